Context: an optimization exercise on an open-source flow, tuned for small area, a short achievable clock period and few clock cycles per item. The choices shown serve that exercise and are no tape-out recipe.
RTL that was checked went through simulation tests only; none was proved equivalent to the original.
Order is by start time. A run may have started before the one above it ended, and the first run may already hold edits.
Not every run is shown, and edits may drop behaviour that the tests do not exercise.
Function not checked in runs 2 to 7 and 25: the RTL went through the layout flow alone.

File: run.sh
#!/bin/bash
# synth_recipe.tcl (not shown) runs the flow's synth.tcl, then flattens the netlist and writes it again
# the make line also repeats each setting of config.mk as NAME=value (left out here)
make -C /OpenROAD-flow-scripts/flow DESIGN_CONFIG=/design/flow/config.mk WORK_HOME=/design/flow/orfs CLKGATE_MAP_FILE= SYNTH_SCRIPT=/design/flow/synth_recipe.tcl finish
File: config.mk
export PLATFORM = sky130hd
export DESIGN_NAME = dmem_responder
export DESIGN_NICKNAME = dmem_responder
export VERILOG_FILES = /design/flow/design.v
export SDC_FILE = /design/flow/constraint.sdc
export NUM_CORES = 4
export LEC_CHECK = 0
export CAP_MARGIN = 20
export CORE_MARGIN = 2
export CORE_UTILIZATION = 40
export SLEW_MARGIN = 20
File: constraint.sdc
create_clock -name core_clock -period 5.0 [get_ports {clk}]
set_input_delay 1.0000 -clock core_clock [delete_from_list [all_inputs] [get_ports {clk}]]
set_output_delay 1.0000 -clock core_clock [all_outputs]
set_load 0.01 [all_outputs]
File: design.v
module dmem_responder #(
    parameter int unsigned DEPTH   = 64,
    parameter int unsigned ADDR_W  = 32,
    parameter int unsigned LATENCY = 2
) (
    input  logic              clk,
    input  logic              rst,
    input  logic              req_valid,
    output logic              req_ready,
    input  logic              req_we,
    input  logic [ADDR_W-1:0] req_addr,
    input  logic [2:0]        req_funct3,
    input  logic [31:0]       req_wdata,
    output logic              rsp_valid,
    input  logic              rsp_ready,
    output logic [31:0]       rsp_rdata,
    output logic              rsp_err,
    output logic              busy
);
    localparam int unsigned IDX_W = $clog2(DEPTH);
    localparam int unsigned LA_W  = IDX_W + 2;
    localparam int unsigned CNT_W = (LATENCY > 1) ? $clog2(LATENCY) : 1;
    typedef enum logic [1:0] {IDLE, WAIT, RESP} state_t;
    state_t             state, nxt_state;
    logic [CNT_W-1:0]   cnt, nxt_cnt;
    logic               nxt_rsp_valid, nxt_rsp_err;
    logic [31:0]        nxt_rsp_rdata;
    logic               accept_c, commit_c, mem_we_c;
    logic               lat_we;
    logic [LA_W-1:0]    lat_addr;
    logic [2:0]         lat_f3;
    logic [31:0]        lat_wdata;
    logic [31:0]        mem [DEPTH];
    logic               unused_addr_c;
    assign unused_addr_c = ^req_addr[ADDR_W-1:LA_W];
    logic               op_we;
    logic [LA_W-1:0]    op_addr;
    logic [2:0]         op_f3;
    logic [31:0]        op_wdata;
    logic [IDX_W-1:0]   op_idx;
    logic [1:0]         op_off;
    always_comb begin
        if (state == IDLE) begin
            op_we    = req_we;
            op_addr  = req_addr[LA_W-1:0];
            op_f3    = req_funct3;
            op_wdata = req_wdata;
        end else begin
            op_we    = lat_we;
            op_addr  = lat_addr;
            op_f3    = lat_f3;
            op_wdata = lat_wdata;
        end
        op_idx = op_addr[LA_W-1:2];
        op_off = op_addr[1:0];
    end
    logic op_err;
    always_comb begin
        op_err = 1'b0;
        if (op_f3[1:0] == 2'b11)                       op_err = 1'b1;
        if (op_f3 == 3'b110)                           op_err = 1'b1;
        if (op_we && op_f3[2])                         op_err = 1'b1;
        if (op_f3[1:0] == 2'b01 && op_off[0])          op_err = 1'b1;
        if (op_f3[1:0] == 2'b10 && op_off != 2'b00)    op_err = 1'b1;
    end
    logic [31:0] rd_word, load_data;
    logic [7:0]  rd_byte;
    logic [15:0] rd_half;
    always_comb begin
        rd_word = mem[op_idx];
        case (op_off)
            2'd0:    rd_byte = rd_word[7:0];
            2'd1:    rd_byte = rd_word[15:8];
            2'd2:    rd_byte = rd_word[23:16];
            default: rd_byte = rd_word[31:24];
        endcase
        rd_half = op_off[1] ? rd_word[31:16] : rd_word[15:0];
        case (op_f3)
            3'b000:  load_data = {{24{rd_byte[7]}}, rd_byte};
            3'b100:  load_data = {24'd0, rd_byte};
            3'b001:  load_data = {{16{rd_half[15]}}, rd_half};
            3'b101:  load_data = {16'd0, rd_half};
            3'b010:  load_data = rd_word;
            default: load_data = 32'd0;
        endcase
    end
    logic [3:0]  st_be;
    logic [31:0] st_wd;
    always_comb begin
        case (op_f3[1:0])
            2'b00: begin
                st_be = 4'b0001 << op_off;
                st_wd = {4{op_wdata[7:0]}};
            end
            2'b01: begin
                st_be = op_off[1] ? 4'b1100 : 4'b0011;
                st_wd = {2{op_wdata[15:0]}};
            end
            2'b10: begin
                st_be = 4'b1111;
                st_wd = op_wdata;
            end
            default: begin
                st_be = 4'b0000;
                st_wd = 32'd0;
            end
        endcase
    end
    always_comb begin
        nxt_state     = state;
        nxt_cnt       = cnt;
        nxt_rsp_valid = rsp_valid;
        nxt_rsp_rdata = rsp_rdata;
        nxt_rsp_err   = rsp_err;
        accept_c      = 1'b0;
        commit_c      = 1'b0;
        case (state)
            IDLE: begin
                if (req_valid) begin
                    accept_c = 1'b1;
                    nxt_cnt  = CNT_W'(LATENCY - 1);
                    if (LATENCY == 1) begin
                        nxt_state = RESP;
                        commit_c  = 1'b1;
                    end else begin
                        nxt_state = WAIT;
                    end
                end
            end
            WAIT: begin
                nxt_cnt = cnt - CNT_W'(1);
                if (cnt == CNT_W'(1)) begin
                    nxt_state = RESP;
                    commit_c  = 1'b1;
                end
            end
            RESP: begin
                if (rsp_ready) begin
                    nxt_state     = IDLE;
                    nxt_rsp_valid = 1'b0;
                end
            end
            default: nxt_state = IDLE;
        endcase
        if (commit_c) begin
            nxt_rsp_valid = 1'b1;
            nxt_rsp_err   = op_err;
            nxt_rsp_rdata = (op_err || op_we) ? 32'd0 : load_data;
        end
    end
    assign mem_we_c = commit_c && op_we && !op_err && rst;
    always_ff @(posedge clk or negedge rst) begin
        if (!rst) begin
            state     <= IDLE;
            cnt       <= '0;
            req_ready <= 1'b1;
            rsp_valid <= 1'b0;
            rsp_rdata <= 32'd0;
            rsp_err   <= 1'b0;
            busy      <= 1'b0;
            lat_we    <= 1'b0;
            lat_addr  <= '0;
            lat_f3    <= 3'd0;
            lat_wdata <= 32'd0;
        end else begin
            state     <= nxt_state;
            cnt       <= nxt_cnt;
            req_ready <= (nxt_state == IDLE);
            rsp_valid <= nxt_rsp_valid;
            rsp_rdata <= nxt_rsp_rdata;
            rsp_err   <= nxt_rsp_err;
            busy      <= (nxt_state != IDLE);
            if (accept_c) begin
                lat_we    <= req_we;
                lat_addr  <= req_addr[LA_W-1:0];
                lat_f3    <= req_funct3;
                lat_wdata <= req_wdata;
            end
        end
    end
    always_ff @(posedge clk) begin
        if (mem_we_c) begin
            for (int b = 0; b < 4; b++) begin
                if (st_be[b]) mem[op_idx][8*b +: 8] <= st_wd[8*b +: 8];
            end
        end
    end
endmodule
==> flow_metrics.tcl, run 1 <==
set metrics [dict create \
    numCtsBuffers 211 \
    start_util 0.401 \
    cts_hold_buf 0 \
    via_per_inst 6.05 \
    fmaxAchievable_mhz 219 \
    critPathCaptureType "flop" \
    area_growth_pct 19.8 \
    fin_nets 6219 \
    top_level_ports 108 \
    path_class "flop to flop" \
    fillers 17500 \
    synth_top_area_share 0.742 \
    clk_latency_ps 870 \
    fin_util 0.481 \
    setup-violations-final 0 \
    start_kind "flop" \
    synthMostInstantiatedCell "edfxtp_1" \
    hold_viol 0 \
    synth_edf_count 2048 \
    antenna_cells 0 \
    grt_max_degree 71 \
    postRouteAntennaNets 0 \
    die_x_um 459 \
    cts_max_path_buffers 3 \
    tightest_slew_ps 1220 \
    worst-endpoint-arrival_ps 5330 \
    grt_antenna_before_repair 7 \
    yosysTopAreaCell "edfxtp_1" \
    dp_slack_ps 113 \
    via_count 54600 \
    rsz0062_at_grt "false" \
    met3RoutedLength_mm 25.8 \
    ctsRootBufferMaster "clkbuf_16" \
    cts_tree "built" \
    cts_setup_buffers 0 \
    worstPathRequired_ps 5750 \
    io_buffers 83 \
    fin_skew_ps 53.6 \
    clkTransAtPathRegs_ps 60 \
    yosysSeqAreaShare 0.767 \
    synthCells 5544 \
    period_minus_slack_ps 4580 \
    clkSinkCount 2131 \
    finalWorstSetupSlack_ps 424 \
    post-dp-hpwl_mm 167 \
    period_share 0.915 \
    drc 0 \
    slew_headroom 0.183 \
    grt_pass1_wl_mm 377 \
    core_mm2 0.206 \
    syn_avg_cell_area_um2 14.9 \
    drt_iter0_markers 7358 \
    first_pass_iters 8 \
    syn_area_mm2 0.0829 \
    cp_max_fo 38 \
    route.met2.wl_mm 122 \
    synthArstFlopShare 0.0389 \
    synth.net_count 5616 \
    post_cts_resize_count 0 \
    grt_usage 0.244 \
    die_y_um 459 \
    rows 167 \
    routed.top_layer "met5" \
    min_path_type "primary input to async pin" \
    slew_viol_final 0 \
    ys_ff_latch 2131 \
    post_drt_wl_per_cell_um 29.1 \
    finalWeightedCongestion 0.886 \
    fin_area_mm2 0.0993 \
    drive_above_1_share 0.183 \
    globalRoute.totalOverflow 0 \
    die-area_mm2 0.211 \
    drt-total-wl_mm 263 \
    synth_flop_cell "edfxtp_1" \
    cap_violations 0 \
    status "finished clean" \
    wl_met1_mm 104 \
    placed_area_mm2 0.0921 \
    synth_cell_type_count 86 \
    synthTopCellsByArea "edfxtp_1 (74%), o22ai_1 (3.7%), nand2_1 (2.7%), dfrtp_1 (2.5%), nor3_1 (2.0%)" \
    htree_levels 4 \
    synth_top_cells_by_count "edfxtp_1 (2,048), nand2_1 (591), o22ai_1 (492)" \
    first_global_vias 52600 \
    yosysWarnings 1 \
]
[stage by stage]
stage | TNS, ps | instances | hold slack [ps]
2_1_floorplan | -106500 | 5544 | 457
3_3_place_gp | 0 | 8637 | 473
3_5_place_dp | 0 | 8637 | 486
4_1_cts | 0 | 9025 | 46.5
5_1_grt | 0 | 9026 | 80.1
6_report | 0 | 9026 | 86.6
[final cells by class]
cell class	instances	area, µm²	area share
Sequential cell	2131	63600	0.640
Multi-Input combinational cell	2989	17800	0.179
Timing Repair Buffer	802	7350	0.0740
Clock buffer	263	5570	0.0561
Tap cell	2704	3380	0.0341
Clock inverter	125	1530	0.0154
Inverter	12	45.0	0.000454
[critical path, stage by stage (launching register included)]
cell and delay [ps]:
dfrtp_1 530, or2_2 640, buf_4 310, o21ai_4 430, buf_12 310, o22ai_1 140
o211ai_1 260, o21ai_0 200, nor4_1 380, buf_4 190, nand2_1 180, a311oi_2 340
o211ai_2 160, buf_4 190, o221ai_1 170
[cells by family after synthesis]
group,count (synthesis),share of synthesized area
compound gates,1294,0.103
buf+inv,424,0.0248
flops,2131,0.767
mux,204,0.0256
simple gates,1491,0.0798
[cells in the final DEF (no fill, tap or decap), drive strengths merged, types with 9 or more instances in the layout]
cell type / n
nand2: 592
nor3: 333
clkinv: 87
o21ai: 171
a32oi: 52
o21a: 12
nand2b: 17
a222oi: 14
a22oi: 22
clkdlybuf4s50: 82
or4: 14
buf: 720
a221oi: 9
a41oi: 9
a211oi: 10
and3: 10
inv: 16
a31oi: 116
dfrtp: 82
o31ai: 16
nor4: 30
a32o: 19
mux2i: 146
nor2b: 9
edfxtp: 2048
a21oi: 179
nor2: 277
o221ai: 86
mux2: 58
nand3: 170
bufinv: 28
and2: 10
clkbuf: 263
o22ai: 492
o211ai: 27
[layer usage]
metal / GRT usage / vias up
li1: - / 23200
met1: 0.339 / 27900
met2: 0.383 / 3038
met3: 0.0449 / 479
met4: 0.0901 / 6
met5: 0 / -
[final timing paths]
check	from	to	slack (ps)	cells past startpoint
worst max register to register	state[0]$_DFF_PN0_	rsp_rdata[31]$_DFFE_PN0P_	420	14
worst min-delay path	rst	busy$_DFF_PN0_	90	1
worst max-delay path	state[0]$_DFF_PN0_	rsp_rdata[31]$_DFFE_PN0P_	420	14
min in group core_clock	cnt$_DFFE_PN0P_	state[0]$_DFF_PN0_	500	1
worst min register to register	cnt$_DFFE_PN0P_	state[0]$_DFF_PN0_	500	1
max in group asynchronous	rst	rsp_rdata[17]$_DFFE_PN0P_	3750	2
[registers in the layout, summed over array words and instances, names as in the netlist]
register	cells
rsp_valid	1
lat_addr	8
rsp_err	1
lat_we	1
lat_wdata	32
busy	1
rsp_rdata	32
mem	2048
cnt	1
req_ready	1
state	2
lat_f3	3
Testbench counts, summed over its fixed seeds: cycles 14,400, items 4,800.
Power of run 1 is not shown: the default activity estimate is doubtful for this run.
==> run 2, diff against run 1 <==
==> design.v (replaced) <==
module dmem_responder #(
    parameter int unsigned DEPTH   = 64,
    parameter int unsigned ADDR_W  = 32,
    parameter int unsigned LATENCY = 2
) (
    input  logic              clk,
    input  logic              rst,
    input  logic              req_valid,
    output logic              req_ready,
    input  logic              req_we,
    input  logic [ADDR_W-1:0] req_addr,
    input  logic [2:0]        req_funct3,
    input  logic [31:0]       req_wdata,
    output logic              rsp_valid,
    input  logic              rsp_ready,
    output logic [31:0]       rsp_rdata,
    output logic              rsp_err,
    output logic              busy
);
    localparam int unsigned IDX_W = $clog2(DEPTH);
    logic [31:0] mem [DEPTH];
    logic unused_c;
    assign unused_c = ^{req_addr[ADDR_W-1:IDX_W+2]};
    logic [IDX_W-1:0] idx;
    logic [1:0]       off;
    logic [2:0]       f3;
    assign idx = req_addr[IDX_W+1:2];
    assign off = req_addr[1:0];
    assign f3  = req_funct3;
    logic err;
    assign err = (f3[1:0] == 2'b11) || (f3 == 3'b110) || (req_we && f3[2]) ||
                 (f3[1:0] == 2'b01 && off[0]) || (f3[1:0] == 2'b10 && off != 2'b00);
    logic acc;
    assign acc = req_valid && req_ready;
    logic [3:0]  st_be;
    logic [31:0] st_wd;
    always_comb begin
        case (f3[1:0])
            2'b00: begin
                st_be = 4'b0001 << off;
                st_wd = {4{req_wdata[7:0]}};
            end
            2'b01: begin
                st_be = off[1] ? 4'b1100 : 4'b0011;
                st_wd = {2{req_wdata[15:0]}};
            end
            default: begin
                st_be = 4'b1111;
                st_wd = req_wdata;
            end
        endcase
    end
    logic do_st;
    assign do_st = acc && req_we && !err;
    always_ff @(posedge clk) begin
        for (int w = 0; w < DEPTH; w++) begin
            for (int b = 0; b < 4; b++) begin
                if (do_st && idx == IDX_W'(w) && st_be[b]) mem[w][8*b +: 8] <= st_wd[8*b +: 8];
            end
        end
    end
    logic        s1_v, s1_ld, s1_err, s1_uns;
    logic [1:0]  s1_off, s1_sz;
    logic [31:0] s1_word;
    logic        o_v, sk_v;
    logic        s1_hold;
    assign s1_hold = s1_v && o_v && sk_v;
    always_ff @(posedge clk) begin
        if (req_ready) begin
            s1_word <= mem[idx];
            s1_ld   <= !req_we && !err;
            s1_err  <= err;
            s1_off  <= off;
            s1_sz   <= f3[1:0];
            s1_uns  <= f3[2];
        end
    end
    logic [7:0]  rd_byte;
    logic [15:0] rd_half;
    logic [31:0] ext;
    always_comb begin
        case (s1_off)
            2'd0:    rd_byte = s1_word[7:0];
            2'd1:    rd_byte = s1_word[15:8];
            2'd2:    rd_byte = s1_word[23:16];
            default: rd_byte = s1_word[31:24];
        endcase
        rd_half = s1_off[1] ? s1_word[31:16] : s1_word[15:0];
        case (s1_sz)
            2'b00:   ext = {{24{rd_byte[7] & !s1_uns}}, rd_byte};
            2'b01:   ext = {{16{rd_half[15] & !s1_uns}}, rd_half};
            default: ext = s1_word;
        endcase
        if (!s1_ld) ext = 32'd0;
    end
    logic [31:0] sk_data;
    logic        sk_err;
    logic        take;
    assign take = o_v && rsp_ready;
    logic s1_move;
    assign s1_move = s1_v && !(o_v && sk_v);
    logic n_s1_v, n_o_v, n_sk_v;
    always_comb begin
        n_s1_v = acc || (s1_v && s1_hold);
        n_o_v  = (o_v && !take) || sk_v || s1_move;
        n_sk_v = (sk_v && !take) || (s1_move && o_v && !take);
    end
    always_ff @(posedge clk or negedge rst) begin
        if (!rst) begin
            s1_v      <= 1'b0;
            o_v       <= 1'b0;
            sk_v      <= 1'b0;
            req_ready <= 1'b0;
            busy      <= 1'b0;
        end else begin
            s1_v      <= n_s1_v;
            o_v       <= n_o_v;
            sk_v      <= n_sk_v;
            req_ready <= !(n_s1_v && n_o_v && n_sk_v);
            busy      <= n_s1_v || n_o_v || n_sk_v;
        end
    end
    assign rsp_valid = o_v;
    always_ff @(posedge clk) begin
        if (!o_v || take) begin
            if (sk_v) begin
                rsp_rdata <= sk_data;
                rsp_err   <= sk_err;
            end else begin
                rsp_rdata <= ext;
                rsp_err   <= s1_err;
            end
        end
        if (!sk_v || take) begin
            sk_data <= ext;
            sk_err  <= s1_err;
        end
    end
endmodule
==> run 2 against run 1 <==
  * Clock-buffer cell count rose by 8
  * Via count increased by 2.7%
  * Global-route usage rose by 11 points
  * Clock skew is 2.3 ps lower
  * Non-clock buffer count fell by 115
  * Final cell count decreased by 9.0%
  * Critical path depth down 4
  * Hold slack improved by 290 ps
==> flow_metrics.tcl, run 2 <==
set metrics [dict create \
    status "finished clean" \
    routed.top_layer "met5" \
    start_util 0.402 \
    ctsRootBufferMaster "clkbuf_16" \
    globalRoute.totalOverflow 0 \
    grt_usage 0.352 \
    critPathCaptureType "flop" \
    numCtsBuffers 208 \
    cts_hold_buf 0 \
    post_drt_wl_per_cell_um 45.2 \
    syn_avg_cell_area_um2 17.1 \
    yosysTopAreaCell "edfxtp_1" \
    grt_max_degree 68 \
    largest_register_ffs 2048 \
    worst-endpoint-arrival_ps 4740 \
    stdcell_count 8213 \
    met3RoutedLength_mm 65.9 \
    synth_cell_type_count 76 \
    worstPathRequired_ps 5710 \
    crit_start "req_addr[2]" \
    finalWeightedCongestion 1.06 \
    postRouteAntennaNets 0 \
    htree_levels 4 \
    cts_max_path_buffers 3 \
    synthArstFlopShare 0.00232 \
    cp_max_fo 35 \
    hold_viol 0 \
    synth_flop_cell "edfxtp_1" \
    tightest_slew_ps 1300 \
    yosysWarnings 2 \
    fin_nets 5421 \
    rsz0062_at_grt "false" \
    drt_iter0_markers 11600 \
    wl_met1_mm 124 \
    ys_ff_latch 2158 \
    rows 165 \
    first_global_vias 50500 \
    area_growth_pct 18.3 \
    cts_setup_buffers 0 \
    via_per_inst 6.83 \
    cts_tree "built" \
    yosysSeqAreaShare 0.797 \
    min_path_type "primary input to async pin" \
    synthTopCellsByArea "edfxtp_1 (79%), a22oi_1 (6.5%), nor2_1 (1.6%), mux2_2 (1.3%), nand4_1 (1.2%)" \
    grt_pass1_wl_mm 478 \
    setup-violations-final 0 \
    yosys.area_share.simple 0.0632 \
    slew_headroom 0.134 \
    core_mm2 0.202 \
    synthCells 4744 \
    synth_top_cells_by_count "edfxtp_1 (2,153), a22oi_1 (700), nor2_1 (348)" \
    die-area_mm2 0.207 \
    first_pass_iters 6 \
    synth_comb_area_leader "compound AO/OA/AOI/OAI gates" \
    dpl.cell_count 7807 \
    drc 0 \
    post-dp-hpwl_mm 244 \
    period_minus_slack_ps 4030 \
    drt-total-wl_mm 371 \
    synthMuxAreaShare 0.0230 \
    fin_util 0.476 \
    drive_above_1_share 0.205 \
    die_x_um 455 \
    synthXorXnorAreaFrac 0 \
    clkTransAtPathRegs_ps 60 \
    synth.net_count 4816 \
    route.met2.wl_mm 151 \
    fin_skew_ps 51.3 \
    mostFrequentLayoutCell "edfxtp_1" \
    cap_violations 0 \
    die_y_um 455 \
    start_kind "primary input" \
    fin_tns_setup_ps 0 \
    r2r-start "s1_off[1]$_DFFE_PP_" \
    layout_common_cells "edfxtp_1 (2,153), a22oi_1 (700), buf_4 (570)" \
    slew_viol_final 0 \
    path_class "primary input to flop" \
    clkSinkCount 2158 \
    top_level_ports 108 \
    fmaxAchievable_mhz 248 \
    period_share 0.805 \
    clk_latency_ps 890 \
    synthAdderAreaFrac 0 \
    synth_top_area_share 0.795 \
    post_cts_resize_count 0 \
    largest-register "mem" \
    grt_antenna_before_repair 33 \
    fillers 17000 \
    synth-compound-area-share 0.0992 \
    synth_edf_count 2153 \
    io_buffers 83 \
    via_count 56100 \
    synthMostInstantiatedCell "edfxtp_1" \
    syn_area_mm2 0.0813 \
]
## run 2: cell count changes after synthesis, moves of 105 or more
cell / delta
o22ai_1: -489
a22oi_1: +680
o21ai_0: -129
edfxtp_1: +105
nand3_1: -122
nand4_1: +144
nor3_1: -280
nand2_1: -410
## run 2: through the flow
stage               area (µm²)  setup slack, ps  hold slack [ps]
finish                   96200              973              379
global route             96200             1120              377
CTS                      96100             1090              348
detailed placement       89800              211              437
global placement         89700              195              436
floorplan                81300              223              422
## run 2: final timing paths
| check | to | slack [ps] | cells past startpoint |
|---|---|---|---|
| worst max-delay path | s1_word[10]$_DFFE_PP_ | 970 | 10 |
| worst min register to register | sk_err$_DFFE_PP_ | 450 | 0 |
| min in group core_clock | sk_err$_DFFE_PP_ | 450 | 0 |
| worst min-delay path | s1_v$_DFF_PN0_ | 380 | 1 |
| worst max register to register | rsp_rdata[18]$_DFFE_PN_ | 1640 | 6 |
| max in group asynchronous | req_ready$_DFF_PN0_ | 4420 | 1 |
## run 2: routing by layer
metal,up-vias,global-route usage
met5,-,0.00735
met4,38,0.228
met3,1265,0.157
met2,5766,0.488
met1,28300,0.446
li1,20700,-
## run 2: layout make-up
type	instances	area [µm²]	area share
Multi-Input combinational cell	2269	15800	0.164
Tap cell	2672	3340	0.0347
Clock inverter	106	821	0.00853
Timing Repair Buffer	687	5810	0.0604
Sequential cell	2158	64800	0.673
Inverter	25	93.8	0.000975
Clock buffer	271	5510	0.0572
Antenna cell	25	62.6	0.000650
## run 2: worst max-delay path, stage by stage
cell,delay [ps]
buf_4,370
buf_12,310
nand4b_2,420
nor2_4,920
buf_4,390
a22oi_1,140
nand3_1,120
nor4_1,100
a21oi_1,580
buf_4,260
## run 2: cell families (layout without fill, tap and decap cells)
family / count (synthesis) / count (layout)
simple gates: 1022 / 1022
other cells: 0 / 25
buf+inv: 317 / 1089
mux: 172 / 172
compound gates: 1075 / 1075
flops: 2158 / 2158
Power of run 2 is not shown: the default activity estimate is doubtful for this run.
==> run 3, diff against run 2 <==
--- a/design.v
+++ b/design.v
@@ -59,65 +59,49 @@
             end
         end
     end
-    logic        s1_v, s1_ld, s1_err, s1_uns;
-    logic [1:0]  s1_off, s1_sz;
-    logic [31:0] s1_word;
-    logic        o_v, sk_v;
-    logic        s1_hold;
-    assign s1_hold = s1_v && o_v && sk_v;
-    always_ff @(posedge clk) begin
-        if (req_ready) begin
-            s1_word <= mem[idx];
-            s1_ld   <= !req_we && !err;
-            s1_err  <= err;
-            s1_off  <= off;
-            s1_sz   <= f3[1:0];
-            s1_uns  <= f3[2];
-        end
-    end
+    logic [31:0] rd_word;
     logic [7:0]  rd_byte;
     logic [15:0] rd_half;
     logic [31:0] ext;
+    logic        ld;
+    assign ld = !req_we && !err;
     always_comb begin
-        case (s1_off)
-            2'd0:    rd_byte = s1_word[7:0];
-            2'd1:    rd_byte = s1_word[15:8];
-            2'd2:    rd_byte = s1_word[23:16];
-            default: rd_byte = s1_word[31:24];
+        rd_word = mem[idx];
+        case (off)
+            2'd0:    rd_byte = rd_word[7:0];
+            2'd1:    rd_byte = rd_word[15:8];
+            2'd2:    rd_byte = rd_word[23:16];
+            default: rd_byte = rd_word[31:24];
         endcase
-        rd_half = s1_off[1] ? s1_word[31:16] : s1_word[15:0];
-        case (s1_sz)
-            2'b00:   ext = {{24{rd_byte[7] & !s1_uns}}, rd_byte};
-            2'b01:   ext = {{16{rd_half[15] & !s1_uns}}, rd_half};
-            default: ext = s1_word;
+        rd_half = off[1] ? rd_word[31:16] : rd_word[15:0];
+        case (f3[1:0])
+            2'b00:   ext = {{24{rd_byte[7] & !f3[2]}}, rd_byte};
+            2'b01:   ext = {{16{rd_half[15] & !f3[2]}}, rd_half};
+            default: ext = rd_word;
         endcase
-        if (!s1_ld) ext = 32'd0;
+        if (!ld) ext = 32'd0;
     end
+    logic        o_v, sk_v;
     logic [31:0] sk_data;
     logic        sk_err;
     logic        take;
     assign take = o_v && rsp_ready;
-    logic s1_move;
-    assign s1_move = s1_v && !(o_v && sk_v);
-    logic n_s1_v, n_o_v, n_sk_v;
+    logic n_o_v, n_sk_v;
     always_comb begin
-        n_s1_v = acc || (s1_v && s1_hold);
-        n_o_v  = (o_v && !take) || sk_v || s1_move;
-        n_sk_v = (sk_v && !take) || (s1_move && o_v && !take);
+        n_o_v  = (o_v && !take) || sk_v || acc;
+        n_sk_v = (sk_v && !take) || (acc && (sk_v || (o_v && !take)));
     end
     always_ff @(posedge clk or negedge rst) begin
         if (!rst) begin
-            s1_v      <= 1'b0;
             o_v       <= 1'b0;
             sk_v      <= 1'b0;
             req_ready <= 1'b0;
             busy      <= 1'b0;
         end else begin
-            s1_v      <= n_s1_v;
             o_v       <= n_o_v;
             sk_v      <= n_sk_v;
-            req_ready <= !(n_s1_v && n_o_v && n_sk_v);
-            busy      <= n_s1_v || n_o_v || n_sk_v;
+            req_ready <= !(n_o_v && n_sk_v);
+            busy      <= n_o_v || n_sk_v;
         end
     end
     assign rsp_valid = o_v;
@@ -128,12 +112,12 @@
                 rsp_err   <= sk_err;
             end else begin
                 rsp_rdata <= ext;
-                rsp_err   <= s1_err;
+                rsp_err   <= err;
             end
         end
         if (!sk_v || take) begin
             sk_data <= ext;
-            sk_err  <= s1_err;
+            sk_err  <= err;
         end
     end
 endmodule
--- a/config.mk
+++ b/config.mk
@@ -8,4 +8,5 @@
 export CAP_MARGIN = 20
 export CORE_MARGIN = 2
 export CORE_UTILIZATION = 40
+export SETUP_SLACK_MARGIN = 2.5
 export SLEW_MARGIN = 20
==> run 3 against run 2 <==
  * Maximum frequency up 5.4%
  * Clock skew shrank 19 ps
  * Final cell count increased by 7.6%
  * Synthesized cell count is 6.3% higher
  * Wire length is 1.9% higher
  * Critical endpoint is now rsp_rdata[5]$_DFFE_PN_
==> flow_metrics.tcl, run 3 <==
set metrics [dict create \
    synth_flop_cell "edfxtp_1" \
    synthMostInstantiatedCell "edfxtp_1" \
    rrSetupSlack_ps 1540 \
    ys_ff_latch 2118 \
    synthArstFlopShare 0.00189 \
    cp_max_fo 5 \
    min_path_type "primary input to async pin" \
    globalRoute.totalOverflow 0 \
    worstPathCellList "bufbuf_16, or4_4, buf_6, nor2_4, buf_6, a2111oi_4, buf_4, and3_4, nand4_1, o32ai_4, buf_12, o211ai_1, a32o_2, mux2_4" \
    fmaxAchievable_mhz 262 \
    ctsRootBufferMaster "clkbuf_16" \
    cts_tree "built" \
    path_class "primary input to flop" \
    layout_common_cells "edfxtp_1 (2,114), buf_4 (536), a22oi_1 (483)" \
    synth.net_count 5114 \
    io_buffers 83 \
    rsz0062_at_grt "true" \
    finalWeightedCongestion 1.01 \
    synth_top_area_share 0.784 \
    worstPathRequired_ps 5610 \
    largest-register "mem" \
    grt_usage 0.355 \
    tightest_slew_ps 1090 \
    synthTopCellsByArea "edfxtp_1 (78%), a22oi_1 (4.6%), nand3_1 (2.2%), nor2_1 (1.8%), and3_1 (1.7%)" \
    grt_max_degree 74 \
    slew_headroom 0.272 \
    syn_avg_cell_area_um2 16.1 \
    top_regs "mem: 2048 flops, rsp_rdata: 32 flops, sk_data: 32 flops" \
    mostFrequentLayoutCell "edfxtp_1" \
    core_mm2 0.202 \
    worst-endpoint-arrival_ps 4430 \
    cap_violations 0 \
    cts_hold_buf 0 \
    slowest_delay_ps 560 \
    fin_skew_ps 32.0 \
    setup-violations-final 0 \
    die_x_um 454 \
    drive_above_1_share 0.316 \
    yosysWarnings 2 \
    rows 165 \
    syn_area_mm2 0.0810 \
    start_util 0.401 \
    fillers 16000 \
    clkTransAtPathRegs_ps 60 \
    yosysTopAreaCell "edfxtp_1" \
    via_per_inst 6.80 \
    synth_edf_count 2114 \
    first_pass_iters 7 \
    cts_max_path_buffers 3 \
    area_growth_pct 30.5 \
    period_minus_slack_ps 3820 \
    via_count 60100 \
    status "finished clean" \
    htree_levels 4 \
    numCtsBuffers 207 \
    hold_viol 0 \
    slew_viol_final 0 \
    top_level_ports 108 \
    synth_top_cells_by_count "edfxtp_1 (2,114), a22oi_1 (501), nor2_1 (386)" \
    first_global_vias 54000 \
    slowest_stage "a2111oi_4" \
    start_kind "primary input" \
    drc 0 \
    synth_cell_type_count 85 \
    largest_register_ffs 2048 \
    critPathMostFrequentCell "buf_6" \
    postRouteAntennaNets 0 \
    die_y_um 454 \
    drt_iter0_markers 12000 \
    yosysSeqAreaShare 0.785 \
    drt-total-wl_mm 378 \
    fin_nets 6052 \
    synthCells 5042 \
    worst_hold_slack_ps 339 \
    grt_antenna_before_repair 19 \
    clk_latency_ps 880 \
    post_drt_wl_per_cell_um 42.7 \
    grt_pass1_wl_mm 487 \
    period_share 0.764 \
    post-dp-hpwl_mm 238 \
    die-area_mm2 0.206 \
    clkSinkCount 2118 \
    critPathCaptureType "flop" \
]
## run 3: changes by cell type in the layout (fill, tap and decap cells not counted), moves of 116 or more
cell and change:
buf_12 +146, and3_1 +116, nand3_1 +297, buf_6 +190, nor2_4 +121, a22oi_1 -217, nor2_1 -179
## run 3: metrics by stage
step / util / setup slack (ps) / setup TNS, ps / std cells / area [µm²]
after floorplan: - / 1120 / 0 / 5042 / 81400
after global placement: 0.448 / -808 / -12740 / 8148 / 90400
after detailed placement: 0.449 / -533 / -2220 / 8152 / 90500
after CTS: 0.507 / 1480 / 0 / 8753 / 102000
after global routing: 0.524 / 1240 / 0 / 8828 / 106000
final: 0.524 / 1180 / 0 / 8839 / 106000
## run 3: worst paths after layout
check / startpoint / to / depth (start not counted)
worst min-delay path: rst / req_ready$_DFF_PN0_ / 1
min in group core_clock: sk_data[19]$_DFFE_PP_ / rsp_rdata[19]$_DFFE_PN_ / 2
worst min register to register: sk_data[19]$_DFFE_PP_ / rsp_rdata[19]$_DFFE_PN_ / 2
max in group asynchronous: rst / busy$_DFF_PN0_ / 1
worst max register to register: mem[61][29]$_DFFE_PP_ / rsp_rdata[5]$_DFFE_PN_ / 10
worst max-delay path: req_addr[5] / rsp_rdata[5]$_DFFE_PN_ / 14
## run 3: timing repair
item	CTS	global route
cloned	21	18
pin swaps	136	91
resized for setup	730	652
setup endpoints to repair	2857	2070
setup buffers	198	53
endpoints found under the hold margin	0	0
## run 3: final cells by class
cell class / instances / area (µm²) / area share
Antenna cell: 14 / 35.0 / 0.000332
Clock buffer: 255 / 5420 / 0.0513
Clock inverter: 127 / 1120 / 0.0106
Inverter: 8 / 30.0 / 0.000284
Multi-Input combinational cell: 2570 / 19800 / 0.188
Sequential cell: 2118 / 63600 / 0.602
Tap cell: 2672 / 3340 / 0.0317
Timing Repair Buffer: 1075 / 12300 / 0.116
## run 3: worst max-delay path, delay by kind of cell
family | cells | cell delay [ps]
buffers and inverters | 5 | 950
and+or+nand+nor | 4 | 750
muxes | 1 | 260
AOI/OAI and AO/OA | 4 | 1440
## run 3: logic make-up (layout without fill, tap and decap cells)
logic type	after synthesis	count (layout)	synth area share
simple gates	1599	1604	0.102
other cells	0	14	0
buf+inv	361	1465	0.0190
compound gates	921	923	0.0879
flops	2118	2118	0.785
mux	43	43	0.00575
## run 3: routing by layer
metal,wire [µm],up-vias,global-route usage
met1,126000,30200,0.454
li1,-,22400,-
met5,340,-,0
met4,31100,20,0.230
met3,64600,1446,0.140
met2,156000,6078,0.500
Power of run 3 is not shown: the default activity estimate is doubtful for this run.
==> run 4, diff against run 3 <==
--- a/config.mk
+++ b/config.mk
@@ -8,5 +8,5 @@
 export CAP_MARGIN = 20
 export CORE_MARGIN = 2
 export CORE_UTILIZATION = 40
-export SETUP_SLACK_MARGIN = 2.5
+export SETUP_SLACK_MARGIN = 1.5
 export SLEW_MARGIN = 20
==> run 4 against run 3 <==
  * Wire length is 3.5% lower
  * Register-to-register slack worse by 30 ps
  * Maximum frequency is 2.8% higher
  * Die area stayed put
  * Largest cell class unchanged
==> flow_metrics.tcl, run 4 <==
set metrics [dict create \
    status "finished clean" \
    min_path_type "primary input to async pin" \
    synthTopCellsByArea "edfxtp_1 (78%), a22oi_1 (4.6%), nand3_1 (2.2%), nor2_1 (1.8%), and3_1 (1.7%)" \
    synth_flop_cell "edfxtp_1" \
    start_kind "primary input" \
    fin_nets 5865 \
    drt-total-wl_mm 365 \
    via_count 58100 \
    layout_common_cells "edfxtp_1 (2,114), buf_4 (676), a22oi_1 (500)" \
    cts_tree "built" \
    synth.net_count 5114 \
    drt_iter0_markers 12200 \
    clkTransAtPathRegs_ps 60 \
    core_mm2 0.202 \
    cts_max_path_buffers 3 \
    clk_latency_ps 860 \
    rsz0062_at_grt "true" \
    area_growth_pct 23.2 \
    rows 165 \
    worst-endpoint-arrival_ps 4430 \
    drive_above_1_share 0.243 \
    globalRoute.totalOverflow 0 \
    die_y_um 454 \
    top_regs "mem: 2048 flops, rsp_rdata: 32 flops, sk_data: 32 flops" \
    htree_levels 4 \
    clkSinkCount 2118 \
    post_drt_wl_per_cell_um 42.2 \
    slew_viol_final 0 \
    post-dp-hpwl_mm 238 \
    start_util 0.401 \
    synthArstFlopShare 0.00189 \
    io_buffers 83 \
    synth_top_area_share 0.784 \
    cap_violations 0 \
    ys_ff_latch 2118 \
    top_level_ports 108 \
    setup-violations-final 0 \
    path_class "primary input to flop" \
    synthCells 5042 \
    slew_headroom 0.222 \
    syn_avg_cell_area_um2 16.1 \
    cp_max_fo 18 \
    period_minus_slack_ps 3720 \
    fin_util 0.494 \
    worstPathRequired_ps 5710 \
    postRouteAntennaNets 0 \
    yosysWarnings 2 \
    grt_pass1_wl_mm 476 \
    yosysSeqAreaShare 0.785 \
    finalWeightedCongestion 1.01 \
    synth_edf_count 2114 \
    period_share 0.744 \
    fmaxAchievable_mhz 269 \
    synth_top_cells_by_count "edfxtp_1 (2,114), a22oi_1 (501), nor2_1 (386)" \
    fin_skew_ps 39.1 \
    largest_register_ffs 2048 \
    synthMostInstantiatedCell "edfxtp_1" \
    drc 0 \
    syn_area_mm2 0.0810 \
    grt_antenna_before_repair 19 \
    grt_usage 0.348 \
    first_pass_iters 7 \
    critPathCaptureType "flop" \
    ctsRootBufferMaster "clkbuf_16" \
    numCtsBuffers 208 \
    hold_viol 0 \
    synth_cell_type_count 85 \
    tightest_slew_ps 1160 \
    die_x_um 454 \
    die-area_mm2 0.206 \
    yosysTopAreaCell "edfxtp_1" \
    grt_max_degree 67 \
    largest-register "mem" \
    first_global_vias 52600 \
    mostFrequentLayoutCell "edfxtp_1" \
    via_per_inst 6.72 \
]
## run 4: cell counts after synthesis
Identical to the previous run, type by type.
## run 4: worst paths after layout
| path | cells after the start | from | slack (ps) | to |
|---|---|---|---|---|
| worst max-delay path | 17 | req_addr[5] | 1280 | sk_data[31]$_DFFE_PP_ |
| worst min-delay path | 1 | rst | 340 | o_v$_DFF_PN0_ |
| worst max register to register | 14 | mem[47][31]$_DFFE_PP_ | 1510 | sk_data[23]$_DFFE_PP_ |
| worst min register to register | 2 | sk_data[26]$_DFFE_PP_ | 530 | rsp_rdata[26]$_DFFE_PN_ |
| max in group asynchronous | 1 | rst | 4490 | busy$_DFF_PN0_ |
| min in group core_clock | 2 | sk_data[26]$_DFFE_PP_ | 530 | rsp_rdata[26]$_DFFE_PN_ |
## run 4: logic make-up after synthesis
logic type             after synthesis  share of synthesized area
AOI/OAI and AO/OA                  921                     0.0879
buffers and inverters              361                     0.0190
DFF                               2118                      0.785
muxes                               43                    0.00575
and+or+nand+nor                   1599                      0.102
## run 4: what timing repair did
item                       4_1_cts  5_1_grt
gates cloned                     6        1
setup endpoints to repair      532       59
hold buffers                     0        0
setup buffers                   89       18
gates resized for setup        177       83
pin swaps                       46       20
## run 4: layout make-up
class	count	area [µm²]
Antenna cell	15	37.5
Clock buffer	264	5480
Clock inverter	112	1030
Fill cell	16700	102000
Inverter	8	30.0
Multi-Input combinational cell	2565	17900
Sequential cell	2118	63600
Tap cell	2672	3340
Timing Repair Buffer	892	8300
## run 4: per-stage QoR
step / cells / area, µm² / setup WS [ps] / hold WS (ps) / setup TNS (ps)
floorplan: 5042 / 81600 / 1110 / 497 / 0
global placement: 8137 / 90700 / -375 / 509 / -13640
detailed placement: 8140 / 90700 / -401 / 512 / -9240
CTS: 8611 / 99000 / 1400 / 319 / 0
global route: 8636 / 99700 / 1300 / 342 / 0
finish: 8646 / 99700 / 1280 / 341 / 0
## run 4: routing by layer
metal | part of all wire | wire length, µm | vias up | track usage
li1 | - | - | 22000 | -
met2 | 0.42 | 152000 | 5666 | 0.490
met5 | 0.00092 | 336 | - | 0
met4 | 0.084 | 30800 | 18 | 0.239
met1 | 0.34 | 123000 | 29200 | 0.445
met3 | 0.16 | 59000 | 1274 | 0.127
## run 4: worst max-delay path, cell delays in order
cell      delay [ps]
buf_16           140
buf_8            140
buf_6            120
nor4bb_4         780
buf_4            380
nand3_1          120
nand4_1          200
nor4_4            80
nand4_1          210
buf_4            190
o22ai_4           60
and4bb_4         390
buf_6            140
o31ai_4           60
buf_6            140
buf_12           120
a21oi_1          110
Power of run 4 is not shown: the default activity estimate is doubtful for this run.
==> run 5, diff against run 4 <==
==> design.v: back to that of run 2 <==
--- a/config.mk
+++ b/config.mk
@@ -8,5 +8,5 @@
 export CAP_MARGIN = 20
 export CORE_MARGIN = 2
 export CORE_UTILIZATION = 40
-export SETUP_SLACK_MARGIN = 1.5
+export SETUP_SLACK_MARGIN = 2.6
 export SLEW_MARGIN = 20
==> run 5 against run 4 <==
  * Critical path depth down 9
  * Wire length up 11%
  * Via count up 4.6%
  * Sequential share of layout area down 4.9 points
  * Synthesized area up 0.44%
  * Maximum frequency up 26%
  * Still clean on timing, DRC and antenna
  * Clock skew up 21 ps
  * Clock-buffer cell count up 14
  * Global-route usage up 3.1 points
  * Synthesized cell count down 5.9%
  * Die area up 0.44%
  * Cell area up 10%
==> flow_metrics.tcl, run 5 <==
set metrics [dict create \
    status "finished clean" \
    grt_max_degree 67 \
    synth_flop_cell "edfxtp_1" \
    post_drt_wl_per_cell_um 46.5 \
    cts_tree "built" \
    ys_ff_latch 2158 \
    core_mm2 0.202 \
    synth_top_cells_by_count "edfxtp_1 (2,153), a22oi_1 (700), nor2_1 (348)" \
    start_util 0.402 \
    slew_viol_final 0 \
    drt-total-wl_mm 404 \
    die_x_um 455 \
    rows 165 \
    path_class "primary input to flop" \
    grt_pass1_wl_mm 513 \
    yosys.area_share.simple 0.0632 \
    synthMuxAreaShare 0.0230 \
    yosysWarnings 2 \
    via_per_inst 6.98 \
    clkTransAtPathRegs_ps 60 \
    synth_comb_area_leader "compound AO/OA/AOI/OAI gates" \
    min_path_type "primary input to async pin" \
    synth_cell_type_count 76 \
    worst-endpoint-arrival_ps 3590 \
    yosysSeqAreaShare 0.797 \
    drive_above_1_share 0.374 \
    worstPathCellList "buf_16, buf_6, nor2_4, a22o_1, a32oi_1, nand4_1, or4_4, o32a_1" \
    postRouteAntennaNets 0 \
    fillers 15200 \
    numCtsBuffers 211 \
    syn_area_mm2 0.0813 \
    io_buffers 83 \
    yosysTopAreaCell "edfxtp_1" \
    hold_viol 0 \
    first_pass_iters 12 \
    slowest_stage "or4_4" \
    fin_skew_ps 60.5 \
    syn_avg_cell_area_um2 17.1 \
    fin_tns_setup_ps 0 \
    synthMostInstantiatedCell "edfxtp_1" \
    synthTopCellsByArea "edfxtp_1 (79%), a22oi_1 (6.5%), nor2_1 (1.6%), mux2_2 (1.3%), nand4_1 (1.2%)" \
    post-dp-hpwl_mm 246 \
    slew_headroom 0.301 \
    globalRoute.totalOverflow 0 \
    htree_levels 4 \
    period_minus_slack_ps 2960 \
    clkSinkCount 2158 \
    grt_antenna_before_repair 33 \
    largest-register "mem" \
    critPathCaptureType "flop" \
    dpl.cell_count 7607 \
    clk_latency_ps 920 \
    layout_common_cells "edfxtp_1 (2,153), a22oi_1 (581), buf_4 (547)" \
    rsz0062_at_grt "true" \
    synthXorXnorAreaFrac 0 \
    synth-compound-area-share 0.0992 \
    area_growth_pct 35.4 \
    ctsRootBufferMaster "clkbuf_16" \
    die-area_mm2 0.207 \
    synth.net_count 4816 \
    synthAdderAreaFrac 0 \
    synthCells 4744 \
    synth_top_area_share 0.795 \
    grt_usage 0.379 \
    synthArstFlopShare 0.00232 \
    tightest_slew_ps 1050 \
    drt_iter0_markers 13100 \
    start_kind "primary input" \
    largest_register_ffs 2048 \
    fmaxAchievable_mhz 338 \
    finalWeightedCongestion 1.02 \
    die_y_um 455 \
    synth_edf_count 2153 \
    slowest_delay_ps 620 \
    setup-violations-final 0 \
    via_count 60800 \
    top_level_ports 108 \
    cp_max_fo 9 \
    worstPathRequired_ps 5640 \
    cts_max_path_buffers 3 \
    period_share 0.591 \
    first_global_vias 54000 \
    stdcell_count 8704 \
    mostFrequentLayoutCell "edfxtp_1" \
    cap_violations 0 \
    fin_nets 5910 \
    drc 0 \
]
-- run 5: cell count changes after synthesis, moves of 40 or more --
cell,before,now
mux2_2,28,94
o22ai_1,43,3
nand2_1,240,181
a22oi_1,501,700
a21oi_1,27,92
buf_2,34,101
mux2i_1,15,75
and3_1,220,85
a221oi_1,82,26
clkbuf_1,255,144
nand3b_1,45,2
nand3_1,353,47
-- run 5: cells by family (layout without fill, tap and decap cells) --
kind of cell | Yosys count | count (layout)
DFF | 2158 | 2158
AOI/OAI and AO/OA | 1075 | 1075
and+or+nand+nor | 1022 | 1025
buffers and inverters | 317 | 1582
muxes | 172 | 172
other | 0 | 20
-- run 5: area by class of cell --
cell class | count | area, µm² | share of cell area
Antenna cell | 20 | 50.0 | 0.000455
Clock buffer | 278 | 5550 | 0.0504
Clock inverter | 109 | 1200 | 0.0109
Inverter | 25 | 93.8 | 0.000852
Multi-Input combinational cell | 2272 | 20500 | 0.186
Sequential cell | 2158 | 64800 | 0.588
Tap cell | 2672 | 3340 | 0.0304
Timing Repair Buffer | 1170 | 14600 | 0.132
-- run 5: final timing paths --
| path | startpoint | end | slack (ps) | depth (start not counted) |
|---|---|---|---|---|
| max in group asynchronous | rst | req_ready$_DFF_PN0_ | 4440 | 1 |
| min reg2reg | s1_err$_DFFE_PP_ | sk_err$_DFFE_PP_ | 450 | 0 |
| min in group core_clock | req_addr[0] | s1_off[0]$_DFFE_PP_ | 450 | 1 |
| max reg2reg | mem[58][16]$_DFFE_PP_ | s1_word[16]$_DFFE_PP_ | 2320 | 5 |
| min | rst | busy$_DFF_PN0_ | 350 | 1 |
| max | req_addr[2] | s1_word[16]$_DFFE_PP_ | 2040 | 8 |
-- run 5: critical path: cells and delay by family --
family / cells / cell delay (ps)
simple gates: 3 / 1180
compound gates: 3 / 990
buf+inv: 2 / 380
-- run 5: what timing repair did --
item | CTS | global route
gates resized for setup | 680 | 230
setup buffers | 480 | 182
setup endpoints to repair | 2974 | 1110
gates cloned | 26 | 2
hold buffers | 0 | 0
pin swaps | 343 | 246
-- run 5: through the flow --
| stage | setup WS, ps | instance area [µm²] | hold slack, ps | utilization |
|---|---|---|---|---|
| after floorplan | 1930 | 85100 | 422 | - |
| after global placement | 331 | 90900 | 439 | 0.450 |
| after detailed placement | 300 | 91000 | 436 | 0.450 |
| after CTS | 2260 | 107000 | 346 | 0.527 |
| after global routing | 2180 | 110000 | 353 | 0.544 |
| final | 2040 | 110000 | 348 | 0.545 |
-- run 5: metal layers --
metal | routed length (µm) | vias up | share of wire | GRT usage
met4 | 37700 | 44 | 0.093 | 0.274
met3 | 75000 | 1897 | 0.19 | 0.196
met5 | 1020 | - | 0.0025 | 0.0159
met1 | 129000 | 30300 | 0.32 | 0.458
li1 | - | 21700 | - | -
met2 | 161000 | 6800 | 0.40 | 0.514
Power of run 5 is not shown: the default activity estimate is doubtful for this run.
==> run 6, diff against run 5 <==
--- a/design.v
+++ b/design.v
@@ -51,7 +51,7 @@
         endcase
     end
     logic do_st;
-    assign do_st = acc && req_we && !err;
+    assign do_st = acc && req_we && !err && rst;    
     always_ff @(posedge clk) begin
         for (int w = 0; w < DEPTH; w++) begin
             for (int b = 0; b < 4; b++) begin
@@ -62,9 +62,10 @@
     logic        s1_v, s1_ld, s1_err, s1_uns;
     logic [1:0]  s1_off, s1_sz;
     logic [31:0] s1_word;
-    logic        o_v, sk_v;
-    logic        s1_hold;
-    assign s1_hold = s1_v && o_v && sk_v;
+    logic        take, s1_move;
+    assign take    = rsp_valid && rsp_ready;
+    assign s1_move = !rsp_valid || rsp_ready;       
+    assign req_ready = !s1_v || s1_move;
     always_ff @(posedge clk) begin
         if (req_ready) begin
             s1_word <= mem[idx];
@@ -93,47 +94,24 @@
         endcase
         if (!s1_ld) ext = 32'd0;
     end
-    logic [31:0] sk_data;
-    logic        sk_err;
-    logic        take;
-    assign take = o_v && rsp_ready;
-    logic s1_move;
-    assign s1_move = s1_v && !(o_v && sk_v);
-    logic n_s1_v, n_o_v, n_sk_v;
-    always_comb begin
-        n_s1_v = acc || (s1_v && s1_hold);
-        n_o_v  = (o_v && !take) || sk_v || s1_move;
-        n_sk_v = (sk_v && !take) || (s1_move && o_v && !take);
-    end
+    logic n_s1_v, n_o_v;
+    assign n_s1_v = acc || (s1_v && !s1_move);
+    assign n_o_v  = (s1_v && s1_move) || (rsp_valid && !take);
     always_ff @(posedge clk or negedge rst) begin
         if (!rst) begin
             s1_v      <= 1'b0;
-            o_v       <= 1'b0;
-            sk_v      <= 1'b0;
-            req_ready <= 1'b0;
+            rsp_valid <= 1'b0;
             busy      <= 1'b0;
         end else begin
             s1_v      <= n_s1_v;
-            o_v       <= n_o_v;
-            sk_v      <= n_sk_v;
-            req_ready <= !(n_s1_v && n_o_v && n_sk_v);
-            busy      <= n_s1_v || n_o_v || n_sk_v;
+            rsp_valid <= n_o_v;
+            busy      <= n_s1_v || n_o_v;
         end
     end
-    assign rsp_valid = o_v;
     always_ff @(posedge clk) begin
-        if (!o_v || take) begin
-            if (sk_v) begin
-                rsp_rdata <= sk_data;
-                rsp_err   <= sk_err;
-            end else begin
-                rsp_rdata <= ext;
-                rsp_err   <= s1_err;
-            end
-        end
-        if (!sk_v || take) begin
-            sk_data <= ext;
-            sk_err  <= s1_err;
+        if (s1_move) begin
+            rsp_rdata <= ext;
+            rsp_err   <= s1_err;
         end
     end
 endmodule
==> run 6 against run 5 <==
  * The layout now fails its checks (capacitance limit, slew limit)
  * Register-to-register slack better by 30 ps
  * Clock-buffer cell count decreased by 18
  * Clock skew shrank 20 ps
  * Sequential share of layout area fell by 0.45 points
  * Core utilization increased by 0.88 points
  * Global-route usage is 0.74 points higher
  * Critical path type unchanged
  * Critical endpoint is now s1_word[19]$_DFFE_PN_
  * Largest cell class unchanged
==> flow_metrics.tcl, run 6 <==
set metrics [dict create \
    status "finished with violations" \
    violations "capacitance limit, slew limit" \
    drive_above_1_share 0.363 \
    synth_edf_count 2120 \
    finalWeightedCongestion 1.06 \
    drt-total-wl_mm 412 \
    synthCells 4610 \
    drt_iter0_markers 13700 \
    clkTransAtPathRegs_ps 60 \
    postRouteAntennaNets 0 \
    die_y_um 449 \
    top_level_ports 108 \
    slew_viol_final 6 \
    min_path_type "primary input to async pin" \
    synthTopCellsByArea "edfxtp_1 (80%), a22oi_1 (7.0%), nor2_1 (1.7%), nand4_1 (1.3%), mux2i_1 (1.0%)" \
    ys_ff_latch 2123 \
    clkSinkCount 2123 \
    drc 0 \
    syn_avg_cell_area_um2 17.2 \
    fillers 14500 \
    rsz0062_at_grt "true" \
    hold_viol 0 \
    largest_register_ffs 2048 \
    critPathCaptureType "flop" \
    grt_max_degree 66 \
    core_mm2 0.197 \
    slowest_delay_ps 1340 \
    cts_tree "built" \
    worstPathRequired_ps 5720 \
    slowest_stage "nor3_4" \
    htree_levels 4 \
    tightest_slew_ps 1740 \
    cts_max_path_buffers 3 \
    setup-violations-final 0 \
    synth_cell_type_count 68 \
    use_met1 0.441 \
    io_buffers 83 \
    yosysWarnings 2 \
    numCtsBuffers 206 \
    fin_tns_setup_ps 0 \
    grt_antenna_before_repair 49 \
    worstPathCellList "buf_16, buf_8, or2_4, buf_8, nor3_4, clkbuf_16, a22oi_1, nand4_1, nor4_1, a21oi_2" \
    die-area_mm2 0.202 \
    path_class "primary input to flop" \
    die_x_um 449 \
    grt_use_met2 0.509 \
    synthMostInstantiatedCell "edfxtp_1" \
    synthArstFlopShare 0.00141 \
    layout_common_cells "edfxtp_1 (2,120), a22oi_1 (642), buf_4 (436)" \
    start_kind "primary input" \
    globalRoute.totalOverflow 0 \
    ctsRootBufferMaster "clkbuf_16" \
    cp_max_fo 7 \
    synth_top_cells_by_count "edfxtp_1 (2,120), a22oi_1 (737), nor2_1 (370)" \
    syn_area_mm2 0.0794 \
    mostFrequentLayoutCell "edfxtp_1" \
    area_growth_pct 37.5 \
    first_global_vias 54100 \
    grt.busiest_layer "met2" \
    synth_top_area_share 0.802 \
    fmaxAchievable_mhz 288 \
    synth.net_count 4682 \
    fin_nets 5810 \
    via_per_inst 7.18 \
    yosysSeqAreaShare 0.803 \
    period_minus_slack_ps 3480 \
    yosysTopAreaCell "edfxtp_1" \
    via_count 61700 \
    period_share 0.695 \
    worst-endpoint-arrival_ps 4190 \
    critPathMostFrequentCell "buf_8" \
    rows 163 \
    cap_violations 1 \
    slew_headroom -0.161 \
    post_drt_wl_per_cell_um 47.9 \
    grt_pass1_wl_mm 513 \
    grt_usage 0.386 \
    top_regs "mem: 2048 flops, rsp_rdata: 32 flops, s1_word: 32 flops" \
    synth_flop_cell "edfxtp_1" \
    clk_latency_ps 890 \
    start_util 0.402 \
    post-dp-hpwl_mm 228 \
    cts_hold_buf 0 \
    largest-register "mem" \
    fin_skew_ps 40.1 \
    grtUsageMet3 0.226 \
    first_pass_iters 9 \
]
## run 6: cell types whose count changed after synthesis, sizes merged, moves of 24 or more
cell / change
a21boi: +24
a22oi: +37
and3: -27
buf: -64
clkbuf: +55
edfxtp: -33
mux2: -56
nand2: -34
## run 6: what timing repair did
item	4_1_cts	5_1_grt
resized for setup	738	271
gates cloned	48	15
endpoints found under the setup margin	2320	2440
pin swaps	411	246
setup buffers	621	89
## run 6: critical path, delay by kind of cell
family / cells / cell delay [ps]
AND/OR/NAND/NOR: 4 / 1890
AO/OA/AOI/OAI: 2 / 350
buffers and inverters: 4 / 910
## run 6: final cells by class
type / count / area (µm²) / share of cell area
timing repair buffer: 1198 / 16400 / 0.150
antenna: 53 / 133 / 0.00122
tap: 2640 / 3300 / 0.0303
clock inverter: 116 / 975 / 0.00893
clock buffer: 260 / 5510 / 0.0504
sequential: 2123 / 63700 / 0.584
multi-input combinational: 2194 / 19100 / 0.175
inverter: 15 / 56.3 / 0.000516
## run 6: per-stage QoR
| stage | cell area (µm²) | std cells | utilization | worst slack, ps | hold WS, ps |
|---|---|---|---|---|---|
| after floorplan | 82700 | 4610 | - | 1880 | 400 |
| after global placement | 88200 | 7388 | 0.447 | 431 | 404 |
| after detailed placement | 88300 | 7395 | 0.448 | 322 | 415 |
| after CTS | 107000 | 8440 | 0.540 | 2200 | 299 |
| after global routing | 109000 | 8568 | 0.553 | 1820 | 305 |
| final | 109000 | 8599 | 0.553 | 1520 | 308 |
## run 6: cells by family after synthesis
logic type	after synthesis	synth area share
AO/OA/AOI/OAI	1094	0.103
flip-flops	2123	0.803
multiplexers	122	0.0162
buffers and inverters	298	0.0161
AND/OR/NAND/NOR	973	0.0612
## run 6: worst paths after layout
check / start / to / slack, ps / depth (start not counted)
max reg2reg: rsp_valid$_DFF_PN0_ / mem[3][0]$_DFFE_PP_ / 2350 / 13
max: req_addr[5] / s1_word[19]$_DFFE_PN_ / 1520 / 10
max in group asynchronous: rst / s1_v$_DFF_PN0_ / 4520 / 1
min reg2reg: s1_err$_DFFE_PN_ / rsp_err$_DFFE_PP_ / 430 / 0
min in group core_clock: s1_err$_DFFE_PN_ / rsp_err$_DFFE_PP_ / 430 / 0
min: rst / rsp_valid$_DFF_PN0_ / 310 / 1
## run 6: routing by layer
layer / vias up / wire length [µm]
met1: 30400 / 125000
li1: 21400 / -
met4: 79 / 45700
met5: - / 2800
met3: 2473 / 78900
met2: 7395 / 159000
Power of run 6 is not shown: the default activity estimate is doubtful for this run.
==> run 7, diff against run 6 <==
--- a/design.v
+++ b/design.v
@@ -51,7 +51,7 @@
         endcase
     end
     logic do_st;
-    assign do_st = acc && req_we && !err && rst;    
+    assign do_st = acc && req_we && !err;
     always_ff @(posedge clk) begin
         for (int w = 0; w < DEPTH; w++) begin
             for (int b = 0; b < 4; b++) begin
@@ -62,13 +62,27 @@
     logic        s1_v, s1_ld, s1_err, s1_uns;
     logic [1:0]  s1_off, s1_sz;
     logic [31:0] s1_word;
-    logic        take, s1_move;
-    assign take    = rsp_valid && rsp_ready;
-    assign s1_move = !rsp_valid || rsp_ready;       
-    assign req_ready = !s1_v || s1_move;
+    logic        o_v, sk_v;
+    logic        s1_hold;
+    assign s1_hold = s1_v && o_v && sk_v;
+    logic [7:0]  sel_lo, sel_hi;
+    logic [31:0] rd_grp [8];
+    logic [31:0] rd_word;
+    always_comb begin
+        for (int k = 0; k < 8; k++) begin
+            sel_lo[k] = idx[2:0] == 3'(k);
+            sel_hi[k] = idx[5:3] == 3'(k);
+        end
+        for (int g = 0; g < 8; g++) begin
+            rd_grp[g] = 32'd0;
+            for (int k = 0; k < 8; k++) rd_grp[g] = rd_grp[g] | (mem[8*g+k] & {32{sel_lo[k]}});
+        end
+        rd_word = 32'd0;
+        for (int g = 0; g < 8; g++) rd_word = rd_word | (rd_grp[g] & {32{sel_hi[g]}});
+    end
     always_ff @(posedge clk) begin
         if (req_ready) begin
-            s1_word <= mem[idx];
+            s1_word <= rd_word;
             s1_ld   <= !req_we && !err;
             s1_err  <= err;
             s1_off  <= off;
@@ -94,24 +108,47 @@
         endcase
         if (!s1_ld) ext = 32'd0;
     end
-    logic n_s1_v, n_o_v;
-    assign n_s1_v = acc || (s1_v && !s1_move);
-    assign n_o_v  = (s1_v && s1_move) || (rsp_valid && !take);
+    logic [31:0] sk_data;
+    logic        sk_err;
+    logic        take;
+    assign take = o_v && rsp_ready;
+    logic s1_move;
+    assign s1_move = s1_v && !(o_v && sk_v);
+    logic n_s1_v, n_o_v, n_sk_v;
+    always_comb begin
+        n_s1_v = acc || (s1_v && s1_hold);
+        n_o_v  = (o_v && !take) || sk_v || s1_move;
+        n_sk_v = (sk_v && !take) || (s1_move && o_v && !take);
+    end
     always_ff @(posedge clk or negedge rst) begin
         if (!rst) begin
             s1_v      <= 1'b0;
-            rsp_valid <= 1'b0;
+            o_v       <= 1'b0;
+            sk_v      <= 1'b0;
+            req_ready <= 1'b0;
             busy      <= 1'b0;
         end else begin
             s1_v      <= n_s1_v;
-            rsp_valid <= n_o_v;
-            busy      <= n_s1_v || n_o_v;
+            o_v       <= n_o_v;
+            sk_v      <= n_sk_v;
+            req_ready <= !(n_s1_v && n_o_v && n_sk_v);
+            busy      <= n_s1_v || n_o_v || n_sk_v;
         end
     end
+    assign rsp_valid = o_v;
     always_ff @(posedge clk) begin
-        if (s1_move) begin
-            rsp_rdata <= ext;
-            rsp_err   <= s1_err;
+        if (!o_v || take) begin
+            if (sk_v) begin
+                rsp_rdata <= sk_data;
+                rsp_err   <= sk_err;
+            end else begin
+                rsp_rdata <= ext;
+                rsp_err   <= s1_err;
+            end
+        end
+        if (!sk_v || take) begin
+            sk_data <= ext;
+            sk_err  <= s1_err;
         end
     end
 endmodule
==> run 7 against run 6 <==
  * The run now finishes clean
  * Sequential share of layout area grew 0.88 points
  * Via count shrank 15%
  * Critical path type unchanged
  * Wire length shrank 29%
  * First-iteration DRC count shrank 42%
  * Flip-flop and latch count grew 35
  * Non-clock buffer count shrank 344
==> flow_metrics.tcl, run 7 <==
set metrics [dict create \
    fin_util 0.520 \
    cap_violations 0 \
    largest-register "mem" \
    yosysTopAreaCell "edfxtp_1" \
    drt-total-wl_mm 294 \
    synthArstFlopShare 0.00232 \
    setup-violations-final 0 \
    core_mm2 0.210 \
    numCtsBuffers 217 \
    clkTransAtPathRegs_ps 60 \
    cts_tree "built" \
    r2r_end "mem[45][29]$_DFFE_PP_" \
    rrSetupSlack_ps 2660 \
    clk_latency_ps 870 \
    critPathCaptureType "flop" \
    fmaxAchievable_mhz 384 \
    grt_pass1_wl_mm 401 \
    synthXorXnorAreaFrac 0 \
    synth_cell_type_count 73 \
    first_pass_iters 5 \
    period_share 0.520 \
    yosys.area_share.simple 0.0393 \
    slew_viol_final 0 \
    ys_ff_latch 2158 \
    slew_headroom 0.405 \
    yosysSeqAreaShare 0.765 \
    crit_start "req_addr[4]" \
    start_kind "primary input" \
    worstPathRequired_ps 5530 \
    die_x_um 464 \
    synthAdderAreaFrac 0 \
    fin_tns_setup_ps 0 \
    tightest_slew_ps 889 \
    r2r-start "req_ready$_DFF_PN0_" \
    clkSinkCount 2158 \
    via_count 52500 \
    fin_nets 5540 \
    globalRoute.totalOverflow 0 \
    synthMostInstantiatedCell "edfxtp_1" \
    top_level_ports 108 \
    min_path_type "primary input to async pin" \
    synth-compound-area-share 0.0816 \
    regArea_mm2 0.0648 \
    hold_viol 0 \
    fillers 16300 \
    synth_flop_cell "edfxtp_1" \
    drt_iter0_markers 7893 \
    cts_max_path_buffers 3 \
    start_util 0.403 \
    path_class "primary input to flop" \
    synthCells 4732 \
    first_global_vias 49800 \
    grt_max_degree 65 \
    r2r_cells 9 \
    drive_above_1_share 0.371 \
    die_y_um 464 \
    syn_avg_cell_area_um2 17.9 \
    layout_common_cells "edfxtp_1 (2,153), buf_4 (405), buf_12 (247)" \
    period_minus_slack_ps 2600 \
    largest_register_ffs 2048 \
    post_drt_wl_per_cell_um 34.7 \
    synth_top_area_share 0.763 \
    synthTopCellsByArea "edfxtp_1 (76%), mux4_2 (4.1%), mux2_2 (3.0%), mux2i_1 (2.4%), a221oi_1 (2.1%)" \
    synth_comb_area_leader "multiplexers" \
    multi_input_area_mm2 0.0226 \
    yosysWarnings 3 \
    mostFrequentLayoutCell "edfxtp_1" \
    syn_area_mm2 0.0847 \
    via_per_inst 6.21 \
    status "finished clean" \
    ctsRootBufferMaster "clkbuf_16" \
    synth_top_cells_by_count "edfxtp_1 (2,153), nor2_1 (287), mux2_2 (222)" \
    synthMuxAreaShare 0.0944 \
    drc 0 \
    area_growth_pct 29.1 \
    grt_usage 0.265 \
    die-area_mm2 0.215 \
    rsz0062_at_grt "true" \
    synth_edf_count 2153 \
    worst-endpoint-arrival_ps 3130 \
    synth.net_count 4804 \
    rows 168 \
    finalWeightedCongestion 0.882 \
    postRouteAntennaNets 0 \
    fin_skew_ps 45.8 \
    cp_max_fo 18 \
    post-dp-hpwl_mm 170 \
    htree_levels 4 \
    grt_antenna_before_repair 11 \
    io_buffers 83 \
]
-- run 7: cell types whose count changed after synthesis, sizes merged, moves of 110 or more --
cell and delta:
mux2i +117, buf +110, nand4 -139, mux4 +154, a22oi -557, a221oi +183
mux2 +184
-- run 7: worst max-delay path: stages --
cell and delay [ps]:
buf_16 180, buf_4 170, buf_12 100, buf_4 110
nor3b_4 60, buf_8 220, a22oi_1 180, o211ai_1 290
a222oi_1 430, nand4b_1 310
-- run 7: worst max path at each step --
stage,slack [ps],to
after CTS,2400,req_ready
final,2400,s1_word[31]$_DFFE_PP_
after floorplan,2050,mem[4][10]$_DFFE_PP_
after global routing,2410,req_ready
after global placement,730,s1_word[7]$_DFFE_PP_
after detailed placement,670,s1_word[7]$_DFFE_PP_
-- run 7: stage by stage --
stage | area, µm² | setup slack (ps) | instances | hold slack, ps
2_1_floorplan | 88500 | 2050 | 4732 | 422
3_3_place_gp | 92600 | 725 | 7520 | 430
3_5_place_dp | 92700 | 665 | 7520 | 445
4_1_cts | 107000 | 2400 | 8338 | 301
5_1_grt | 109000 | 2410 | 8458 | 345
6_report | 109000 | 2400 | 8462 | 349
-- run 7: final cells by class --
cell class,instances,share of cell area
antenna,8,0.000183
clock buffer,262,0.0518
clock inverter,138,0.0122
inverter,8,0.000653
multi-input combinational,2228,0.206
sequential,2158,0.593
tap,2805,0.0321
timing repair buffer,854,0.104
timing repair inverter,1,0.0000801
-- run 7: kinds of logic (layout without fill, tap and decap cells) --
logic type | count (synthesis) | count (layout)
other | 0 | 8
buffers and inverters | 347 | 1263
AO/OA/AOI/OAI | 922 | 922
AND/OR/NAND/NOR | 728 | 729
multiplexers | 577 | 577
flip-flops | 2158 | 2158
-- run 7: repair_timing --
| action | in CTS | in global routing |
|---|---|---|
| setup endpoints to repair | 3147 | 1422 |
| pin swaps | 275 | 119 |
| gates resized for setup | 418 | 176 |
| hold buffers | 0 | 0 |
| setup buffers | 378 | 105 |
| gates cloned | 40 | 11 |
| hold endpoints to repair | 0 | 0 |
-- run 7: per-layer routing --
metal  vias to the layer above  routed length (µm)  part of all wire  GRT usage
li1                      21000                   -                 -          -
met1                     27300              111000              0.38      0.362
met2                      3557              134000              0.45      0.401
met3                       650               33800              0.11     0.0573
met4                         4               15600             0.053      0.131
met5                         -                  21          0.000071          0
Power of run 7 is not shown: the default activity estimate is doubtful for this run.
==> run 8, diff against run 7 <==
--- a/design.v
+++ b/design.v
@@ -65,20 +65,32 @@
     logic        o_v, sk_v;
     logic        s1_hold;
     assign s1_hold = s1_v && o_v && sk_v;
-    logic [7:0]  sel_lo, sel_hi;
-    logic [31:0] rd_grp [8];
+    logic [31:0] rd_l1 [DEPTH/4];
+    logic [31:0] rd_l2 [DEPTH/16];
     logic [31:0] rd_word;
     always_comb begin
-        for (int k = 0; k < 8; k++) begin
-            sel_lo[k] = idx[2:0] == 3'(k);
-            sel_hi[k] = idx[5:3] == 3'(k);
+        for (int g = 0; g < DEPTH/4; g++) begin
+            case (idx[1:0])
+                2'd0:    rd_l1[g] = mem[4*g];
+                2'd1:    rd_l1[g] = mem[4*g+1];
+                2'd2:    rd_l1[g] = mem[4*g+2];
+                default: rd_l1[g] = mem[4*g+3];
+            endcase
         end
-        for (int g = 0; g < 8; g++) begin
-            rd_grp[g] = 32'd0;
-            for (int k = 0; k < 8; k++) rd_grp[g] = rd_grp[g] | (mem[8*g+k] & {32{sel_lo[k]}});
+        for (int h = 0; h < DEPTH/16; h++) begin
+            case (idx[3:2])
+                2'd0:    rd_l2[h] = rd_l1[4*h];
+                2'd1:    rd_l2[h] = rd_l1[4*h+1];
+                2'd2:    rd_l2[h] = rd_l1[4*h+2];
+                default: rd_l2[h] = rd_l1[4*h+3];
+            endcase
         end
-        rd_word = 32'd0;
-        for (int g = 0; g < 8; g++) rd_word = rd_word | (rd_grp[g] & {32{sel_hi[g]}});
+        case (idx[5:4])
+            2'd0:    rd_word = rd_l2[0];
+            2'd1:    rd_word = rd_l2[1];
+            2'd2:    rd_word = rd_l2[2];
+            default: rd_word = rd_l2[3];
+        endcase
     end
     always_ff @(posedge clk) begin
         if (req_ready) begin
--- a/config.mk
+++ b/config.mk
@@ -7,6 +7,6 @@
 export LEC_CHECK = 0
 export CAP_MARGIN = 20
 export CORE_MARGIN = 2
-export CORE_UTILIZATION = 40
+export CORE_UTILIZATION = 65
 export SETUP_SLACK_MARGIN = 2.6
 export SLEW_MARGIN = 20
==> run 8 against run 7 <==
  * Non-clock buffer count fell by 390
  * Synthesized area barely moved
  * Flip-flop and latch count did not move
  * First-iteration DRC count fell by 16%
  * Still clean
  * Synthesized cell count fell by 7.5%
  * Sequential share of layout area rose by 5.2 points
  * Core utilization rose by 26 points
  * Final cell count fell by 21%
  * Global-route usage rose by 9.0 points
  * Clock skew fell by 18 ps
==> flow_metrics.tcl, run 8 <==
set metrics [dict create \
    cts_hold_buf 0 \
    first_pass_iters 6 \
    via_per_inst 6.92 \
    fmaxAchievable_mhz 397 \
    grt_max_degree 86 \
    via_count 46200 \
    cap_violations 0 \
    synthTopCellsByArea "edfxtp_1 (76%), mux4_2 (9.8%), mux2i_1 (2.0%), mux2_2 (1.8%), nor2_1 (1.6%)" \
    tightest_slew_ps 1180 \
    fin_tns_setup_ps 0 \
    ctsRootBufferMaster "clkbuf_16" \
    yosysWarnings 4 \
    cp_max_fo 20 \
    worst-endpoint-arrival_ps 3020 \
    start_util 0.654 \
    synth.net_count 4450 \
    synth_flop_cell "edfxtp_1" \
    slew_headroom 0.211 \
    first_global_vias 44600 \
    post-dp-hpwl_mm 137 \
    drc 0 \
    largest-register "mem" \
    route.met2.wl_mm 111 \
    fillers 7020 \
    clk_latency_ps 840 \
    met3RoutedLength_mm 25.1 \
    fin_nets 4847 \
    worstPathRequired_ps 5500 \
    synthCells 4378 \
    rrSetupSlack_ps 2670 \
    yosysTopAreaCell "edfxtp_1" \
    slew_viol_final 0 \
    period_minus_slack_ps 2520 \
    numCtsBuffers 204 \
    fin_skew_ps 27.5 \
    die-area_mm2 0.133 \
    rsz0062_at_grt "true" \
    period_share 0.504 \
    post_drt_wl_per_cell_um 34.9 \
    globalRoute.totalOverflow 0 \
    fin_area_mm2 0.100 \
    start_kind "primary input" \
    drive_above_1_share 0.339 \
    hold_viol 0 \
    syn_avg_cell_area_um2 19.3 \
    clkSinkCount 2158 \
    top_level_ports 108 \
    synth_top_cells_by_count "edfxtp_1 (2,153), mux4_2 (367), nor2_1 (365)" \
    ys_ff_latch 2158 \
    area_growth_pct 18.7 \
    largest_register_ffs 2048 \
    min_path_type "primary input to async pin" \
    io_buffers 83 \
    synth_top_area_share 0.763 \
    fin_util 0.776 \
    mostFrequentLayoutCell "edfxtp_1" \
    die_x_um 365 \
    grt_antenna_before_repair 9 \
    drt_iter0_markers 6626 \
    synth_cell_type_count 59 \
    die_y_um 365 \
    yosysSeqAreaShare 0.765 \
    htree_levels 4 \
    cts_max_path_buffers 3 \
    grt_usage 0.355 \
    postRouteAntennaNets 0 \
    dp_slack_ps 682 \
    layout_common_cells "edfxtp_1 (2,153), mux4_2 (368), nor2_4 (266)" \
    syn_area_mm2 0.0847 \
    cts_tree "built" \
    path_class "primary input to flop" \
    placed_area_mm2 0.0904 \
    drt-total-wl_mm 233 \
    setup-violations-final 0 \
    finalWeightedCongestion 0.867 \
    core_mm2 0.129 \
    synth_edf_count 2153 \
    synthArstFlopShare 0.00232 \
    routed.top_layer "met5" \
    finalWorstSetupSlack_ps 2480 \
    grt_pass1_wl_mm 327 \
    clkTransAtPathRegs_ps 60 \
    rows 132 \
    wl_met1_mm 86.9 \
    critPathCaptureType "flop" \
    status "finished clean" \
    synthMostInstantiatedCell "edfxtp_1" \
]
-- run 8: logic make-up after synthesis --
family | share of synthesized area
buffers and inverters | 0.0195
AOI/OAI and AO/OA | 0.0494
DFF | 0.765
and+or+nand+nor | 0.0294
muxes | 0.137
-- run 8: worst max-delay path: stages --
cell and delay, ps:
buf_16 170, nand2b_4 250, buf_4 240, nor2_4 440, nand2_1 460, nor2_4 410
-- run 8: area by class of cell --
class	instances	area, µm²	share of cell area
clock inverter	102	702	0.00699
multi-input combinational	1923	21500	0.214
clock buffer	263	5480	0.0545
timing repair buffer	464	5680	0.0566
sequential	2158	64800	0.645
inverter	24	121	0.00121
tap	1742	2180	0.0217
antenna	1	2.50	0.0000249
-- run 8: routing by layer --
metal	GRT usage	vias to the layer above
li1	-	18800
met1	0.508	24000
met2	0.546	2870
met3	0.0768	482
met4	0.137	14
met5	0	-
-- run 8: path summary, 6_finish.rpt --
| kind | startpoint | end | cells past startpoint |
|---|---|---|---|
| max in group asynchronous | rst | req_ready$_DFF_PN0_ | 1 |
| worst max register to register | s1_word[31]$_DFFE_PP_ | rsp_rdata[19]$_DFFE_PN_ | 6 |
| worst min register to register | s1_err$_DFFE_PP_ | sk_err$_DFFE_PP_ | 0 |
| min in group core_clock | req_addr[0] | s1_off[0]$_DFFE_PP_ | 1 |
| worst min-delay path | rst | sk_v$_DFF_PN0_ | 1 |
| worst max-delay path | req_addr[4] | mem[57][8]$_DFFE_PP_ | 6 |
-- run 8: timing repair --
action,4_1_cts,5_1_grt
resized for setup,330,72
setup buffers,118,74
setup endpoints to repair,2317,1234
pin swaps,95,32
cloned,27,5
-- run 8: stage by stage --
stage	instances	hold WS, ps
after floorplan	4378	422
after global placement	6085	434
after detailed placement	6087	443
after CTS	6597	368
after global routing	6676	392
final	6677	414
Testbench counts for the RTL of run 8, summed over its fixed seeds: cycles 4,816, items 4,800.
Power of run 8 is not shown: the default activity estimate is doubtful for this run.
==> run 9, diff against run 8 <==
--- a/design.v
+++ b/design.v
@@ -51,7 +51,7 @@
         endcase
     end
     logic do_st;
-    assign do_st = acc && req_we && !err;
+    assign do_st = acc && req_we && !err && rst;    
     always_ff @(posedge clk) begin
         for (int w = 0; w < DEPTH; w++) begin
             for (int b = 0; b < 4; b++) begin
@@ -62,9 +62,6 @@
     logic        s1_v, s1_ld, s1_err, s1_uns;
     logic [1:0]  s1_off, s1_sz;
     logic [31:0] s1_word;
-    logic        o_v, sk_v;
-    logic        s1_hold;
-    assign s1_hold = s1_v && o_v && sk_v;
     logic [31:0] rd_l1 [DEPTH/4];
     logic [31:0] rd_l2 [DEPTH/16];
     logic [31:0] rd_word;
@@ -93,14 +90,12 @@
         endcase
     end
     always_ff @(posedge clk) begin
-        if (req_ready) begin
-            s1_word <= rd_word;
-            s1_ld   <= !req_we && !err;
-            s1_err  <= err;
-            s1_off  <= off;
-            s1_sz   <= f3[1:0];
-            s1_uns  <= f3[2];
-        end
+        s1_word <= rd_word;
+        s1_ld   <= !req_we && !err;
+        s1_err  <= err;
+        s1_off  <= off;
+        s1_sz   <= f3[1:0];
+        s1_uns  <= f3[2];
     end
     logic [7:0]  rd_byte;
     logic [15:0] rd_half;
@@ -120,47 +115,49 @@
         endcase
         if (!s1_ld) ext = 32'd0;
     end
-    logic [31:0] sk_data;
-    logic        sk_err;
+    logic        v0, v1, v2;
+    logic [31:0] q1_data, q2_data;
+    logic        q1_err, q2_err;
     logic        take;
-    assign take = o_v && rsp_ready;
-    logic s1_move;
-    assign s1_move = s1_v && !(o_v && sk_v);
-    logic n_s1_v, n_o_v, n_sk_v;
+    assign take = v0 && rsp_ready;
+    logic [1:0] k, k_next;
     always_comb begin
-        n_s1_v = acc || (s1_v && s1_hold);
-        n_o_v  = (o_v && !take) || sk_v || s1_move;
-        n_sk_v = (sk_v && !take) || (s1_move && o_v && !take);
+        k      = 2'(v0) + 2'(v1) + 2'(v2);
+        k_next = k - 2'(take) + 2'(s1_v);
     end
-    always_ff @(posedge clk or negedge rst) begin
+    always_ff @(posedge clk) begin
         if (!rst) begin
             s1_v      <= 1'b0;
-            o_v       <= 1'b0;
-            sk_v      <= 1'b0;
+            v0        <= 1'b0;
+            v1        <= 1'b0;
+            v2        <= 1'b0;
             req_ready <= 1'b0;
             busy      <= 1'b0;
         end else begin
-            s1_v      <= n_s1_v;
-            o_v       <= n_o_v;
-            sk_v      <= n_sk_v;
-            req_ready <= !(n_s1_v && n_o_v && n_sk_v);
-            busy      <= n_s1_v || n_o_v || n_sk_v;
+            s1_v      <= acc;
+            v0        <= k_next >= 2'd1;
+            v1        <= k_next >= 2'd2;
+            v2        <= k_next == 2'd3;
+            req_ready <= (3'(k_next) + 3'(acc)) <= 3'd2;
+            busy      <= (k_next != 2'd0) || acc;
         end
     end
-    assign rsp_valid = o_v;
+    assign rsp_valid = v0;
     always_ff @(posedge clk) begin
-        if (!o_v || take) begin
-            if (sk_v) begin
-                rsp_rdata <= sk_data;
-                rsp_err   <= sk_err;
-            end else begin
-                rsp_rdata <= ext;
-                rsp_err   <= s1_err;
-            end
+        if (!v0 || take) begin
+            rsp_rdata <= v1 ? q1_data : ext;
+            rsp_err   <= v1 ? q1_err  : s1_err;
         end
-        if (!sk_v || take) begin
-            sk_data <= ext;
-            sk_err  <= s1_err;
+        if (take) begin
+            q1_data <= v2 ? q2_data : ext;
+            q1_err  <= v2 ? q2_err  : s1_err;
+        end else if (!v1) begin
+            q1_data <= ext;
+            q1_err  <= s1_err;
+        end
+        if (!v2 || take) begin
+            q2_data <= ext;
+            q2_err  <= s1_err;
         end
     end
 endmodule
--- a/config.mk
+++ b/config.mk
@@ -8,5 +8,7 @@
 export CAP_MARGIN = 20
 export CORE_MARGIN = 2
 export CORE_UTILIZATION = 65
+export CTS_CLUSTER_DIAMETER = 70
+export CTS_CLUSTER_SIZE = 26
 export SETUP_SLACK_MARGIN = 2.6
 export SLEW_MARGIN = 20
==> run 9 against run 8 <==
  * Non-clock buffer count rose by 117
  * Synthesized cell count rose by 5.8%
  * Sequential share of layout area fell by 0.73 points
  * Highest routed layer unchanged
  * Die area rose by 1.3%
  * Global-route usage rose by 1.7 points
  * Setup slack improved by 19 ps
  * Hold slack got worse by 96 ps
  * Still clean
  * Flip-flop and latch count rose by 34
  * Critical path type unchanged
  * Wire length rose by 6.0%
==> flow_metrics.tcl, run 9 <==
set metrics [dict create \
    cpLargestDelayFamily "compound AO/OA/AOI/OAI gates" \
    ctsRootBufferMaster "clkbuf_16" \
    fillers 6977 \
    period_share 0.500 \
    period_minus_slack_ps 2500 \
    cts_tree "built" \
    critPathBufInv 2 \
    die_y_um 367 \
    path_class "primary input to flop" \
    mostFrequentLayoutCell "edfxtp_1" \
    clkSinkCount 2192 \
    largest_register_ffs 2048 \
    slowest_delay_ps 560 \
    yosysWarnings 4 \
    largest-register "mem" \
    slew_viol_final 0 \
    multi_input_area_mm2 0.0224 \
    post_drt_wl_per_cell_um 35.8 \
    finalWeightedCongestion 0.909 \
    grt_usage 0.371 \
    clk_latency_ps 830 \
    status "finished clean" \
    htree_levels 4 \
    postRouteAntennaNets 0 \
    synthMostInstantiatedCell "edfxtp_1" \
    top_level_ports 108 \
    yosysSeqAreaShare 0.758 \
    layout_common_cells "edfxtp_1 (2,114), mux4_2 (325), nor2_4 (259)" \
    drt-total-wl_mm 247 \
    via_count 48500 \
    synth_top_cells_by_count "edfxtp_1 (2,114), nor2_1 (342), mux4_2 (325)" \
    io_buffers 83 \
    grt_antenna_before_repair 10 \
    drt_iter0_markers 7842 \
    worstPathRequired_ps 5660 \
    ys_ff_latch 2192 \
    cp_max_fo 17 \
    slew_headroom 0.235 \
    fin_nets 5133 \
    start_util 0.653 \
    synthTopCellsByArea "edfxtp_1 (74%), mux4_2 (8.5%), mux2i_1 (2.8%), dfxtp_1 (1.8%), mux2_2 (1.8%)" \
    worstPathCellList "buf_16, buf_6, mux4_2, a221oi_2, a211oi_1, a31oi_1, a31oi_1" \
    cts_max_path_buffers 3 \
    drc 0 \
    regArea_mm2 0.0651 \
    cap_violations 0 \
    critPathMostFrequentCell "a31oi_1" \
    synth_top_area_share 0.740 \
    synthCells 4630 \
    fin_skew_ps 30.9 \
    die-area_mm2 0.135 \
    tightest_slew_ps 1150 \
    hold_viol 0 \
    slowest_stage "mux4_2" \
    area_growth_pct 19.0 \
    numCtsBuffers 131 \
    first_pass_iters 7 \
    worst-endpoint-arrival_ps 3160 \
    synth.net_count 4707 \
    via_per_inst 7.01 \
    grt_max_degree 67 \
    post-dp-hpwl_mm 148 \
    syn_area_mm2 0.0858 \
    core_mm2 0.131 \
    setup-violations-final 0 \
    min_path_type "primary input to flop" \
    first_global_vias 47200 \
    drive_above_1_share 0.335 \
    rows 133 \
    die_x_um 367 \
    synth_flop_cell "edfxtp_1" \
    critPathCaptureType "flop" \
    antenna_cells 0 \
    rsz0062_at_grt "true" \
    globalRoute.totalOverflow 0 \
    fin_tns_setup_ps 0 \
    yosysTopAreaCell "edfxtp_1" \
    synth_edf_count 2114 \
    syn_avg_cell_area_um2 18.5 \
    grt_pass1_wl_mm 350 \
    synth_cell_type_count 67 \
    rrSetupSlack_ps 2690 \
    clkTransAtPathRegs_ps 100 \
    fmaxAchievable_mhz 400 \
    start_kind "primary input" \
    synthArstFlopShare 0 \
]
[run 9: changes by cell type after synthesis, moves of 27 or more]
cell,delta
dfxtp_1,+78
o22ai_1,+44
a21oi_1,+40
mux2i_1,+65
o21ai_0,+51
inv_1,+27
mux4_2,-42
edfxtp_1,-39
[run 9: cells by family after synthesis]
logic type,Yosys count,share of synthesized area
multiplexers,700,0.131
XOR/XNOR,1,0.000102
buffers and inverters,351,0.0214
flip-flops,2192,0.758
AND/OR/NAND/NOR,612,0.0297
adder cells (fa/ha/maj),5,0.000817
AO/OA/AOI/OAI,769,0.0587
[run 9: timing repair]
action,in CTS,in global routing
pin swaps,197,22
setup buffers,275,11
cloned,30,3
hold buffers,0,0
setup endpoints to repair,2354,1825
resized for setup,393,85
[run 9: area by class of cell]
cell class | instances | area share
clock inverters | 93 | 0.0107
well taps | 1755 | 0.0215
inverters | 51 | 0.00205
flip-flops and latches | 2192 | 0.637
repair inverters | 1 | 0.0000490
clock buffers | 142 | 0.0339
repair buffers | 581 | 0.0747
multi-input cells | 2098 | 0.220
[run 9: path summary, 6_finish.rpt]
path                                       startpoint                       to  depth (start not counted)
worst max register to register    s1_word[31]$_DFF_P_  rsp_rdata[14]$_DFFE_PP_                          5
worst max-delay path                      req_addr[2]       s1_word[9]$_DFF_P_                          7
worst min register to register  q2_data[12]$_DFFE_PP_      q1_data[12]$_DFF_P_                          2
worst min-delay path                      req_addr[0]        s1_off[0]$_DFF_P_                          1
[run 9: per-layer routing]
layer	global-route usage	part of all wire	up-vias
met5	0	0.00015	-
met4	0.148	0.047	6
met3	0.104	0.14	542
met2	0.541	0.45	3288
met1	0.541	0.37	25000
li1	-	-	19700
[run 9: through the flow]
stage	area [µm²]	worst slack [ps]	hold WS, ps	std cells	utilization
global route	102000	2550	287	6913	0.777
floorplan	89300	1950	422	4630	-
detailed placement	91400	651	498	6358	0.696
CTS	102000	2520	337	6898	0.773
finish	102000	2500	318	6913	0.777
global placement	91400	677	486	6357	0.696
Testbench counts for the RTL of run 9, summed over its fixed seeds: cycles 4,816, items 4,800.
Power of run 9 is not shown: the default activity estimate is doubtful for this run.
==> run 10, diff against run 9 <==
--- a/config.mk
+++ b/config.mk
@@ -7,7 +7,7 @@
 export LEC_CHECK = 0
 export CAP_MARGIN = 20
 export CORE_MARGIN = 2
-export CORE_UTILIZATION = 65
+export CORE_UTILIZATION = 75
 export CTS_CLUSTER_DIAMETER = 70
 export CTS_CLUSTER_SIZE = 26
 export SETUP_SLACK_MARGIN = 2.6
==> run 10 against run 9 <==
  * Hold slack better by 25 ps
  * Maximum frequency fell by 17%
  * First-iteration DRC count grew 57%
==> flow_metrics.tcl, run 10 <==
set metrics [dict create \
    status "finished clean" \
    yosysSeqAreaShare 0.758 \
    min_path_type "primary input to flop" \
    die_y_um 342 \
    start_util 0.753 \
    slew_viol_final 0 \
    largest-register "mem" \
    period_share 0.601 \
    drt_iter0_markers 12300 \
    synth_top_area_share 0.740 \
    slew_headroom 0.174 \
    setup-violations-final 0 \
    critPathCaptureType "flop" \
    htree_levels 3 \
    path_class "primary input to flop" \
    placed_area_mm2 0.0910 \
    rows 124 \
    layout_common_cells "edfxtp_1 (2,114), mux4_2 (325), nor2_4 (260)" \
    syn_avg_cell_area_um2 18.5 \
    die-area_mm2 0.117 \
    syn_area_mm2 0.0858 \
    post-dp-hpwl_mm 144 \
    r2r_cells 4 \
    die_x_um 342 \
    worstPathRequired_ps 5580 \
    cp_max_fo 11 \
    clk_latency_ps 800 \
    post_drt_wl_per_cell_um 46.5 \
    cts_hold_buf 0 \
    mostFrequentLayoutCell "edfxtp_1" \
    worst_hold_slack_ps 343 \
    rsz0062_at_grt "true" \
    fmaxAchievable_mhz 333 \
    multi_input_area_mm2 0.0229 \
    cts_max_path_buffers 3 \
    fin_tns_setup_ps 0 \
    largest_register_ffs 2048 \
    ys_ff_latch 2192 \
    synth_flop_cell "edfxtp_1" \
    drt-total-wl_mm 311 \
    grt_antenna_before_repair 33 \
    numCtsBuffers 108 \
    fin_util 0.903 \
    ctsRootBufferMaster "clkbuf_16" \
    fillers 3475 \
    synthArstFlopShare 0 \
    via_per_inst 8.38 \
    whs_path_depth 1 \
    synthTopCellsByArea "edfxtp_1 (74%), mux4_2 (8.5%), mux2i_1 (2.8%), dfxtp_1 (1.8%), mux2_2 (1.8%)" \
    first_pass_iters 10 \
    top_level_ports 108 \
    grt_max_degree 66 \
    clkTransAtPathRegs_ps 100 \
    cap_violations 0 \
    clkSinkCount 2192 \
    grt_usage 0.483 \
    start_kind "primary input" \
    synthMostInstantiatedCell "edfxtp_1" \
    io_buffers 83 \
    hold_viol 0 \
    grt_pass1_wl_mm 389 \
    finalWeightedCongestion 0.941 \
    cts_tree "built" \
    period_minus_slack_ps 3010 \
    first_global_vias 51800 \
    via_count 56100 \
    synth_cell_type_count 67 \
    synthCells 4630 \
    postRouteAntennaNets 0 \
    fin_area_mm2 0.103 \
    globalRoute.totalOverflow 0 \
    regArea_mm2 0.0651 \
    worst-endpoint-arrival_ps 3590 \
    synth.net_count 4707 \
    tightest_slew_ps 1230 \
    yosysTopAreaCell "edfxtp_1" \
    core_mm2 0.114 \
    area_growth_pct 19.9 \
    synth_edf_count 2114 \
    fin_skew_ps 73.6 \
    drc 0 \
    yosysWarnings 4 \
    drive_above_1_share 0.336 \
    fin_nets 5164 \
    synth_top_cells_by_count "edfxtp_1 (2,114), nor2_1 (342), mux4_2 (325)" \
]
run 10: cell counts after synthesis:
Identical to the previous run, type by type.
run 10: through the flow:
stage / instances / worst slack (ps)
2_1_floorplan: 4630 / 1950
3_3_place_gp: 6096 / 620
3_5_place_dp: 6097 / 579
4_1_cts: 6585 / 2460
5_1_grt: 6670 / 2030
6_report: 6690 / 1990
run 10: worst paths after layout:
path                         start                   to  slack, ps
min                  req_funct3[0]     s1_sz[0]$_DFF_P_        340
min reg2reg  q2_data[14]$_DFFE_PP_  q1_data[14]$_DFF_P_        510
max                    req_addr[2]  s1_word[28]$_DFF_P_       1990
max reg2reg  mem[27][28]$_DFFE_PP_  s1_word[28]$_DFF_P_       2540
run 10: final cells by class:
cell class | count | area share
timing repair buffer | 632 | 0.0893
antenna | 22 | 0.000535
timing repair inverter | 1 | 0.0000487
sequential | 2192 | 0.633
clock buffer | 126 | 0.0279
multi-input combinational | 2101 | 0.223
inverter | 51 | 0.00207
clock inverter | 53 | 0.00590
tap | 1512 | 0.0184
run 10: routing by layer:
| layer | vias up | wire, µm | track usage |
|---|---|---|---|
| met1 | 26800 | 85900 | 0.624 |
| li1 | 19700 | - | - |
| met2 | 7345 | 133000 | 0.702 |
| met3 | 2202 | 60000 | 0.181 |
| met4 | 22 | 31400 | 0.309 |
| met5 | - | 365 | 0 |
run 10: kinds of logic after synthesis:
logic type	count (synthesis)	synth area share
multiplexers	700	0.131
XOR/XNOR	1	0.000102
adder cells (fa/ha/maj)	5	0.000817
flip-flops	2192	0.758
AO/OA/AOI/OAI	769	0.0587
buffers and inverters	351	0.0214
AND/OR/NAND/NOR	612	0.0297
run 10: critical path: stages:
cell and delay [ps]:
bufbuf_16 360, bufbuf_16 350, mux4_2 570, a22o_1 290
o21ai_1 710, a31oi_1 280
run 10: timing repair:
item,in CTS,in global routing
resized for setup,460,176
pin swaps,207,103
gates cloned,48,17
setup endpoints to repair,2510,2265
setup buffers,261,65
Power of run 10 is not shown: the default activity estimate is doubtful for this run.
==> run 11, diff against run 10 <==
--- a/design.v
+++ b/design.v
@@ -59,61 +59,95 @@
             end
         end
     end
-    logic        s1_v, s1_ld, s1_err, s1_uns;
-    logic [1:0]  s1_off, s1_sz;
-    logic [31:0] s1_word;
-    logic [31:0] rd_l1 [DEPTH/4];
-    logic [31:0] rd_l2 [DEPTH/16];
-    logic [31:0] rd_word;
+    logic [31:0] rd_c  [2];
     always_comb begin
-        for (int g = 0; g < DEPTH/4; g++) begin
-            case (idx[1:0])
-                2'd0:    rd_l1[g] = mem[4*g];
-                2'd1:    rd_l1[g] = mem[4*g+1];
-                2'd2:    rd_l1[g] = mem[4*g+2];
-                default: rd_l1[g] = mem[4*g+3];
-            endcase
+        rd_c[0] = mem[{1'b0, idx[IDX_W-2:0]}];
+        rd_c[1] = mem[{1'b1, idx[IDX_W-2:0]}];
+    end
+    logic       ld;
+    logic [1:0] hs;                                  
+    logic [3:0] lane0;
+    logic [1:0] lane1;
+    logic [3:0] sgl;
+    logic [7:0] n_b0, n_sg;
+    logic [3:0] n_b1;
+    logic [1:0] n_wd;
+    logic       n_x1, n_x2;
+    always_comb begin
+        ld    = !req_we && !err;
+        hs    = idx[5] ? 2'b10 : 2'b01;
+        lane0 = 4'd0;
+        lane1 = 2'd0;
+        sgl   = 4'd0;
+        n_x1  = 1'b0;
+        n_x2  = 1'b0;
+        case (f3[1:0])
+            2'b00: begin                             
+                lane0 = 4'b0001 << off;
+                if (!f3[2]) begin
+                    sgl  = 4'b0001 << off;
+                    n_x1 = 1'b1;
+                    n_x2 = 1'b1;
+                end
+            end
+            2'b01: begin                             
+                lane0 = off[1] ? 4'b0100 : 4'b0001;
+                lane1 = off[1] ? 2'b10 : 2'b01;
+                if (!f3[2]) begin
+                    sgl  = off[1] ? 4'b1000 : 4'b0010;
+                    n_x2 = 1'b1;
+                end
+            end
+            default: begin                           
+                lane0 = 4'b0001;
+                lane1 = 2'b01;
+            end
+        endcase
+        if (!ld) begin
+            lane0 = 4'd0;
+            lane1 = 2'd0;
+            sgl   = 4'd0;
         end
-        for (int h = 0; h < DEPTH/16; h++) begin
-            case (idx[3:2])
-                2'd0:    rd_l2[h] = rd_l1[4*h];
-                2'd1:    rd_l2[h] = rd_l1[4*h+1];
-                2'd2:    rd_l2[h] = rd_l1[4*h+2];
-                default: rd_l2[h] = rd_l1[4*h+3];
-            endcase
+        for (int c = 0; c < 2; c++) begin
+            n_b0[4*c +: 4] = hs[c] ? lane0 : 4'd0;
+            n_b1[2*c +: 2] = hs[c] ? lane1 : 2'd0;
+            n_sg[4*c +: 4] = hs[c] ? sgl : 4'd0;
+            n_wd[c]        = hs[c] && ld && f3[1:0] == 2'b10;
         end
-        case (idx[5:4])
-            2'd0:    rd_word = rd_l2[0];
-            2'd1:    rd_word = rd_l2[1];
-            2'd2:    rd_word = rd_l2[2];
-            default: rd_word = rd_l2[3];
-        endcase
     end
+    logic        s1_v, s1_err;
+    logic [31:0] s1_c [2];
+    logic [7:0]  s1_b0, s1_sg;
+    logic [3:0]  s1_b1;
+    logic [1:0]  s1_wd;
+    logic        s1_x1, s1_x2;
     always_ff @(posedge clk) begin
-        s1_word <= rd_word;
-        s1_ld   <= !req_we && !err;
+        s1_c[0] <= rd_c[0];
+        s1_c[1] <= rd_c[1];
         s1_err  <= err;
-        s1_off  <= off;
-        s1_sz   <= f3[1:0];
-        s1_uns  <= f3[2];
+        s1_b0   <= n_b0;
+        s1_b1   <= n_b1;
+        s1_sg   <= n_sg;
+        s1_wd   <= n_wd;
+        s1_x1   <= n_x1 && ld;
+        s1_x2   <= n_x2 && ld;
     end
-    logic [7:0]  rd_byte;
-    logic [15:0] rd_half;
+    logic        sign;
     logic [31:0] ext;
     always_comb begin
-        case (s1_off)
-            2'd0:    rd_byte = s1_word[7:0];
-            2'd1:    rd_byte = s1_word[15:8];
-            2'd2:    rd_byte = s1_word[23:16];
-            default: rd_byte = s1_word[31:24];
-        endcase
-        rd_half = s1_off[1] ? s1_word[31:16] : s1_word[15:0];
-        case (s1_sz)
-            2'b00:   ext = {{24{rd_byte[7] & !s1_uns}}, rd_byte};
-            2'b01:   ext = {{16{rd_half[15] & !s1_uns}}, rd_half};
-            default: ext = s1_word;
-        endcase
-        if (!s1_ld) ext = 32'd0;
+        sign = 1'b0;
+        ext  = 32'd0;
+        for (int c = 0; c < 2; c++) begin
+            for (int l = 0; l < 4; l++) begin
+                sign      = sign | (s1_sg[4*c+l] & s1_c[c][8*l+7]);
+                ext[7:0]  = ext[7:0] | (s1_c[c][8*l +: 8] & {8{s1_b0[4*c+l]}});
+            end
+            ext[15:8]  = ext[15:8] | (s1_c[c][15:8] & {8{s1_b1[2*c]}})
+                                   | (s1_c[c][31:24] & {8{s1_b1[2*c+1]}});
+            ext[31:16] = ext[31:16] | (s1_c[c][31:16] & {16{s1_wd[c]}});
+        end
+        ext[15:8]  = ext[15:8]  | {8{sign & s1_x1}};
+        ext[31:16] = ext[31:16] | {16{sign & s1_x2}};
     end
     logic        v0, v1, v2;
     logic [31:0] q1_data, q2_data;
--- a/config.mk
+++ b/config.mk
@@ -7,7 +7,7 @@
 export LEC_CHECK = 0
 export CAP_MARGIN = 20
 export CORE_MARGIN = 2
-export CORE_UTILIZATION = 75
+export CORE_UTILIZATION = 65
 export CTS_CLUSTER_DIAMETER = 70
 export CTS_CLUSTER_SIZE = 26
 export SETUP_SLACK_MARGIN = 2.6
==> run 11 against run 10 <==
  * Still clean
  * Hold slack gained 140 ps
  * Via count increased by 1.0%
  * Clock skew shrank 43 ps
  * Wire length is 8.4% lower
  * Critical path depth up 2
  * Register-to-register slack improved by 30 ps
==> flow_metrics.tcl, run 11 <==
set metrics [dict create \
    period_share 0.504 \
    postRouteAntennaNets 0 \
    synthMuxAreaShare 0.0407 \
    critPathBufInv 3 \
    grt_pass1_wl_mm 392 \
    drive_above_1_share 0.259 \
    drt_iter0_markers 9217 \
    synthAdderAreaFrac 0.000807 \
    synth_flop_cell "edfxtp_1" \
    yosys.area_share.simple 0.0999 \
    cpLargestDelayFamily "simple AND/OR/NAND/NOR gates" \
    via_count 56700 \
    synth-compound-area-share 0.0736 \
    synth_comb_area_leader "simple AND/OR/NAND/NOR gates" \
    globalRoute.totalOverflow 0 \
    ys_ff_latch 2242 \
    critPathMostFrequentCell "buf_12" \
    rows 134 \
    path_class "primary input to flop" \
    drc 0 \
    synth.net_count 5617 \
    synthCells 5540 \
    area_growth_pct 19.0 \
    cap_violations 0 \
    grt_max_degree 70 \
    numCtsBuffers 133 \
    synthTopCellsByArea "edfxtp_1 (73%), nand3_1 (3.7%), mux2_2 (3.0%), dfxtp_1 (3.0%), a22oi_1 (1.9%)" \
    worstPathCellList "buf_12, and4b_4, buf_12, a22oi_1, nand4_1, nor4_1, buf_4, a31oi_1" \
    synth_cell_type_count 80 \
    ctsRootBufferMaster "clkbuf_16" \
    clkSinkCount 2242 \
    dpl.cell_count 7166 \
    mostFrequentLayoutCell "edfxtp_1" \
    start_util 0.653 \
    hold_viol 0 \
    status "finished clean" \
    die-area_mm2 0.137 \
    slowest_stage "and4b_4" \
    slew_headroom 0.276 \
    start_kind "primary input" \
    largest_register_ffs 2048 \
    stdcell_count 7736 \
    post-dp-hpwl_mm 166 \
    worstPathRequired_ps 5650 \
    worst-endpoint-arrival_ps 3170 \
    yosysSeqAreaShare 0.761 \
    min_path_type "flop to flop" \
    grt_usage 0.413 \
    largest-register "mem" \
    tightest_slew_ps 1090 \
    syn_avg_cell_area_um2 15.7 \
    fin_skew_ps 31.1 \
    grt_antenna_before_repair 17 \
    slowest_delay_ps 400 \
    synth_top_area_share 0.731 \
    die_x_um 369 \
    period_minus_slack_ps 2520 \
    layout_common_cells "edfxtp_1 (2,114), nand3_1 (620), buf_4 (280)" \
    syn_area_mm2 0.0868 \
    clk_latency_ps 820 \
    clkTransAtPathRegs_ps 80 \
    yosysTopAreaCell "edfxtp_1" \
    synth_top_cells_by_count "edfxtp_1 (2,114), nand3_1 (637), nor2_1 (324)" \
    synthArstFlopShare 0 \
    fin_nets 5935 \
    slew_viol_final 0 \
    synth_edf_count 2114 \
    top_regs "mem: 2048 flops, s1_c: 64 flops" \
    htree_levels 4 \
    via_per_inst 7.32 \
    cp_max_fo 34 \
    synthMostInstantiatedCell "edfxtp_1" \
    rsz0062_at_grt "true" \
    drt-total-wl_mm 285 \
    io_buffers 83 \
    fin_tns_setup_ps 0 \
    finalWeightedCongestion 0.965 \
    die_y_um 369 \
    critPathCaptureType "flop" \
    core_mm2 0.133 \
    yosysWarnings 4 \
    setup-violations-final 0 \
    cts_max_path_buffers 3 \
    cts_tree "built" \
    fillers 7477 \
    fmaxAchievable_mhz 397 \
    first_pass_iters 9 \
    synthXorXnorAreaFrac 0.000202 \
    post_drt_wl_per_cell_um 36.8 \
    top_level_ports 108 \
    first_global_vias 53200 \
]
==> run 11: cell types whose count changed in the layout (fill, tap and decap cells not counted), moves of 82 or more <==
cell,change
mux2i_1,-165
mux4_2,-325
a21oi_1,-128
a22o_1,+136
and3_1,+86
o22ai_1,-114
nand4_1,+153
nand3_1,+617
mux2_2,+103
a22oi_1,+176
nor2_4,-82
==> run 11: worst paths after layout <==
path	from	endpoint	slack, ps	cells after the start
setup / recovery	req_addr[6]	s1_c[1][8]$_DFF_P_	2480	8
hold / removal	q2_data[30]$_DFFE_PP_	q1_data[30]$_DFF_P_	480	2
hold reg to reg	q2_data[30]$_DFFE_PP_	q1_data[30]$_DFF_P_	480	2
setup reg to reg	s1_c[0][7]$_DFF_P_	q1_data[8]$_DFF_P_	2570	5
==> run 11: tightest hold or removal path, stage by stage, from the launching register on <==
cell      delay, ps
edfxtp_1        330
nand3_1          60
nand3_1          70
==> run 11: cell type report <==
class / count / area [µm²] / share of cell area
Clock buffer: 151 / 3630 / 0.0351
Sequential cell: 2242 / 66000 / 0.639
Inverter: 60 / 231 / 0.00224
Tap cell: 1768 / 2210 / 0.0214
Timing Repair Buffer: 596 / 7290 / 0.0705
Multi-Input combinational cell: 2825 / 22800 / 0.221
Clock inverter: 86 / 1110 / 0.0107
Antenna cell: 8 / 20.0 / 0.000194
==> run 11: metal layers <==
| layer | up-vias | global-route usage | routed length, µm |
|---|---|---|---|
| li1 | 22900 | - | - |
| met1 | 28300 | 0.557 | 96600 |
| met2 | 4587 | 0.606 | 126000 |
| met3 | 879 | 0.108 | 40800 |
| met4 | 20 | 0.260 | 21100 |
| met5 | - | 0 | 133 |
==> run 11: cells by family (layout without fill, tap and decap cells) <==
logic type	after synthesis	count (layout)
AO/OA/AOI/OAI	830	832
XOR/XNOR	2	2
adder cells (fa/ha/maj)	5	5
buffers and inverters	489	893
flip-flops	2242	2242
multiplexers	320	320
other	0	8
AND/OR/NAND/NOR	1652	1666
==> run 11: through the flow <==
step                 util  instance area, µm²  hold slack, ps  setup slack (ps)
finish              0.777              103000             483              2480
global route        0.777              103000             513              2490
CTS                 0.769              102000             477              2540
detailed placement  0.699               93000             457               875
global placement    0.699               93000             451               905
floorplan               -               90900             426              2150
==> run 11: what timing repair did <==
action / 4_1_cts / 5_1_grt
pin swaps: 135 / 46
setup buffers: 234 / 52
gates resized for setup: 347 / 83
cloned: 32 / 7
hold buffers: 0 / 0
endpoints found under the setup margin: 3158 / 1355
Testbench counts for the RTL of run 11, summed over its fixed seeds: cycles 4,816, items 4,800.
Power of run 11 is not shown: the default activity estimate is doubtful for this run.
==> run 12, diff against run 11 <==
--- a/config.mk
+++ b/config.mk
@@ -10,5 +10,5 @@
 export CORE_UTILIZATION = 65
 export CTS_CLUSTER_DIAMETER = 70
 export CTS_CLUSTER_SIZE = 26
-export SETUP_SLACK_MARGIN = 2.6
+export SETUP_SLACK_MARGIN = 2.8
 export SLEW_MARGIN = 20
==> run 12 against run 11 <==
  * Still clean on timing, DRC and antenna
  * Clock skew rose by 33 ps
  * Core utilization increased by 4.6 points
  * Synthesized area unchanged
  * Non-clock buffer count is 321 higher
  * Die area unchanged
  * Global-route usage up 4.0 points
  * Maximum frequency shrank 2.4%
  * Hold slack got worse by 5.7 ps
  * Cell area grew 6.0%
  * Via count increased by 10%
  * Flip-flop and latch count is the same
  * Critical path depth is 1 lower
  * Critical path type unchanged
==> flow_metrics.tcl, run 12 <==
set metrics [dict create \
    min_path_type "flop to flop" \
    grt_usage 0.453 \
    top_level_ports 108 \
    min-delay-start "q2_data[30]$_DFFE_PP_" \
    grt_antenna_before_repair 47 \
    syn_avg_cell_area_um2 15.7 \
    cap_violations 0 \
    tightest_slew_ps 1020 \
    start_kind "primary input" \
    ctsRootBufferMaster "clkbuf_16" \
    synthMostInstantiatedCell "edfxtp_1" \
    fin_tns_setup_ps 0 \
    regArea_mm2 0.0661 \
    use_met1 0.581 \
    post-dp-hpwl_mm 166 \
    post_drt_wl_per_cell_um 41.4 \
    rows 134 \
    multi_input_area_mm2 0.0240 \
    status "finished clean" \
    worst-endpoint-arrival_ps 3270 \
    area_growth_pct 26.1 \
    worstPathCellList "buf_16, and3b_1, buf_4, a32oi_1, nand3_1, a2111oi_4, a31oi_2" \
    fmaxAchievable_mhz 387 \
    path_class "primary input to flop" \
    grt_pass1_wl_mm 427 \
    crit_start "req_addr[4]" \
    via_per_inst 7.74 \
    globalRoute.totalOverflow 0 \
    grt_use_met2 0.642 \
    grt_max_degree 79 \
    critPathBufInv 2 \
    top_regs "mem: 2048 flops, s1_c: 64 flops" \
    largest-register "mem" \
    synth_top_area_share 0.731 \
    mostFrequentLayoutCell "edfxtp_1" \
    fillers 6249 \
    io_buffers 83 \
    via_count 62500 \
    synthArstFlopShare 0 \
    rsz0062_at_grt "true" \
    die_x_um 369 \
    cp_max_fo 21 \
    synth_flop_cell "edfxtp_1" \
    start_util 0.653 \
    period_minus_slack_ps 2580 \
    slowest_delay_ps 830 \
    numCtsBuffers 119 \
    drt_iter0_markers 12500 \
    period_share 0.516 \
    cts_max_path_buffers 3 \
    first_pass_iters 10 \
    syn_area_mm2 0.0868 \
    grtUsageMet3 0.160 \
    r2r-start "req_ready$_SDFF_PN0_" \
    clk_latency_ps 840 \
    clkSinkCount 2242 \
    slew_headroom 0.320 \
    fin_nets 6252 \
    largest_register_ffs 2048 \
    critPathCaptureType "flop" \
    layout_common_cells "edfxtp_1 (2,114), nand3_1 (615), buf_4 (346)" \
    drive_above_1_share 0.312 \
    slew_viol_final 0 \
    setup-violations-final 0 \
    worstPathRequired_ps 5690 \
    ys_ff_latch 2242 \
    hold_viol 0 \
    fin_skew_ps 63.6 \
    grt.busiest_layer "met2" \
    drt-total-wl_mm 335 \
    yosysTopAreaCell "edfxtp_1" \
    first_global_vias 56200 \
    die-area_mm2 0.137 \
    drc 0 \
    htree_levels 3 \
    slowest_stage "and3b_1" \
    core_mm2 0.133 \
    synth_edf_count 2114 \
    synth_cell_type_count 80 \
    cpLargestDelayFamily "simple AND/OR/NAND/NOR gates" \
    postRouteAntennaNets 0 \
    die_y_um 369 \
    synthCells 5540 \
    yosysSeqAreaShare 0.761 \
    finalWeightedCongestion 0.932 \
    yosysWarnings 4 \
    clkTransAtPathRegs_ps 110 \
    synth.net_count 5617 \
    synthTopCellsByArea "edfxtp_1 (73%), nand3_1 (3.7%), mux2_2 (3.0%), dfxtp_1 (3.0%), a22oi_1 (1.9%)" \
    cts_tree "built" \
    synth_top_cells_by_count "edfxtp_1 (2,114), nand3_1 (637), nor2_1 (324)" \
]
[run 12: kinds of logic after synthesis]
| logic type | after synthesis | synth area share |
|---|---|---|
| XOR/XNOR | 2 | 0.000202 |
| adder cells (fa/ha/maj) | 5 | 0.000807 |
| flip-flops | 2242 | 0.761 |
| buffers and inverters | 489 | 0.0242 |
| AND/OR/NAND/NOR | 1652 | 0.0999 |
| AO/OA/AOI/OAI | 830 | 0.0736 |
| multiplexers | 320 | 0.0407 |
[run 12: cell type report]
cell class,instances,share of cell area
Timing Repair Buffer,917,0.117
Antenna cell,30,0.000686
Tap cell,1768,0.0202
Inverter,60,0.00217
Clock inverter,85,0.00876
Clock buffer,137,0.0284
Sequential cell,2242,0.603
Multi-Input combinational cell,2835,0.219
[run 12: worst register-to-register path: stages, from the launching register on]
cell and delay [ps]:
dfxtp_2 340, buf_4 100, and3_4 220, and4b_4 320, buf_6 120, buf_12 160
nand2_8 180, nor4_4 330, buf_4 230
[run 12: path summary, 6_finish.rpt]
kind                                               to  slack [ps]  cells past startpoint
worst max-delay path               s1_c[0][5]$_DFF_P_        2420                      7
worst min-delay path              q1_data[30]$_DFF_P_         480                      2
worst max register to register  mem[34][25]$_DFFE_PP_        2740                      8
worst min register to register    q1_data[30]$_DFF_P_         480                      2
[run 12: what timing repair did]
item / 4_1_cts / 5_1_grt
setup endpoints to repair: 3227 / 1863
pin swaps: 275 / 269
setup buffers: 421 / 136
hold buffers: 0 / 0
resized for setup: 550 / 253
gates cloned: 70 / 30
[run 12: per-stage QoR]
stage	setup WS, ps	instance area [µm²]	cells	hold WS [ps]	utilization
after floorplan	2150	91300	5540	426	-
after global placement	770	93100	7164	449	0.700
after detailed placement	751	93200	7165	455	0.701
after CTS	2620	106000	7878	478	0.799
after global routing	2420	109000	8051	485	0.823
final	2420	109000	8074	477	0.824
[run 12: layer usage]
layer / share of wire / vias up
met5: 0.0032 / -
met4: 0.11 / 54
met3: 0.17 / 1904
met2: 0.41 / 6717
met1: 0.30 / 30300
li1: - / 23500
Power of run 12 is not shown: the default activity estimate is doubtful for this run.
==> run 13, diff against run 12 <==
==> design.v (replaced) <==
module dmem_responder #(
    parameter int unsigned DEPTH   = 64,
    parameter int unsigned ADDR_W  = 32,
    parameter int unsigned LATENCY = 2
) (
    input  logic              clk,
    input  logic              rst,
    input  logic              req_valid,
    output logic              req_ready,
    input  logic              req_we,
    input  logic [ADDR_W-1:0] req_addr,
    input  logic [2:0]        req_funct3,
    input  logic [31:0]       req_wdata,
    output logic              rsp_valid,
    input  logic              rsp_ready,
    output logic [31:0]       rsp_rdata,
    output logic              rsp_err,
    output logic              busy
);
    localparam int unsigned IDX_W = $clog2(DEPTH);
    logic [31:0] mem [DEPTH];
    logic unused_c;
    assign unused_c = ^{req_addr[ADDR_W-1:IDX_W+2]};
    logic [IDX_W-1:0] idx;
    logic [1:0]       off;
    logic [2:0]       f3;
    assign idx = req_addr[IDX_W+1:2];
    assign off = req_addr[1:0];
    assign f3  = req_funct3;
    logic err;
    assign err = (f3[1:0] == 2'b11) || (f3 == 3'b110) || (req_we && f3[2]) ||
                 (f3[1:0] == 2'b01 && off[0]) || (f3[1:0] == 2'b10 && off != 2'b00);
    logic acc;
    assign acc = req_valid && req_ready && rst;     
    logic [3:0]  st_be;
    logic [31:0] st_wd;
    always_comb begin
        case (f3[1:0])
            2'b00: begin
                st_be = 4'b0001 << off;
                st_wd = {4{req_wdata[7:0]}};
            end
            2'b01: begin
                st_be = off[1] ? 4'b1100 : 4'b0011;
                st_wd = {2{req_wdata[15:0]}};
            end
            default: begin
                st_be = 4'b1111;
                st_wd = req_wdata;
            end
        endcase
    end
    logic       ld;
    logic [3:0] n_b0, n_sg;
    logic [1:0] n_b1;
    logic       n_wd, n_x1, n_x2;
    always_comb begin
        ld   = !req_we && !err;
        n_b0 = 4'd0;
        n_b1 = 2'd0;
        n_sg = 4'd0;
        n_wd = 1'b0;
        n_x1 = 1'b0;
        n_x2 = 1'b0;
        if (ld) begin
            case (f3[1:0])
                2'b00: begin                         
                    n_b0 = 4'b0001 << off;
                    if (!f3[2]) begin
                        n_sg = 4'b0001 << off;
                        n_x1 = 1'b1;
                        n_x2 = 1'b1;
                    end
                end
                2'b01: begin                         
                    n_b0 = off[1] ? 4'b0100 : 4'b0001;
                    n_b1 = off[1] ? 2'b10 : 2'b01;
                    if (!f3[2]) begin
                        n_sg = off[1] ? 4'b1000 : 4'b0010;
                        n_x2 = 1'b1;
                    end
                end
                default: begin                       
                    n_b0 = 4'b0001;
                    n_b1 = 2'b01;
                    n_wd = 1'b1;
                end
            endcase
        end
    end
    logic             s1_v, s1_st, s1_err;
    logic [IDX_W-1:0] s1_idx;
    logic [3:0]       s1_be;
    logic [31:0]      s1_wd;
    logic [3:0]       s1_b0, s1_sg;
    logic [1:0]       s1_b1;
    logic             s1_wdw, s1_x1, s1_x2;
    always_ff @(posedge clk) begin
        s1_idx <= idx;
        s1_be  <= st_be;
        s1_wd  <= st_wd;
        s1_err <= err;
        s1_b0  <= n_b0;
        s1_b1  <= n_b1;
        s1_sg  <= n_sg;
        s1_wdw <= n_wd;
        s1_x1  <= n_x1;
        s1_x2  <= n_x2;
    end
    always_ff @(posedge clk) begin
        for (int w = 0; w < DEPTH; w++) begin
            for (int b = 0; b < 4; b++) begin
                if (s1_st && s1_idx == IDX_W'(w) && s1_be[b]) mem[w][8*b +: 8] <= s1_wd[8*b +: 8];
            end
        end
    end
    logic [31:0] rd_l1 [DEPTH/4];
    logic [31:0] rd_l2 [DEPTH/16];
    logic [31:0] rd_word;
    always_comb begin
        for (int g = 0; g < DEPTH/4; g++) begin
            case (s1_idx[1:0])
                2'd0:    rd_l1[g] = mem[4*g];
                2'd1:    rd_l1[g] = mem[4*g+1];
                2'd2:    rd_l1[g] = mem[4*g+2];
                default: rd_l1[g] = mem[4*g+3];
            endcase
        end
        for (int h = 0; h < DEPTH/16; h++) begin
            case (s1_idx[3:2])
                2'd0:    rd_l2[h] = rd_l1[4*h];
                2'd1:    rd_l2[h] = rd_l1[4*h+1];
                2'd2:    rd_l2[h] = rd_l1[4*h+2];
                default: rd_l2[h] = rd_l1[4*h+3];
            endcase
        end
        case (s1_idx[5:4])
            2'd0:    rd_word = rd_l2[0];
            2'd1:    rd_word = rd_l2[1];
            2'd2:    rd_word = rd_l2[2];
            default: rd_word = rd_l2[3];
        endcase
    end
    logic        s2_v, s2_err;
    logic [31:0] s2_word;
    logic [3:0]  s2_b0, s2_sg;
    logic [1:0]  s2_b1;
    logic        s2_wdw, s2_x1, s2_x2;
    always_ff @(posedge clk) begin
        s2_word <= rd_word;
        s2_err  <= s1_err;
        s2_b0   <= s1_b0;
        s2_b1   <= s1_b1;
        s2_sg   <= s1_sg;
        s2_wdw  <= s1_wdw;
        s2_x1   <= s1_x1;
        s2_x2   <= s1_x2;
    end
    logic        sign;
    logic [31:0] ext;
    always_comb begin
        sign = 1'b0;
        ext  = 32'd0;
        for (int l = 0; l < 4; l++) begin
            sign     = sign | (s2_sg[l] & s2_word[8*l+7]);
            ext[7:0] = ext[7:0] | (s2_word[8*l +: 8] & {8{s2_b0[l]}});
        end
        ext[15:8]  = (s2_word[15:8] & {8{s2_b1[0]}}) | (s2_word[31:24] & {8{s2_b1[1]}})
                   | {8{sign & s2_x1}};
        ext[31:16] = (s2_word[31:16] & {16{s2_wdw}}) | {16{sign & s2_x2}};
    end
    logic        v0, v1, v2, v3;
    logic [31:0] q1_data, q2_data, q3_data;
    logic        q1_err, q2_err, q3_err;
    logic        take;
    assign take = v0 && rsp_ready;
    logic [2:0] k, k_next;
    always_comb begin
        k      = 3'(v0) + 3'(v1) + 3'(v2) + 3'(v3);
        k_next = k - 3'(take) + 3'(s2_v);
    end
    always_ff @(posedge clk) begin
        if (!rst) begin
            s1_v      <= 1'b0;
            s1_st     <= 1'b0;
            s2_v      <= 1'b0;
            v0        <= 1'b0;
            v1        <= 1'b0;
            v2        <= 1'b0;
            v3        <= 1'b0;
            req_ready <= 1'b0;
            busy      <= 1'b0;
        end else begin
            s1_v      <= acc;
            s1_st     <= acc && req_we && !err;
            s2_v      <= s1_v;
            v0        <= k_next >= 3'd1;
            v1        <= k_next >= 3'd2;
            v2        <= k_next >= 3'd3;
            v3        <= k_next >= 3'd4;
            req_ready <= (k_next + 3'(s1_v) + 3'(acc)) <= 3'd3;
            busy      <= (k_next != 3'd0) || s1_v || acc;
        end
    end
    assign rsp_valid = v0;
    always_ff @(posedge clk) begin
        if (!v0 || take) begin
            rsp_rdata <= v1 ? q1_data : ext;
            rsp_err   <= v1 ? q1_err  : s2_err;
        end
        if (take) begin
            q1_data <= v2 ? q2_data : ext;
            q1_err  <= v2 ? q2_err  : s2_err;
        end else if (!v1) begin
            q1_data <= ext;
            q1_err  <= s2_err;
        end
        if (take) begin
            q2_data <= v3 ? q3_data : ext;
            q2_err  <= v3 ? q3_err  : s2_err;
        end else if (!v2) begin
            q2_data <= ext;
            q2_err  <= s2_err;
        end
        if (!v3 || take) begin
            q3_data <= ext;
            q3_err  <= s2_err;
        end
    end
endmodule
--- a/config.mk
+++ b/config.mk
@@ -10,5 +10,5 @@
 export CORE_UTILIZATION = 65
 export CTS_CLUSTER_DIAMETER = 70
 export CTS_CLUSTER_SIZE = 26
-export SETUP_SLACK_MARGIN = 2.8
+export SETUP_SLACK_MARGIN = 2.6
 export SLEW_MARGIN = 20
==> run 13 against run 12 <==
  * Hold slack got worse by 140 ps
  * Die area rose by 2.4%
  * Still clean on timing, DRC and antenna
  * Flip-flop and latch count is 49 higher
  * Largest cell class unchanged
  * Wire length decreased by 24%
  * Critical path depth up 3
  * Sequential share of layout area is 4.7 points higher
==> flow_metrics.tcl, run 13 <==
set metrics [dict create \
    status "finished clean" \
    yosysTopAreaCell "edfxtp_1" \
    setup-violations-final 0 \
    cts_max_path_buffers 3 \
    mostFrequentLayoutCell "edfxtp_1" \
    cap_violations 0 \
    grt_use_met2 0.531 \
    finalWeightedCongestion 0.858 \
    htree_levels 4 \
    fin_tns_setup_ps 0 \
    start_util 0.656 \
    cts_tree "built" \
    clkSinkCount 2291 \
    grt.busiest_layer "met2" \
    start_kind "flop" \
    post_drt_wl_per_cell_um 35.4 \
    synthArstFlopShare 0 \
    post-dp-hpwl_mm 144 \
    placed_area_mm2 0.0922 \
    critPathCaptureType "flop" \
    numCtsBuffers 135 \
    syn_area_mm2 0.0890 \
    die-area_mm2 0.140 \
    layout_common_cells "edfxtp_1 (2,114), mux2i_1 (372), mux4_2 (250)" \
    largest-register "mem" \
    hold_viol 0 \
    whs_path_depth 0 \
    synthMostInstantiatedCell "edfxtp_1" \
    rsz0062_at_grt "true" \
    synth_cell_type_count 54 \
    synthTopCellsByArea "edfxtp_1 (71%), mux4_2 (6.3%), mux2i_1 (4.4%), dfxtp_1 (4.0%), mux2_2 (2.0%)" \
    path_class "flop to flop" \
    area_growth_pct 16.1 \
    fillers 7642 \
    drt-total-wl_mm 255 \
    drt_iter0_markers 7169 \
    grt_pass1_wl_mm 346 \
    fin_area_mm2 0.103 \
    globalRoute.totalOverflow 0 \
    rows 135 \
    synthCells 4915 \
    drc 0 \
    via_per_inst 6.96 \
    top_level_ports 108 \
    core_mm2 0.136 \
    fmaxAchievable_mhz 355 \
    grtUsageMet3 0.0855 \
    use_met1 0.495 \
    synth_flop_cell "edfxtp_1" \
    grt_max_degree 67 \
    first_pass_iters 7 \
    ys_ff_latch 2291 \
    io_buffers 83 \
    clkTransAtPathRegs_ps 90 \
    synth_top_area_share 0.714 \
    cts_hold_buf 0 \
    ctsRootBufferMaster "clkbuf_16" \
    worst_hold_slack_ps 335 \
    syn_avg_cell_area_um2 18.1 \
    slew_viol_final 0 \
    fin_util 0.761 \
    synth_top_cells_by_count "edfxtp_1 (2,114), mux2i_1 (390), mux4_2 (250)" \
    die_x_um 374 \
    worstPathRequired_ps 5650 \
    via_count 50000 \
    cp_max_fo 7 \
    period_minus_slack_ps 2820 \
    fin_skew_ps 52.4 \
    synth.net_count 4992 \
    fin_nets 5358 \
    postRouteAntennaNets 0 \
    first_global_vias 46800 \
    drive_above_1_share 0.306 \
    yosysWarnings 4 \
    tightest_slew_ps 1140 \
    min_path_type "flop to flop" \
    yosysSeqAreaShare 0.753 \
    worst-endpoint-arrival_ps 3460 \
    grt_antenna_before_repair 19 \
    clk_latency_ps 830 \
    die_y_um 374 \
    slew_headroom 0.243 \
    period_share 0.563 \
    r2r_cells 10 \
    synth_edf_count 2114 \
    largest_register_ffs 2048 \
    grt_usage 0.352 \
]
==> run 13: final cells by class <==
class	instances	area, µm²	area share
flip-flops and latches	2291	67100	0.650
inverters	14	68.8	0.000666
well taps	1781	2230	0.0216
repair buffers	546	6870	0.0665
clock inverters	91	925	0.00895
diodes	22	55.1	0.000533
clock buffers	149	3570	0.0346
multi-input cells	2293	22400	0.217
==> run 13: worst paths after layout <==
check | from | end | slack, ps
worst min-delay path | s1_sg[0]$_SDFF_PN0_ | s2_sg[0]$_DFF_P_ | 340
worst max register to register | s1_idx[1]$_DFF_P_ | s2_word[14]$_DFF_P_ | 2180
worst max-delay path | s1_idx[1]$_DFF_P_ | s2_word[14]$_DFF_P_ | 2180
worst min register to register | s1_sg[0]$_SDFF_PN0_ | s2_sg[0]$_DFF_P_ | 340
==> run 13: per-stage QoR <==
step,worst slack (ps),cells
after CTS,2250,7053
final,2180,7187
after detailed placement,1260,6641
after global routing,2190,7167
after global placement,1160,6640
after floorplan,1750,4915
==> run 13: per-layer routing <==
layer	wire length, µm	part of all wire	vias up
li1	-	-	20500
met4	12900	0.051	10
met3	29500	0.12	626
met5	180	0.00071	-
met1	94100	0.37	25700
met2	118000	0.46	3154
==> run 13: kinds of logic after synthesis <==
logic type	Yosys count	share of synthesized area
buf+inv	337	0.0184
flops	2291	0.753
other cells	1	0.0000421
mux	800	0.127
simple gates	681	0.0394
compound gates	799	0.0603
xor+xnor	1	0.0000985
fa+ha+maj	5	0.00104
==> run 13: critical path, stage by stage (launching register included) <==
cell      delay (ps)
dfxtp_4          380
buf_12           160
buf_6            130
nor2_4            90
buf_12           200
buf_16           190
buf_8            150
a221oi_2          70
or3_1            460
a222oi_1         630
a21oi_1          140
==> run 13: timing repair <==
| item | 4_1_cts | 5_1_grt |
|---|---|---|
| resized for setup | 808 | 310 |
| cloned | 36 | 22 |
| endpoints found under the setup margin | 2158 | 1811 |
| pin swaps | 86 | 89 |
| setup buffers | 136 | 90 |
Testbench counts for the RTL of run 13, summed over its fixed seeds: cycles 4,824, items 4,800.
Power of run 13 is not shown: the default activity estimate is doubtful for this run.
==> run 14, diff against run 13 <==
==> design.v: back to that of run 8 <==
--- a/config.mk
+++ b/config.mk
@@ -8,7 +8,7 @@
 export CAP_MARGIN = 20
 export CORE_MARGIN = 2
 export CORE_UTILIZATION = 65
-export CTS_CLUSTER_DIAMETER = 70
-export CTS_CLUSTER_SIZE = 26
+export CTS_CLUSTER_DIAMETER = 80
+export CTS_CLUSTER_SIZE = 30
 export SETUP_SLACK_MARGIN = 2.6
 export SLEW_MARGIN = 20
==> run 14 against run 13 <==
  * Still clean on timing, DRC and antenna
  * Cell area fell by 4.7%
  * Synthesized cell count fell by 11%
  * Register-to-register slack improved by 500 ps
  * Largest cell class unchanged
==> flow_metrics.tcl, run 14 <==
set metrics [dict create \
    r2r-start "s1_word[31]$_DFFE_PP_" \
    crit_start "req_addr[2]" \
    start_kind "primary input" \
    grt_usage 0.354 \
    yosysTopAreaCell "edfxtp_1" \
    slowest_stage "a21oi_1" \
    r2r_end "rsp_rdata[15]$_DFFE_PN_" \
    first_global_vias 43500 \
    synthMostInstantiatedCell "edfxtp_1" \
    hold_viol 0 \
    synth_top_area_share 0.763 \
    numCtsBuffers 89 \
    grt_max_degree 68 \
    synth_flop_cell "edfxtp_1" \
    stdcell_count 6491 \
    min_path_type "primary input to async pin" \
    cp_max_fo 10 \
    synthCells 4378 \
    mostFrequentLayoutCell "edfxtp_1" \
    layout_common_cells "edfxtp_1 (2,153), mux4_2 (368), nor2_4 (267)" \
    ctsRootBufferMaster "clkbuf_16" \
    postRouteAntennaNets 0 \
    fin_tns_setup_ps 0 \
    cp-endpoint "s1_word[28]$_DFFE_PP_" \
    fin_skew_ps 32.7 \
    worstPathCellList "buf_16, buf_12, clkbuf_16, buf_4, inv_4, o21a_1, o221ai_1, o211ai_1, o2111ai_1, a21oi_1" \
    placed_area_mm2 0.0904 \
    path_class "primary input to flop" \
    drive_above_1_share 0.333 \
    fin_area_mm2 0.0984 \
    core_mm2 0.129 \
    worst-endpoint-arrival_ps 3060 \
    grt_pass1_wl_mm 326 \
    finalWeightedCongestion 0.867 \
    fmaxAchievable_mhz 395 \
    htree_levels 3 \
    clkSinkCount 2158 \
    rows 132 \
    drt-total-wl_mm 235 \
    synth_top_cells_by_count "edfxtp_1 (2,153), mux4_2 (367), nor2_1 (365)" \
    yosysWarnings 4 \
    die_y_um 365 \
    worst_hold_slack_ps 475 \
    syn_area_mm2 0.0847 \
    syn_avg_cell_area_um2 19.3 \
    period_minus_slack_ps 2530 \
    r2r_cells 6 \
    die_x_um 365 \
    setup-violations-final 0 \
    top_level_ports 108 \
    rrSetupSlack_ps 2680 \
    synthArstFlopShare 0.00232 \
    critPathCaptureType "flop" \
    post_drt_wl_per_cell_um 36.3 \
    via_per_inst 7.03 \
    largest_register_ffs 2048 \
    first_pass_iters 6 \
    multi_input_area_mm2 0.0218 \
    synth_edf_count 2153 \
    cap_violations 0 \
    fin_nets 4774 \
    cts_hold_buf 0 \
    dpl.cell_count 6087 \
    period_share 0.507 \
    drt_iter0_markers 6776 \
    regArea_mm2 0.0648 \
    area_growth_pct 16.2 \
    clkTransAtPathRegs_ps 110 \
    die-area_mm2 0.133 \
    slowest_delay_ps 350 \
    synth_cell_type_count 59 \
    yosysSeqAreaShare 0.765 \
    worstPathRequired_ps 5520 \
    synthTopCellsByArea "edfxtp_1 (76%), mux4_2 (9.8%), mux2i_1 (2.0%), mux2_2 (1.8%), nor2_1 (1.6%)" \
    post-dp-hpwl_mm 137 \
    largest-register "mem" \
    cts_max_path_buffers 3 \
    grt_antenna_before_repair 8 \
    start_util 0.654 \
    drc 0 \
    via_count 45600 \
    slew_viol_final 0 \
    fillers 7255 \
    cts_tree "built" \
    synth.net_count 4450 \
    io_buffers 83 \
    ys_ff_latch 2158 \
    slew_headroom 0.273 \
    clk_latency_ps 750 \
    globalRoute.totalOverflow 0 \
    status "finished clean" \
    tightest_slew_ps 1090 \
    rsz0062_at_grt "true" \
]
## run 14: cell types whose count changed after synthesis, moves of 26 or more
cell,previous run,this run
nor2_1,129,365
mux2i_1,390,173
clkbuf_1,170,128
o21ai_0,184,115
or3_1,50,2
o211ai_1,79,11
edfxtp_1,2114,2153
mux4_2,250,367
nand3_1,64,38
o22ai_1,175,81
dfxtp_1,177,0
a31oi_1,6,35
and2_1,246,4
## run 14: layer usage
| metal | routed length [µm] | vias to the layer above | track usage |
|---|---|---|---|
| met4 | 10600 | 12 | 0.131 |
| li1 | - | 18500 | - |
| met2 | 112000 | 2777 | 0.550 |
| met1 | 86400 | 23800 | 0.510 |
| met3 | 26200 | 464 | 0.0673 |
| met5 | 89 | - | 0 |
## run 14: worst max-delay path, delay by kind of cell
kind,cells,cell delay [ps]
buffers and inverters,5,910
AO/OA/AOI/OAI,5,1100
## run 14: area by class of cell
| type | instances | share of cell area |
|---|---|---|
| Timing Repair Buffer | 504 | 0.0682 |
| Multi-Input combinational cell | 1925 | 0.221 |
| Antenna cell | 2 | 0.0000509 |
| Sequential cell | 2158 | 0.658 |
| Tap cell | 1742 | 0.0222 |
| Inverter | 24 | 0.00130 |
| Clock buffer | 104 | 0.0242 |
| Clock inverter | 32 | 0.00431 |
## run 14: how the worst min path moves through the flow
stage / startpoint / to / slack [ps] / depth (start not counted)
global placement: s1_err$_DFFE_PP_ / sk_err$_DFFE_PP_ / 430 / 0
detailed placement: s1_err$_DFFE_PP_ / sk_err$_DFFE_PP_ / 440 / 0
global route: rst / sk_v$_DFF_PN0_ / 480 / 1
CTS: rst / s1_v$_DFF_PN0_ / 440 / 1
finish: rst / sk_v$_DFF_PN0_ / 470 / 1
floorplan: s1_err$_DFFE_PP_ / sk_err$_DFFE_PP_ / 420 / 0
## run 14: logic make-up after synthesis
group | synth area share
simple gates | 0.0294
flops | 0.765
buf+inv | 0.0195
compound gates | 0.0494
mux | 0.137
## run 14: timing repair
item	4_1_cts	5_1_grt
endpoints found under the setup margin	2408	686
pin swaps	129	54
gates resized for setup	322	104
cloned	40	8
setup buffers	143	75
## run 14: through the flow
step | util | setup slack, ps
detailed placement | 0.698 | 682
floorplan | - | 2000
global placement | 0.698 | 673
global route | 0.760 | 2470
CTS | 0.750 | 2470
finish | 0.760 | 2470
Testbench counts for the RTL of run 14, summed over its fixed seeds: cycles 4,816, items 4,800.
Power of run 14 is not shown: the default activity estimate is doubtful for this run.
==> run 15, diff against run 14 <==
==> design.v: back to that of run 9 <==
--- a/config.mk
+++ b/config.mk
@@ -10,5 +10,5 @@
 export CORE_UTILIZATION = 65
 export CTS_CLUSTER_DIAMETER = 80
 export CTS_CLUSTER_SIZE = 30
-export SETUP_SLACK_MARGIN = 2.6
+export SETUP_SLACK_MARGIN = 2.4
 export SLEW_MARGIN = 20
==> run 15 against run 14 <==
  * Still clean
  * Synthesized cell count up 5.8%
  * Sequential share of layout area shrank 0.28 points
  * Cell area is 0.86% higher
  * Die area grew 1.3%
  * Clock skew is 23 ps higher
  * Final cell count grew 4.2%
  * Non-clock buffer count is 17 lower
  * Critical path depth fell by 2
  * Hold slack worse by 110 ps
  * Clock-buffer cell count is 18 higher
  * Register-to-register slack got worse by 170 ps
  * Critical endpoint is now s1_word[21]$_DFF_P_
==> flow_metrics.tcl, run 15 <==
set metrics [dict create \
    top_level_ports 108 \
    drive_above_1_share 0.295 \
    postRouteAntennaNets 0 \
    via_per_inst 7.10 \
    fmaxAchievable_mhz 367 \
    cts_max_path_buffers 3 \
    syn_area_mm2 0.0858 \
    ctsRootBufferMaster "clkbuf_16" \
    start_util 0.653 \
    htree_levels 3 \
    min_path_type "primary input to flop" \
    tightest_slew_ps 1190 \
    synth_edf_count 2114 \
    clkSinkCount 2192 \
    cp_max_fo 31 \
    via_count 48000 \
    die_y_um 367 \
    path_class "primary input to flop" \
    hold_viol 0 \
    synth_flop_cell "edfxtp_1" \
    largest_register_ffs 2048 \
    grt_antenna_before_repair 11 \
    synth_top_cells_by_count "edfxtp_1 (2,114), nor2_1 (342), mux4_2 (325)" \
    fin_area_mm2 0.0992 \
    crit_start "req_addr[3]" \
    synthMostInstantiatedCell "edfxtp_1" \
    numCtsBuffers 94 \
    synthCells 4630 \
    yosysSeqAreaShare 0.758 \
    rsz0062_at_grt "true" \
    synth_top_area_share 0.740 \
    syn_avg_cell_area_um2 18.5 \
    slew_headroom 0.208 \
    yosysTopAreaCell "edfxtp_1" \
    period_share 0.545 \
    worst_hold_slack_ps 368 \
    ys_ff_latch 2192 \
    worstPathRequired_ps 5610 \
    cap_violations 0 \
    globalRoute.totalOverflow 0 \
    r2r-start "v1$_SDFF_PN0_" \
    clk_latency_ps 780 \
    critPathCaptureType "flop" \
    fin_skew_ps 55.4 \
    fin_nets 5003 \
    rrSetupSlack_ps 2510 \
    drt_iter0_markers 7483 \
    die_x_um 367 \
    r2r_end "req_ready$_SDFF_PN0_" \
    synth_cell_type_count 67 \
    period_minus_slack_ps 2730 \
    cp-endpoint "s1_word[21]$_DFF_P_" \
    synth.net_count 4707 \
    worst-endpoint-arrival_ps 3340 \
    grt_max_degree 80 \
    post_drt_wl_per_cell_um 36.1 \
    finalWeightedCongestion 0.907 \
    layout_common_cells "edfxtp_1 (2,114), mux4_2 (325), nor2_4 (258)" \
    status "finished clean" \
    core_mm2 0.131 \
    start_kind "primary input" \
    cts_tree "built" \
    post-dp-hpwl_mm 148 \
    mostFrequentLayoutCell "edfxtp_1" \
    grt_usage 0.361 \
    yosysWarnings 4 \
    grt_pass1_wl_mm 341 \
    drt-total-wl_mm 244 \
    area_growth_pct 15.7 \
    synthTopCellsByArea "edfxtp_1 (74%), mux4_2 (8.5%), mux2i_1 (2.8%), dfxtp_1 (1.8%), mux2_2 (1.8%)" \
    slew_viol_final 0 \
    synthArstFlopShare 0 \
    first_pass_iters 6 \
    placed_area_mm2 0.0915 \
    first_global_vias 46000 \
    rows 133 \
    largest-register "mem" \
    cts_hold_buf 0 \
    fin_util 0.756 \
    drc 0 \
    fin_tns_setup_ps 0 \
    die-area_mm2 0.135 \
    r2r_cells 9 \
    setup-violations-final 0 \
    io_buffers 83 \
    clkTransAtPathRegs_ps 100 \
    whs_path_depth 1 \
]
==> run 15: cell count changes after synthesis, moves of 23 or more <==
cell      previous run  this run
inv_1               21        48
a21oi_1            118       158
dfxtp_1              0        78
mux2i_1            173       238
o21ai_0            115       166
mux4_2             367       325
o22ai_1             81       125
edfxtp_1          2153      2114
nor2_1             365       342
==> run 15: cell families after synthesis <==
kind of cell | synth area share
buf+inv | 0.0214
compound gates | 0.0587
fa+ha+maj | 0.000817
flops | 0.758
xor+xnor | 0.000102
simple gates | 0.0297
mux | 0.131
==> run 15: area by class of cell <==
cell class,count,area (µm²)
Tap cell,1755,2200
Sequential cell,2192,65100
Fill cell,7379,32100
Clock inverter,46,558
Multi-Input combinational cell,2099,22200
Inverter,51,210
Antenna cell,9,22.5
Clock buffer,122,2550
Timing Repair Buffer,487,6480
Timing Repair inverter,1,5.00
==> run 15: metrics by stage <==
stage / setup slack [ps] / cells
after global routing: 2310 / 6753
after global placement: 673 / 6352
final: 2270 / 6762
after floorplan: 1990 / 4630
after detailed placement: 599 / 6352
after CTS: 2290 / 6718
==> run 15: worst min path at each step <==
| stage | end | startpoint | slack (ps) |
|---|---|---|---|
| after floorplan | q2_err$_DFFE_PP_ | s1_err$_DFF_P_ | 420 |
| after global routing | s1_sz[0]$_DFF_P_ | req_funct3[0] | 360 |
| after global placement | q1_data[15]$_DFF_P_ | q2_data[15]$_DFFE_PP_ | 490 |
| after CTS | s1_off[0]$_DFF_P_ | req_addr[0] | 420 |
| after detailed placement | q1_data[18]$_DFF_P_ | q2_data[18]$_DFFE_PP_ | 510 |
| final | s1_sz[0]$_DFF_P_ | req_funct3[0] | 370 |
==> run 15: critical path: stages <==
cell	delay (ps)
buf_16	180
nor2_4	600
buf_4	290
buf_4	210
a221oi_1	90
o21a_1	150
o31ai_1	460
a32oi_1	230
==> run 15: what timing repair did <==
| item | 4_1_cts | 5_1_grt |
|---|---|---|
| setup endpoints to repair | 2687 | 920 |
| gates resized for setup | 197 | 60 |
| pin swaps | 164 | 53 |
| cloned | 28 | 8 |
| setup buffers | 170 | 27 |
| endpoints found under the hold margin | 0 | 0 |
==> run 15: per-layer routing <==
| metal | track usage | part of all wire |
|---|---|---|
| met5 | 0 | 0.00023 |
| met3 | 0.0894 | 0.13 |
| met4 | 0.139 | 0.042 |
| met2 | 0.533 | 0.45 |
| met1 | 0.531 | 0.37 |
Testbench counts for the RTL of run 15, summed over its fixed seeds: cycles 4,816, items 4,800.
Power of run 15 is not shown: the default activity estimate is doubtful for this run.
==> run 16, diff against run 15 <==
--- a/design.v
+++ b/design.v
@@ -59,12 +59,9 @@
             end
         end
     end
-    logic        s1_v, s1_ld, s1_err, s1_uns;
-    logic [1:0]  s1_off, s1_sz;
-    logic [31:0] s1_word;
+    localparam int unsigned NC = 4;
     logic [31:0] rd_l1 [DEPTH/4];
-    logic [31:0] rd_l2 [DEPTH/16];
-    logic [31:0] rd_word;
+    logic [31:0] rd_c  [NC];
     always_comb begin
         for (int g = 0; g < DEPTH/4; g++) begin
             case (idx[1:0])
@@ -74,46 +71,98 @@
                 default: rd_l1[g] = mem[4*g+3];
             endcase
         end
-        for (int h = 0; h < DEPTH/16; h++) begin
+        for (int c = 0; c < NC; c++) begin
             case (idx[3:2])
-                2'd0:    rd_l2[h] = rd_l1[4*h];
-                2'd1:    rd_l2[h] = rd_l1[4*h+1];
-                2'd2:    rd_l2[h] = rd_l1[4*h+2];
-                default: rd_l2[h] = rd_l1[4*h+3];
+                2'd0:    rd_c[c] = rd_l1[4*c];
+                2'd1:    rd_c[c] = rd_l1[4*c+1];
+                2'd2:    rd_c[c] = rd_l1[4*c+2];
+                default: rd_c[c] = rd_l1[4*c+3];
             endcase
         end
-        case (idx[5:4])
-            2'd0:    rd_word = rd_l2[0];
-            2'd1:    rd_word = rd_l2[1];
-            2'd2:    rd_word = rd_l2[2];
-            default: rd_word = rd_l2[3];
+    end
+    logic       ld;
+    logic [NC-1:0] hs;                               
+    logic [3:0] lane0;
+    logic [1:0] lane1;
+    logic [3:0] sgl;
+    logic [4*NC-1:0] n_b0, n_sg;
+    logic [2*NC-1:0] n_b1;
+    logic [NC-1:0]   n_wd;
+    logic       n_x1, n_x2;
+    always_comb begin
+        ld    = !req_we && !err;
+        hs    = NC'(1) << idx[5:4];
+        lane0 = 4'd0;
+        lane1 = 2'd0;
+        sgl   = 4'd0;
+        n_x1  = 1'b0;
+        n_x2  = 1'b0;
+        case (f3[1:0])
+            2'b00: begin                             
+                lane0 = 4'b0001 << off;
+                if (!f3[2]) begin
+                    sgl  = 4'b0001 << off;
+                    n_x1 = 1'b1;
+                    n_x2 = 1'b1;
+                end
+            end
+            2'b01: begin                             
+                lane0 = off[1] ? 4'b0100 : 4'b0001;
+                lane1 = off[1] ? 2'b10 : 2'b01;
+                if (!f3[2]) begin
+                    sgl  = off[1] ? 4'b1000 : 4'b0010;
+                    n_x2 = 1'b1;
+                end
+            end
+            default: begin                           
+                lane0 = 4'b0001;
+                lane1 = 2'b01;
+            end
         endcase
-    end
-    always_ff @(posedge clk) begin
-        s1_word <= rd_word;
-        s1_ld   <= !req_we && !err;
+        if (!ld) begin
+            lane0 = 4'd0;
+            lane1 = 2'd0;
+            sgl   = 4'd0;
+        end
+        for (int c = 0; c < NC; c++) begin
+            n_b0[4*c +: 4] = hs[c] ? lane0 : 4'd0;
+            n_b1[2*c +: 2] = hs[c] ? lane1 : 2'd0;
+            n_sg[4*c +: 4] = hs[c] ? sgl : 4'd0;
+            n_wd[c]        = hs[c] && ld && f3[1:0] == 2'b10;
+        end
+    end
+    logic        s1_v, s1_err;
+    logic [31:0]     s1_c [NC];
+    logic [4*NC-1:0] s1_b0, s1_sg;
+    logic [2*NC-1:0] s1_b1;
+    logic [NC-1:0]   s1_wd;
+    logic        s1_x1, s1_x2;
+    always_ff @(posedge clk) begin
+        for (int c = 0; c < NC; c++) s1_c[c] <= rd_c[c];
         s1_err  <= err;
-        s1_off  <= off;
-        s1_sz   <= f3[1:0];
-        s1_uns  <= f3[2];
-    end
-    logic [7:0]  rd_byte;
-    logic [15:0] rd_half;
+        s1_b0   <= n_b0;
+        s1_b1   <= n_b1;
+        s1_sg   <= n_sg;
+        s1_wd   <= n_wd;
+        s1_x1   <= n_x1 && ld;
+        s1_x2   <= n_x2 && ld;
+    end
+    logic        sign;
     logic [31:0] ext;
     always_comb begin
-        case (s1_off)
-            2'd0:    rd_byte = s1_word[7:0];
-            2'd1:    rd_byte = s1_word[15:8];
-            2'd2:    rd_byte = s1_word[23:16];
-            default: rd_byte = s1_word[31:24];
-        endcase
-        rd_half = s1_off[1] ? s1_word[31:16] : s1_word[15:0];
-        case (s1_sz)
-            2'b00:   ext = {{24{rd_byte[7] & !s1_uns}}, rd_byte};
-            2'b01:   ext = {{16{rd_half[15] & !s1_uns}}, rd_half};
-            default: ext = s1_word;
-        endcase
-        if (!s1_ld) ext = 32'd0;
+        sign = 1'b0;
+        ext  = 32'd0;
+        for (int c = 0; c < NC; c++) begin
+            for (int l = 0; l < 4; l++) begin
+                sign      = sign | (s1_sg[4*c+l] & s1_c[c][8*l+7]);
+                ext[7:0]  = ext[7:0] | (s1_c[c][8*l +: 8] & {8{s1_b0[4*c+l]}});
+            end
+            ext[15:8]  = ext[15:8] | (s1_c[c][15:8] & {8{s1_b1[2*c]}})
+                                   | (s1_c[c][31:24] & {8{s1_b1[2*c+1]}});
+            ext[31:16] = ext[31:16] | (s1_c[c][31:16] & {16{s1_wd[c]}});
+        end
+        ext[15:8]  = ext[15:8]  | {8{sign & s1_x1}};
+        ext[31:16] = ext[31:16] | {16{sign & s1_x2}};
     end
     logic        v0, v1, v2;
     logic [31:0] q1_data, q2_data;
--- a/config.mk
+++ b/config.mk
@@ -10,5 +10,5 @@
 export CORE_UTILIZATION = 65
 export CTS_CLUSTER_DIAMETER = 80
 export CTS_CLUSTER_SIZE = 30
-export SETUP_SLACK_MARGIN = 2.4
+export SETUP_SLACK_MARGIN = 2.6
 export SLEW_MARGIN = 20
==> run 16 against run 15 <==
  * Clock skew shrank 17 ps
  * Critical path depth grew 1
  * Wire length shrank 3.2%
  * First-iteration DRC count shrank 6.0%
  * Critical path type unchanged
  * Global-route usage shrank 2.3 points
==> flow_metrics.tcl, run 16 <==
set metrics [dict create \
    die_x_um 373 \
    grt_antenna_before_repair 16 \
    r2r-start "s1_wd[2]$_DFF_P_" \
    numCtsBuffers 99 \
    fillers 7671 \
    yosysSeqAreaShare 0.765 \
    post-dp-hpwl_mm 142 \
    worst-endpoint-arrival_ps 2940 \
    syn_area_mm2 0.0885 \
    hold_path_end "q1_data[12]$_DFF_P_" \
    fmaxAchievable_mhz 401 \
    cts_tree "built" \
    start_util 0.654 \
    first_pass_iters 7 \
    critPathCaptureType "flop" \
    min-delay-start "q2_data[12]$_DFFE_PP_" \
    io_buffers 83 \
    status "finished clean" \
    cts_hold_buf 0 \
    synthTopCellsByArea "edfxtp_1 (72%), mux4_2 (13%), dfxtp_1 (4.8%), nor2_1 (1.5%), a221oi_1 (0.83%)" \
    die_y_um 373 \
    fin_skew_ps 38.1 \
    via_per_inst 7.07 \
    finalWeightedCongestion 0.947 \
    rsz0062_at_grt "true" \
    whs_path_depth 2 \
    syn_avg_cell_area_um2 20.1 \
    synthCells 4397 \
    ctsRootBufferMaster "clkbuf_16" \
    synth_flop_cell "edfxtp_1" \
    cp_max_fo 16 \
    top_regs "mem: 2048 flops, s1_c: 128 flops" \
    first_global_vias 44200 \
    grt_max_degree 77 \
    drt-total-wl_mm 236 \
    use_met1 0.515 \
    core_mm2 0.135 \
    synth.net_count 4474 \
    globalRoute.totalOverflow 0 \
    synthMostInstantiatedCell "edfxtp_1" \
    grt_use_met2 0.500 \
    mostFrequentLayoutCell "edfxtp_1" \
    grt_pass1_wl_mm 331 \
    fin_tns_setup_ps 0 \
    drive_above_1_share 0.316 \
    rows 135 \
    die-area_mm2 0.139 \
    period_share 0.499 \
    yosysTopAreaCell "edfxtp_1" \
    min_path_type "flop to flop" \
    postRouteAntennaNets 0 \
    clkTransAtPathRegs_ps 100 \
    start_kind "primary input" \
    path_class "primary input to flop" \
    area_growth_pct 13.2 \
    largest_register_ffs 2048 \
    via_count 46500 \
    layout_common_cells "edfxtp_1 (2,114), mux4_2 (512), buf_4 (237)" \
    worstPathRequired_ps 5450 \
    setup-violations-final 0 \
    ys_ff_latch 2328 \
    post_drt_wl_per_cell_um 35.9 \
    rrSetupSlack_ps 2520 \
    yosysWarnings 5 \
    grt.busiest_layer "met1" \
    tightest_slew_ps 1080 \
    synth_cell_type_count 58 \
    synth_top_cells_by_count "edfxtp_1 (2,114), mux4_2 (512), nor2_1 (346)" \
    cap_violations 0 \
    slew_headroom 0.278 \
    r2r_end "rsp_rdata[17]$_DFFE_PP_" \
    hold_viol 0 \
    r2r_cells 4 \
    clk_latency_ps 760 \
    cts_max_path_buffers 3 \
    synth_top_area_share 0.717 \
    synthArstFlopShare 0 \
    grtUsageMet3 0.0672 \
    htree_levels 3 \
    drt_iter0_markers 7032 \
    largest-register "mem" \
    top_level_ports 108 \
    period_minus_slack_ps 2490 \
    grt_usage 0.339 \
    fin_nets 4781 \
    drc 0 \
    slew_viol_final 0 \
    synth_edf_count 2114 \
    clkSinkCount 2328 \
]
==> run 16: cell count changes after synthesis, sizes merged, moves of 18 or more <==
cell,before,now
a21oi,158,127
mux4,325,512
a22o,14,59
dfxtp,78,214
o22ai,125,47
nand2,147,62
o21ai,167,93
mux2i,238,62
mux2,137,69
a22oi,46,76
o221ai,40,0
a221oi,66,84
==> run 16: final cells by class <==
cell class                      count  area, µm²  area share
Sequential cell                  2328      67800       0.676
Multi-Input combinational cell   1758      21400       0.213
Timing Repair Buffer              482       5450      0.0544
Clock buffer                      133       2660      0.0265
Tap cell                         1781       2230      0.0222
Clock inverter                     51        616     0.00614
Inverter                           35        158     0.00157
Antenna cell                        4       10.0   0.0000998
==> run 16: cell families after synthesis <==
logic type                 Yosys count  share of synthesized area
xor gates and xnor gates             1                  0.0000989
muxes                              643                      0.146
and+or+nand+nor                    536                     0.0257
AOI/OAI and AO/OA                  563                     0.0431
buffers and inverters              321                     0.0189
DFF                               2328                      0.765
adders and majority gates            5                   0.000791
==> run 16: worst max path at each step <==
| stage | startpoint | to | slack (ps) | cells after the start |
|---|---|---|---|---|
| after floorplan | req_addr[2] | mem[11][24]$_DFFE_PP_ | 1980 | 7 |
| after global placement | req_funct3[0] | mem[24][23]$_DFFE_PP_ | 760 | 7 |
| after detailed placement | req_addr[1] | mem[58][8]$_DFFE_PP_ | 730 | 6 |
| after CTS | req_funct3[0] | mem[12][1]$_DFFE_PP_ | 2500 | 7 |
| after global routing | req_funct3[0] | mem[30][16]$_DFFE_PP_ | 2530 | 9 |
| final | req_funct3[0] | mem[30][16]$_DFFE_PP_ | 2510 | 9 |
==> run 16: worst max-delay path, cell delays in order <==
cell             delay (ps)
clkdlybuf4s15_2         290
buf_12                  230
nor2b_1                 110
o21bai_4                240
buf_4                   250
buf_4                   180
nand3_4                 180
nor2_1                  190
buf_4                   230
==> run 16: what timing repair did <==
item | 4_1_cts | 5_1_grt
endpoints found under the setup margin | 3315 | 1203
gates resized for setup | 571 | 127
gates cloned | 18 | 5
setup buffers | 126 | 38
pin swaps | 73 | 27
==> run 16: routing by layer <==
metal	share of wire	vias to the layer above	wire length, µm
met5	0.000097	-	23
met4	0.043	4	10100
met3	0.12	418	27300
met2	0.46	2814	108000
met1	0.39	24500	91200
li1	-	18700	-
==> run 16: through the flow <==
stage               cell area, µm²  setup WS (ps)  utilization  cells  hold slack [ps]
CTS                          99300           2500        0.734   6525              480
global route                100000           2530        0.741   6568              497
global placement             92300            764        0.682   6197              446
detailed placement           92300            734        0.682   6197              460
floorplan                    89000           1980            -   4397              426
finish                      100000           2510        0.741   6572              470
Testbench counts for the RTL of run 16, summed over its fixed seeds: cycles 4,816, items 4,800.
Power of run 16 is not shown: the default activity estimate is doubtful for this run.
==> run 17, diff against run 16 <==
==> design.v (replaced) <==
module dmem_responder #(
    parameter int unsigned DEPTH   = 64,
    parameter int unsigned ADDR_W  = 32,
    parameter int unsigned LATENCY = 2
) (
    input  logic              clk,
    input  logic              rst,
    input  logic              req_valid,
    output logic              req_ready,
    input  logic              req_we,
    input  logic [ADDR_W-1:0] req_addr,
    input  logic [2:0]        req_funct3,
    input  logic [31:0]       req_wdata,
    output logic              rsp_valid,
    input  logic              rsp_ready,
    output logic [31:0]       rsp_rdata,
    output logic              rsp_err,
    output logic              busy
);
    localparam int unsigned IDX_W = $clog2(DEPTH);
    logic [31:0] mem [DEPTH];
    logic unused_c;
    assign unused_c = ^{req_addr[ADDR_W-1:IDX_W+2]};
    logic [IDX_W-1:0] idx;
    logic [1:0]       off;
    logic [2:0]       f3;
    assign idx = req_addr[IDX_W+1:2];
    assign off = req_addr[1:0];
    assign f3  = req_funct3;
    logic err;
    assign err = (f3[1:0] == 2'b11) || (f3 == 3'b110) || (req_we && f3[2]) ||
                 (f3[1:0] == 2'b01 && off[0]) || (f3[1:0] == 2'b10 && off != 2'b00);
    logic acc;
    assign acc = req_valid && req_ready && rst;     
    logic [3:0]  st_be;
    logic [31:0] st_wd;
    always_comb begin
        case (f3[1:0])
            2'b00: begin
                st_be = 4'b0001 << off;
                st_wd = {4{req_wdata[7:0]}};
            end
            2'b01: begin
                st_be = off[1] ? 4'b1100 : 4'b0011;
                st_wd = {2{req_wdata[15:0]}};
            end
            default: begin
                st_be = 4'b1111;
                st_wd = req_wdata;
            end
        endcase
    end
    logic       ld;
    logic [3:0] n_b0, n_sg;
    logic [1:0] n_b1;
    logic       n_wd, n_x1, n_x2;
    always_comb begin
        ld   = !req_we && !err;
        n_b0 = 4'd0;
        n_b1 = 2'd0;
        n_sg = 4'd0;
        n_wd = 1'b0;
        n_x1 = 1'b0;
        n_x2 = 1'b0;
        if (ld) begin
            case (f3[1:0])
                2'b00: begin                         
                    n_b0 = 4'b0001 << off;
                    if (!f3[2]) begin
                        n_sg = 4'b0001 << off;
                        n_x1 = 1'b1;
                        n_x2 = 1'b1;
                    end
                end
                2'b01: begin                         
                    n_b0 = off[1] ? 4'b0100 : 4'b0001;
                    n_b1 = off[1] ? 2'b10 : 2'b01;
                    if (!f3[2]) begin
                        n_sg = off[1] ? 4'b1000 : 4'b0010;
                        n_x2 = 1'b1;
                    end
                end
                default: begin                       
                    n_b0 = 4'b0001;
                    n_b1 = 2'b01;
                    n_wd = 1'b1;
                end
            endcase
        end
    end
    logic             s1_v, s1_st, s1_err;
    logic [IDX_W-1:0] s1_idx;
    logic [3:0]       s1_be;
    logic [31:0]      s1_wd;
    logic [3:0]       s1_b0, s1_sg;
    logic [1:0]       s1_b1;
    logic             s1_wdw, s1_x1, s1_x2;
    always_ff @(posedge clk) begin
        s1_idx <= idx;
        s1_be  <= st_be;
        s1_wd  <= st_wd;
        s1_err <= err;
        s1_b0  <= n_b0;
        s1_b1  <= n_b1;
        s1_sg  <= n_sg;
        s1_wdw <= n_wd;
        s1_x1  <= n_x1;
        s1_x2  <= n_x2;
    end
    always_ff @(posedge clk) begin
        for (int w = 0; w < DEPTH; w++) begin
            for (int b = 0; b < 4; b++) begin
                if (s1_st && s1_idx == IDX_W'(w) && s1_be[b]) mem[w][8*b +: 8] <= s1_wd[8*b +: 8];
            end
        end
    end
    localparam int unsigned NC = 4;
    logic [31:0] rd_l1 [DEPTH/4];
    logic [31:0] rd_c  [NC];
    always_comb begin
        for (int g = 0; g < DEPTH/4; g++) begin
            case (s1_idx[1:0])
                2'd0:    rd_l1[g] = mem[4*g];
                2'd1:    rd_l1[g] = mem[4*g+1];
                2'd2:    rd_l1[g] = mem[4*g+2];
                default: rd_l1[g] = mem[4*g+3];
            endcase
        end
        for (int c = 0; c < NC; c++) begin
            case (s1_idx[3:2])
                2'd0:    rd_c[c] = rd_l1[4*c];
                2'd1:    rd_c[c] = rd_l1[4*c+1];
                2'd2:    rd_c[c] = rd_l1[4*c+2];
                default: rd_c[c] = rd_l1[4*c+3];
            endcase
        end
    end
    logic [NC-1:0]   hs;
    logic [4*NC-1:0] n2_b0, n2_sg;
    logic [2*NC-1:0] n2_b1;
    logic [NC-1:0]   n2_wd;
    always_comb begin
        hs = NC'(1) << s1_idx[5:4];
        for (int c = 0; c < NC; c++) begin
            n2_b0[4*c +: 4] = hs[c] ? s1_b0 : 4'd0;
            n2_b1[2*c +: 2] = hs[c] ? s1_b1 : 2'd0;
            n2_sg[4*c +: 4] = hs[c] ? s1_sg : 4'd0;
            n2_wd[c]        = hs[c] && s1_wdw;
        end
    end
    logic            s2_v, s2_err;
    logic [31:0]     s2_c [NC];
    logic [4*NC-1:0] s2_b0, s2_sg;
    logic [2*NC-1:0] s2_b1;
    logic [NC-1:0]   s2_wd;
    logic            s2_x1, s2_x2;
    always_ff @(posedge clk) begin
        for (int c = 0; c < NC; c++) s2_c[c] <= rd_c[c];
        s2_err <= s1_err;
        s2_b0  <= n2_b0;
        s2_b1  <= n2_b1;
        s2_sg  <= n2_sg;
        s2_wd  <= n2_wd;
        s2_x1  <= s1_x1;
        s2_x2  <= s1_x2;
    end
    logic        sign;
    logic [31:0] ext;
    always_comb begin
        sign = 1'b0;
        ext  = 32'd0;
        for (int c = 0; c < NC; c++) begin
            for (int l = 0; l < 4; l++) begin
                sign     = sign | (s2_sg[4*c+l] & s2_c[c][8*l+7]);
                ext[7:0] = ext[7:0] | (s2_c[c][8*l +: 8] & {8{s2_b0[4*c+l]}});
            end
            ext[15:8]  = ext[15:8] | (s2_c[c][15:8] & {8{s2_b1[2*c]}})
                                   | (s2_c[c][31:24] & {8{s2_b1[2*c+1]}});
            ext[31:16] = ext[31:16] | (s2_c[c][31:16] & {16{s2_wd[c]}});
        end
        ext[15:8]  = ext[15:8]  | {8{sign & s2_x1}};
        ext[31:16] = ext[31:16] | {16{sign & s2_x2}};
    end
    logic        v0, v1, v2, v3;
    logic [31:0] q1_data, q2_data, q3_data;
    logic        q1_err, q2_err, q3_err;
    logic        take;
    assign take = v0 && rsp_ready;
    logic [2:0] k, k_next;
    always_comb begin
        k      = 3'(v0) + 3'(v1) + 3'(v2) + 3'(v3);
        k_next = k - 3'(take) + 3'(s2_v);
    end
    always_ff @(posedge clk) begin
        if (!rst) begin
            s1_v      <= 1'b0;
            s1_st     <= 1'b0;
            s2_v      <= 1'b0;
            v0        <= 1'b0;
            v1        <= 1'b0;
            v2        <= 1'b0;
            v3        <= 1'b0;
            req_ready <= 1'b0;
            busy      <= 1'b0;
        end else begin
            s1_v      <= acc;
            s1_st     <= acc && req_we && !err;
            s2_v      <= s1_v;
            v0        <= k_next >= 3'd1;
            v1        <= k_next >= 3'd2;
            v2        <= k_next >= 3'd3;
            v3        <= k_next >= 3'd4;
            req_ready <= (k_next + 3'(s1_v) + 3'(acc)) <= 3'd3;
            busy      <= (k_next != 3'd0) || s1_v || acc;
        end
    end
    assign rsp_valid = v0;
    always_ff @(posedge clk) begin
        if (!v0 || take) begin
            rsp_rdata <= v1 ? q1_data : ext;
            rsp_err   <= v1 ? q1_err  : s2_err;
        end
        if (take) begin
            q1_data <= v2 ? q2_data : ext;
            q1_err  <= v2 ? q2_err  : s2_err;
        end else if (!v1) begin
            q1_data <= ext;
            q1_err  <= s2_err;
        end
        if (take) begin
            q2_data <= v3 ? q3_data : ext;
            q2_err  <= v3 ? q3_err  : s2_err;
        end else if (!v2) begin
            q2_data <= ext;
            q2_err  <= s2_err;
        end
        if (!v3 || take) begin
            q3_data <= ext;
            q3_err  <= s2_err;
        end
    end
endmodule
==> run 17 against run 16 <==
  * Register-to-register slack worse by 110 ps
  * Wire length up 8.1%
  * Final cell count up 4.7%
  * Still clean on timing, DRC and antenna
  * Hold slack worse by 130 ps
==> flow_metrics.tcl, run 17 <==
set metrics [dict create \
    status "finished clean" \
    drt_iter0_markers 7425 \
    fmaxAchievable_mhz 386 \
    cp_max_fo 9 \
    dp_slack_ps 1170 \
    first_pass_iters 8 \
    worstPathRequired_ps 5440 \
    path_class "flop to flop" \
    slew_headroom 0.278 \
    via_count 48400 \
    via_per_inst 7.03 \
    synthAdderAreaFrac 0.00101 \
    synth_cell_type_count 59 \
    drive_above_1_share 0.270 \
    critPathMostFrequentCell "buf_4" \
    cap_violations 0 \
    tightest_slew_ps 1070 \
    die_x_um 380 \
    grt_usage 0.352 \
    synth_comb_area_leader "multiplexers" \
    ctsRootBufferMaster "clkbuf_16" \
    r2r-start "s1_idx[2]$_DFF_P_" \
    fin_nets 4963 \
    min-delay-start "s1_err$_DFF_P_" \
    critPathCaptureType "flop" \
    numCtsBuffers 103 \
    layout_common_cells "edfxtp_1 (2,114), mux4_2 (500), dfxtp_1 (260)" \
    start_util 0.657 \
    cts_tree "built" \
    synth_top_area_share 0.691 \
    first_global_vias 45300 \
    synthTopCellsByArea "edfxtp_1 (69%), mux4_2 (12%), dfxtp_1 (6.7%), and2_1 (1.9%), mux2i_1 (1.4%)" \
    period_share 0.518 \
    fin_tns_setup_ps 0 \
    yosysWarnings 5 \
    rows 137 \
    yosysTopAreaCell "edfxtp_1" \
    drt-total-wl_mm 255 \
    synth_top_cells_by_count "edfxtp_1 (2,114), mux4_2 (500), dfxtp_1 (306)" \
    critPathBufInv 2 \
    syn_avg_cell_area_um2 19.3 \
    synth-compound-area-share 0.0425 \
    setup-violations-final 0 \
    io_buffers 83 \
    clkSinkCount 2420 \
    largest_register_ffs 2048 \
    die-area_mm2 0.144 \
    globalRoute.totalOverflow 0 \
    finalWeightedCongestion 0.968 \
    grt_antenna_before_repair 28 \
    top_level_ports 108 \
    top_regs "mem: 2048 flops, s2_c: 128 flops" \
    slowest_delay_ps 450 \
    r2r_cells 6 \
    syn_area_mm2 0.0919 \
    grt_max_degree 74 \
    slew_viol_final 0 \
    period_minus_slack_ps 2590 \
    synthCells 4755 \
    core_mm2 0.140 \
    fin_util 0.723 \
    yosysSeqAreaShare 0.758 \
    synthMuxAreaShare 0.140 \
    synth_edf_count 2114 \
    worst-endpoint-arrival_ps 3030 \
    fin_skew_ps 39.2 \
    rsz0062_at_grt "true" \
    cp.depth 6 \
    yosys.area_share.simple 0.0417 \
    cts_max_path_buffers 3 \
    mostFrequentLayoutCell "edfxtp_1" \
    synthMostInstantiatedCell "edfxtp_1" \
    htree_levels 3 \
    post-dp-hpwl_mm 155 \
    cpLargestDelayFamily "simple AND/OR/NAND/NOR gates" \
    synth.net_count 4832 \
    start_kind "flop" \
    crit_start "s1_idx[2]$_DFF_P_" \
    synthXorXnorAreaFrac 0.0000953 \
    ys_ff_latch 2420 \
    drc 0 \
    largest-register "mem" \
    synth_flop_cell "edfxtp_1" \
    worstPathCellList "buf_4, nor2_4, nand2_2, nor2_2, buf_4, and2_2" \
    die_y_um 380 \
    hold_viol 0 \
    postRouteAntennaNets 0 \
    area_growth_pct 10.1 \
    clkTransAtPathRegs_ps 110 \
    grt_pass1_wl_mm 353 \
    clk_latency_ps 780 \
    cts_hold_buf 0 \
    slowest_stage "dfxtp_4" \
    min_path_type "flop to flop" \
    post_drt_wl_per_cell_um 37.1 \
    synthArstFlopShare 0 \
    finalWorstSetupSlack_ps 2410 \
    whs_path_depth 0 \
]
run 17: changes by cell type after synthesis, sizes merged, moves of 53 or more:
cell / delta
and2: +275
o21ai: +53
dfxtp: +92
nand2: +80
mux2i: +64
nor2: -184
run 17: what timing repair did:
action,CTS,global route
setup buffers,59,34
pin swaps,31,7
gates cloned,17,8
setup endpoints to repair,2316,1732
resized for setup,498,121
run 17: metrics by stage:
stage | std cells | cell area [µm²] | hold WS, ps
2_1_floorplan | 4755 | 91900 | 310
3_3_place_gp | 6538 | 94900 | 312
3_5_place_dp | 6539 | 94900 | 318
4_1_cts | 6811 | 100000 | 343
5_1_grt | 6855 | 101000 | 348
6_report | 6880 | 101000 | 342
run 17: cell families (layout without fill, tap and decap cells):
group           Yosys count  in the layout
xor+xnor                  1              1
simple gates            754            756
mux                     658            658
buf+inv                 339            559
flops                  2420           2420
fa+ha+maj                 5              5
other cells               1             28
compound gates          577            577
run 17: final cells by class:
class                           count  area (µm²)
Fill cell                        8406       38800
Sequential cell                  2420       69700
Multi-Input combinational cell   1998       21800
Antenna cell                       27        67.6
Timing Repair Buffer              331        3570
Clock inverter                     54         673
Clock buffer                      142        2780
Inverter                           32         140
Tap cell                         1876        2350
run 17: final timing paths:
kind | endpoint | slack, ps
worst max-delay path | mem[35][26]$_DFFE_PP_ | 2410
worst max register to register | mem[35][26]$_DFFE_PP_ | 2410
worst min-delay path | s2_err$_DFF_P_ | 340
worst min register to register | s2_err$_DFF_P_ | 340
run 17: per-layer routing:
metal | global-route usage | wire length (µm) | part of all wire
met3 | 0.0861 | 31400 | 0.12
met2 | 0.511 | 114000 | 0.45
met5 | 0.0142 | 425 | 0.0017
met4 | 0.144 | 12600 | 0.050
met1 | 0.522 | 96600 | 0.38
Testbench counts for the RTL of run 17, summed over its fixed seeds: cycles 4,824, items 4,800.
Power of run 17 is not shown: the default activity estimate is doubtful for this run.
==> run 18, diff against run 17 <==
==> design.v: back to that of run 16 <==
--- a/config.mk
+++ b/config.mk
@@ -5,10 +5,10 @@
 export SDC_FILE = /design/flow/constraint.sdc
 export NUM_CORES = 4
 export LEC_CHECK = 0
-export CAP_MARGIN = 20
+export CAP_MARGIN = 10
 export CORE_MARGIN = 2
 export CORE_UTILIZATION = 65
 export CTS_CLUSTER_DIAMETER = 80
 export CTS_CLUSTER_SIZE = 30
 export SETUP_SLACK_MARGIN = 2.6
-export SLEW_MARGIN = 20
+export SLEW_MARGIN = 10
==> run 18 against run 17 <==
  * Critical endpoint is now mem[30][16]$_DFFE_PP_
  * Wire length decreased by 7.5%
  * Core utilization increased by 1.8 points
  * Highest routed layer unchanged
  * Setup slack improved by 81 ps
  * Still clean
  * Maximum frequency increased by 3.2%
  * Clock skew increased by 1.6 ps
==> flow_metrics.tcl, run 18 <==
set metrics [dict create \
    synth_edf_count 2114 \
    postRouteAntennaNets 0 \
    ys_ff_latch 2328 \
    period_share 0.502 \
    top_regs "mem: 2048 flops, s1_c: 128 flops" \
    first_pass_iters 5 \
    cts_tree "built" \
    cp_max_fo 16 \
    area_growth_pct 13.2 \
    largest-register "mem" \
    period_minus_slack_ps 2510 \
    fin_util 0.741 \
    syn_area_mm2 0.0885 \
    finalWeightedCongestion 0.947 \
    yosysWarnings 5 \
    rows 135 \
    synth_flop_cell "edfxtp_1" \
    layout_common_cells "edfxtp_1 (2,114), mux4_2 (512), buf_4 (234)" \
    synthTopCellsByArea "edfxtp_1 (72%), mux4_2 (13%), dfxtp_1 (4.8%), nor2_1 (1.5%), a221oi_1 (0.83%)" \
    worstPathRequired_ps 5440 \
    synth_top_area_share 0.717 \
    drc 0 \
    fin_skew_ps 40.7 \
    rsz0062_at_grt "true" \
    drt_iter0_markers 7178 \
    worstPathCellList "clkdlybuf4s15_2, buf_12, nor2b_1, o21bai_4, buf_4, buf_4, nand3_4, nor2_1, buf_4" \
    fin_area_mm2 0.100 \
    synth_cell_type_count 58 \
    yosysSeqAreaShare 0.765 \
    io_buffers 83 \
    clkTransAtPathRegs_ps 100 \
    ctsRootBufferMaster "clkbuf_16" \
    tightest_slew_ps 1220 \
    synthMostInstantiatedCell "edfxtp_1" \
    synthCells 4397 \
    via_per_inst 7.06 \
    status "finished clean" \
    fin_tns_setup_ps 0 \
    grt_max_degree 77 \
    worst-endpoint-arrival_ps 2950 \
    grt_usage 0.339 \
    yosysTopAreaCell "edfxtp_1" \
    die-area_mm2 0.139 \
    slew_viol_final 0 \
    critPathCaptureType "flop" \
    path_class "primary input to flop" \
    drt-total-wl_mm 236 \
    grt_antenna_before_repair 16 \
    drive_above_1_share 0.316 \
    post-dp-hpwl_mm 142 \
    fillers 7674 \
    synthArstFlopShare 0 \
    hold_viol 0 \
    slew_headroom 0.186 \
    start_kind "primary input" \
    post_drt_wl_per_cell_um 35.9 \
    cap_violations 0 \
    core_mm2 0.135 \
    htree_levels 3 \
    synth_top_cells_by_count "edfxtp_1 (2,114), mux4_2 (512), nor2_1 (346)" \
    placed_area_mm2 0.0923 \
    top_level_ports 108 \
    grt_pass1_wl_mm 331 \
    first_global_vias 44200 \
    cts_hold_buf 0 \
    start_util 0.654 \
    syn_avg_cell_area_um2 20.1 \
    largest_register_ffs 2048 \
    via_count 46400 \
    setup-violations-final 0 \
    min_path_type "flop to flop" \
    slowest_stage "clkdlybuf4s15_2" \
    die_x_um 373 \
    clkSinkCount 2328 \
    die_y_um 373 \
    numCtsBuffers 99 \
    cts_max_path_buffers 3 \
    fin_nets 4779 \
    critPathMostFrequentCell "buf_4" \
    slowest_delay_ps 300 \
    fmaxAchievable_mhz 398 \
    synth.net_count 4474 \
    globalRoute.totalOverflow 0 \
    mostFrequentLayoutCell "edfxtp_1" \
    clk_latency_ps 770 \
]
-- run 18: cell count changes after synthesis, sizes merged, moves of 46 or more --
| cell | previous run | this run |
|---|---|---|
| mux2i | 126 | 62 |
| o21ai | 146 | 93 |
| nor2 | 164 | 348 |
| dfxtp | 306 | 214 |
| nand2 | 142 | 62 |
| and2 | 281 | 6 |
| clkbuf | 183 | 137 |
-- run 18: per-stage QoR --
| stage | std cells | setup WS, ps | hold slack, ps |
|---|---|---|---|
| 2_1_floorplan | 4397 | 1980 | 426 |
| 3_3_place_gp | 6197 | 764 | 446 |
| 3_5_place_dp | 6197 | 734 | 460 |
| 4_1_cts | 6525 | 2500 | 480 |
| 5_1_grt | 6566 | 2530 | 497 |
| 6_report | 6572 | 2490 | 470 |
-- run 18: worst paths after layout --
kind	startpoint	to	slack (ps)	depth (start not counted)
worst min register to register	q2_data[12]$_DFFE_PP_	q1_data[12]$_DFF_P_	470	2
worst max register to register	s1_wd[1]$_DFF_P_	rsp_rdata[17]$_DFFE_PP_	2540	4
worst min-delay path	q2_data[12]$_DFFE_PP_	q1_data[12]$_DFF_P_	470	2
worst max-delay path	req_funct3[0]	mem[30][16]$_DFFE_PP_	2490	9
-- run 18: critical path, delay by kind of cell --
| kind | cells | cell delay, ps |
|---|---|---|
| and+or+nand+nor | 3 | 500 |
| AOI/OAI and AO/OA | 1 | 240 |
| buffers and inverters | 5 | 1200 |
-- run 18: area by class of cell --
class | count | area [µm²] | area share
Sequential cell | 2328 | 67800 | 0.676
Multi-Input combinational cell | 1758 | 21400 | 0.213
Timing Repair Buffer | 480 | 5450 | 0.0544
Clock buffer | 133 | 2660 | 0.0265
Tap cell | 1781 | 2230 | 0.0222
Clock inverter | 51 | 616 | 0.00614
Inverter | 35 | 158 | 0.00157
Antenna cell | 6 | 15.0 | 0.000150
-- run 18: routing by layer --
layer  part of all wire  global-route usage  vias to the layer above  wire, µm
met5            0.00029                   0                        -        68
met4              0.044               0.122                        4     10300
met3               0.12              0.0672                      434     27600
met2               0.45               0.500                     2845    107000
met1               0.39               0.515                    24400     90900
li1                   -                   -                    18700         -
-- run 18: cell families (layout without fill, tap and decap cells) --
logic type	after synthesis	count (layout)	synth area share
flops	2328	2328	0.765
compound gates	563	564	0.0431
fa+ha+maj	5	5	0.000791
mux	643	643	0.146
simple gates	536	545	0.0257
other cells	0	6	0
buf+inv	321	699	0.0189
xor+xnor	1	1	0.0000989
-- run 18: what timing repair did --
item,in CTS,in global routing
setup buffers,126,36
endpoints found under the setup margin,3315,1219
pin swaps,73,27
cloned,18,5
resized for setup,571,128
Testbench counts for the RTL of run 18, summed over its fixed seeds: cycles 4,816, items 4,800.
Power of run 18 is not shown: the default activity estimate is doubtful for this run.
==> run 19, diff against run 18 <==
--- a/config.mk
+++ b/config.mk
@@ -5,10 +5,11 @@
 export SDC_FILE = /design/flow/constraint.sdc
 export NUM_CORES = 4
 export LEC_CHECK = 0
-export CAP_MARGIN = 10
+export CAP_MARGIN = 20
 export CORE_MARGIN = 2
 export CORE_UTILIZATION = 65
 export CTS_CLUSTER_DIAMETER = 80
 export CTS_CLUSTER_SIZE = 30
+export PLACE_DENSITY = 0.75
 export SETUP_SLACK_MARGIN = 2.6
-export SLEW_MARGIN = 10
+export SLEW_MARGIN = 20
==> run 19 against run 18 <==
  * Non-clock buffer count decreased by 4
  * Clock skew is 6.4 ps higher
  * Critical endpoint is now s1_c[1][25]$_DFF_P_
  * Synthesized area unchanged
  * Sequential share of layout area rose by 0.98 points
  * Cell area shrank 1.4%
  * Critical path depth decreased by 3
  * Highest routed layer unchanged
  * Critical path type unchanged
  * Final cell count shrank 0.35%
  * Synthesized cell count unchanged
==> flow_metrics.tcl, run 19 <==
set metrics [dict create \
    fmaxAchievable_mhz 396 \
    start_util 0.654 \
    clk_latency_ps 780 \
    min_path_type "flop to flop" \
    grt_pass1_wl_mm 326 \
    synth_edf_count 2114 \
    stdcell_count 6549 \
    finalWeightedCongestion 0.958 \
    die_x_um 373 \
    via_per_inst 7.09 \
    top_regs "mem: 2048 flops, s1_c: 128 flops" \
    globalRoute.totalOverflow 0 \
    rows 135 \
    rrSetupSlack_ps 2600 \
    status "finished clean" \
    area_growth_pct 11.6 \
    tightest_slew_ps 990 \
    cts_max_path_buffers 3 \
    cp-endpoint "s1_c[1][25]$_DFF_P_" \
    synth_flop_cell "edfxtp_1" \
    post-dp-hpwl_mm 142 \
    syn_avg_cell_area_um2 20.1 \
    cts_hold_buf 0 \
    via_count 46400 \
    r2r_end "rsp_rdata[17]$_DFFE_PP_" \
    drt_iter0_markers 7003 \
    slew_headroom 0.340 \
    dpl.cell_count 6255 \
    grt_max_degree 134 \
    htree_levels 3 \
    synth.net_count 4474 \
    placed_area_mm2 0.0927 \
    top_level_ports 108 \
    clkSinkCount 2328 \
    largest-register "mem" \
    fin_skew_ps 47.1 \
    numCtsBuffers 95 \
    slew_viol_final 0 \
    synth_cell_type_count 58 \
    worstPathRequired_ps 5640 \
    cp_max_fo 123 \
    first_global_vias 45000 \
    critPathCaptureType "flop" \
    fin_nets 4767 \
    ys_ff_latch 2328 \
    cap_violations 0 \
    die_y_um 373 \
    synthArstFlopShare 0 \
    drc 0 \
    drt-total-wl_mm 230 \
    r2r-start "s1_wd[2]$_DFF_P_" \
    synthCells 4397 \
    yosysSeqAreaShare 0.765 \
    cts_tree "built" \
    synth_top_area_share 0.717 \
    syn_area_mm2 0.0885 \
    hold_viol 0 \
    die-area_mm2 0.139 \
    fin_area_mm2 0.0988 \
    yosysWarnings 5 \
    io_buffers 83 \
    layout_common_cells "edfxtp_1 (2,114), mux4_2 (512), buf_4 (281)" \
    ctsRootBufferMaster "clkbuf_16" \
    drive_above_1_share 0.295 \
    period_share 0.505 \
    post_drt_wl_per_cell_um 35.1 \
    synth_top_cells_by_count "edfxtp_1 (2,114), mux4_2 (512), nor2_1 (346)" \
    setup-violations-final 0 \
    yosysTopAreaCell "edfxtp_1" \
    mostFrequentLayoutCell "edfxtp_1" \
    worst-endpoint-arrival_ps 3170 \
    largest_register_ffs 2048 \
    rsz0062_at_grt "true" \
    postRouteAntennaNets 0 \
    synthMostInstantiatedCell "edfxtp_1" \
    clkTransAtPathRegs_ps 110 \
    synthTopCellsByArea "edfxtp_1 (72%), mux4_2 (13%), dfxtp_1 (4.8%), nor2_1 (1.5%), a221oi_1 (0.83%)" \
    first_pass_iters 9 \
    path_class "primary input to flop" \
    fin_tns_setup_ps 0 \
    start_kind "primary input" \
    crit_start "req_addr[3]" \
    grt_antenna_before_repair 14 \
    period_minus_slack_ps 2520 \
    r2r_cells 4 \
    grt_usage 0.331 \
    core_mm2 0.135 \
]
-- run 19: cell counts after synthesis --
Identical to the previous run, type by type.
-- run 19: worst min path at each step --
stage,from,to,cells past startpoint
2_1_floorplan,s1_err$_DFF_P_,q2_err$_DFFE_PP_,0
3_3_place_gp,s1_err$_DFF_P_,q2_err$_DFFE_PP_,0
3_5_place_dp,s1_err$_DFF_P_,q2_err$_DFFE_PP_,0
4_1_cts,s1_err$_DFF_P_,q2_err$_DFFE_PP_,0
5_1_grt,s1_err$_DFF_P_,q2_err$_DFFE_PP_,0
6_report,s1_err$_DFF_P_,q2_err$_DFFE_PP_,0
-- run 19: timing repair --
action,4_1_cts,5_1_grt
setup buffers,88,14
gates cloned,12,5
gates resized for setup,478,63
pin swaps,42,11
setup endpoints to repair,2939,1777
-- run 19: area by class of cell --
cell class | instances | area (µm²)
diodes | 4 | 10.0
clock buffers | 132 | 2600
clock inverters | 39 | 528
fillers | 7506 | 36500
inverters | 35 | 149
multi-input cells | 1754 | 20700
flip-flops and latches | 2328 | 67800
well taps | 1781 | 2230
repair buffers | 476 | 4810
-- run 19: metrics by stage --
| stage | worst slack (ps) | hold WS [ps] | util |
|---|---|---|---|
| 2_1_floorplan | 1980 | 426 | - |
| 3_3_place_gp | 591 | 444 | 0.685 |
| 3_5_place_dp | 611 | 446 | 0.685 |
| 4_1_cts | 2560 | 473 | 0.727 |
| 5_1_grt | 2440 | 512 | 0.730 |
| 6_report | 2480 | 478 | 0.730 |
-- run 19: routing by layer --
metal  vias up  track usage  routed length [µm]
met5         -            0                  60
met4        10        0.120                9890
met3       502       0.0777               29800
met2      3205        0.499              106000
met1     24100        0.482               83900
li1      18600            -                   -
-- run 19: critical path, cell delays in order --
cell	delay [ps]
buf_12	240
buf_16	430
a2111oi_0	200
o32ai_1	440
o21ai_0	160
a21oi_1	330
-- run 19: cell families after synthesis --
group	count (synthesis)	share of synthesized area
compound gates	563	0.0431
xor+xnor	1	0.0000989
fa+ha+maj	5	0.000791
buf+inv	321	0.0189
flops	2328	0.765
mux	643	0.146
simple gates	536	0.0257
Power of run 19 is not shown: the default activity estimate is doubtful for this run.
==> run 20, diff against run 19 <==
--- a/config.mk
+++ b/config.mk
@@ -7,9 +7,9 @@
 export LEC_CHECK = 0
 export CAP_MARGIN = 20
 export CORE_MARGIN = 2
-export CORE_UTILIZATION = 65
+export CORE_UTILIZATION = 70
 export CTS_CLUSTER_DIAMETER = 80
 export CTS_CLUSTER_SIZE = 30
-export PLACE_DENSITY = 0.75
+export PLACE_DENSITY = 0.8
 export SETUP_SLACK_MARGIN = 2.6
 export SLEW_MARGIN = 20
==> run 20 against run 19 <==
  * Still clean
  * First-iteration DRC count is 22% higher
  * Clock skew decreased by 18 ps
  * Register-to-register slack got worse by 130 ps
  * Clock-buffer cell count grew 10
  * Sequential share of layout area is 0.10 points higher
  * Core utilization is 5.5 points higher
  * Setup slack got worse by 9.5 ps
  * Global-route usage is 4.2 points higher
  * Critical path type is now flop to flop
  * Largest cell class unchanged
==> flow_metrics.tcl, run 20 <==
set metrics [dict create \
    fin_skew_ps 29.4 \
    yosysWarnings 5 \
    largest-register "mem" \
    area_growth_pct 11.4 \
    drt-total-wl_mm 240 \
    ys_ff_latch 2328 \
    tightest_slew_ps 967 \
    rsz0062_at_grt "true" \
    grt_usage 0.372 \
    syn_area_mm2 0.0885 \
    via_count 47600 \
    via_per_inst 7.38 \
    slew_viol_final 0 \
    largest_register_ffs 2048 \
    min_path_type "flop to flop" \
    core_mm2 0.126 \
    die-area_mm2 0.129 \
    rows 130 \
    synth_cell_type_count 58 \
    worstPathCellList "a22o_1, a221oi_1, a21boi_1, a21oi_1" \
    slowest_delay_ps 640 \
    drive_above_1_share 0.286 \
    layout_common_cells "edfxtp_1 (2,114), mux4_2 (512), buf_4 (287)" \
    hold_viol 0 \
    clk_latency_ps 740 \
    synth_top_area_share 0.717 \
    synthArstFlopShare 0 \
    period_minus_slack_ps 2530 \
    ctsRootBufferMaster "clkbuf_16" \
    grt_antenna_before_repair 24 \
    fillers 6020 \
    synth_top_cells_by_count "edfxtp_1 (2,114), mux4_2 (512), nor2_1 (346)" \
    top_level_ports 108 \
    clkSinkCount 2328 \
    mostFrequentLayoutCell "edfxtp_1" \
    fmaxAchievable_mhz 395 \
    io_buffers 83 \
    finalWeightedCongestion 0.975 \
    cp_max_fo 16 \
    drt_iter0_markers 8540 \
    synth_edf_count 2114 \
    synth_flop_cell "edfxtp_1" \
    die_x_um 360 \
    first_global_vias 47100 \
    cap_violations 0 \
    clkTransAtPathRegs_ps 110 \
    synthCells 4397 \
    synth.net_count 4474 \
    post_drt_wl_per_cell_um 37.2 \
    post-dp-hpwl_mm 144 \
    syn_avg_cell_area_um2 20.1 \
    first_pass_iters 6 \
    die_y_um 360 \
    start_kind "flop" \
    synthMostInstantiatedCell "edfxtp_1" \
    htree_levels 3 \
    yosysTopAreaCell "edfxtp_1" \
    path_class "flop to flop" \
    period_share 0.507 \
    slowest_stage "dfxtp_1" \
    numCtsBuffers 92 \
    worstPathRequired_ps 5460 \
    worst-endpoint-arrival_ps 2990 \
    yosysSeqAreaShare 0.765 \
    synthTopCellsByArea "edfxtp_1 (72%), mux4_2 (13%), dfxtp_1 (4.8%), nor2_1 (1.5%), a221oi_1 (0.83%)" \
    setup-violations-final 0 \
    regArea_mm2 0.0678 \
    drc 0 \
    multi_input_area_mm2 0.0207 \
    cts_max_path_buffers 3 \
    start_util 0.705 \
    status "finished clean" \
    grt_pass1_wl_mm 340 \
    critPathCaptureType "flop" \
    grt_max_degree 125 \
    top_regs "mem: 2048 flops, s1_c: 128 flops" \
    cts_hold_buf 0 \
    globalRoute.totalOverflow 0 \
    cts_tree "built" \
    postRouteAntennaNets 0 \
    fin_nets 4796 \
    slew_headroom 0.354 \
    fin_tns_setup_ps 0 \
]
==> run 20: cell types whose count changed in the layout (fill, tap and decap cells not counted), sizes merged, moves of 2 or more <==
| cell | delta |
|---|---|
| bufbuf | +3 |
| bufinv | -4 |
| diode | +2 |
| clkbuf | +21 |
| o21ai | +4 |
| buf | -5 |
| clkinv | -8 |
| clkinvlp | -5 |
| nand2b | +4 |
| clkdlybuf4s15 | +15 |
| inv | +2 |
==> run 20: final cells by class <==
type | count | share of cell area
Clock inverter | 24 | 0.00292
Inverter | 35 | 0.00142
Sequential cell | 2328 | 0.687
Clock buffer | 142 | 0.0258
Timing Repair Buffer | 500 | 0.0522
Antenna cell | 6 | 0.000152
Tap cell | 1650 | 0.0209
Multi-Input combinational cell | 1762 | 0.210
==> run 20: timing repair <==
action,4_1_cts,5_1_grt
resized for setup,391,79
gates cloned,21,6
pin swaps,35,9
endpoints found under the setup margin,3296,2327
setup buffers,78,10
==> run 20: path summary, 6_finish.rpt <==
path	start	to	slack, ps	cells past startpoint
worst max-delay path	s1_wd[2]$_DFF_P_	rsp_rdata[25]$_DFFE_PP_	2470	4
worst max register to register	s1_wd[2]$_DFF_P_	rsp_rdata[25]$_DFFE_PP_	2470	4
worst min-delay path	q2_data[16]$_DFFE_PP_	q1_data[16]$_DFF_P_	490	2
worst min register to register	q2_data[16]$_DFFE_PP_	q1_data[16]$_DFF_P_	490	2
==> run 20: worst max-delay path: cells and delay by family (launching register included) <==
kind | cells | cell delay [ps]
AO/OA/AOI/OAI | 4 | 1600
flip-flops | 1 | 640
==> run 20: cell families after synthesis <==
family	Yosys count	share of synthesized area
muxes	643	0.146
xor gates and xnor gates	1	0.0000989
and+or+nand+nor	536	0.0257
AOI/OAI and AO/OA	563	0.0431
DFF	2328	0.765
adders and majority gates	5	0.000791
buffers and inverters	321	0.0189
==> run 20: metal layers <==
metal	GRT usage	wire length, µm	up-vias
li1	-	-	18700
met1	0.516	80400	24300
met2	0.564	111000	3875
met3	0.101	34400	746
met4	0.177	14000	16
met5	0	99	-
==> run 20: stage by stage <==
step | utilization | hold WS (ps) | instance area, µm² | setup slack [ps] | cells
floorplan | - | 426 | 89000 | 1980 | 4397
global placement | 0.739 | 448 | 92800 | 946 | 6160
detailed placement | 0.739 | 463 | 92800 | 900 | 6160
CTS | 0.782 | 489 | 98200 | 2560 | 6425
global route | 0.786 | 500 | 98700 | 2560 | 6441
finish | 0.786 | 488 | 98700 | 2470 | 6447
Power of run 20 is not shown: the default activity estimate is doubtful for this run.
==> run 21, diff against run 20 <==
--- a/config.mk
+++ b/config.mk
@@ -7,9 +7,9 @@
 export LEC_CHECK = 0
 export CAP_MARGIN = 20
 export CORE_MARGIN = 2
-export CORE_UTILIZATION = 70
+export CORE_UTILIZATION = 65
 export CTS_CLUSTER_DIAMETER = 80
 export CTS_CLUSTER_SIZE = 30
-export PLACE_DENSITY = 0.8
+export GPL_ROUTABILITY_DRIVEN = 0
 export SETUP_SLACK_MARGIN = 2.6
 export SLEW_MARGIN = 20
==> run 21 against run 20 <==
  * Maximum frequency down 0.67%
  * Final cell count up 2.6%
  * Flip-flop and latch count unchanged
  * Via count down 1.2%
  * Still clean on timing, DRC and antenna
  * Setup slack worse by 17 ps
  * First-iteration DRC count down 15%
  * Highest routed layer unchanged
  * Register-to-register slack better by 90 ps
  * Critical path depth up 4
  * Non-clock buffer count up 29
  * Synthesized area unchanged
  * Die area up 7.6%
==> flow_metrics.tcl, run 21 <==
set metrics [dict create \
    area_growth_pct 14.5 \
    grt_max_degree 120 \
    tightest_slew_ps 1070 \
    rrSetupSlack_ps 2560 \
    mostFrequentLayoutCell "edfxtp_1" \
    first_global_vias 45200 \
    via_count 47100 \
    largest_register_ffs 2048 \
    cts_max_path_buffers 3 \
    postRouteAntennaNets 0 \
    dp_slack_ps 721 \
    r2r-start "s1_wd[0]$_DFF_P_" \
    hold_path_end "q1_data[9]$_DFF_P_" \
    synth.net_count 4474 \
    io_buffers 83 \
    whs_path_depth 2 \
    rows 135 \
    largest-register "mem" \
    start_util 0.654 \
    synth_flop_cell "edfxtp_1" \
    drt-total-wl_mm 238 \
    ctsRootBufferMaster "clkbuf_16" \
    slew_viol_final 0 \
    drc 0 \
    globalRoute.totalOverflow 0 \
    cap_violations 0 \
    r2r_cells 4 \
    synth_top_cells_by_count "edfxtp_1 (2,114), mux4_2 (512), nor2_1 (346)" \
    post_drt_wl_per_cell_um 36.0 \
    synthCells 4397 \
    die-area_mm2 0.139 \
    critPathCaptureType "flop" \
    htree_levels 3 \
    yosysTopAreaCell "edfxtp_1" \
    syn_avg_cell_area_um2 20.1 \
    r2r_end "rsp_rdata[16]$_DFFE_PP_" \
    worst_hold_slack_ps 489 \
    cts_tree "built" \
    die_x_um 373 \
    min-delay-start "q2_data[9]$_DFFE_PP_" \
    synth_edf_count 2114 \
    synthMostInstantiatedCell "edfxtp_1" \
    synthArstFlopShare 0 \
    path_class "primary input to flop" \
    dpl.cell_count 6189 \
    ys_ff_latch 2328 \
    drive_above_1_share 0.319 \
    start_kind "primary input" \
    worstPathRequired_ps 5650 \
    clkTransAtPathRegs_ps 110 \
    worst-endpoint-arrival_ps 3200 \
    rsz0062_at_grt "true" \
    finalWorstSetupSlack_ps 2450 \
    grt_pass1_wl_mm 333 \
    syn_area_mm2 0.0885 \
    yosysWarnings 5 \
    fin_tns_setup_ps 0 \
    via_per_inst 7.12 \
    post-dp-hpwl_mm 142 \
    setup-violations-final 0 \
    fillers 7505 \
    period_share 0.510 \
    min_path_type "flop to flop" \
    synth_cell_type_count 58 \
    top_level_ports 108 \
    layout_common_cells "edfxtp_1 (2,114), mux4_2 (512), dfxtp_1 (212), buf_4 (212), nor2_1 (180)" \
    grt_usage 0.342 \
    core_mm2 0.135 \
    fmaxAchievable_mhz 392 \
    die_y_um 373 \
    grt_antenna_before_repair 14 \
    hold_viol 0 \
    fin_skew_ps 33.9 \
    clk_latency_ps 770 \
    numCtsBuffers 98 \
    top_regs "mem: 2048 flops, s1_c: 128 flops" \
    slew_headroom 0.287 \
    clkSinkCount 2328 \
    yosysSeqAreaShare 0.765 \
    period_minus_slack_ps 2550 \
    cp_max_fo 50 \
    drt_iter0_markers 7259 \
    synth_top_area_share 0.717 \
    status "finished clean" \
    stdcell_count 6613 \
    first_pass_iters 9 \
    synthTopCellsByArea "edfxtp_1 (72%), mux4_2 (13%), dfxtp_1 (4.8%), nor2_1 (1.5%), a221oi_1 (0.83%)" \
    fin_nets 4824 \
]
[run 21: cell counts after synthesis]
Identical to the previous run, type by type.
[run 21: what timing repair did]
item                        CTS  global route
setup buffers               191            18
resized for setup           702            72
hold buffers                  0             0
gates cloned                 23             6
setup endpoints to repair  3366          2664
pin swaps                   126             9
[run 21: final cells by class]
type / instances / area [µm²] / share of cell area
inverters: 35 / 150 / 0.00148
clock inverters: 39 / 518 / 0.00511
clock buffers: 142 / 2720 / 0.0269
diodes: 4 / 10.0 / 0.0000988
well taps: 1781 / 2230 / 0.0220
repair buffers: 529 / 6500 / 0.0641
multi-input cells: 1755 / 21400 / 0.212
flip-flops and latches: 2328 / 67800 / 0.669
[run 21: routing by layer]
layer,share of wire,global-route usage
met1,0.38,0.505
met2,0.45,0.504
met3,0.13,0.0841
met4,0.042,0.131
met5,0.00022,0
[run 21: stage by stage]
stage	area, µm²	util
final	101000	0.749
after global routing	101000	0.749
after CTS	101000	0.745
after detailed placement	92200	0.682
after global placement	92200	0.682
after floorplan	89000	-
[run 21: worst max path at each step]
stage               cells past startpoint         from                    end
global route                            8  req_addr[5]    s1_c[1][25]$_DFF_P_
detailed placement                      6  req_addr[5]  mem[15][11]$_DFFE_PP_
floorplan                               7  req_addr[2]  mem[11][24]$_DFFE_PP_
global placement                        6  req_addr[5]  mem[15][11]$_DFFE_PP_
CTS                                    10          rst  mem[51][22]$_DFFE_PP_
finish                                  8  req_addr[5]    s1_c[1][25]$_DFF_P_
[run 21: kinds of logic (layout without fill, tap and decap cells)]
group	after synthesis	count (layout)	synth area share
flops	2328	2328	0.765
other cells	0	4	0
buf+inv	321	745	0.0189
compound gates	563	564	0.0431
fa+ha+maj	5	5	0.000791
mux	643	643	0.146
xor+xnor	1	1	0.0000989
simple gates	536	542	0.0257
[run 21: critical path, stage by stage]
cell,delay (ps)
buf_6,290
buf_16,380
buf_12,300
and3b_1,220
a21oi_1,50
o32ai_1,240
o21ai_0,210
a21oi_1,370
Power of run 21 is not shown: the default activity estimate is doubtful for this run.
==> run 22, diff against run 21 <==
--- a/config.mk
+++ b/config.mk
@@ -10,6 +10,5 @@
 export CORE_UTILIZATION = 65
 export CTS_CLUSTER_DIAMETER = 80
 export CTS_CLUSTER_SIZE = 30
-export GPL_ROUTABILITY_DRIVEN = 0
-export SETUP_SLACK_MARGIN = 2.6
+export SETUP_SLACK_MARGIN = 2.7
 export SLEW_MARGIN = 20
==> run 22 against run 21 <==
  * Critical path depth stayed put
  * Die area stayed put
  * Final cell count down 0.24%
  * Cell area decreased by 0.37%
  * First-iteration DRC count increased by 0.55%
  * Setup slack improved by 120 ps
  * Core utilization fell by 0.28 points
  * Sequential share of layout area up 0.25 points
  * Largest cell class unchanged
  * Clock skew up 3.6 ps
  * Via count shrank 0.49%
  * Global-route usage increased by 0.31 points
  * Non-clock buffer count decreased by 20
==> flow_metrics.tcl, run 22 <==
set metrics [dict create \
    min_path_type "flop to flop" \
    placed_area_mm2 0.0923 \
    die_x_um 373 \
    synth_cell_type_count 58 \
    period_share 0.486 \
    fin_area_mm2 0.101 \
    area_growth_pct 14.0 \
    fillers 7558 \
    top_level_ports 108 \
    synthTopCellsByArea "edfxtp_1 (72%), mux4_2 (13%), dfxtp_1 (4.8%), nor2_1 (1.5%), a221oi_1 (0.83%)" \
    top_regs "mem: 2048 flops, s1_c: 128 flops" \
    post_drt_wl_per_cell_um 36.2 \
    fin_skew_ps 37.5 \
    synthMostInstantiatedCell "edfxtp_1" \
    rsz0062_at_grt "true" \
    synthArstFlopShare 0 \
    synth.net_count 4474 \
    stdcell_count 6597 \
    synth_top_cells_by_count "edfxtp_1 (2,114), mux4_2 (512), nor2_1 (346)" \
    slowest_delay_ps 480 \
    numCtsBuffers 99 \
    postRouteAntennaNets 0 \
    core_mm2 0.135 \
    via_count 46800 \
    finalWeightedCongestion 0.947 \
    tightest_slew_ps 913 \
    drt-total-wl_mm 239 \
    worstPathCellList "buf_16, inv_2, buf_6, nand2_2, buf_4, o21ai_0, a21oi_1, a211oi_1" \
    io_buffers 83 \
    post-dp-hpwl_mm 142 \
    die_y_um 373 \
    drive_above_1_share 0.327 \
    grt_pass1_wl_mm 336 \
    grt_usage 0.345 \
    status "finished clean" \
    first_global_vias 44600 \
    yosysSeqAreaShare 0.765 \
    die-area_mm2 0.139 \
    hold_viol 0 \
    via_per_inst 7.10 \
    htree_levels 3 \
    clkSinkCount 2328 \
    path_class "primary input to flop" \
    first_pass_iters 6 \
    slew_viol_final 0 \
    synth_top_area_share 0.717 \
    layout_common_cells "edfxtp_1 (2,114), mux4_2 (512), buf_4 (233)" \
    globalRoute.totalOverflow 0 \
    cp_max_fo 31 \
    mostFrequentLayoutCell "edfxtp_1" \
    synth_edf_count 2114 \
    cap_violations 0 \
    syn_area_mm2 0.0885 \
    largest_register_ffs 2048 \
    yosysTopAreaCell "edfxtp_1" \
    ctsRootBufferMaster "clkbuf_16" \
    rows 135 \
    grt_antenna_before_repair 15 \
    worst-endpoint-arrival_ps 3040 \
    period_minus_slack_ps 2430 \
    slowest_stage "a211oi_1" \
    grt_max_degree 65 \
    start_util 0.654 \
    dpl.cell_count 6197 \
    fin_nets 4807 \
    worstPathRequired_ps 5610 \
    fin_tns_setup_ps 0 \
    yosysWarnings 5 \
    cts_hold_buf 0 \
    cts_tree "built" \
    start_kind "primary input" \
    cts_max_path_buffers 3 \
    syn_avg_cell_area_um2 20.1 \
    critPathCaptureType "flop" \
    largest-register "mem" \
    fmaxAchievable_mhz 411 \
    synth_flop_cell "edfxtp_1" \
    clk_latency_ps 770 \
    setup-violations-final 0 \
    slew_headroom 0.391 \
    ys_ff_latch 2328 \
    drt_iter0_markers 7299 \
    synthCells 4397 \
    drc 0 \
    clkTransAtPathRegs_ps 110 \
]
-- run 22: cell counts after synthesis --
Identical to the previous run, type by type.
-- run 22: metrics by stage --
stage,utilization,hold WS (ps),setup WS (ps)
5_1_grt,0.746,497,2640
3_3_place_gp,0.682,446,764
6_report,0.746,472,2570
4_1_cts,0.740,477,2650
2_1_floorplan,-,426,1980
3_5_place_dp,0.682,460,734
-- run 22: cell families after synthesis --
kind of cell,Yosys count,share of synthesized area
AO/OA/AOI/OAI,563,0.0431
XOR/XNOR,1,0.0000989
AND/OR/NAND/NOR,536,0.0257
buffers and inverters,321,0.0189
flip-flops,2328,0.765
multiplexers,643,0.146
adder cells (fa/ha/maj),5,0.000791
-- run 22: repair_timing --
item / CTS / global route
setup buffers: 151 / 33
resized for setup: 688 / 102
pin swaps: 92 / 24
gates cloned: 27 / 2
setup endpoints to repair: 3385 / 1411
-- run 22: final cells by class --
class,instances,area (µm²),share of cell area
flip-flops and latches,2328,67800,0.671
clock buffers,133,2660,0.0263
inverters,35,156,0.00155
clock inverters,51,616,0.00610
diodes,3,7.51,0.0000744
multi-input cells,1757,21500,0.213
repair buffers,509,6020,0.0596
well taps,1781,2230,0.0221
-- run 22: layer usage --
metal  share of wire  GRT usage  vias up
met1            0.38      0.522    24600
met2            0.46      0.513     3055
met4           0.041      0.119        8
li1                -          -    18700
met5         0.00021          0        -
met3            0.12     0.0714      437
-- run 22: path summary, 6_finish.rpt --
check	depth (start not counted)	slack, ps	end	startpoint
hold reg to reg	2	470	q1_data[12]$_DFF_P_	q2_data[12]$_DFFE_PP_
setup / recovery	8	2570	s1_c[0][5]$_DFF_P_	req_addr[3]
hold / removal	2	470	q1_data[12]$_DFF_P_	q2_data[12]$_DFFE_PP_
setup reg to reg	4	2700	rsp_rdata[26]$_DFFE_PP_	s1_wd[3]$_DFF_P_
-- run 22: critical path, delay by kind of cell --
family	cells	cell delay, ps
buf+inv	4	920
compound gates	3	770
simple gates	1	250
Power of run 22 is not shown: the default activity estimate is doubtful for this run.
==> run 23, diff against run 22 <==
--- a/config.mk
+++ b/config.mk
@@ -10,5 +10,5 @@
 export CORE_UTILIZATION = 65
 export CTS_CLUSTER_DIAMETER = 80
 export CTS_CLUSTER_SIZE = 30
-export SETUP_SLACK_MARGIN = 2.7
+export SETUP_SLACK_MARGIN = 2.8
 export SLEW_MARGIN = 20
==> run 23 against run 22 <==
  * Clock skew up 9.1 ps
  * Setup slack gained 120 ps
  * Still clean
  * Critical path type is now flop to primary output
  * Synthesized cell count did not move
  * Wire length grew 1.4%
  * Maximum frequency up 5.2%
==> flow_metrics.tcl, run 23 <==
set metrics [dict create \
    status "finished clean" \
    start_kind "flop" \
    clkTransAtPathRegs_ps 120 \
    post_drt_wl_per_cell_um 36.4 \
    ctsRootBufferMaster "clkbuf_16" \
    synth_edf_count 2114 \
    synthCells 4397 \
    slew_viol_final 0 \
    synthMostInstantiatedCell "edfxtp_1" \
    yosysTopAreaCell "edfxtp_1" \
    multi_input_area_mm2 0.0218 \
    synth_top_cells_by_count "edfxtp_1 (2,114), mux4_2 (512), nor2_1 (346)" \
    core_mm2 0.135 \
    grt_antenna_before_repair 17 \
    numCtsBuffers 99 \
    fillers 7414 \
    cts_tree "built" \
    synth-compound-area-share 0.0431 \
    worstPathCellList "buf_2" \
    cp.depth 1 \
    synth_cell_type_count 58 \
    cpLargestDelayFamily "flip-flops" \
    top_regs "mem: 2048 flops, s1_c: 128 flops" \
    die_x_um 373 \
    synth_comb_area_leader "multiplexers" \
    critPathBufInv 1 \
    fin_skew_ps 46.6 \
    ys_ff_latch 2328 \
    r2r-start "s1_wd[1]$_DFF_P_" \
    synthAdderAreaFrac 0.000791 \
    drt_iter0_markers 7292 \
    die_y_um 373 \
    layout_common_cells "edfxtp_1 (2,114), mux4_2 (512), buf_4 (246)" \
    fmaxAchievable_mhz 433 \
    worst-endpoint-arrival_ps 1310 \
    slew_headroom 0.328 \
    mostFrequentLayoutCell "edfxtp_1" \
    fin_nets 4858 \
    post-dp-hpwl_mm 142 \
    postRouteAntennaNets 0 \
    synthXorXnorAreaFrac 0.0000989 \
    path_class "flop to primary output" \
    via_count 47100 \
    synthMuxAreaShare 0.146 \
    fin_tns_setup_ps 0 \
    drt-total-wl_mm 242 \
    clkSinkCount 2328 \
    grt_max_degree 65 \
    htree_levels 3 \
    cp_max_fo 1 \
    min-delay-start "q2_data[12]$_DFFE_PP_" \
    clk_latency_ps 780 \
    min_path_type "flop to flop" \
    critPathCaptureType "primary output" \
    regArea_mm2 0.0678 \
    r2r_cells 4 \
    worstPathRequired_ps 4000 \
    first_global_vias 45100 \
    grt_usage 0.348 \
    slowest_delay_ps 410 \
    yosysSeqAreaShare 0.765 \
    first_pass_iters 7 \
    grt_pass1_wl_mm 340 \
    synth_top_area_share 0.717 \
    period_share 0.462 \
    synthTopCellsByArea "edfxtp_1 (72%), mux4_2 (13%), dfxtp_1 (4.8%), nor2_1 (1.5%), a221oi_1 (0.83%)" \
    tightest_slew_ps 1010 \
    largest-register "mem" \
    cap_violations 0 \
    start_util 0.654 \
    syn_area_mm2 0.0885 \
    die-area_mm2 0.139 \
    slowest_stage "edfxtp_1" \
    cp-endpoint "rsp_rdata[0]" \
    rows 135 \
    top_level_ports 108 \
    r2r_end "rsp_rdata[21]$_DFFE_PP_" \
    cts_max_path_buffers 3 \
    synthArstFlopShare 0 \
    drive_above_1_share 0.340 \
    synth_flop_cell "edfxtp_1" \
    syn_avg_cell_area_um2 20.1 \
    synth.net_count 4474 \
    drc 0 \
    setup-violations-final 0 \
    crit_start "rsp_rdata[0]$_DFFE_PP_" \
    largest_register_ffs 2048 \
    rrSetupSlack_ps 2770 \
    globalRoute.totalOverflow 0 \
    period_minus_slack_ps 2310 \
    hold_viol 0 \
    area_growth_pct 15.3 \
    via_per_inst 7.08 \
    yosys.area_share.simple 0.0257 \
    io_buffers 83 \
    yosysWarnings 5 \
    finalWeightedCongestion 0.947 \
    rsz0062_at_grt "true" \
]
==> run 23: final cells by class <==
| type | count | area share |
|---|---|---|
| clock inverters | 51 | 0.00603 |
| multi-input cells | 1758 | 0.214 |
| inverters | 35 | 0.00157 |
| clock buffers | 133 | 0.0260 |
| repair inverters | 1 | 0.0000858 |
| flip-flops and latches | 2328 | 0.664 |
| repair buffers | 558 | 0.0664 |
| diodes | 3 | 0.0000736 |
| well taps | 1781 | 0.0218 |
==> run 23: per-layer routing <==
layer	vias to the layer above	global-route usage	wire length, µm
met2	3058	0.517	110000
met4	16	0.125	10500
li1	18900	-	-
met3	473	0.0775	29600
met1	24700	0.521	91600
met5	-	0	157
==> run 23: worst min path at each step <==
stage	endpoint	slack [ps]	cells past startpoint
5_1_grt	q1_data[27]$_DFF_P_	500	2
2_1_floorplan	q2_err$_DFFE_PP_	430	0
3_3_place_gp	q1_data[13]$_DFF_P_	450	2
3_5_place_dp	q1_data[10]$_DFF_P_	460	2
4_1_cts	q1_data[12]$_DFF_P_	480	2
6_report	q1_data[12]$_DFF_P_	470	2
==> run 23: kinds of logic after synthesis <==
family                   Yosys count
XOR/XNOR                           1
flip-flops                      2328
buffers and inverters            321
AO/OA/AOI/OAI                    563
AND/OR/NAND/NOR                  536
multiplexers                     643
adder cells (fa/ha/maj)            5
==> run 23: stage by stage <==
step	utilization	instance area (µm²)	worst slack, ps	hold WS, ps	cells
floorplan	-	89000	1980	426	4397
global placement	0.682	92300	764	446	6197
detailed placement	0.682	92300	734	460	6197
CTS	0.746	101000	2650	480	6602
global route	0.754	102000	2630	497	6645
finish	0.754	102000	2690	473	6648
==> run 23: timing repair <==
item | in CTS | in global routing
pin swaps | 121 | 21
cloned | 29 | 6
gates resized for setup | 761 | 127
setup buffers | 192 | 37
hold endpoints to repair | 0 | 0
hold buffers | 0 | 0
endpoints found under the setup margin | 3480 | 1607
Power of run 23 is not shown: the default activity estimate is doubtful for this run.
==> run 24, diff against run 23 <==
--- a/config.mk
+++ b/config.mk
@@ -10,5 +10,5 @@
 export CORE_UTILIZATION = 65
 export CTS_CLUSTER_DIAMETER = 80
 export CTS_CLUSTER_SIZE = 30
-export SETUP_SLACK_MARGIN = 2.8
+export SETUP_SLACK_MARGIN = 3.0
 export SLEW_MARGIN = 20
==> run 24 against run 23 <==
  * Global-route usage up 2.5 points
  * Critical endpoint is now mem[27][17]$_DFFE_PP_
  * Cell area up 5.2%
  * First-iteration DRC count up 10%
  * Maximum frequency down 0.70%
  * Sequential share of layout area down 3.2 points
  * Register-to-register slack worse by 60 ps
==> flow_metrics.tcl, run 24 <==
set metrics [dict create \
    die-area_mm2 0.139 \
    numCtsBuffers 99 \
    synth_top_cells_by_count "edfxtp_1 (2,114), mux4_2 (512), nor2_1 (346)" \
    synth-compound-area-share 0.0431 \
    core_mm2 0.135 \
    ctsRootBufferMaster "clkbuf_16" \
    worstPathRequired_ps 5480 \
    start_kind "primary input" \
    period_share 0.466 \
    dp_slack_ps 734 \
    cap_violations 0 \
    post_drt_wl_per_cell_um 38.6 \
    critPathCaptureType "flop" \
    status "finished clean" \
    worst_hold_slack_ps 467 \
    rsz0062_at_grt "true" \
    fin_tns_setup_ps 0 \
    syn_avg_cell_area_um2 20.1 \
    synthMuxAreaShare 0.146 \
    start_util 0.654 \
    clkSinkCount 2328 \
    critPathMostFrequentCell "buf_6" \
    clkTransAtPathRegs_ps 110 \
    via_count 49500 \
    grt_usage 0.373 \
    slowest_stage "and4b_4" \
    area_growth_pct 21.2 \
    finalWeightedCongestion 0.947 \
    synthAdderAreaFrac 0.000791 \
    fin_skew_ps 45.6 \
    fin_util 0.793 \
    cts_hold_buf 0 \
    htree_levels 3 \
    min_path_type "flop to flop" \
    critPathBufInv 6 \
    worst-endpoint-arrival_ps 2800 \
    via_per_inst 7.23 \
    cts_tree "built" \
    yosys.area_share.simple 0.0257 \
    top_regs "mem: 2048 flops, s1_c: 128 flops" \
    tightest_slew_ps 826 \
    layout_common_cells "edfxtp_1 (2,114), mux4_2 (512), nor2_4 (221)" \
    drt-total-wl_mm 264 \
    first_pass_iters 5 \
    fmaxAchievable_mhz 430 \
    grt_max_degree 65 \
    cpLargestDelayFamily "simple AND/OR/NAND/NOR gates" \
    synthCells 4397 \
    synth.net_count 4474 \
    synthXorXnorAreaFrac 0.0000989 \
    finalWorstSetupSlack_ps 2670 \
    synth_top_area_share 0.717 \
    mostFrequentLayoutCell "edfxtp_1" \
    globalRoute.totalOverflow 0 \
    ys_ff_latch 2328 \
    slowest_delay_ps 310 \
    slew_headroom 0.448 \
    synth_cell_type_count 58 \
    synth_edf_count 2114 \
    io_buffers 83 \
    synthMostInstantiatedCell "edfxtp_1" \
    path_class "primary input to flop" \
    grt_pass1_wl_mm 360 \
    die_y_um 373 \
    period_minus_slack_ps 2330 \
    rows 135 \
    clk_latency_ps 790 \
    largest_register_ffs 2048 \
    synth_comb_area_leader "multiplexers" \
    slew_viol_final 0 \
    yosysTopAreaCell "edfxtp_1" \
    hold_viol 0 \
    use_met1 0.543 \
    cts_max_path_buffers 3 \
    synthTopCellsByArea "edfxtp_1 (72%), mux4_2 (13%), dfxtp_1 (4.8%), nor2_1 (1.5%), a221oi_1 (0.83%)" \
    largest-register "mem" \
    grt_antenna_before_repair 15 \
    cp_max_fo 8 \
    grt.busiest_layer "met2" \
    die_x_um 373 \
    post-dp-hpwl_mm 142 \
    syn_area_mm2 0.0885 \
    drc 0 \
    top_level_ports 108 \
    setup-violations-final 0 \
    grtUsageMet3 0.0940 \
    yosysSeqAreaShare 0.765 \
    first_global_vias 47100 \
    yosysWarnings 5 \
    synth_flop_cell "edfxtp_1" \
    grt_use_met2 0.551 \
    postRouteAntennaNets 0 \
    worstPathCellList "buf_6, o21a_1, o22ai_2, and4b_4, buf_12, buf_12, buf_6, buf_6, nand2b_4, nor2_4, buf_8" \
    drt_iter0_markers 8028 \
    fin_nets 5050 \
    synthArstFlopShare 0 \
    drive_above_1_share 0.387 \
]
[run 24: cell counts after synthesis]
Identical to the previous run, type by type.
[run 24: layout make-up]
class / instances / area [µm²]
Clock inverter: 51 / 616
Sequential cell: 2328 / 67800
Antenna cell: 7 / 17.5
Clock buffer: 133 / 2660
Multi-Input combinational cell: 1760 / 23000
Inverter: 35 / 170
Fill cell: 6611 / 28000
Timing Repair inverter: 1 / 11.3
Timing Repair Buffer: 748 / 10900
Tap cell: 1781 / 2230
[run 24: path summary, 6_finish.rpt]
kind,slack (ps),end,from,cells after the start
max,2670,mem[27][17]$_DFFE_PP_,req_addr[0],11
max reg2reg,2710,mem[27][17]$_DFFE_PP_,req_ready$_SDFF_PN0_,9
min reg2reg,470,q1_data[12]$_DFF_P_,q2_data[12]$_DFFE_PP_,2
min,470,q1_data[12]$_DFF_P_,q2_data[12]$_DFFE_PP_,2
[run 24: logic make-up (layout without fill, tap and decap cells)]
family,count (synthesis),in the layout
mux,643,643
fa+ha+maj,5,5
xor+xnor,1,1
flops,2328,2328
other cells,0,7
simple gates,536,547
buf+inv,321,968
compound gates,563,564
[run 24: per-layer routing]
layer  part of all wire  up-vias
met4              0.054        4
met1               0.36    25800
met2               0.45     3721
li1                   -    19300
met3               0.13      708
met5           0.000095        -
[run 24: worst min-delay path, stage by stage, from the launching register on]
cell	delay, ps
edfxtp_1	330
a22oi_1	60
o21ai_0	60
[run 24: stage by stage]
| stage | instances | cell area (µm²) |
|---|---|---|
| 6_report | 6844 | 107000 |
| 5_1_grt | 6837 | 107000 |
| 4_1_cts | 6746 | 105000 |
| 3_5_place_dp | 6197 | 92300 |
| 3_3_place_gp | 6197 | 92300 |
| 2_1_floorplan | 4397 | 89000 |
[run 24: repair_timing]
action                                  in CTS  in global routing
pin swaps                                  194                167
setup buffers                              298                 79
resized for setup                         1206                247
endpoints found under the setup margin    3796               2614
cloned                                      67                 12
Power of run 24 is not shown: the default activity estimate is doubtful for this run.
==> run 25, diff against run 24 <==
--- a/design.v
+++ b/design.v
@@ -192,11 +192,22 @@
         end
     end
     assign rsp_valid = v0;
-    always_ff @(posedge clk) begin
+    logic [31:0] q0_data_n, head_data;
+    logic        q0_err_n, head_err;
+    always_comb begin
         if (!v0 || take) begin
-            rsp_rdata <= v1 ? q1_data : ext;
-            rsp_err   <= v1 ? q1_err  : s1_err;
-        end
+            head_data = v1 ? q1_data : ext;
+            head_err  = v1 ? q1_err  : s1_err;
+        end else begin
+            head_data = ~q0_data_n;
+            head_err  = !q0_err_n;
+        end
+    end
+    always_ff @(posedge clk) begin
+        rsp_rdata <= head_data;
+        rsp_err   <= head_err;
+        q0_data_n <= ~head_data;
+        q0_err_n  <= !head_err;
         if (take) begin
             q1_data <= v2 ? q2_data : ext;
             q1_err  <= v2 ? q2_err  : s1_err;
--- a/config.mk
+++ b/config.mk
@@ -10,5 +10,5 @@
 export CORE_UTILIZATION = 65
 export CTS_CLUSTER_DIAMETER = 80
 export CTS_CLUSTER_SIZE = 30
-export SETUP_SLACK_MARGIN = 3.0
+export SETUP_SLACK_MARGIN = 2.8
 export SLEW_MARGIN = 20
==> run 25 against run 24 <==
  * Clock skew is 18 ps lower
  * Critical path depth is 2 lower
  * Register-to-register slack better by 50 ps
  * Cell area is 2.0% lower
  * Still clean on timing, DRC and antenna
==> flow_metrics.tcl, run 25 <==
set metrics [dict create \
    grt_use_met2 0.529 \
    cts_max_path_buffers 3 \
    layout_common_cells "edfxtp_1 (2,105), mux4_2 (483), nor2_4 (257)" \
    drive_above_1_share 0.318 \
    cp-endpoint "s1_c[0][2]$_DFF_P_" \
    first_global_vias 47000 \
    clkTransAtPathRegs_ps 110 \
    start_kind "primary input" \
    setup-violations-final 0 \
    path_class "primary input to flop" \
    crit_start "req_addr[2]" \
    synthArstFlopShare 0 \
    tightest_slew_ps 849 \
    synth-compound-area-share 0.0488 \
    critPathCaptureType "flop" \
    via_count 49100 \
    synthCells 4702 \
    worstPathCellList "bufbuf_16, buf_4, and2_4, buf_12, buf_4, nand2_1, nand2_1, a222oi_1, a21oi_2" \
    numCtsBuffers 102 \
    syn_avg_cell_area_um2 19.1 \
    cap_violations 0 \
    r2r_cells 7 \
    ys_ff_latch 2361 \
    status "finished clean" \
    die-area_mm2 0.141 \
    mostFrequentLayoutCell "edfxtp_1" \
    grt.busiest_layer "met1" \
    period_share 0.463 \
    slowest_stage "a222oi_1" \
    clkSinkCount 2361 \
    r2r-start "req_ready$_SDFF_PN0_" \
    drc 0 \
    first_pass_iters 8 \
    grt_usage 0.358 \
    synth_comb_area_leader "multiplexers" \
    largest_register_ffs 2048 \
    htree_levels 3 \
    slew_viol_final 0 \
    yosysTopAreaCell "edfxtp_1" \
    synth_edf_count 2105 \
    postRouteAntennaNets 0 \
    cp_max_fo 23 \
    globalRoute.totalOverflow 0 \
    area_growth_pct 16.8 \
    cpLargestDelayFamily "buffers and inverters" \
    drt_iter0_markers 7295 \
    slew_headroom 0.433 \
    min_path_type "flop to flop" \
    synthTopCellsByArea "edfxtp_1 (70%), mux4_2 (12%), dfxtp_1 (5.7%), nor2_1 (1.6%), mux2i_1 (1.1%)" \
    rrSetupSlack_ps 2760 \
    synth_top_area_share 0.702 \
    critPathBufInv 4 \
    post-dp-hpwl_mm 148 \
    fmaxAchievable_mhz 432 \
    synthMuxAreaShare 0.138 \
    top_regs "mem: 2048 flops, s1_c: 128 flops" \
    largest-register "mem" \
    worst-endpoint-arrival_ps 2960 \
    yosys.area_share.simple 0.0344 \
    synth_flop_cell "edfxtp_1" \
    synth.net_count 4779 \
    grtUsageMet3 0.0746 \
    synth_cell_type_count 65 \
    slowest_delay_ps 590 \
    use_met1 0.538 \
    grt_antenna_before_repair 16 \
    yosysSeqAreaShare 0.759 \
    finalWeightedCongestion 0.944 \
    period_minus_slack_ps 2320 \
    cts_tree "built" \
    synthXorXnorAreaFrac 0.000195 \
    syn_area_mm2 0.0900 \
    yosysWarnings 5 \
    fin_tns_setup_ps 0 \
    r2r_end "mem[8][30]$_DFFE_PP_" \
    post_drt_wl_per_cell_um 36.7 \
    die_x_um 376 \
    cp.depth 9 \
    grt_max_degree 98 \
    fin_skew_ps 27.8 \
    worstPathRequired_ps 5650 \
    drt-total-wl_mm 253 \
    rsz0062_at_grt "true" \
    io_buffers 83 \
    synth_top_cells_by_count "edfxtp_1 (2,105), mux4_2 (483), nor2_1 (372)" \
    rows 136 \
    hold_viol 0 \
    core_mm2 0.137 \
    top_level_ports 108 \
    via_per_inst 7.11 \
    clk_latency_ps 790 \
    synthAdderAreaFrac 0.000778 \
    grt_pass1_wl_mm 352 \
    start_util 0.655 \
    fin_nets 5106 \
    ctsRootBufferMaster "clkbuf_16" \
    die_y_um 376 \
    synthMostInstantiatedCell "edfxtp_1" \
]
-- run 25: per-layer routing --
metal,up-vias,part of all wire
met5,-,0.00027
met1,25600,0.38
li1,19700,-
met3,534,0.12
met2,3220,0.45
met4,10,0.048
-- run 25: logic make-up (layout without fill, tap and decap cells) --
logic type | after synthesis | count (layout)
compound gates | 644 | 644
other cells | 0 | 6
xor+xnor | 2 | 2
simple gates | 702 | 703
flops | 2361 | 2361
mux | 633 | 633
buf+inv | 355 | 765
fa+ha+maj | 5 | 5
-- run 25: area by class of cell --
class                   instances  area [µm²]
flip-flops and latches       2361       68400
fillers                      7500       32300
multi-input cells            1987       22900
repair buffers                525        7920
clock buffers                 133        2730
well taps                    1794        2240
clock inverters                55         698
inverters                      48         211
repair inverters                4        28.8
diodes                          6        15.0
-- run 25: through the flow --
stage	area, µm²	utilization	hold WS [ps]	instances	setup slack [ps]
detailed placement	93800	0.682	420	6393	643
finish	105000	0.765	437	6913	2680
global placement	93800	0.682	418	6393	681
global route	105000	0.765	456	6908	2700
CTS	104000	0.759	436	6873	2680
floorplan	91000	-	403	4702	2100
-- run 25: how the worst min path moves through the flow --
stage / depth (start not counted) / to / start / slack [ps]
2_1_floorplan: 1 / rsp_err$_DFF_P_ / q0_err_n$_DFF_P_ / 400
3_3_place_gp: 1 / rsp_err$_DFF_P_ / q0_err_n$_DFF_P_ / 420
3_5_place_dp: 1 / rsp_err$_DFF_P_ / q0_err_n$_DFF_P_ / 420
4_1_cts: 1 / rsp_err$_DFF_P_ / q0_err_n$_DFF_P_ / 440
5_1_grt: 1 / rsp_rdata[31]$_DFF_P_ / flop / 460
6_report: 1 / rsp_err$_DFF_P_ / q0_err_n$_DFF_P_ / 440
-- run 25: timing repair --
item | in CTS | in global routing
resized for setup | 692 | 72
setup buffers | 254 | 22
endpoints found under the setup margin | 3803 | 2388
hold buffers | 0 | 0
cloned | 38 | 12
hold endpoints to repair | 0 | 0
pin swaps | 201 | 49
Power of run 25 is not shown: the default activity estimate is doubtful for this run.
==> run 26, diff against run 25 <==
--- a/design.v
+++ b/design.v
@@ -192,22 +192,11 @@
         end
     end
     assign rsp_valid = v0;
-    logic [31:0] q0_data_n, head_data;
-    logic        q0_err_n, head_err;
-    always_comb begin
+    always_ff @(posedge clk) begin
         if (!v0 || take) begin
-            head_data = v1 ? q1_data : ext;
-            head_err  = v1 ? q1_err  : s1_err;
-        end else begin
-            head_data = ~q0_data_n;
-            head_err  = !q0_err_n;
-        end
-    end
-    always_ff @(posedge clk) begin
-        rsp_rdata <= head_data;
-        rsp_err   <= head_err;
-        q0_data_n <= ~head_data;
-        q0_err_n  <= !head_err;
+            rsp_rdata <= v1 ? q1_data : ext;
+            rsp_err   <= v1 ? q1_err  : s1_err;
+        end
         if (take) begin
             q1_data <= v2 ? q2_data : ext;
             q1_err  <= v2 ? q2_err  : s1_err;
--- a/config.mk
+++ b/config.mk
@@ -10,5 +10,5 @@
 export CORE_UTILIZATION = 65
 export CTS_CLUSTER_DIAMETER = 80
 export CTS_CLUSTER_SIZE = 30
-export SETUP_SLACK_MARGIN = 2.8
+export SETUP_SLACK_MARGIN = 2.75
 export SLEW_MARGIN = 20
==> run 26 against run 25 <==
  * Register-to-register slack lost 40 ps
  * Synthesized cell count shrank 6.5%
  * Still clean on timing, DRC and antenna
  * Core utilization shrank 1.9 points
  * Maximum frequency shrank 2.4%
  * First-iteration DRC count grew 0.18%
  * Wire length shrank 5.7%
  * Critical path depth shrank 1
  * Die area shrank 1.6%
  * Cell area shrank 4.0%
  * Non-clock buffer count shrank 18
==> flow_metrics.tcl, run 26 <==
set metrics [dict create \
    dpl.cell_count 6197 \
    status "finished clean" \
    cp_max_fo 12 \
    syn_area_mm2 0.0885 \
    start_util 0.654 \
    ys_ff_latch 2328 \
    first_global_vias 44800 \
    synthMostInstantiatedCell "edfxtp_1" \
    layout_common_cells "edfxtp_1 (2,114), mux4_2 (512), buf_4 (245)" \
    slew_viol_final 0 \
    fmaxAchievable_mhz 421 \
    fin_skew_ps 34.5 \
    rsz0062_at_grt "true" \
    synthCells 4397 \
    synth_top_area_share 0.717 \
    grt_pass1_wl_mm 337 \
    cts_hold_buf 0 \
    ctsRootBufferMaster "clkbuf_16" \
    numCtsBuffers 99 \
    r2r_cells 4 \
    cts_tree "built" \
    worstPathRequired_ps 5690 \
    core_mm2 0.135 \
    cap_violations 0 \
    synth.net_count 4474 \
    yosysTopAreaCell "edfxtp_1" \
    first_pass_iters 6 \
    synth_top_cells_by_count "edfxtp_1 (2,114), mux4_2 (512), nor2_1 (346)" \
    r2r-start "s1_wd[3]$_DFF_P_" \
    fin_nets 4806 \
    fin_area_mm2 0.101 \
    top_regs "mem: 2048 flops, s1_c: 128 flops" \
    drive_above_1_share 0.326 \
    finalWeightedCongestion 0.947 \
    htree_levels 3 \
    period_share 0.475 \
    drt-total-wl_mm 239 \
    r2r_end "rsp_rdata[26]$_DFFE_PP_" \
    die_x_um 373 \
    largest_register_ffs 2048 \
    cp-endpoint "s1_c[3][4]$_DFF_P_" \
    critPathCaptureType "flop" \
    yosysSeqAreaShare 0.765 \
    die-area_mm2 0.139 \
    path_class "primary input to flop" \
    mostFrequentLayoutCell "edfxtp_1" \
    stdcell_count 6602 \
    drc 0 \
    crit_start "req_addr[2]" \
    min_path_type "flop to flop" \
    grt_antenna_before_repair 15 \
    globalRoute.totalOverflow 0 \
    top_level_ports 108 \
    syn_avg_cell_area_um2 20.1 \
    synth_edf_count 2114 \
    grt_max_degree 65 \
    post-dp-hpwl_mm 142 \
    via_per_inst 7.09 \
    via_count 46800 \
    cts_max_path_buffers 3 \
    die_y_um 373 \
    min-delay-start "q2_data[12]$_DFFE_PP_" \
    synthArstFlopShare 0 \
    yosysWarnings 5 \
    placed_area_mm2 0.0923 \
    post_drt_wl_per_cell_um 36.2 \
    start_kind "primary input" \
    clk_latency_ps 780 \
    largest-register "mem" \
    clkTransAtPathRegs_ps 100 \
    hold_viol 0 \
    synthTopCellsByArea "edfxtp_1 (72%), mux4_2 (13%), dfxtp_1 (4.8%), nor2_1 (1.5%), a221oi_1 (0.83%)" \
    setup-violations-final 0 \
    synth_flop_cell "edfxtp_1" \
    clkSinkCount 2328 \
    rows 135 \
    area_growth_pct 14.0 \
    worst-endpoint-arrival_ps 3060 \
    synth_cell_type_count 58 \
    tightest_slew_ps 951 \
    slew_headroom 0.366 \
    io_buffers 83 \
    period_minus_slack_ps 2370 \
    postRouteAntennaNets 0 \
    grt_usage 0.346 \
    rrSetupSlack_ps 2720 \
    fin_tns_setup_ps 0 \
    drt_iter0_markers 7308 \
]
run 26: logic make-up (layout without fill, tap and decap cells):
group,after synthesis,in the layout,share of synthesized area
DFF,2328,2328,0.765
muxes,643,643,0.146
AOI/OAI and AO/OA,563,564,0.0431
and+or+nand+nor,536,544,0.0257
buffers and inverters,321,727,0.0189
adders and majority gates,5,5,0.000791
xor gates and xnor gates,1,1,0.0000989
other,0,9,0
run 26: worst max-delay path, cell delays in order:
cell        delay (ps)
buf_16             210
clkinvlp_4         130
buf_4              190
buf_4              220
nand2_2            320
o22ai_1            130
a221oi_1           540
a22o_1             270
run 26: metal layers:
metal,track usage,part of all wire,vias up
met1,0.518,0.38,24600
met5,0,0.00047,-
met2,0.513,0.46,2987
met4,0.126,0.044,12
met3,0.0745,0.12,447
li1,-,-,18800
run 26: how the worst min path moves through the flow:
stage / slack (ps) / cells past startpoint / endpoint
floorplan: 430 / 0 / q2_err$_DFFE_PP_
global placement: 450 / 2 / q1_data[13]$_DFF_P_
detailed placement: 460 / 2 / q1_data[10]$_DFF_P_
CTS: 480 / 2 / v0$_SDFF_PN0_
global route: 500 / 2 / q1_data[27]$_DFF_P_
finish: 470 / 2 / q1_data[12]$_DFF_P_
run 26: what timing repair did:
action / 4_1_cts / 5_1_grt
pin swaps: 104 / 15
setup buffers: 164 / 18
gates resized for setup: 724 / 67
setup endpoints to repair: 3385 / 1475
gates cloned: 28 / 2
run 26: layout make-up:
cell class / count / area (µm²)
repair buffers: 507 / 5940
clock buffers: 133 / 2660
clock inverters: 51 / 616
multi-input cells: 1757 / 21500
diodes: 9 / 22.5
fillers: 7567 / 34400
inverters: 35 / 174
repair inverters: 1 / 11.3
flip-flops and latches: 2328 / 67800
well taps: 1781 / 2230
run 26: per-stage QoR:
step                      hold WS (ps)   util  setup slack [ps]
after global placement             446  0.682               764
after floorplan                    426      -              1980
after detailed placement           460  0.682               734
after CTS                          477  0.742              2650
final                              471  0.746              2630
after global routing               497  0.746              2630
Testbench counts for the RTL of run 26, summed over its fixed seeds: cycles 4,816, items 4,800.
Power of run 26 is not shown: the default activity estimate is doubtful for this run.
==> run 27, diff against run 26 <==
--- a/config.mk
+++ b/config.mk
@@ -10,5 +10,5 @@
 export CORE_UTILIZATION = 65
 export CTS_CLUSTER_DIAMETER = 80
 export CTS_CLUSTER_SIZE = 30
-export SETUP_SLACK_MARGIN = 2.75
+export SETUP_SLACK_MARGIN = 2.85
 export SLEW_MARGIN = 20
==> run 27 against run 26 <==
  * Hold slack got worse by 2.2 ps
  * Die area unchanged
  * Clock-buffer cell count did not move
  * Flip-flop and latch count did not move
  * Core utilization grew 1.5 points
  * Global-route usage rose by 0.52 points
  * Critical path depth shrank 7
  * Final cell count up 0.94%
  * Synthesized area is the same
  * Highest routed layer unchanged
==> flow_metrics.tcl, run 27 <==
set metrics [dict create \
    r2r-start "s1_c[1][15]$_DFF_P_" \
    drt_iter0_markers 7546 \
    synth_top_area_share 0.717 \
    syn_avg_cell_area_um2 20.1 \
    min-delay-start "q2_data[12]$_DFFE_PP_" \
    synthMostInstantiatedCell "edfxtp_1" \
    rrSetupSlack_ps 2680 \
    synth_flop_cell "edfxtp_1" \
    worstPathRequired_ps 4000 \
    slowest_stage "edfxtp_1" \
    fin_area_mm2 0.103 \
    worstPathCellList "buf_2" \
    yosysWarnings 5 \
    critPathBufInv 1 \
    period_share 0.465 \
    yosysTopAreaCell "edfxtp_1" \
    clkSinkCount 2328 \
    grt_max_degree 65 \
    min_path_type "flop to flop" \
    fmaxAchievable_mhz 430 \
    syn_area_mm2 0.0885 \
    mostFrequentLayoutCell "edfxtp_1" \
    critPathCaptureType "primary output" \
    clk_latency_ps 790 \
    grt_use_met2 0.520 \
    rows 135 \
    use_met1 0.522 \
    io_buffers 83 \
    whs_path_depth 2 \
    finalWeightedCongestion 0.947 \
    rsz0062_at_grt "true" \
    post_drt_wl_per_cell_um 36.8 \
    start_util 0.654 \
    postRouteAntennaNets 0 \
    numCtsBuffers 99 \
    yosysSeqAreaShare 0.765 \
    start_kind "flop" \
    fillers 7300 \
    post-dp-hpwl_mm 142 \
    synth.net_count 4474 \
    synthArstFlopShare 0 \
    grt_pass1_wl_mm 342 \
    drt-total-wl_mm 245 \
    slew_viol_final 0 \
    setup-violations-final 0 \
    synth_cell_type_count 58 \
    dp_slack_ps 734 \
    via_count 47500 \
    crit_start "rsp_rdata[0]$_DFFE_PP_" \
    status "finished clean" \
    ctsRootBufferMaster "clkbuf_16" \
    die-area_mm2 0.139 \
    grtUsageMet3 0.0799 \
    placed_area_mm2 0.0923 \
    core_mm2 0.135 \
    drive_above_1_share 0.348 \
    via_per_inst 7.13 \
    worst-endpoint-arrival_ps 1330 \
    largest-register "mem" \
    htree_levels 3 \
    cts_tree "built" \
    cpLargestDelayFamily "flip-flops" \
    globalRoute.totalOverflow 0 \
    period_minus_slack_ps 2330 \
    die_x_um 373 \
    worst_hold_slack_ps 469 \
    finalWorstSetupSlack_ps 2670 \
    fin_skew_ps 43.8 \
    fin_tns_setup_ps 0 \
    cap_violations 0 \
    drc 0 \
    synth_top_cells_by_count "edfxtp_1 (2,114), mux4_2 (512), nor2_1 (346)" \
    synthTopCellsByArea "edfxtp_1 (72%), mux4_2 (13%), dfxtp_1 (4.8%), nor2_1 (1.5%), a221oi_1 (0.83%)" \
    synthCells 4397 \
    slowest_delay_ps 410 \
    top_regs "mem: 2048 flops, s1_c: 128 flops" \
    r2r_cells 6 \
    slew_headroom 0.292 \
    die_y_um 373 \
    cts_hold_buf 0 \
    tightest_slew_ps 1060 \
    largest_register_ffs 2048 \
    ys_ff_latch 2328 \
    cp_max_fo 1 \
    layout_common_cells "edfxtp_1 (2,114), mux4_2 (512), dfxtp_1 (207)" \
    grt.busiest_layer "met1" \
    grt_antenna_before_repair 12 \
    cts_max_path_buffers 3 \
    path_class "flop to primary output" \
    hold_viol 0 \
    fin_nets 4872 \
    top_level_ports 108 \
    grt_usage 0.351 \
    clkTransAtPathRegs_ps 110 \
    cp.depth 1 \
    area_growth_pct 16.2 \
    first_pass_iters 6 \
    first_global_vias 45500 \
    synth_edf_count 2114 \
]
-- run 27: cell counts after synthesis --
Identical to the previous run, type by type.
-- run 27: kinds of logic after synthesis --
logic type                 count (synthesis)  share of synthesized area
AOI/OAI and AO/OA                        563                     0.0431
adders and majority gates                  5                   0.000791
buffers and inverters                    321                     0.0189
DFF                                     2328                      0.765
xor gates and xnor gates                   1                  0.0000989
muxes                                    643                      0.146
and+or+nand+nor                          536                     0.0257
-- run 27: repair_timing --
action                                 4_1_cts  5_1_grt
pin swaps                                  117       52
endpoints found under the hold margin        0        0
gates cloned                                34        8
setup endpoints to repair                 3545     1818
setup buffers                              196       40
resized for setup                          794      201
-- run 27: final timing paths --
| path | to |
|---|---|
| setup / recovery | rsp_rdata[0] |
| hold / removal | q1_data[12]$_DFF_P_ |
| setup reg to reg | rsp_rdata[16]$_DFFE_PP_ |
| hold reg to reg | q1_data[12]$_DFF_P_ |
-- run 27: area by class of cell --
class	count	area, µm²	share of cell area
timing repair buffer	571	7370	0.0717
inverter	35	164	0.00159
clock buffer	133	2660	0.0258
tap	1781	2230	0.0217
antenna	5	12.5	0.000122
multi-input combinational	1759	22000	0.214
clock inverter	51	616	0.00598
timing repair inverter	1	8.76	0.0000851
sequential	2328	67800	0.659
-- run 27: routing by layer --
| layer | up-vias | share of wire | wire [µm] |
|---|---|---|---|
| met5 | - | 0.00010 | 25 |
| met4 | 4 | 0.046 | 11300 |
| met3 | 466 | 0.12 | 30000 |
| met2 | 3158 | 0.46 | 112000 |
| met1 | 25000 | 0.38 | 92400 |
| li1 | 18900 | - | - |
-- run 27: stage by stage --
stage	instances	utilization
finish	6664	0.760
global route	6659	0.760
CTS	6611	0.749
detailed placement	6197	0.682
global placement	6197	0.682
floorplan	4397	-
-- run 27: tightest hold or removal path: cells and delay by family, from the launching register on --
family,cells,cell delay (ps)
AO/OA/AOI/OAI,2,120
flip-flops,1,330
Power of run 27 is not shown: the default activity estimate is doubtful for this run.
==> run 28, diff against run 27 <==
==> design.v: back to that of run 8 <==
--- a/config.mk
+++ b/config.mk
@@ -10,5 +10,5 @@
 export CORE_UTILIZATION = 65
 export CTS_CLUSTER_DIAMETER = 80
 export CTS_CLUSTER_SIZE = 30
-export SETUP_SLACK_MARGIN = 2.85
+export SETUP_SLACK_MARGIN = 2.8
 export SLEW_MARGIN = 20
==> run 28 against run 27 <==
  * Maximum frequency shrank 13%
  * Core utilization grew 4.8 points
  * Synthesized cell count shrank 0.43%
  * Critical endpoint is now s1_word[11]$_DFFE_PP_
  * Non-clock buffer count grew 244
  * Still clean on timing, DRC and antenna
  * Clock skew grew 6.7 ps
  * Final cell count grew 2.2%
  * Global-route usage grew 3.6 points
==> flow_metrics.tcl, run 28 <==
set metrics [dict create \
    fmaxAchievable_mhz 375 \
    critPathCaptureType "flop" \
    post_drt_wl_per_cell_um 37.5 \
    via_per_inst 7.12 \
    grt_max_degree 66 \
    rsz0062_at_grt "true" \
    synthArstFlopShare 0.00232 \
    start_util 0.654 \
    first_pass_iters 6 \
    io_buffers 83 \
    area_growth_pct 23.7 \
    largest-register "mem" \
    rrSetupSlack_ps 2650 \
    cts_tree "built" \
    slew_viol_final 0 \
    drc 0 \
    layout_common_cells "edfxtp_1 (2,153), mux4_2 (368), nor2_4 (275)" \
    drt-total-wl_mm 255 \
    ctsRootBufferMaster "clkbuf_16" \
    fin_util 0.809 \
    path_class "primary input to flop" \
    die_y_um 365 \
    syn_avg_cell_area_um2 19.3 \
    cts_max_path_buffers 3 \
    cts_hold_buf 0 \
    start_kind "primary input" \
    postRouteAntennaNets 0 \
    worstPathCellList "buf_12, and2_4, buf_4, buf_16, a21oi_1, a222oi_1, a21oi_1" \
    setup-violations-final 0 \
    cp_max_fo 43 \
    fin_skew_ps 50.5 \
    cap_violations 0 \
    period_share 0.534 \
    syn_area_mm2 0.0847 \
    fin_tns_setup_ps 0 \
    synthCells 4378 \
    numCtsBuffers 92 \
    yosysSeqAreaShare 0.765 \
    synthTopCellsByArea "edfxtp_1 (76%), mux4_2 (9.8%), mux2i_1 (2.0%), mux2_2 (1.8%), nor2_1 (1.6%)" \
    grt_pass1_wl_mm 353 \
    grt_usage 0.387 \
    synth_top_area_share 0.763 \
    rows 132 \
    grt_antenna_before_repair 8 \
    placed_area_mm2 0.0904 \
    finalWeightedCongestion 0.883 \
    ys_ff_latch 2158 \
    drt_iter0_markers 8021 \
    critPathMostFrequentCell "a21oi_1" \
    mostFrequentLayoutCell "edfxtp_1" \
    min-delay-start "s1_err$_DFFE_PP_" \
    status "finished clean" \
    clk_latency_ps 750 \
    largest_register_ffs 2048 \
    period_minus_slack_ps 2670 \
    die_x_um 365 \
    tightest_slew_ps 1110 \
    synth_edf_count 2153 \
    cpLargestDelayFamily "compound AO/OA/AOI/OAI gates" \
    fin_nets 5093 \
    yosysTopAreaCell "edfxtp_1" \
    core_mm2 0.129 \
    crit_start "req_addr[5]" \
    synth_flop_cell "edfxtp_1" \
    globalRoute.totalOverflow 0 \
    top_level_ports 108 \
    critPathBufInv 3 \
    clkSinkCount 2158 \
    clkTransAtPathRegs_ps 100 \
    drive_above_1_share 0.395 \
    die-area_mm2 0.133 \
    htree_levels 3 \
    synthMostInstantiatedCell "edfxtp_1" \
    synth_cell_type_count 59 \
    min_path_type "flop to flop" \
    worstPathRequired_ps 5440 \
    via_count 48500 \
    hold_viol 0 \
    slew_headroom 0.258 \
    first_global_vias 46800 \
    yosysWarnings 4 \
    synth_top_cells_by_count "edfxtp_1 (2,153), mux4_2 (367), nor2_1 (365)" \
    r2r-start "s1_word[7]$_DFFE_PP_" \
    synth.net_count 4450 \
    worst-endpoint-arrival_ps 3110 \
    slowest_stage "a222oi_1" \
    post-dp-hpwl_mm 141 \
    slowest_delay_ps 650 \
    worst_hold_slack_ps 482 \
    fin_area_mm2 0.105 \
]
[run 28: cell types whose count changed after synthesis, moves of 34 or more]
cell	change
o21ai_0	+39
a22o_1	-40
edfxtp_1	+39
a221oi_1	-39
mux4_2	-145
dfxtp_1	-214
mux2_2	+71
o22ai_1	+34
nand2_1	+101
mux2i_1	+111
a22oi_1	-35
[run 28: timing repair]
item	4_1_cts	5_1_grt
pin swaps	293	151
cloned	69	4
endpoints found under the hold margin	0	0
setup buffers	436	65
resized for setup	717	196
endpoints found under the setup margin	3513	3006
[run 28: worst paths after layout]
| check | endpoint | cells after the start |
|---|---|---|
| setup / recovery | s1_word[11]$_DFFE_PP_ | 7 |
| hold / removal | sk_err$_DFFE_PP_ | 0 |
| setup reg to reg | rsp_rdata[26]$_DFFE_PN_ | 6 |
| hold reg to reg | sk_err$_DFFE_PP_ | 0 |
| max in group asynchronous | req_ready$_DFF_PN0_ | 1 |
| min in group asynchronous | busy$_DFF_PN0_ | 1 |
[run 28: cell families after synthesis]
group,Yosys count,synth area share
flip-flops,2158,0.765
multiplexers,678,0.137
AO/OA/AOI/OAI,620,0.0494
AND/OR/NAND/NOR,621,0.0294
buffers and inverters,301,0.0195
[run 28: worst register-to-register path: cells and delay by family (launching register included)]
kind / cells / cell delay, ps
AOI/OAI and AO/OA: 3 / 510
buffers and inverters: 1 / 230
DFF: 1 / 540
muxes: 2 / 810
[run 28: layer usage]
layer  GRT usage  part of all wire  up-vias  routed length [µm]
li1            -                 -    19200                   -
met1       0.533              0.35    25200               89200
met2       0.590              0.47     3449              119000
met3      0.0899              0.12      675               31700
met4       0.200             0.060        6               15400
met5           0           0.00046        -                 118
[run 28: per-stage QoR]
stage / instances / setup slack, ps
after global placement: 6093 / 859
after global routing: 6806 / 2380
after floorplan: 4378 / 2040
final: 6812 / 2330
after CTS: 6737 / 2460
after detailed placement: 6095 / 830
[run 28: final cells by class]
class / count / area, µm²
flip-flops and latches: 2158 / 64800
fillers: 6292 / 24800
multi-input cells: 1930 / 22800
repair buffers: 815 / 11900
clock buffers: 97 / 2380
well taps: 1742 / 2180
clock inverters: 40 / 520
inverters: 24 / 113
diodes: 6 / 15.0
Testbench counts for the RTL of run 28, summed over its fixed seeds: cycles 4,816, items 4,800.
Power of run 28 is not shown: the default activity estimate is doubtful for this run.

==> port drivers added, routing unchanged <==
How much do the figures lean on ideal ports? The routed layouts below were timed once more, with nothing changed but the port constraints.
Step 1: set_driving_cell puts a clkbuf_16 on clk and a buf_2 on each other input, an assumption about the parent block.
Step 2 times the ports against the registers' clock, not the clock port: input delays grow and output delays shrink by t, the midpoint of the rising clock arrivals with the driver on.
Slacks: ideal / step 1 / step 2; pairs: ideal / step 1.
run | shift t [ns] | setup slack, ns | cell pins on the clock port's net
run 1 | 0.939 | 0.424 / 0.424 / -0.053 | 1
run 2 | 0.950 | 0.973 / 0.992 / 0.043 | 1
run 3 | 0.962 | 1.178 / 1.011 / 0.049 | 1
run 4 | 0.949 | 1.282 / 1.267 / 0.318 | 1
run 5 | 0.970 | 2.044 / 1.759 / 0.790 | 1
run 6 | 0.976 | 1.524 / 1.396 / 0.420 | 1
run 7 | 0.941 | 2.398 / 2.022 / 1.081 | 1
run 8 | 0.907 | 2.480 / 2.181 / 1.275 | 1
run 9 | 0.881 | 2.498 / 2.203 / 1.322 | 1
run 10 | 0.851 | 1.994 / 1.673 / 0.822 | 1
run 11 | 0.885 | 2.480 / 2.358 / 1.473 | 1
run 12 | 0.889 | 2.418 / 2.103 / 1.214 | 1
run 13 | 0.889 | 2.184 / 2.184 / 1.687 | 1
run 14 | 0.816 | 2.467 / 2.088 / 1.272 | 1
run 15 | 0.837 | 2.274 / 2.199 / 1.362 | 1
run 16 | 0.831 | 2.507 / 2.382 / 1.551 | 1
run 17 | 0.847 | 2.409 / 2.409 / 1.732 | 1
run 18 | 0.833 | 2.490 / 2.377 / 1.544 | 1
run 19 | 0.836 | 2.476 / 2.414 / 1.578 | 1
run 20 | 0.812 | 2.467 / 2.460 / 1.648 | 1
run 21 | 0.845 | 2.449 / 2.454 / 1.610 | 1
run 22 | 0.832 | 2.568 / 2.516 / 1.684 | 1
run 23 | 0.839 | 2.689 / 2.528 / 1.689 | 1
run 24 | 0.851 | 2.672 / 2.592 / 1.750 | 1
run 25 | 0.857 | 2.683 / 2.573 / 1.716 | 1
run 26 | 0.842 | 2.627 / 2.396 / 1.554 | 1
run 27 | 0.847 | 2.675 / 2.547 / 1.700 | 1
run 28 | 0.814 | 2.332 / 1.817 / 1.004 | 1
Met with ideal ports but missed after step 2: setup timing in run 1. For run 28, which loses most, drivers alone change the setup slack by -0.515 ns; drivers and shift together by -1.328 ns.
